Source: an optimization exercise on an open RTL-to-GDS flow (aim: small area, a short achievable clock period and few clock cycles per item). Production flows keep margins and buffers that such runs may drop. Where RTL was checked, it was by simulation tests only, not by an equivalence proof against the original. Runs are listed by start time; runs that overlapped did not see each other's results, and the first one shown may already differ from the original design. Not every run is shown, and edits may drop behaviour that the tests do not exercise. Only the layout flow was run in runs 2 to 5, 8, 13, 14, 18 and 22; the RTL was not checked for function there.

$ cat design/flow/constraint.sdc
create_clock -name core_clock -period 9.5 [get_ports {clk_i}]
set_input_delay 1.9000 -clock core_clock [delete_from_list [all_inputs] [get_ports {clk_i}]]
set_output_delay 1.9000 -clock core_clock [all_outputs]
set_load 0.01 [all_outputs]
$ cat design/flow/config.mk
export PLATFORM = sky130hd
export DESIGN_NAME = haptic_pattern_sequencer
export DESIGN_NICKNAME = haptic_pattern_sequencer
export VERILOG_FILES = /design/flow/design.v
export SDC_FILE = /design/flow/constraint.sdc
export NUM_CORES = 4
export LEC_CHECK = 0
export CAP_MARGIN = 20
export CORE_MARGIN = 2
export CORE_UTILIZATION = 40
export SLEW_MARGIN = 20
$ cat design/flow/design.v
package hps_pkg;
  localparam int unsigned MAX_DISTANCE  = 2560;
  localparam int unsigned PATTERN_STEPS = 2;
  localparam logic [7:0] PULSE_LEVEL    = 8'd210;
  localparam int unsigned TAB_BITS      = 9;
  localparam logic [TAB_BITS-1:0] ON_MS        = 9'd45;
  localparam logic [TAB_BITS-1:0] OFF_FIRST_MS = 9'd120;
  localparam logic [TAB_BITS-1:0] OFF_LAST_MS  = 9'd260;
  localparam int unsigned CFG_IDX_BITS  = 1;
  localparam int unsigned CFG_DATA_BITS = 16;
  localparam logic [CFG_IDX_BITS-1:0] REG_THRESHOLD = 1'd0;
  localparam logic [CFG_IDX_BITS-1:0] REG_COOLDOWN  = 1'd1;
  localparam logic [14:0] RESET_THRESHOLD = 15'd13;
  localparam logic [15:0] RESET_COOLDOWN  = 16'd500;
  localparam logic FUNC_TICK   = 1'b0;
  localparam logic FUNC_PACKET = 1'b1;
  localparam int unsigned DIST_BITS   = $clog2(MAX_DISTANCE + 1);
  localparam int unsigned PROD_BITS   = DIST_BITS + 8;
  localparam int unsigned RECIP_SHIFT = PROD_BITS + $clog2(MAX_DISTANCE);
  localparam int unsigned RECIP_BITS  = PROD_BITS + 1;
  localparam logic [RECIP_BITS-1:0] RECIP = RECIP_BITS'(
      ((64'd1 << RECIP_SHIFT) + 64'(MAX_DISTANCE) - 64'd1) / 64'(MAX_DISTANCE));
  typedef struct packed {
    logic [14:0] target_threshold;
    logic [15:0] cooldown_ms;
  } hps_cfg_t;
  typedef struct packed {
    logic [31:0] now_ms;
    logic [31:0] step_deadline;
    logic [31:0] last_start_ms;
    logic        in_pattern;
    logic [1:0]  step_index;
    logic        phase_on;
    logic [7:0]  drive_level;
  } hps_state_t;
  typedef struct packed {
    logic [7:0] motor_level;
    logic       level_written;
    logic       pattern_active;
    logic       pattern_started;
  } hps_result_t;
  function automatic logic [TAB_BITS-1:0] on_ms(input logic [1:0] idx);
    logic [1:0] unused_idx;
    unused_idx = idx;
    on_ms = ON_MS;
  endfunction
  function automatic logic [TAB_BITS-1:0] off_ms(input logic [1:0] idx);
    off_ms = (idx == 2'd0) ? OFF_FIRST_MS : OFF_LAST_MS;
  endfunction
endpackage
module hps_cfg_regs (
  input  logic                             clk_i,
  input  logic                             rst_ni,
  input  logic                             cfg_valid_i,
  output logic                             cfg_ready_o,
  input  logic [hps_pkg::CFG_IDX_BITS-1:0]  cfg_index_i,
  input  logic [hps_pkg::CFG_DATA_BITS-1:0] cfg_data_i,
  output hps_pkg::hps_cfg_t                cfg_o
);
  hps_pkg::hps_cfg_t cfg_q, cfg_d;
  assign cfg_ready_o = 1'b1;
  always_comb begin
    cfg_d = cfg_q;
    if (cfg_valid_i) begin
      case (cfg_index_i)
        hps_pkg::REG_THRESHOLD: cfg_d.target_threshold = cfg_data_i[14:0];
        hps_pkg::REG_COOLDOWN:  cfg_d.cooldown_ms      = cfg_data_i[15:0];
        default:                cfg_d = cfg_q;
      endcase
    end
  end
  always_ff @(posedge clk_i or negedge rst_ni) begin
    if (!rst_ni) begin
      cfg_q.target_threshold <= hps_pkg::RESET_THRESHOLD;
      cfg_q.cooldown_ms      <= hps_pkg::RESET_COOLDOWN;
    end else begin
      cfg_q <= cfg_d;
    end
  end
  assign cfg_o = cfg_q;
endmodule
module hps_step (
  input  hps_pkg::hps_cfg_t    cfg_i,
  input  hps_pkg::hps_state_t  state_i,
  input  logic                 func_i,
  input  logic signed [15:0]   distance_i,
  output hps_pkg::hps_state_t  state_o,
  output hps_pkg::hps_result_t result_o
);
  localparam int unsigned MulBits = hps_pkg::PROD_BITS + hps_pkg::RECIP_BITS;
  hps_pkg::hps_state_t svc;
  logic [31:0] now_ms;
  logic [31:0] due_diff;
  logic [31:0] since_start;
  logic [1:0]  idx_next;
  logic        svc_written;
  logic        is_packet;
  logic        dist_neg;
  logic [14:0] dist_mag;
  logic        can_start;
  logic [14:0] dist_sat;
  logic [hps_pkg::DIST_BITS-1:0] dist_left;
  logic [hps_pkg::PROD_BITS-1:0] scaled;
  logic [MulBits-1:0]            quot_full;
  logic [7:0]                    guide_level;
  assign is_packet = (func_i == hps_pkg::FUNC_PACKET);
  assign now_ms    = is_packet ? state_i.now_ms : state_i.now_ms + 32'd1;
  assign due_diff  = now_ms - state_i.step_deadline;
  assign idx_next  = state_i.step_index + 2'd1;
  always_comb begin
    svc         = state_i;
    svc.now_ms  = now_ms;
    svc_written = 1'b0;
    if (state_i.in_pattern && !due_diff[31]) begin
      svc_written = 1'b1;
      if (state_i.phase_on) begin
        svc.drive_level   = 8'd0;
        svc.phase_on      = 1'b0;
        svc.step_deadline = now_ms + 32'(hps_pkg::off_ms(state_i.step_index));
      end else begin
        svc.step_index = idx_next;
        if (idx_next >= 2'(hps_pkg::PATTERN_STEPS)) begin
          svc.drive_level = 8'd0;
          svc.in_pattern  = 1'b0;
        end else begin
          svc.drive_level   = hps_pkg::PULSE_LEVEL;
          svc.phase_on      = 1'b1;
          svc.step_deadline = now_ms + 32'(hps_pkg::on_ms(idx_next));
        end
      end
    end
  end
  assign dist_neg    = distance_i[15];
  assign dist_mag    = distance_i[14:0];
  assign dist_sat    = (dist_mag > 15'(hps_pkg::MAX_DISTANCE)) ?
                       15'(hps_pkg::MAX_DISTANCE) : dist_mag;
  assign dist_left   = hps_pkg::DIST_BITS'(15'(hps_pkg::MAX_DISTANCE) - dist_sat);
  assign scaled      = {dist_left, 8'd0} - hps_pkg::PROD_BITS'(dist_left);
  assign quot_full   = MulBits'(scaled) * MulBits'(hps_pkg::RECIP);
  assign guide_level = quot_full[hps_pkg::RECIP_SHIFT +: 8];
  assign since_start = now_ms - state_i.last_start_ms;
  assign can_start   = !dist_neg && (dist_mag <= cfg_i.target_threshold) &&
                       !svc.in_pattern && (since_start > {16'd0, cfg_i.cooldown_ms});
  always_comb begin
    state_o                  = svc;
    result_o.level_written   = svc_written;
    result_o.pattern_started = 1'b0;
    if (is_packet) begin
      if (dist_neg) begin
        if (!svc.in_pattern) begin
          state_o.drive_level    = 8'd0;
          result_o.level_written = 1'b1;
        end
      end else if (can_start) begin
        state_o.last_start_ms    = now_ms;
        state_o.in_pattern       = 1'b1;
        state_o.step_index       = 2'd0;
        state_o.phase_on         = 1'b1;
        state_o.drive_level      = hps_pkg::PULSE_LEVEL;
        state_o.step_deadline    = now_ms + 32'(hps_pkg::on_ms(2'd0));
        result_o.level_written   = 1'b1;
        result_o.pattern_started = 1'b1;
      end else if (!svc.in_pattern) begin
        state_o.drive_level    = guide_level;
        result_o.level_written = 1'b1;
      end
    end
    result_o.motor_level    = state_o.drive_level;
    result_o.pattern_active = state_o.in_pattern;
  end
endmodule
module haptic_pattern_sequencer (
  input  logic                             clk_i,
  input  logic                             rst_ni,
  input  logic                             cfg_valid_i,
  output logic                             cfg_ready_o,
  input  logic [hps_pkg::CFG_IDX_BITS-1:0]  cfg_index_i,
  input  logic [hps_pkg::CFG_DATA_BITS-1:0] cfg_data_i,
  input  logic                             in_valid_i,
  output logic                             in_stall_o,
  input  logic                             func_i,
  input  logic signed [15:0]               distance_i,
  output logic                             out_valid_o,
  input  logic                             out_stall_i,
  output logic [7:0]                       motor_level_o,
  output logic                             level_written_o,
  output logic                             pattern_active_o,
  output logic                             pattern_started_o
);
  hps_pkg::hps_cfg_t    cfg;
  hps_pkg::hps_state_t  state_q, state_next;
  hps_pkg::hps_result_t res_q, res_next;
  logic                 in_valid_q, in_valid_d;
  logic                 func_q;
  logic signed [15:0]   distance_q;
  logic                 out_valid_q, out_valid_d;
  logic                 out_free;
  logic                 fire;
  logic                 accept;
  hps_cfg_regs u_cfg (
    .clk_i       (clk_i),
    .rst_ni      (rst_ni),
    .cfg_valid_i (cfg_valid_i),
    .cfg_ready_o (cfg_ready_o),
    .cfg_index_i (cfg_index_i),
    .cfg_data_i  (cfg_data_i),
    .cfg_o       (cfg)
  );
  assign out_free   = !out_valid_q || !out_stall_i;
  assign fire       = in_valid_q && out_free;
  assign in_stall_o = in_valid_q && !out_free;
  assign accept     = in_valid_i && !in_stall_o;
  always_comb begin
    in_valid_d = in_valid_q;
    if (accept) begin
      in_valid_d = 1'b1;
    end else if (fire) begin
      in_valid_d = 1'b0;
    end
  end
  always_comb begin
    out_valid_d = out_valid_q;
    if (fire) begin
      out_valid_d = 1'b1;
    end else if (!out_stall_i) begin
      out_valid_d = 1'b0;
    end
  end
  hps_step u_step (
    .cfg_i      (cfg),
    .state_i    (state_q),
    .func_i     (func_q),
    .distance_i (distance_q),
    .state_o    (state_next),
    .result_o   (res_next)
  );
  always_ff @(posedge clk_i or negedge rst_ni) begin
    if (!rst_ni) begin
      in_valid_q  <= 1'b0;
      out_valid_q <= 1'b0;
      state_q     <= '0;
    end else begin
      in_valid_q  <= in_valid_d;
      out_valid_q <= out_valid_d;
      if (fire) begin
        state_q <= state_next;
      end
    end
  end
  always_ff @(posedge clk_i) begin
    if (accept) begin
      func_q     <= func_i;
      distance_q <= distance_i;
    end
    if (fire) begin
      res_q <= res_next;
    end
  end
  assign out_valid_o       = out_valid_q;
  assign motor_level_o     = res_q.motor_level;
  assign level_written_o   = res_q.level_written;
  assign pattern_active_o  = res_q.pattern_active;
  assign pattern_started_o = res_q.pattern_started;
endmodule
$ cat design/flow/run.sh
#!/bin/bash
# synth_recipe.tcl (not shown) runs the flow's synth.tcl, then flattens the netlist and writes it again
# the make line also repeats each setting of config.mk as NAME=value (left out here)
make -C /OpenROAD-flow-scripts/flow DESIGN_CONFIG=/design/flow/config.mk WORK_HOME=/design/flow/orfs CLKGATE_MAP_FILE= SYNTH_SCRIPT=/design/flow/synth_recipe.tcl finish
==> summary.md, run 1 <==
- **most common cell after layout, fill and taps aside** inv_1
- **required time of the critical path** 9710 ps
- **time the worst path needs with I/O delays and setup** 9080 ps
- **vias post-DR** 16899
- **antenna violations before repair** 0
- **largest net degree at the start of global routing** 103
- **Setup Slack @ Placement** 48.3 ps
- **startpoint class of the critical path** flop
- **area of the core region** 0.0515 mm²
- **data arrival time of the worst path** 9280 ps
- **type of the most critical hold path** flop to flop
- **buffers from clock root to sink, at most** 2
- **Clock Skews** 11.5 ps
- **via count of the first global-routing pass** 16718
- **Worst Setup Path Type** flop to flop
- **commonest register cell after synthesis** dfrtp_1
- **routed wirelength normalized by instance count** 19.0 µm
- **count of nets left with antenna violations after detail routing** 0
- **initial core utilization** 0.406
- **fmax** 110 MHz
- **Row Count** 83
- **netlist area before placement** 0.0209 mm²
- **critical path endpoint category** flop
- **Synth Warn #** 3
- **# nets final** 2869
- **layout filler cell count** 5030
- **area fraction in compound gates after synthesis** 0.146
- **Async S/R FF share, synth** 0.834
- **clock latency of the later-clocked register in the worst-skew pair** 450 ps
- **CTS H-tree lvls** 4
- **detailed-route DRC error count** 0
- **Detail Placement HPWL** 47500 µm
- **initial DRC count** 1101
- **post-synthesis mux area share** 0.0341
- **cell count after synthesis** 2295
- **total overflow reported by the global router** 0
- **final number of max-transition violations** 0
- **highest-count cells in the layout ignoring fill and taps** 397 x inv_1, 289 x ha_1, 163 x nand2_1
- **fraction of final layout cells with drive strength greater than 1** 0.114
- **FF+latch area** 0.00438 mm²
- **antenna diode count** 0
- **Buffers on Ports** 51
- **global placer's final weighted congestion** 0.954
- **number of different library cells in the post-synthesis netlist** 104
- **layout-stage area growth over the synthesis result** 12.6%
- **Avg Inst Size Synth** 9.12 µm²
- **Num Clock Sinks** 169
- **die width** 233 µm
- **Worst Path Max Fanout** 8
- **final setup margin** 422 ps
- **peak per-stage delay on the critical path** 530 ps
- **worst hold stages** 1
- **CTS tree** built
- **actual slew at the worst max-slew pin** 1240 ps
- **height of the die** 233 µm
- **number of iterations in the first detailed-routing pass** 6
- **number of max-cap violations** 0
- **xor/xnor cell area share of the yosys netlist** 0.0709
- **IO Count** 53
- **wire length of the first global-routing pass** 93500 µm
- **Clk Tree Root Cell** clkbuf_16
- **Detailed Route WL** 58600 µm
- **area of the multi-input gates** 0.0149 mm²
- **Via-to-Cell Ratio** 5.48
- **result of the run** timing/DRC/antenna clean
- **Final Hold Violating Endpoints** 0
- **max-slew headroom at the worst pin** 0.169
- **Detail Route met2 WL** 26300 µm
- **part of the Yosys area used for sequential elements** 0.209
- **Net Count, Synth** 2773
- **synthesized-area fraction occupied by and/or/nand/nor cells** 0.134
- **FF+latch count, synth** 169
- **fraction of the mapped netlist area in adder cells** 0.313
- **highest metal layer used by the detailed router** met4
- **largest family of logic cells by synthesized area** adder cells
- **clock slew at reported path FFs** 70 ps
- **DIE AREA** 0.0542 mm²
- **DRT met1 WL** 29000 µm
- **setup violation total in the final timing report** 0
- **depth of the most critical reg-to-reg path** 40
- **overall global routing resource usage** 0.220
- **met3 wirelength from detailed routing** 2460 µm
- **worst hold margin** 495 ps
- **worst-path cell with the longest stage delay** fa_1
- **Inserted Clock Buffers** 17
- **final period utilization** 0.956
- **count of flip-flops with a built-in enable after synthesis** 28
## Yosys cell counts (8+ instances only)
cell / number / area share
inv_1: 399 / 0.072
ha_1: 298 / 0.18
nand2_1: 165 / 0.030
fa_1: 141 / 0.13
dfrtp_1: 132 / 0.16
nor2_1: 107 / 0.019
xnor2_1: 100 / 0.042
o21ai_0: 91 / 0.022
a21oi_1: 83 / 0.020
nand3_1: 55 / 0.013
xor2_1: 53 / 0.022
clkbuf_1: 43 / 0.0077
nor3_1: 38 / 0.0091
nand4_1: 36 / 0.011
mux2_2: 32 / 0.017
edfxtp_1: 28 / 0.040
a21o_1: 23 / 0.0083
mux2i_1: 23 / 0.011
o211ai_1: 20 / 0.0072
nor2b_1: 19 / 0.0057
o21a_1: 19 / 0.0068
a31oi_1: 16 / 0.0048
a22o_1: 14 / 0.0059
a211oi_1: 13 / 0.0047
a221oi_1: 13 / 0.0054
and3_1: 13 / 0.0039
nor4_1: 13 / 0.0039
o221ai_1: 13 / 0.0054
buf_2: 12 / 0.0029
nand2b_1: 12 / 0.0036
mux2_1: 11 / 0.0059
o21ai_1: 11 / 0.0026
or3_1: 11 / 0.0033
buf_4: 10 / 0.0036
a221o_1: 9 / 0.0043
and2_1: 9 / 0.0027
buf_6: 9 / 0.0048
dfstp_2: 9 / 0.011
o21bai_1: 9 / 0.0032
a2bb2oi_1: 8 / 0.0033
nor3b_1: 8 / 0.0029
## layout make-up
cell class,instances,area share
well taps,680,0.0361
flip-flops and latches,169,0.186
clock inverters,14,0.00695
multi-input cells,1646,0.633
inverters,404,0.0643
clock buffers,18,0.0182
repair buffers,153,0.0551
## registers in the layout, indices dropped and copies added (netlist names)
name	count
res_q	11
in_valid_q	1
out_valid_q	1
func_q	1
distance_q	16
u_cfg.cfg_q	31
state_q	108
## cells by family (layout without fill, tap and decap cells)
kind of cell | Yosys count | in the layout
AND/OR/NAND/NOR | 539 | 539
buffers and inverters | 480 | 589
AO/OA/AOI/OAI | 441 | 441
adder cells (fa/ha/maj) | 439 | 439
flip-flops | 169 | 169
XOR/XNOR | 160 | 160
multiplexers | 66 | 66
other | 1 | 1
## critical path, delay by kind of cell, from the launching register on
| family | cells | cell delay [ps] |
|---|---|---|
| fa+ha+maj | 10 | 3730 |
| compound gates | 11 | 1860 |
| simple gates | 7 | 1220 |
| buf+inv | 9 | 960 |
| xor+xnor | 3 | 660 |
| flops | 1 | 390 |
## through the flow
stage,setup TNS (ps),instance area (µm²),util,cells
2_1_floorplan,0,20900,-,2295
6_report,0,23600,0.458,3084
4_1_cts,0,23200,0.450,3073
3_5_place_dp,0,22600,0.438,3041
5_1_grt,-92.2,23600,0.458,3084
3_3_place_gp,0,22600,0.438,3041
## what timing repair did
item	CTS	global route
setup endpoints to repair	0	16
hold buffers	0	0
setup buffers	0	10
gates resized for setup	0	58
## routing by layer
| metal | GRT usage | vias up |
|---|---|---|
| li1 | - | 8076 |
| met1 | 0.325 | 8389 |
| met2 | 0.345 | 383 |
| met3 | 0.0306 | 51 |
| met4 | 0.0384 | 0 |
| met5 | 0 | - |
## worst paths after layout
check	start	to	slack [ps]
max	distance_q[14]	res_q[4]	420
min in group asynchronous	rst_ni	state_q[96]	1390
min reg2reg	state_q[27]	state_q[27]	490
max in group asynchronous	rst_ni	state_q[40]	7170
min	state_q[27]	state_q[27]	490
max reg2reg	distance_q[14]	res_q[4]	420
Testbench counts, summed over its fixed seeds: cycles 32,016, beats 32,000.
Power of run 1 is not shown: default switching activity piles up to over one toggle a cycle in this logic, so the estimate is an artifact.
==> inputs of run 2 (changes only) <==
==> design/flow/design.v (replaced) <==
package hps_pkg;
  localparam int unsigned MAX_DISTANCE = 2560;
  localparam logic [7:0] PULSE_LEVEL = 8'd210;
  localparam logic [8:0] T_ON1_END   = 9'd45;
  localparam logic [8:0] T_OFF1_END  = 9'd165;
  localparam logic [8:0] T_ON2_END   = 9'd210;
  localparam logic [8:0] T_OFF2_END  = 9'd470;
  localparam logic [14:0] RESET_THRESHOLD = 15'd13;
  localparam logic [15:0] RESET_COOLDOWN  = 16'd500;
  localparam logic FUNC_TICK   = 1'b0;
  localparam logic FUNC_PACKET = 1'b1;
endpackage
module hps_cfg_regs (
  input  logic        clk_i,
  input  logic        rst_ni,
  input  logic        cfg_valid_i,
  output logic        cfg_ready_o,
  input  logic        cfg_index_i,
  input  logic [15:0] cfg_data_i,
  output logic [14:0] thr_o,
  output logic [15:0] cool_o
);
  assign cfg_ready_o = 1'b1;
  always_ff @(posedge clk_i or negedge rst_ni) begin
    if (!rst_ni) begin
      thr_o  <= hps_pkg::RESET_THRESHOLD;
      cool_o <= hps_pkg::RESET_COOLDOWN;
    end else if (cfg_valid_i) begin
      if (cfg_index_i) cool_o <= cfg_data_i;
      else             thr_o  <= cfg_data_i[14:0];
    end
  end
endmodule
module hps_step (
  input  logic [14:0] thr_i,
  input  logic [15:0] distance_i,
  output logic        neg_o,      
  output logic        near_o,     
  output logic [7:0]  guide_o     
);
  logic [14:0] mag;
  logic [11:0] sat;
  logic [16:0] prod;
  assign mag    = distance_i[14:0];
  assign neg_o  = distance_i[15];
  assign near_o = !distance_i[15] && (mag <= thr_i);
  assign sat    = (mag >= 15'(hps_pkg::MAX_DISTANCE)) ? 12'd0 : 12'(hps_pkg::MAX_DISTANCE) - mag[11:0];
  assign prod   = 17'(sat) * 17'd51;
  assign guide_o = distance_i[15] ? 8'd0 : prod[16:9];
endmodule
module haptic_pattern_sequencer (
  input  logic               clk_i,
  input  logic               rst_ni,
  input  logic               cfg_valid_i,
  output logic               cfg_ready_o,
  input  logic [0:0]         cfg_index_i,
  input  logic [15:0]        cfg_data_i,
  input  logic               in_valid_i,
  output logic               in_stall_o,
  input  logic               func_i,
  input  logic signed [15:0] distance_i,
  output logic               out_valid_o,
  input  logic               out_stall_i,
  output logic [7:0]         motor_level_o,
  output logic               level_written_o,
  output logic               pattern_active_o,
  output logic               pattern_started_o
);
  logic [14:0] thr;
  logic [15:0] cool;
  hps_cfg_regs u_cfg (
    .clk_i       (clk_i),
    .rst_ni      (rst_ni),
    .cfg_valid_i (cfg_valid_i),
    .cfg_ready_o (cfg_ready_o),
    .cfg_index_i (cfg_index_i[0]),
    .cfg_data_i  (cfg_data_i),
    .thr_o       (thr),
    .cool_o      (cool)
  );
  logic sk_v, ir_v, p_v, out_v;
  logic adv, accept, fire;
  assign adv        = !out_v || !out_stall_i;
  assign in_stall_o = sk_v;
  assign accept     = in_valid_i && !sk_v;
  assign fire       = adv && p_v;
  always_ff @(posedge clk_i or negedge rst_ni) begin
    if (!rst_ni) begin
      sk_v  <= 1'b0;
      ir_v  <= 1'b0;
      p_v   <= 1'b0;
      out_v <= 1'b0;
    end else begin
      sk_v <= !adv && (sk_v || accept);
      if (adv) begin
        ir_v  <= sk_v || accept;
        p_v   <= ir_v;
        out_v <= p_v;
      end
    end
  end
  logic        sk_func, ir_func;
  logic [15:0] sk_dist, ir_dist;
  always_ff @(posedge clk_i) begin
    if (!sk_v) begin
      sk_func <= func_i;
      sk_dist <= distance_i;
    end
    if (adv) begin
      ir_func <= sk_v ? sk_func : func_i;
      ir_dist <= sk_v ? sk_dist : distance_i;
    end
  end
  logic       d_neg, d_near;
  logic [7:0] d_guide;
  logic       p_func, p_near;
  logic [7:0] p_guide;
  hps_step u_step (
    .thr_i      (thr),
    .distance_i (ir_dist),
    .neg_o      (d_neg),
    .near_o     (d_near),
    .guide_o    (d_guide)
  );
  always_ff @(posedge clk_i) begin
    if (adv) begin
      p_func  <= ir_func;
      p_near  <= d_near;
      p_guide <= d_guide;
    end
  end
  logic [16:0] since_q, since_inc;
  logic        gt_q, ge, gt;
  logic        active_q;
  logic [7:0]  level_q;
  logic        written_q, started_q;
  logic        tick, trans, start;
  logic [8:0]  t;
  assign tick      = (p_func == hps_pkg::FUNC_TICK);
  assign t         = since_q[8:0];
  assign since_inc = since_q[16] ? since_q : since_q + 17'd1;
  assign ge        = (since_q >= {1'b0, cool});
  assign gt        = (since_q >  {1'b0, cool});
  assign trans = tick && active_q &&
                 (t == hps_pkg::T_ON1_END - 9'd1 || t == hps_pkg::T_OFF1_END - 9'd1 ||
                  t == hps_pkg::T_ON2_END - 9'd1 || t == hps_pkg::T_OFF2_END - 9'd1);
  assign start = !tick && p_near && !active_q && gt_q;
  always_ff @(posedge clk_i or negedge rst_ni) begin
    if (!rst_ni) begin
      since_q  <= '0;
      gt_q     <= 1'b0;
      active_q <= 1'b0;
      level_q  <= '0;
    end else begin
      if (fire && tick)       gt_q <= ge;
      else if (fire && start) gt_q <= 1'b0;
      else                    gt_q <= gt;
      if (fire) begin
        if (tick) begin
          since_q <= since_inc;
          if (trans) begin
            level_q  <= (t == hps_pkg::T_OFF1_END - 9'd1) ? hps_pkg::PULSE_LEVEL : 8'd0;
            active_q <= (t != hps_pkg::T_OFF2_END - 9'd1);
          end
        end else if (!active_q) begin
          if (start) begin
            since_q  <= '0;
            active_q <= 1'b1;
            level_q  <= hps_pkg::PULSE_LEVEL;
          end else begin
            level_q  <= p_guide;
          end
        end
      end
    end
  end
  always_ff @(posedge clk_i) begin
    if (fire) begin
      written_q <= tick ? trans : !active_q;
      started_q <= start;
    end
  end
  assign out_valid_o       = out_v;
  assign motor_level_o     = level_q;
  assign level_written_o   = written_q;
  assign pattern_active_o  = active_q;
  assign pattern_started_o = started_q;
endmodule
==> summary.md, run 2 <==
- **IO Count** 53, unchanged
- **overall global routing resource usage** 0.168, -0.0518
- **FF+latch count, synth** 108, -36%
- **fraction of final layout cells with drive strength greater than 1** 0.107, -0.00652
- **type of the most critical hold path** flop to flop
- **DIE AREA** 0.0177 mm², -67%
- **number of max-cap violations** 0, unchanged
- **CTS tree** built
- **CTS H-tree lvls** 3, -1
- **height of the die** 133 µm, -43%
- **buffers from clock root to sink, at most** 2, unchanged
- **number of iterations in the first detailed-routing pass** 5, -1
- **antenna violations before repair** 0, unchanged
- **worst hold margin** 425 ps, -69.2 ps
- **clock slew at reported path FFs** 80 ps, about the same
- **vias post-DR** 4887, -71%
- **Num Clock Sinks** 108, -36%
- **Clock Skews** 10.5 ps, -0.998 ps
- **highest-count cells in the layout ignoring fill and taps** 79 x inv_1, 68 x ha_1, 53 x dfrtp_1
- **largest cells by area after synthesis** dfrtp_1 20%, edfxtp_1 13%, ha_1 13%
- **part of the Yosys area used for sequential elements** 0.417, +0.208
- **Buffers on Ports** 51, unchanged
- **Detail Placement HPWL** 10900 µm, -77%
- **detailed-route DRC error count** 0, unchanged
- **via count of the first global-routing pass** 4869, -71%
- **fmax** 180 MHz, +63%
- **die width** 133 µm, -43%
- **number of different library cells in the post-synthesis netlist** 61, -41%
- **Detailed Route WL** 14000 µm, -76%
- **netlist area before placement** 0.00665 mm², -68%
- **wire length of the first global-routing pass** 23700 µm, -75%
- **Most flops, register** since_q
- **data arrival time of the worst path** 5670 ps, -3610 ps
- **global placer's final weighted congestion** 0.909, -4.7%
- **clock latency of the later-clocked register in the worst-skew pair** 360 ps, -90 ps
- **required time of the critical path** 9610 ps, -100 ps
- **depth of the most critical reg-to-reg path** 16, -60%
- **Row Count** 47, -43%
- **area of the core region** 0.0164 mm², -68%
- **routed wirelength normalized by instance count** 15.0 µm, -21%
- **Setup Buffers After CTS** 0, unchanged
- **Final Hold Violating Endpoints** 0, unchanged
- **total overflow reported by the global router** 0, unchanged
- **time the worst path needs with I/O delays and setup** 5560 ps, -3520 ps
- **final period utilization** 0.585, -0.370
- **setup violation total in the final timing report** 0, unchanged
- **Worst Path Max Fanout** 6, -2
- **library cell with the highest instance count after synthesis** inv_1
- **Worst Setup Path Type** flop to flop
- **initial DRC count** 326, -70%
- **max-slew headroom at the worst pin** 0.311, +0.142
- **Via-to-Cell Ratio** 5.25, -4.1%
- **Clk Tree Root Cell** clkbuf_16
- **Placed Instances** 914, -70%
- **final number of max-transition violations** 0, unchanged
- **timing startpoint of the critical path** ir_dist[3]
- **endpoint of the lowest-slack register-to-register path** p_guide[5]
- **flip-flop count of the largest register, all copies and words added** 17, -84%
- **critical path endpoint category** flop
- **layout-stage area growth over the synthesis result** 16.3%
- **actual slew at the worst max-slew pin** 1020 ps, -219 ps
- **hold buffer count at CTS** 0, unchanged
- **reg2reg start** ir_dist[3]
- **Net Count, Synth** 776, -72%
- **cell types with the highest counts after synthesis** 79 x inv_1, 68 x ha_1, 53 x dfrtp_1
- **Avg Inst Size Synth** 10.1 µm², +11%
- **register-to-register path setup slack** 3940 ps, +3520 ps
- **non-filler instance count after layout** 930, -70%
- **commonest register cell after synthesis** dfrtp_1
- **count of nets left with antenna violations after detail routing** 0, unchanged
- **count of flip-flops with a built-in enable after synthesis** 29, +3.6%
- **end of the critical path** p_guide[5]
- **cell count after synthesis** 656, -71%
- **library cell occupying the most area in the post-synthesis netlist** dfrtp_1
- **largest net degree at the start of global routing** 63, -39%
- **initial core utilization** 0.405, -0.000967
- **antenna diode count** 0, unchanged
- **# nets final** 825, -71%
- **Inserted Clock Buffers** 9, -8
- **post-CTS sizing** 0, unchanged
- **startpoint class of the critical path** flop
- **layout filler cell count** 1494, -70%
- **result of the run** timing/DRC/antenna clean
- **RSZ-0062 raised after global routing** no
- **most common cell after layout, fill and taps aside** inv_1
- **Async S/R FF share, synth** 0.574, -0.260
- **utilization of the core after routing** 0.471, +0.0136
- **Synth Warn #** 2, -1
- **summed negative setup slack over all endpoints** 0 ps, unchanged
- **share of Yosys cell area claimed by the top area cell type** 0.199, +0.0213
-- run 2: cell count changes after synthesis, moves of 46 or more --
cell,before,now
inv_1,399,79
ha_1,298,68
fa_1,141,13
nand2_1,165,49
xnor2_1,100,12
dfrtp_1,132,53
nor2_1,107,36
a21oi_1,83,27
o21ai_0,91,40
xor2_1,53,7
-- run 2: per-layer routing --
metal / part of all wire / vias to the layer above / routed length, µm / GRT usage
li1: - / 2415 / - / -
met1: 0.47 / 2312 / 6570 / 0.220
met2: 0.47 / 136 / 6520 / 0.280
met3: 0.044 / 24 / 609 / 0.0326
met4: 0.020 / 0 / 283 / 0.0573
met5: 0 / - / 0 / 0
-- run 2: layout make-up --
type	count	area, µm²	share of cell area
Multi-Input combinational cell	452	3510	0.454
Clock buffer	9	225	0.0291
Clock inverter	7	116	0.0151
Timing Repair Buffer	54	528	0.0683
Sequential cell	108	2770	0.359
Tap cell	220	275	0.0356
Inverter	80	300	0.0388
-- run 2: logic make-up (layout without fill, tap and decap cells) --
| kind of cell | count (synthesis) | after routing | share of synthesized area |
|---|---|---|---|
| AND/OR/NAND/NOR | 181 | 181 | 0.139 |
| AO/OA/AOI/OAI | 128 | 128 | 0.126 |
| flip-flops | 108 | 108 | 0.417 |
| buffers and inverters | 96 | 150 | 0.0548 |
| adder cells (fa/ha/maj) | 81 | 81 | 0.167 |
| multiplexers | 42 | 42 | 0.0700 |
| XOR/XNOR | 19 | 19 | 0.0250 |
| other | 1 | 1 | 0.000564 |
-- run 2: through the flow --
step                      setup slack [ps]  instance area, µm²
after floorplan                       4280                6650
after global placement                4090                7390
after detailed placement              3980                7390
after CTS                             3960                7730
after global routing                  3680                7730
final                                 3940                7730
-- run 2: critical path, cell delays in order, from the launching register on --
cell      delay, ps
edfxtp_1        450
or4_4           600
or3_4           360
or4_4           450
xor2_1          150
nor2_1           80
ha_1            320
inv_1            60
fa_1            490
fa_1            510
inv_1            40
ha_1            340
a21o_1          220
a31oi_1         220
a21boi_0        260
a221oi_1        370
mux2_2          380
-- run 2: worst min path at each step --
stage / start / to / slack (ps) / depth (start not counted)
2_1_floorplan: ir_func / p_func / 400 / 0
3_3_place_gp: ir_func / p_func / 410 / 0
3_5_place_dp: ir_func / p_func / 410 / 0
4_1_cts: ir_func / p_func / 430 / 0
5_1_grt: ir_func / p_func / 440 / 0
6_report: ir_func / p_func / 430 / 0
Power of run 2 is not shown: the default activity estimate is doubtful for this run.
==> inputs of run 3 (changes only) <==
--- a/design/flow/design.v
+++ b/design/flow/design.v
@@ -35,17 +35,15 @@
   input  logic [14:0] thr_i,
   input  logic [15:0] distance_i,
-  output logic        neg_o,      
   output logic        near_o,     
   output logic [7:0]  guide_o     
 );
   logic [14:0] mag;
-  logic [11:0] sat;
-  logic [16:0] prod;
+  logic        far;
+  logic [17:0] z;
   assign mag    = distance_i[14:0];
-  assign neg_o  = distance_i[15];
   assign near_o = !distance_i[15] && (mag <= thr_i);
-  assign sat    = (mag >= 15'(hps_pkg::MAX_DISTANCE)) ? 12'd0 : 12'(hps_pkg::MAX_DISTANCE) - mag[11:0];
-  assign prod   = 17'(sat) * 17'd51;
-  assign guide_o = distance_i[15] ? 8'd0 : prod[16:9];
+  assign far     = distance_i[15] || (mag[14:12] != 3'd0) || (mag[11] && (mag[10] || mag[9]));
+  assign z       = {6'd0, mag[11:0]} * 18'd51 + 18'd511;
+  assign guide_o = far ? 8'd0 : ~z[16:9];
 endmodule
 module haptic_pattern_sequencer (
@@ -79,57 +77,55 @@
     .cool_o      (cool)
   );
-  logic sk_v, ir_v, p_v, out_v;
-  logic adv, accept, fire;
-  assign adv        = !out_v || !out_stall_i;
-  assign in_stall_o = sk_v;
-  assign accept     = in_valid_i && !sk_v;
-  assign fire       = adv && p_v;
+  logic ir_v, p_v, k_v, out_v;
+  logic mv, bv, adv, fire, accept;
+  assign mv         = !k_v;                      
+  assign bv         = k_v || p_v;                
+  assign adv        = !out_v || !out_stall_i;    
+  assign fire       = adv && bv;
+  assign in_stall_o = k_v;
+  assign accept     = in_valid_i && !k_v;
   always_ff @(posedge clk_i or negedge rst_ni) begin
     if (!rst_ni) begin
-      sk_v  <= 1'b0;
       ir_v  <= 1'b0;
       p_v   <= 1'b0;
+      k_v   <= 1'b0;
       out_v <= 1'b0;
     end else begin
-      sk_v <= !adv && (sk_v || accept);
-      if (adv) begin
-        ir_v  <= sk_v || accept;
-        p_v   <= ir_v;
-        out_v <= p_v;
+      if (mv) begin
+        ir_v <= accept;
+        p_v  <= ir_v;
       end
+      k_v <= bv && !adv;
+      if (adv) out_v <= bv;
     end
   end
-  logic        sk_func, ir_func;
-  logic [15:0] sk_dist, ir_dist;
-  always_ff @(posedge clk_i) begin
-    if (!sk_v) begin
-      sk_func <= func_i;
-      sk_dist <= distance_i;
-    end
-    if (adv) begin
-      ir_func <= sk_v ? sk_func : func_i;
-      ir_dist <= sk_v ? sk_dist : distance_i;
-    end
-  end
-  logic       d_neg, d_near;
-  logic [7:0] d_guide;
-  logic       p_func, p_near;
-  logic [7:0] p_guide;
+  logic        ir_func;
+  logic [15:0] ir_dist;
+  logic        d_near;
+  logic [7:0]  d_guide;
+  logic        p_func, p_near, k_func, k_near;
+  logic [7:0]  p_guide, k_guide;
   hps_step u_step (
     .thr_i      (thr),
     .distance_i (ir_dist),
-    .neg_o      (d_neg),
     .near_o     (d_near),
     .guide_o    (d_guide)
   );
   always_ff @(posedge clk_i) begin
-    if (adv) begin
+    if (mv) begin
+      ir_func <= func_i;
+      ir_dist <= distance_i;
       p_func  <= ir_func;
       p_near  <= d_near;
       p_guide <= d_guide;
+      k_func  <= p_func;
+      k_near  <= p_near;
+      k_guide <= p_guide;
     end
   end
-  logic [16:0] since_q, since_inc;
-  logic        gt_q, ge, gt;
+  logic        b_func, b_near;
+  logic [7:0]  b_guide;
+  logic [16:0] since_q, since_inc, cand;
+  logic        gt_q, cand_gt;
   logic        active_q;
   logic [7:0]  level_q;
@@ -137,13 +133,21 @@
   logic        tick, trans, start;
   logic [8:0]  t;
-  assign tick      = (p_func == hps_pkg::FUNC_TICK);
+  assign b_func  = k_v ? k_func  : p_func;
+  assign b_near  = k_v ? k_near  : p_near;
+  assign b_guide = k_v ? k_guide : p_guide;
+  assign tick      = (b_func == hps_pkg::FUNC_TICK);
   assign t         = since_q[8:0];
   assign since_inc = since_q[16] ? since_q : since_q + 17'd1;
-  assign ge        = (since_q >= {1'b0, cool});
-  assign gt        = (since_q >  {1'b0, cool});
+  assign cand      = (bv && tick) ? since_inc : since_q;
+  always_comb begin
+    logic c;
+    c = 1'b0;
+    for (int i = 0; i < 16; i++) c = (cand[i] & ~cool[i]) | ((cand[i] | ~cool[i]) & c);
+    cand_gt = cand[16] | c;
+  end
   assign trans = tick && active_q &&
                  (t == hps_pkg::T_ON1_END - 9'd1 || t == hps_pkg::T_OFF1_END - 9'd1 ||
                   t == hps_pkg::T_ON2_END - 9'd1 || t == hps_pkg::T_OFF2_END - 9'd1);
-  assign start = !tick && p_near && !active_q && gt_q;
+  assign start = bv && !tick && b_near && !active_q && gt_q;
   always_ff @(posedge clk_i or negedge rst_ni) begin
     if (!rst_ni) begin
@@ -153,10 +157,8 @@
       level_q  <= '0;
     end else begin
-      if (fire && tick)       gt_q <= ge;
-      else if (fire && start) gt_q <= 1'b0;
-      else                    gt_q <= gt;
+      if (adv) gt_q <= !start && cand_gt;
       if (fire) begin
+        since_q <= start ? 17'd0 : cand;
         if (tick) begin
-          since_q <= since_inc;
           if (trans) begin
             level_q  <= (t == hps_pkg::T_OFF1_END - 9'd1) ? hps_pkg::PULSE_LEVEL : 8'd0;
@@ -164,11 +166,6 @@
           end
         end else if (!active_q) begin
-          if (start) begin
-            since_q  <= '0;
-            active_q <= 1'b1;
-            level_q  <= hps_pkg::PULSE_LEVEL;
-          end else begin
-            level_q  <= p_guide;
-          end
+          level_q  <= start ? hps_pkg::PULSE_LEVEL : b_guide;
+          active_q <= start;
         end
       end
==> summary.md, run 3 <==
- **Buffers on Ports** 51, unchanged
- **# nets final** 799, -3.2%
- **worst-path cell with the longest stage delay** a2111oi_0
- **CTS H-tree lvls** 3, unchanged
- **flip-flop count of the largest register, all copies and words added** 17, unchanged
- **max-slew headroom at the worst pin** 0.455, +0.144
- **highest-count cells in the layout ignoring fill and taps** 87 x inv_1, 70 x ha_1, 53 x dfrtp_1
- **via count of the first global-routing pass** 4673, -4.0%
- **routed wirelength normalized by instance count** 15.0 µm, -0.50%
- **largest cells by area after synthesis** dfrtp_1 20%, ha_1 14%, edfxtp_1 13%
- **overall global routing resource usage** 0.165, -0.00366
- **result of the run** timing/DRC/antenna clean
- **time the worst path needs with I/O delays and setup** 4850 ps, -708 ps
- **summed negative setup slack over all endpoints** 0 ps, unchanged
- **largest net degree at the start of global routing** 63, unchanged
- **final setup margin** 4650 ps, +708 ps
- **fraction of final layout cells with drive strength greater than 1** 0.113, +0.00636
- **most common cell type on the critical path** inv_1
- **library cell with the highest instance count after synthesis** inv_1
- **required time of the critical path** 9580 ps, -30 ps
- **wire length of the first global-routing pass** 23100 µm, -2.7%
- **Worst Setup Path Type** flop to flop
- **Clock Skews** 11.2 ps, +0.695 ps
- **final number of max-transition violations** 0, unchanged
- **part of the Yosys area used for sequential elements** 0.407, -0.0104
- **number of max-cap violations** 0, unchanged
- **antenna violations before repair** 0, unchanged
- **initial DRC count** 226, -31%
- **netlist area before placement** 0.00647 mm², -2.6%
- **met3 capacity usage during global routing** 0.0394, +0.00678
- **GRT met2 Usage** 0.263, -0.0166
- **critical path buffer and inverter count** 4, +2
- **post-CTS sizing** 0, unchanged
- **Net Count, Synth** 753, -3.0%
- **total overflow reported by the global router** 0, unchanged
- **vias post-DR** 4529, -7.3%
- **Most flops, register** since_q
- **startpoint class of the critical path** flop
- **global placer's final weighted congestion** 0.860, -5.4%
- **count of nets left with antenna violations after detail routing** 0, unchanged
- **Async S/R FF share, synth** 0.614, +0.0398
- **area of the multi-input gates** 0.00342 mm², -2.7%
- **critical path endpoint category** flop
- **DIE AREA** 0.0172 mm², -2.5%
- **area of the core region** 0.0158 mm², -3.5%
- **library cell occupying the most area in the post-synthesis netlist** dfrtp_1
- **share of Yosys cell area claimed by the top area cell type** 0.205, +0.00536
- **Row Count** 46, -2.1%
- **met1 Track Usage GR** 0.222, +0.00193
- **Clk Tree Root Cell** clkbuf_16
- **layout-stage area growth over the synthesis result** 15.7%
- **most common cell after layout, fill and taps aside** inv_1
- **count of flip-flops with a built-in enable after synthesis** 29, unchanged
- **fmax** 206 MHz, +15%
- **cell count after synthesis** 628, -4.3%
- **RSZ-0062 raised after global routing** no
- **height of the die** 131 µm, -1.3%
- **die width** 131 µm, -1.3%
- **Setup Slack @ Placement** 4690 ps, +709 ps
- **number of iterations in the first detailed-routing pass** 4, -1
- **Detail Placement HPWL** 10300 µm, -4.9%
- **Setup Buffers After CTS** 0, unchanged
- **FF+latch area** 0.00263 mm², -5.1%
- **CTS tree** built
- **FF+latch count, synth** 101, -6.5%
- **top flop regs** since_q x17, ir_dist x16, u_cfg.cool_o x16
- **final period utilization** 0.510, -0.0746
- **initial core utilization** 0.409, +0.00384
- **hold buffer count at CTS** 0, unchanged
- **setup violation total in the final timing report** 0, unchanged
- **antenna diode count** 0, unchanged
- **detailed-route DRC error count** 0, unchanged
- **Synth Warn #** 2, unchanged
- **peak per-stage delay on the critical path** 590 ps, about the same
- **Final Hold Violating Endpoints** 0, unchanged
- **type of the most critical hold path** flop to flop
- **buffers from clock root to sink, at most** 2, unchanged
- **gate family responsible for the most delay along the worst path** adder cells
- **layout filler cell count** 1440, -3.6%
- **Num Clock Sinks** 101, -6.5%
- **number of different library cells in the post-synthesis netlist** 69, +13%
- **clock slew at reported path FFs** 70 ps, about the same
- **Avg Inst Size Synth** 10.3 µm², +1.7%
- **data arrival time of the worst path** 4930 ps, -740 ps
- **IO Count** 53, unchanged
- **commonest register cell after synthesis** dfrtp_1
- **cell types with the highest counts after synthesis** 87 x inv_1, 70 x ha_1, 53 x dfrtp_1
- **Detailed Route WL** 13400 µm, -4.2%
- **worst path cell trace** inv_1 -> ha_1 -> inv_1 -> fa_1 -> ha_1 -> inv_1 -> fa_1 -> inv_1 -> ha_1 -> a21o_1 -> a21o_1 -> a21o_1 -> a2111oi_0 -> nor3_1 -> o31ai_1 -> nand3_1 -> nor3b_1
- **Worst Path Max Fanout** 7, +1
- **clock latency of the later-clocked register in the worst-skew pair** 360 ps, about the same
- **gr busiest metal** met2
- **actual slew at the worst max-slew pin** 817 ps, -205 ps
- **Via-to-Cell Ratio** 5.06, -3.7%
- **Inserted Clock Buffers** 9, unchanged
==> run 3: path summary, 6_finish.rpt <==
kind / slack [ps] / cells past startpoint / endpoint / startpoint
max: 4650 / 17 / p_guide[7] / ir_dist[1]
min: 430 / 0 / p_func / ir_func
max reg2reg: 4650 / 17 / p_guide[7] / ir_dist[1]
min reg2reg: 430 / 0 / p_func / ir_func
max in group asynchronous: 7240 / 2 / u_cfg.thr_o[1] / rst_ni
min in group asynchronous: 1720 / 2 / since_q[14] / rst_ni
==> run 3: routing by layer <==
metal  up-vias  wire [µm]  part of all wire
met5         -          0                 0
met4         0        205             0.015
met3        18        563             0.042
met2        89       6190              0.46
met1      2157       6430              0.48
li1       2265          -                 -
==> run 3: area by class of cell <==
class | count | area share
inverter | 87 | 0.0436
multi-input combinational | 419 | 0.456
sequential | 101 | 0.352
clock buffer | 10 | 0.0319
timing repair buffer | 56 | 0.0735
tap | 216 | 0.0361
clock inverter | 6 | 0.00702
==> run 3: worst reg2reg max path: cells and delay by family, from the launching register on <==
kind	cells	cell delay [ps]
adder cells (fa/ha/maj)	5	1870
AO/OA/AOI/OAI	5	1510
flip-flops	1	480
AND/OR/NAND/NOR	3	430
buffers and inverters	4	290
==> run 3: logic make-up (layout without fill, tap and decap cells) <==
| kind of cell | count (synthesis) | after routing | synth area share |
|---|---|---|---|
| other | 1 | 1 | 0.000579 |
| buffers and inverters | 108 | 159 | 0.0655 |
| and+or+nand+nor | 146 | 146 | 0.113 |
| AOI/OAI and AO/OA | 124 | 124 | 0.131 |
| xor gates and xnor gates | 23 | 23 | 0.0311 |
| DFF | 101 | 101 | 0.407 |
| muxes | 36 | 36 | 0.0620 |
| adders and majority gates | 89 | 89 | 0.190 |
==> run 3: per-stage QoR <==
stage | utilization | std cells | hold WS [ps] | cell area [µm²]
3_5_place_dp | 0.455 | 879 | 431 | 7200
5_1_grt | 0.473 | 895 | 457 | 7490
3_3_place_gp | 0.454 | 878 | 407 | 7180
4_1_cts | 0.473 | 895 | 437 | 7490
6_report | 0.473 | 895 | 430 | 7490
2_1_floorplan | - | 628 | 400 | 6470
Power of run 3 is not shown: the default activity estimate is doubtful for this run.
==> inputs of run 4 (changes only) <==
--- a/design/flow/config.mk
+++ b/design/flow/config.mk
@@ -8,4 +8,5 @@
 export CAP_MARGIN = 20
 export CORE_MARGIN = 2
-export CORE_UTILIZATION = 40
+export CORE_UTILIZATION = 70
+export CTS_BUF_LIST = sky130_fd_sc_hd__clkbuf_4 sky130_fd_sc_hd__clkbuf_8
 export SLEW_MARGIN = 20
==> summary.md, run 4 <==
- **height of the die** 100 µm, -24%
- **summed negative setup slack over all endpoints** 0 ps, unchanged
- **clock slew at reported path FFs** 100 ps, +30 ps
- **worst-path cell with the longest stage delay** a2111oi_0
- **vias post-DR** 4595, +1.5%
- **Net Count, Synth** 753, unchanged
- **time the worst path needs with I/O delays and setup** 4930 ps, +79.7 ps
- **library cell occupying the most area in the post-synthesis netlist** dfrtp_1
- **data arrival time of the worst path** 5010 ps, +80 ps
- **routed wirelength normalized by instance count** 16.2 µm, +8.4%
- **count of nets left with antenna violations after detail routing** 0, unchanged
- **required time of the critical path** 9580 ps, about the same
- **Inserted Clock Buffers** 9, unchanged
- **number of max-cap violations** 0, unchanged
- **timing startpoint of the critical path** ir_dist[1]
- **wire length of the first global-routing pass** 21500 µm, -6.7%
- **Async S/R FF share, synth** 0.614, unchanged
- **largest net degree at the start of global routing** 63, unchanged
- **netlist area before placement** 0.00647 mm², unchanged
- **top flop regs** since_q x17, ir_dist x16, u_cfg.cool_o x16
- **startpoint class of the critical path** flop
- **type of the most critical hold path** flop to flop
- **# nets final** 798, -0.13%
- **Detailed Route WL** 12800 µm, -4.4%
- **Worst Setup Path Type** flop to flop
- **IO Count** 53, unchanged
- **via count of the first global-routing pass** 4693, +0.43%
- **Most flops, register** since_q
- **library cell with the highest instance count after synthesis** inv_1
- **antenna diode count** 0, unchanged
- **layout-stage area growth over the synthesis result** 12.0%
- **peak per-stage delay on the critical path** 630 ps, +40 ps
- **initial core utilization** 0.711, +0.302
- **Setup Buffers After CTS** 0, unchanged
- **critical path endpoint category** flop
- **die width** 100 µm, -24%
- **final number of max-transition violations** 0, unchanged
- **total non-filler cell area in the finished layout** 0.00725 mm², -3.2%
- **worst path cell trace** inv_1 -> ha_1 -> inv_1 -> fa_1 -> ha_1 -> inv_1 -> fa_1 -> inv_1 -> ha_1 -> a21o_1 -> a21o_1 -> a21o_1 -> a2111oi_0 -> nor3_1 -> o31ai_1 -> nand3_1 -> nor3b_1
- **flip-flop count of the largest register, all copies and words added** 17, unchanged
- **Worst Path Max Fanout** 7, unchanged
- **global placer's final weighted congestion** 0.950, +10%
- **FF+latch count, synth** 101, unchanged
- **share of Yosys cell area claimed by the top area cell type** 0.205, unchanged
- **area of the core region** 0.00911 mm², -42%
- **RSZ-0062 raised after global routing** no
- **Synth Warn #** 2, unchanged
- **final period utilization** 0.519, +0.00839
- **critical path buffer and inverter count** 4, unchanged
- **cell count after synthesis** 628, unchanged
- **area of the multi-input gates** 0.00342 mm², unchanged
- **buffers from clock root to sink, at most** 2, unchanged
- **setup violation total in the final timing report** 0, unchanged
- **CTS tree** built
- **count of flip-flops with a built-in enable after synthesis** 29, unchanged
- **Via-to-Cell Ratio** 5.82, +15%
- **gate family responsible for the most delay along the worst path** adder cells
- **initial DRC count** 176, -22%
- **DIE AREA** 0.0100 mm², -42%
- **FF+latch area** 0.00263 mm², unchanged
- **reg2reg start** ir_dist[1]
- **part of the Yosys area used for sequential elements** 0.407, unchanged
- **Row Count** 35, -24%
- **most common cell type on the critical path** inv_1
- **Clk Tree Root Cell** clkbuf_8
- **overall global routing resource usage** 0.270, +0.106
- **number of iterations in the first detailed-routing pass** 4, unchanged
- **actual slew at the worst max-slew pin** 1050 ps, +228 ps
- **Buffers on Ports** 51, unchanged
- **area of placed instances** 0.00705 mm², -2.0%
- **number of different library cells in the post-synthesis netlist** 69, unchanged
- **Num Clock Sinks** 101, unchanged
- **largest cells by area after synthesis** dfrtp_1 20%, ha_1 14%, edfxtp_1 13%
- **CTS H-tree lvls** 3, unchanged
- **Final Hold Violating Endpoints** 0, unchanged
- **clock latency of the later-clocked register in the worst-skew pair** 350 ps, about the same
- **antenna violations before repair** 0, unchanged
- **detailed-route DRC error count** 0, unchanged
- **post-CTS sizing** 0, unchanged
- **cell types with the highest counts after synthesis** 87 x inv_1, 70 x ha_1, 53 x dfrtp_1
- **non-filler instance count after layout** 789, -12%
- **Placed Instances** 773, -12%
- **max-slew headroom at the worst pin** 0.302, -0.153
- **fmax** 203 MHz, -1.6%
- **Detail Placement HPWL** 10100 µm, -1.9%
- **Avg Inst Size Synth** 10.3 µm², unchanged
- **total overflow reported by the global router** 0, unchanged
- **layout filler cell count** 587, -59%
- **commonest register cell after synthesis** dfrtp_1
- **highest-count cells in the layout ignoring fill and taps** 87 x inv_1, 70 x ha_1, 53 x dfrtp_1
- **most common cell after layout, fill and taps aside** inv_1
- **fraction of final layout cells with drive strength greater than 1** 0.112, -0.00131
- **Clock Skews** 14.3 ps, +3.15 ps
- **hold buffer count at CTS** 0, unchanged
- **result of the run** timing/DRC/antenna clean
- **start point of the worst min-delay path** ir_func
run 4: final timing paths:
| kind | endpoint | slack (ps) | cells after the start |
|---|---|---|---|
| max reg2reg | p_guide[7] | 4570 | 17 |
| max in group asynchronous | u_cfg.thr_o[1] | 7270 | 2 |
| max | p_guide[7] | 4570 | 17 |
| min in group asynchronous | since_q[11] | 1690 | 2 |
| min reg2reg | p_func | 460 | 0 |
| min | p_func | 460 | 0 |
run 4: metal layers:
metal | part of all wire | up-vias | GRT usage
met3 | 0.038 | 17 | 0.0397
met1 | 0.44 | 2200 | 0.349
met4 | 0.018 | 0 | 0.0864
met5 | 0 | - | 0
li1 | - | 2263 | -
met2 | 0.50 | 115 | 0.472
run 4: worst reg2reg max path, cell delays in order (launching register included):
cell       delay (ps)
edfxtp_1          470
inv_1             120
ha_1              340
inv_1              70
fa_1              460
ha_1              300
inv_1              50
fa_1              500
inv_1              40
ha_1              280
a21o_1            160
a21o_1            170
a21o_1            200
a2111oi_0         630
nor3_1            180
o31ai_1           410
nand3_1           120
nor3b_1           160
run 4: cells by family (layout without fill, tap and decap cells):
group / count (synthesis) / count (layout) / share of synthesized area
compound gates: 124 / 124 / 0.131
xor+xnor: 23 / 23 / 0.0311
fa+ha+maj: 89 / 89 / 0.190
buf+inv: 108 / 158 / 0.0655
flops: 101 / 101 / 0.407
mux: 36 / 36 / 0.0620
other cells: 1 / 1 / 0.000579
simple gates: 146 / 146 / 0.113
run 4: cell type report:
cell class | instances | area share
clock buffers | 10 | 0.0190
clock inverters | 6 | 0.00863
inverters | 87 | 0.0450
multi-input cells | 419 | 0.471
flip-flops and latches | 101 | 0.363
well taps | 111 | 0.0192
repair buffers | 55 | 0.0738
run 4: per-stage QoR:
stage | utilization | hold slack, ps | setup WS, ps
floorplan | - | 400 | 5070
global placement | 0.774 | 441 | 4840
detailed placement | 0.774 | 446 | 4630
CTS | 0.796 | 472 | 4600
global route | 0.796 | 471 | 4110
finish | 0.796 | 458 | 4570
Power of run 4 is not shown: the default activity estimate is doubtful for this run.
==> inputs of run 5 (changes only) <==
--- a/design/flow/config.mk
+++ b/design/flow/config.mk
@@ -6,7 +6,9 @@
 export NUM_CORES = 4
 export LEC_CHECK = 0
+export ABC_CLOCK_PERIOD_IN_PS = 3000
 export CAP_MARGIN = 20
 export CORE_MARGIN = 2
 export CORE_UTILIZATION = 70
 export CTS_BUF_LIST = sky130_fd_sc_hd__clkbuf_4 sky130_fd_sc_hd__clkbuf_8
+export SETUP_SLACK_MARGIN = 5
 export SLEW_MARGIN = 20
==> summary.md, run 5 <==
- **result of the run** timing/DRC/antenna clean
- **Most flops, register** since_q
- **RSZ-0062 raised after global routing** yes
- **largest cells by area after synthesis** dfrtp_1 20%, ha_1 14%, edfxtp_1 13%
- **number of iterations in the first detailed-routing pass** 4, unchanged
- **Row Count** 35, unchanged
- **overall global routing resource usage** 0.272, +0.00120
- **clock latency of the later-clocked register in the worst-skew pair** 360 ps, about the same
- **Final Hold Violating Endpoints** 0, unchanged
- **timing startpoint of the critical path** ir_dist[2]
- **layout filler cell count** 573, -2.4%
- **Via-to-Cell Ratio** 5.85, +0.51%
- **setup violation total in the final timing report** 0, unchanged
- **Buffers on Ports** 51, unchanged
- **critical path endpoint category** flop
- **antenna violations before repair** 0, unchanged
- **time the worst path needs with I/O delays and setup** 4320 ps, -605 ps
- **end of the critical path** p_guide[7]
- **largest net degree at the start of global routing** 63, unchanged
- **detailed-route DRC error count** 0, unchanged
- **max-slew headroom at the worst pin** 0.316, +0.0132
- **Clk Tree Root Cell** clkbuf_8
- **count of nets left with antenna violations after detail routing** 0, unchanged
- **Net Count, Synth** 753, unchanged
- **wire length of the first global-routing pass** 21700 µm, +0.52%
- **total overflow reported by the global router** 0, unchanged
- **number of max-cap violations** 0, unchanged
- **top flop regs** since_q x17, ir_dist x16, u_cfg.cool_o x16
- **initial DRC count** 201, +14%
- **via count of the first global-routing pass** 4721, +0.60%
- **FF+latch count, synth** 101, unchanged
- **Worst Path Max Fanout** 3, -4
- **Worst Setup Path Type** flop to flop
- **area of the core region** 0.00911 mm², unchanged
- **number of different library cells in the post-synthesis netlist** 69, unchanged
- **CTS tree** built
- **die width** 100 µm, unchanged
- **Detail Placement HPWL** 10100 µm, unchanged
- **cell types with the highest counts after synthesis** 87 x inv_1, 70 x ha_1, 53 x dfrtp_1
- **library cell occupying the most area in the post-synthesis netlist** dfrtp_1
- **required time of the critical path** 9590 ps, about the same
- **antenna diode count** 0, unchanged
- **highest-count cells in the layout ignoring fill and taps** 87 x inv_1, 70 x ha_1, 52 x dfrtp_1
- **actual slew at the worst max-slew pin** 1030 ps, -19.8 ps
- **Avg Inst Size Synth** 10.3 µm², unchanged
- **vias post-DR** 4642, +1.0%
- **# nets final** 802, +0.50%
- **count of flip-flops with a built-in enable after synthesis** 29, unchanged
- **global placer's final weighted congestion** 0.950, unchanged
- **Num Clock Sinks** 101, unchanged
- **depth of the most critical reg-to-reg path** 17, unchanged
- **share of Yosys cell area claimed by the top area cell type** 0.205, unchanged
- **IO Count** 53, unchanged
- **Synth Warn #** 2, unchanged
- **cell count after synthesis** 628, unchanged
- **worst path cell trace** inv_1 -> ha_1 -> inv_1 -> fa_1 -> ha_1 -> inv_1 -> fa_1 -> inv_1 -> ha_1 -> a21o_1 -> a21o_1 -> a21o_1 -> a2111oi_4 -> nor3_2 -> o31ai_2 -> nand3_1 -> nor3b_1
- **CTS H-tree lvls** 3, unchanged
- **worst-path cell with the longest stage delay** fa_1
- **initial core utilization** 0.711, unchanged
- **Inserted Clock Buffers** 9, unchanged
- **library cell with the highest instance count after synthesis** inv_1
- **routed wirelength normalized by instance count** 16.3 µm, +0.61%
- **netlist area before placement** 0.00647 mm², unchanged
- **part of the Yosys area used for sequential elements** 0.407, unchanged
- **data arrival time of the worst path** 4410 ps, -600 ps
- **clock slew at reported path FFs** 100 ps, about the same
- **final period utilization** 0.455, -0.0637
- **height of the die** 100 µm, unchanged
- **commonest register cell after synthesis** dfrtp_1
- **flip-flop count of the largest register, all copies and words added** 17, unchanged
- **endpoint of the lowest-slack register-to-register path** p_guide[7]
- **type of the most critical hold path** flop to flop
- **most common cell type on the critical path** inv_1
- **reg2reg start** ir_dist[2]
- **register-to-register path setup slack** 5180 ps, +610 ps
- **most common cell after layout, fill and taps aside** inv_1
- **final number of max-transition violations** 0, unchanged
- **fraction of final layout cells with drive strength greater than 1** 0.125, +0.0125
- **summed negative setup slack over all endpoints** 0 ps, unchanged
- **startpoint class of the critical path** flop
- **Detailed Route WL** 12900 µm, +1.1%
- **buffers from clock root to sink, at most** 2, unchanged
- **Clock Skews** 13.3 ps, -1.09 ps
- **layout-stage area growth over the synthesis result** 13.0%
- **DIE AREA** 0.0100 mm², unchanged
- **peak per-stage delay on the critical path** 500 ps, -130 ps
- **Async S/R FF share, synth** 0.614, unchanged
- **fmax** 231 MHz, +14%
[run 5: worst max-delay path: cells and delay by family (launching register included)]
kind,cells,cell delay (ps)
flip-flops,1,430
buffers and inverters,4,300
AND/OR/NAND/NOR,3,370
adder cells (fa/ha/maj),5,1780
AO/OA/AOI/OAI,5,1180
[run 5: cell families after synthesis]
family / after synthesis / share of synthesized area
AO/OA/AOI/OAI: 124 / 0.131
XOR/XNOR: 23 / 0.0311
adder cells (fa/ha/maj): 89 / 0.190
buffers and inverters: 108 / 0.0655
flip-flops: 101 / 0.407
multiplexers: 36 / 0.0620
other: 1 / 0.000579
AND/OR/NAND/NOR: 146 / 0.113
[run 5: what timing repair did]
item,CTS,global route
endpoints found under the setup margin,4,5
resized for setup,3,4
setup buffers,1,3
hold buffers,0,0
pin swaps,0,2
[run 5: final cells by class]
type / count / area (µm²) / share of cell area
Clock buffer: 10 / 138 / 0.0188
Clock inverter: 6 / 62.6 / 0.00855
Inverter: 87 / 327 / 0.0446
Multi-Input combinational cell: 419 / 3450 / 0.471
Sequential cell: 101 / 2640 / 0.360
Tap cell: 111 / 139 / 0.0190
Timing Repair Buffer: 59 / 566 / 0.0773
[run 5: worst min-delay path by stage]
stage,from,end,slack (ps),cells past startpoint
6_report,ir_func,p_func,460,0
5_1_grt,ir_func,p_func,470,0
4_1_cts,ir_func,p_func,470,0
3_5_place_dp,ir_func,p_func,450,0
3_3_place_gp,ir_func,p_func,440,0
2_1_floorplan,ir_func,p_func,400,0
[run 5: metal layers]
| layer | share of wire | GRT usage |
|---|---|---|
| met4 | 0.021 | 0.0864 |
| met5 | 0 | 0 |
| met2 | 0.50 | 0.475 |
| met1 | 0.44 | 0.350 |
| met3 | 0.038 | 0.0397 |
[run 5: metrics by stage]
step           instances  utilization  hold slack (ps)  setup WS (ps)  instance area [µm²]
2_1_floorplan        628            -              400           5070                 6470
3_3_place_gp         773        0.774              441           4840                 7050
3_5_place_dp         773        0.774              446           4630                 7050
4_1_cts              790        0.798              472           5010                 7270
5_1_grt              793        0.803              471           4980                 7310
6_report             793        0.803              460           5180                 7310
Power of run 5 is not shown: the default activity estimate is doubtful for this run.
==> inputs of run 6 (changes only) <==
--- a/design/flow/design.v
+++ b/design/flow/design.v
@@ -36,14 +36,23 @@
   input  logic [15:0] distance_i,
   output logic        near_o,     
-  output logic [7:0]  guide_o     
+  output logic [7:0]  t_o,
+  output logic        e_o
 );
   logic [14:0] mag;
   logic        far;
-  logic [17:0] z;
-  assign mag    = distance_i[14:0];
-  assign near_o = !distance_i[15] && (mag <= thr_i);
-  assign far     = distance_i[15] || (mag[14:12] != 3'd0) || (mag[11] && (mag[10] || mag[9]));
-  assign z       = {6'd0, mag[11:0]} * 18'd51 + 18'd511;
-  assign guide_o = far ? 8'd0 : ~z[16:9];
+  logic        c;
+  logic [17:0] m, v, z;
+  assign mag = distance_i[14:0];
+  always_comb begin
+    c = 1'b0;
+    for (int i = 0; i < 15; i++) c = (mag[i] & ~thr_i[i]) | ((mag[i] | ~thr_i[i]) & c);
+  end
+  assign near_o = !distance_i[15] && !c;
+  assign far = distance_i[15] || (mag[14:12] != 3'd0) || (mag[11] && (mag[10] || mag[9]));
+  assign m   = {6'd0, mag[11:0]};
+  assign v   = (m << 4) + m;       
+  assign z   = (v << 1) + v;       
+  assign t_o = z[16:9] | {8{far}};
+  assign e_o = (mag[8:0] != 9'd0) && !far;
 endmodule
 module haptic_pattern_sequencer (
@@ -102,13 +111,14 @@
   logic        ir_func;
   logic [15:0] ir_dist;
-  logic        d_near;
-  logic [7:0]  d_guide;
-  logic        p_func, p_near, k_func, k_near;
-  logic [7:0]  p_guide, k_guide;
+  logic        d_near, d_e;
+  logic [7:0]  d_t;
+  logic        p_func, p_near, p_e, k_func, k_near, k_e;
+  logic [7:0]  p_t, k_t;
   hps_step u_step (
     .thr_i      (thr),
     .distance_i (ir_dist),
     .near_o     (d_near),
-    .guide_o    (d_guide)
+    .t_o        (d_t),
+    .e_o        (d_e)
   );
   always_ff @(posedge clk_i) begin
@@ -118,12 +128,15 @@
       p_func  <= ir_func;
       p_near  <= d_near;
-      p_guide <= d_guide;
+      p_t     <= d_t;
+      p_e     <= d_e;
       k_func  <= p_func;
       k_near  <= p_near;
-      k_guide <= p_guide;
+      k_t     <= p_t;
+      k_e     <= p_e;
     end
   end
   logic        b_func, b_near;
-  logic [7:0]  b_guide;
+  logic [7:0]  b_t, b_guide;
+  logic        b_e;
   logic [16:0] since_q, since_inc, cand;
   logic        gt_q, cand_gt;
@@ -135,8 +148,17 @@
   assign b_func  = k_v ? k_func  : p_func;
   assign b_near  = k_v ? k_near  : p_near;
-  assign b_guide = k_v ? k_guide : p_guide;
+  assign b_t     = k_v ? k_t     : p_t;
+  assign b_e     = k_v ? k_e     : p_e;
+  assign b_guide = ~(b_t + {7'd0, b_e});
   assign tick      = (b_func == hps_pkg::FUNC_TICK);
   assign t         = since_q[8:0];
-  assign since_inc = since_q[16] ? since_q : since_q + 17'd1;
+  always_comb begin
+    logic c;
+    c = !since_q[16];
+    for (int i = 0; i < 17; i++) begin
+      since_inc[i] = since_q[i] ^ c;
+      c = c & since_q[i];
+    end
+  end
   assign cand      = (bv && tick) ? since_inc : since_q;
   always_comb begin
--- a/design/flow/config.mk
+++ b/design/flow/config.mk
@@ -6,5 +6,4 @@
 export NUM_CORES = 4
 export LEC_CHECK = 0
-export ABC_CLOCK_PERIOD_IN_PS = 3000
 export CAP_MARGIN = 20
 export CORE_MARGIN = 2
==> summary.md, run 6 <==
- **overall global routing resource usage** 0.287, +0.0153
- **Worst Setup Path Type** flop to flop
- **top flop regs** since_q x17, ir_dist x16, u_cfg.cool_o x16
- **flip-flop count of the largest register, all copies and words added** 17, unchanged
- **number of different library cells in the post-synthesis netlist** 69, unchanged
- **area of the core region** 0.00773 mm², -15%
- **vias post-DR** 4130, -11%
- **cell types with the highest counts after synthesis** 53 x dfrtp_1, 41 x ha_1, 37 x nand2_1
- **RSZ-0062 raised after global routing** no
- **FF+latch area** 0.00268 mm², +1.9%
- **Worst Path Max Fanout** 4, +1
- **height of the die** 93.5 µm, -6.6%
- **antenna violations before repair** 0, unchanged
- **data arrival time of the worst path** 4610 ps, +200 ps
- **layout-stage area growth over the synthesis result** 14.4%
- **critical path buffer and inverter count** 0, -4
- **final period utilization** 0.457, +0.00198
- **Num Clock Sinks** 103, +2.0%
- **worst path cell trace** ha_2 -> ha_1 -> ha_1 -> ha_1 -> ha_1 -> ha_1 -> ha_1 -> ha_1 -> ha_1 -> ha_1 -> ha_1 -> ha_1 -> ha_1 -> ha_1 -> ha_1 -> ha_1 -> nand2_1 -> xnor2_1 -> a31oi_1 -> o21ai_0 -> a21oi_1 -> nor2_1 -> nor2_1 -> nand2_1
- **most common cell type on the critical path** ha_1
- **Net Count, Synth** 580, -23%
- **# nets final** 634, -21%
- **largest cells by area after synthesis** dfrtp_1 24%, edfxtp_1 16%, ha_1 9.1%
- **antenna diode count** 0, unchanged
- **die width** 93.5 µm, -6.6%
- **Async S/R FF share, synth** 0.602, -0.0119
- **initial DRC count** 257, +28%
- **Detailed Route WL** 11700 µm, -9.6%
- **actual slew at the worst max-slew pin** 1030 ps, +6.05 ps
- **detailed-route DRC error count** 0, unchanged
- **part of the Yosys area used for sequential elements** 0.478, +0.0716
- **startpoint class of the critical path** flop
- **layout filler cell count** 450, -21%
- **Row Count** 32, -8.6%
- **DIE AREA** 0.00875 mm², -13%
- **Buffers on Ports** 51, unchanged
- **via count of the first global-routing pass** 4132, -12%
- **netlist area before placement** 0.00561 mm², -13%
- **library cell with the highest instance count after synthesis** dfrtp_1
- **fraction of final layout cells with drive strength greater than 1** 0.149, +0.0241
- **FF+latch count, synth** 103, +2.0%
- **commonest register cell after synthesis** dfrtp_1
- **Avg Inst Size Synth** 11.2 µm², +9.0%
- **setup violation total in the final timing report** 0, unchanged
- **number of max-cap violations** 0, unchanged
- **final number of max-transition violations** 0, unchanged
- **result of the run** timing/DRC/antenna clean
- **Inserted Clock Buffers** 9, unchanged
- **wire length of the first global-routing pass** 19400 µm, -10%
- **routed wirelength normalized by instance count** 17.7 µm, +8.6%
- **Detail Placement HPWL** 8830 µm, -13%
- **area of the multi-input gates** 0.00278 mm², -19%
- **IO Count** 53, unchanged
- **number of iterations in the first detailed-routing pass** 5, +1
- **Clock Skews** 9.08 ps, -4.18 ps
- **count of flip-flops with a built-in enable after synthesis** 30, +3.4%
- **highest-count cells in the layout ignoring fill and taps** 53 x dfrtp_1, 50 x clkdlybuf4s50_1, 40 x ha_1
- **fmax** 230 MHz, -0.43%
- **clock latency of the later-clocked register in the worst-skew pair** 370 ps, about the same
- **largest net degree at the start of global routing** 63, unchanged
- **time the worst path needs with I/O delays and setup** 4340 ps, +18.8 ps
- **most common cell after layout, fill and taps aside** dfrtp_1
- **library cell occupying the most area in the post-synthesis netlist** dfrtp_1
- **Clk Tree Root Cell** clkbuf_8
- **total overflow reported by the global router** 0, unchanged
- **Via-to-Cell Ratio** 6.26, +6.9%
- **share of Yosys cell area claimed by the top area cell type** 0.236, +0.0316
- **buffers from clock root to sink, at most** 2, unchanged
- **required time of the critical path** 9760 ps, +170 ps
- **Final Hold Violating Endpoints** 0, unchanged
- **utilization of the core after routing** 0.831, +0.0276
- **Synth Warn #** 3, +1
- **CTS H-tree lvls** 3, unchanged
- **critical path endpoint category** flop
- **peak per-stage delay on the critical path** 430 ps, -70 ps
- **global placer's final weighted congestion** 0.900, -5.2%
- **gate family responsible for the most delay along the worst path** adder cells
- **worst-path cell with the longest stage delay** dfrtp_1
- **Most flops, register** since_q
- **CTS tree** built
- **summed negative setup slack over all endpoints** 0 ps, unchanged
- **max-slew headroom at the worst pin** 0.312, -0.00404
- **initial core utilization** 0.726, +0.0152
- **type of the most critical hold path** flop to flop
- **cell count after synthesis** 499, -21%
- **count of nets left with antenna violations after detail routing** 0, unchanged
- **clock slew at reported path FFs** 100 ps, about the same
==> run 6: changes by cell type in the layout (fill, tap and decap cells not counted), moves of 7 or more <==
| cell | change |
|---|---|
| a21o_1 | -9 |
| ha_1 | -30 |
| fa_1 | -15 |
| inv_1 | -61 |
| mux2i_1 | +13 |
| o21ai_1 | +7 |
| a22o_1 | +14 |
| o21ai_0 | -18 |
| nand2_1 | -12 |
==> run 6: routing by layer <==
metal,GRT usage,vias to the layer above,share of wire
met5,0,-,0
met4,0.0907,0,0.017
met3,0.0669,21,0.059
met2,0.502,148,0.51
met1,0.352,2014,0.41
li1,-,1947,-
==> run 6: worst register-to-register path, delay by kind of cell (launching register included) <==
family,cells,cell delay (ps)
XOR/XNOR,1,90
AO/OA/AOI/OAI,3,480
adder cells (fa/ha/maj),16,2920
flip-flops,1,430
AND/OR/NAND/NOR,4,330
==> run 6: kinds of logic (layout without fill, tap and decap cells) <==
logic type,Yosys count,after routing,synth area share
AND/OR/NAND/NOR,122,122,0.115
other,1,1,0.000668
multiplexers,52,52,0.101
flip-flops,103,103,0.478
adder cells (fa/ha/maj),47,47,0.104
buffers and inverters,39,98,0.0308
XOR/XNOR,22,22,0.0343
AO/OA/AOI/OAI,113,113,0.136
==> run 6: stage by stage <==
step / cells / cell area (µm²) / hold slack (ps) / setup slack (ps)
after floorplan: 499 / 5610 / 400 / 5540
after global placement: 641 / 6180 / 406 / 5410
after detailed placement: 641 / 6180 / 437 / 5190
after CTS: 657 / 6370 / 455 / 5180
after global routing: 660 / 6420 / 475 / 4870
final: 660 / 6420 / 451 / 5160
==> run 6: area by class of cell <==
type                            instances  share of cell area
Clock buffer                           10              0.0214
Clock inverter                          6             0.00799
Inverter                               26              0.0152
Multi-Input combinational cell        357               0.433
Sequential cell                       103               0.418
Tap cell                              102              0.0199
Timing Repair Buffer                   56              0.0846
==> run 6: final timing paths <==
check | startpoint | to | slack [ps] | depth (start not counted)
setup / recovery | since_q[0] | gt_q | 5160 | 24
hold / removal | ir_func | p_func | 450 | 0
setup reg to reg | since_q[0] | gt_q | 5160 | 24
hold reg to reg | ir_func | p_func | 450 | 0
max in group asynchronous | rst_ni | u_cfg.thr_o[13] | 7320 | 2
min in group asynchronous | rst_ni | since_q[12] | 1670 | 2
==> run 6: timing repair <==
item                       CTS  global route
setup buffers                0             2
setup endpoints to repair    0             1
resized for setup            0             3
hold buffers                 0             0
Testbench counts for the RTL of run 6, summed over its fixed seeds: cycles 32,024, beats 32,000.
Power of run 6 is not shown: the default activity estimate is doubtful for this run.
==> inputs of run 7 (changes only) <==
--- a/design/flow/design.v
+++ b/design/flow/design.v
@@ -86,5 +86,5 @@
     .cool_o      (cool)
   );
-  logic ir_v, p_v, k_v, out_v;
+  logic ir_v, p_v, k_v, go_q, out_v;
   logic mv, bv, adv, fire, accept;
   assign mv         = !k_v;                      
@@ -92,5 +92,5 @@
   assign adv        = !out_v || !out_stall_i;    
   assign fire       = adv && bv;
-  assign in_stall_o = k_v;
+  assign in_stall_o = !go_q;      
   assign accept     = in_valid_i && !k_v;
   always_ff @(posedge clk_i or negedge rst_ni) begin
@@ -98,6 +98,7 @@
       ir_v  <= 1'b0;
       p_v   <= 1'b0;
-      k_v   <= 1'b0;
-      out_v <= 1'b0;
+      k_v     <= 1'b0;
+      go_q    <= 1'b1;
+      out_v   <= 1'b0;
     end else begin
       if (mv) begin
@@ -105,5 +106,6 @@
         p_v  <= ir_v;
       end
-      k_v <= bv && !adv;
+      k_v     <= bv && !adv;
+      go_q    <= !(bv && !adv);
       if (adv) out_v <= bv;
     end
@@ -139,6 +141,6 @@
   logic [7:0]  b_t, b_guide;
   logic        b_e;
-  logic [16:0] since_q, since_inc, cand;
-  logic        gt_q, cand_gt;
+  logic [16:0] since_q, since_inc;
+  logic        gt_q, gt_next;
   logic        active_q;
   logic [7:0]  level_q;
@@ -161,10 +163,9 @@
     end
   end
-  assign cand      = (bv && tick) ? since_inc : since_q;
   always_comb begin
-    logic c;
-    c = 1'b0;
-    for (int i = 0; i < 16; i++) c = (cand[i] & ~cool[i]) | ((cand[i] | ~cool[i]) & c);
-    cand_gt = cand[16] | c;
+    logic g;
+    g = bv && tick;
+    for (int i = 0; i < 16; i++) g = (since_q[i] & ~cool[i]) | ((since_q[i] | ~cool[i]) & g);
+    gt_next = since_q[16] | g;
   end
   assign trans = tick && active_q &&
@@ -179,7 +180,7 @@
       level_q  <= '0;
     end else begin
-      if (adv) gt_q <= !start && cand_gt;
+      if (adv) gt_q <= !start && gt_next;
       if (fire) begin
-        since_q <= start ? 17'd0 : cand;
+        since_q <= start ? 17'd0 : (tick ? since_inc : since_q);
         if (tick) begin
           if (trans) begin
==> summary.md, run 7 <==
- **result of the run** timing/DRC/antenna clean
- **clock slew at reported path FFs** 100 ps, about the same
- **Avg Inst Size Synth** 11.2 µm², -0.50%
- **endpoint of the lowest-slack register-to-register path** since_q[16]
- **IO Count** 53, unchanged
- **worst hold margin** 454 ps, +2.52 ps
- **overall global routing resource usage** 0.292, +0.00507
- **initial core utilization** 0.720, -0.00566
- **worst path cell trace** inv_1 -> ha_1 -> ha_1 -> ha_1 -> ha_1 -> ha_1 -> ha_1 -> ha_1 -> ha_1 -> ha_1 -> ha_1 -> ha_1 -> ha_1 -> ha_1 -> ha_1 -> ha_1 -> ha_1 -> nand3_1 -> xnor2_1 -> a21oi_1
- **largest cells by area after synthesis** dfrtp_1 24%, edfxtp_1 16%, ha_1 9.3%
- **required time of the critical path** 9720 ps, -40 ps
- **Detailed Route WL** 11600 µm, -1.1%
- **routed wirelength normalized by instance count** 17.7 µm, -0.37%
- **Row Count** 32, unchanged
- **flip-flop count of the largest register, all copies and words added** 17, unchanged
- **Setup Buffers After CTS** 0, unchanged
- **worst-path cell with the longest stage delay** dfrtp_1
- **detailed-route DRC error count** 0, unchanged
- **final period utilization** 0.401, -0.0557
- **clock latency of the later-clocked register in the worst-skew pair** 370 ps, about the same
- **Synth Warn #** 3, unchanged
- **part of the Yosys area used for sequential elements** 0.489, +0.0110
- **Detail Placement HPWL** 8590 µm, -2.6%
- **post-CTS sizing** 0, unchanged
- **reg2reg start** since_q[16]
- **initial DRC count** 149, -42%
- **time the worst path needs with I/O delays and setup** 3810 ps, -529 ps
- **data arrival time of the worst path** 4040 ps, -570 ps
- **register-to-register path setup slack** 5690 ps, +530 ps
- **critical path buffer and inverter count** 1, +1
- **Worst Setup Path Type** flop to flop
- **setup violation total in the final timing report** 0, unchanged
- **logic depth of the worst path, buffers included** 20, -17%
- **antenna diode count** 0, unchanged
- **total non-filler cell area in the finished layout** 0.00636 mm², -0.90%
- **peak per-stage delay on the critical path** 380 ps, -50 ps
- **cell types with the highest counts after synthesis** 53 x dfrtp_1, 45 x inv_1, 41 x ha_1
- **antenna violations before repair** 0, unchanged
- **gate family responsible for the most delay along the worst path** adder cells
- **Most flops, register** since_q
- **netlist area before placement** 0.00554 mm², -1.3%
- **buffers from clock root to sink, at most** 2, unchanged
- **actual slew at the worst max-slew pin** 1060 ps, +24.4 ps
- **CTS tree** built
- **FF+latch count, synth** 104, +0.97%
- **layout filler cell count** 458, +1.8%
- **Final Hold Violating Endpoints** 0, unchanged
- **CTS H-tree lvls** 3, unchanged
- **most common cell after layout, fill and taps aside** dfrtp_1
- **fmax** 262 MHz, +14%
- **Buffers on Ports** 51, unchanged
- **cell count after synthesis** 495, -0.80%
- **top flop regs** since_q x17, ir_dist x16, u_cfg.cool_o x16
- **fraction of final layout cells with drive strength greater than 1** 0.134, -0.0149
- **Num Clock Sinks** 104, +0.97%
- **Async S/R FF share, synth** 0.606, +0.00383
- **critical path endpoint category** flop
- **global placer's final weighted congestion** 0.848, -5.8%
- **area of placed instances** 0.00614 mm², -0.67%
- **largest net degree at the start of global routing** 64, +1.6%
- **final number of max-transition violations** 0, unchanged
- **FF+latch area** 0.00271 mm², +0.98%
- **library cell occupying the most area in the post-synthesis netlist** dfrtp_1
- **depth of the most critical reg-to-reg path** 20, -17%
- **number of max-cap violations** 0, unchanged
- **number of different library cells in the post-synthesis netlist** 62, -10%
- **wire length of the first global-routing pass** 19500 µm, +0.21%
- **area of the multi-input gates** 0.00260 mm², -6.4%
- **library cell with the highest instance count after synthesis** dfrtp_1
- **startpoint class of the critical path** flop
- **total overflow reported by the global router** 0, unchanged
- **highest-count cells in the layout ignoring fill and taps** 53 x dfrtp_1, 50 x clkdlybuf4s50_1, 45 x inv_1
- **Net Count, Synth** 576, -0.69%
- **area of the core region** 0.00769 mm², -0.52%
- **vias post-DR** 4055, -1.8%
- **# nets final** 629, -0.79%
- **type of the most critical hold path** flop to flop
- **via count of the first global-routing pass** 4065, -1.6%
- **hold buffer count at CTS** 0, unchanged
- **timing startpoint of the critical path** since_q[16]
- **Via-to-Cell Ratio** 6.19, -1.1%
- **RSZ-0062 raised after global routing** no
- **share of Yosys cell area claimed by the top area cell type** 0.239, +0.00310
- **summed negative setup slack over all endpoints** 0 ps, unchanged
- **height of the die** 92.9 µm, -0.62%
- **Clk Tree Root Cell** clkbuf_8
- **die width** 92.9 µm, -0.62%
- **count of nets left with antenna violations after detail routing** 0, unchanged
- **DIE AREA** 0.00864 mm², -1.2%
- **commonest register cell after synthesis** dfrtp_1
- **Worst Path Max Fanout** 3, -1
- **max-slew headroom at the worst pin** 0.295, -0.0163
- **layout-stage area growth over the synthesis result** 14.9%
- **end of the critical path** since_q[16]
- **Inserted Clock Buffers** 9, unchanged
- **most common cell type on the critical path** ha_1
- **count of flip-flops with a built-in enable after synthesis** 30, unchanged
- **Clock Skews** 13.9 ps, +4.80 ps
- **number of iterations in the first detailed-routing pass** 5, unchanged
==> run 7: changes by cell type after synthesis, moves of 6 or more <==
cell     previous run  this run
nor2_1             25        15
a32o_1              0        16
a31oi_1             7         1
a22o_1             15         0
mux2i_1            16         3
inv_1              26        45
o21ai_1             8         1
nand3_1            12         6
==> run 7: logic make-up after synthesis <==
logic type                 count (synthesis)  share of synthesized area
AOI/OAI and AO/OA                        120                      0.154
DFF                                      104                      0.489
and+or+nand+nor                          100                     0.0888
buffers and inverters                     58                     0.0411
adders and majority gates                 52                      0.115
muxes                                     37                     0.0746
xor gates and xnor gates                  23                     0.0364
other                                      1                   0.000677
==> run 7: cell type report <==
class                           count  share of cell area
Sequential cell                   104               0.426
Multi-Input combinational cell    333               0.409
Clock inverter                      5              0.0126
Inverter                           45              0.0266
Clock buffer                       11              0.0218
Timing Repair Buffer               55              0.0842
Tap cell                          102              0.0201
==> run 7: how the worst min path moves through the flow <==
stage	from	to	slack, ps	depth (start not counted)
after detailed placement	ir_func	p_func	450	0
after global routing	ir_func	p_func	470	0
final	ir_func	p_func	450	0
after floorplan	ir_func	p_func	400	0
after global placement	k_near	k_near	430	2
after CTS	ir_func	p_func	470	0
==> run 7: stage by stage <==
stage                util  cells  worst slack [ps]
floorplan               -    495              5930
global placement    0.799    639              5830
detailed placement  0.799    639              5720
CTS                 0.827    655              5680
global route        0.827    655              5440
finish              0.827    655              5690
==> run 7: per-layer routing <==
| layer | track usage | wire [µm] |
|---|---|---|
| met1 | 0.362 | 4810 |
| met2 | 0.507 | 5850 |
| met3 | 0.0578 | 591 |
| met4 | 0.109 | 309 |
| met5 | 0 | 0 |
Testbench counts for the RTL of run 7, summed over its fixed seeds: cycles 32,024, beats 32,000.
Power of run 7 is not shown: the default activity estimate is doubtful for this run.
==> inputs of run 8 (changes only) <==
--- a/design/flow/design.v
+++ b/design/flow/design.v
@@ -152,14 +152,11 @@
   assign b_t     = k_v ? k_t     : p_t;
   assign b_e     = k_v ? k_e     : p_e;
-  assign b_guide = ~(b_t + {7'd0, b_e});
+  always_comb begin
+    for (int i = 0; i < 8; i++) b_guide[i] = ~(b_t[i] ^ (b_e && (&(b_t | ~((8'd1 << i) - 8'd1)))));
+  end
   assign tick      = (b_func == hps_pkg::FUNC_TICK);
   assign t         = since_q[8:0];
   always_comb begin
-    logic c;
-    c = !since_q[16];
-    for (int i = 0; i < 17; i++) begin
-      since_inc[i] = since_q[i] ^ c;
-      c = c & since_q[i];
-    end
+    for (int i = 0; i < 17; i++) since_inc[i] = since_q[i] ^ (!since_q[16] && (&(since_q | ~((17'd1 << i) - 17'd1))));
   end
   always_comb begin
==> summary.md, run 8 <==
- **cell count after synthesis** 552, +12%
- **type of the most critical hold path** flop to flop
- **count of flip-flops with a built-in enable after synthesis** 30, unchanged
- **CTS tree** built
- **post-CTS sizing** 0, unchanged
- **initial DRC count** 163, +9.4%
- **time the worst path needs with I/O delays and setup** 4010 ps, +198 ps
- **summed negative setup slack over all endpoints** 0 ps, unchanged
- **cell types with the highest counts after synthesis** 53 x dfrtp_1, 39 x nor2_1, 38 x inv_1
- **vias post-DR** 4388, +8.2%
- **hold buffer count at CTS** 0, unchanged
- **Inserted Clock Buffers** 9, unchanged
- **Setup Slack @ Placement** 5390 ps, -325 ps
- **IO Count** 53, unchanged
- **library cell occupying the most area in the post-synthesis netlist** dfrtp_1
- **Detail Placement HPWL** 8990 µm, +4.6%
- **layout-stage area growth over the synthesis result** 12.9%
- **Num Clock Sinks** 104, unchanged
- **Most flops, register** since_q
- **non-filler instance count after layout** 711, +8.5%
- **fraction of final layout cells with drive strength greater than 1** 0.135, +0.00150
- **setup violation total in the final timing report** 0, unchanged
- **fmax** 249 MHz, -4.9%
- **count of nets left with antenna violations after detail routing** 0, unchanged
- **global placer's final weighted congestion** 0.904, +6.6%
- **area of the core region** 0.00809 mm², +5.3%
- **antenna violations before repair** 0, unchanged
- **Net Count, Synth** 617, +7.1%
- **timing startpoint of the critical path** ir_dist[4]
- **peak per-stage delay on the critical path** 500 ps, +120 ps
- **overall global routing resource usage** 0.288, -0.00429
- **total overflow reported by the global router** 0, unchanged
- **Worst Path Max Fanout** 6, +3
- **Async S/R FF share, synth** 0.606, unchanged
- **startpoint class of the critical path** flop
- **Synth Warn #** 3, unchanged
- **# nets final** 666, +5.9%
- **netlist area before placement** 0.00577 mm², +4.2%
- **number of max-cap violations** 0, unchanged
- **detailed-route DRC error count** 0, unchanged
- **final number of max-transition violations** 0, unchanged
- **top flop regs** since_q x17, ir_dist x16, u_cfg.cool_o x16
- **library cell with the highest instance count after synthesis** dfrtp_1
- **buffers from clock root to sink, at most** 2, unchanged
- **actual slew at the worst max-slew pin** 847 ps, -209 ps
- **highest-count cells in the layout ignoring fill and taps** 53 x dfrtp_1, 50 x clkdlybuf4s50_1, 39 x nor2_1
- **data arrival time of the worst path** 4250 ps, +210 ps
- **final setup margin** 5490 ps, -198 ps
- **Buffers on Ports** 51, unchanged
- **Clk Tree Root Cell** clkbuf_8
- **share of Yosys cell area claimed by the top area cell type** 0.230, -0.00961
- **clock latency of the later-clocked register in the worst-skew pair** 370 ps, about the same
- **required time of the critical path** 9740 ps, +20 ps
- **Via-to-Cell Ratio** 6.17, -0.31%
- **via count of the first global-routing pass** 4328, +6.5%
- **start point of the worst min-delay path** ir_func
- **part of the Yosys area used for sequential elements** 0.470, -0.0196
- **routed wirelength normalized by instance count** 16.7 µm, -5.3%
- **most common cell after layout, fill and taps aside** dfrtp_1
- **final period utilization** 0.422, +0.0209
- **DIE AREA** 0.00898 mm², +4.0%
- **FF+latch count, synth** 104, unchanged
- **max-slew headroom at the worst pin** 0.435, +0.140
- **flip-flop count of the largest register, all copies and words added** 17, unchanged
- **worst-path cell with the longest stage delay** edfxtp_1
- **RSZ-0062 raised after global routing** no
- **die width** 94.8 µm, +2.0%
- **Placed Instances** 695, +8.8%
- **most common cell type on the critical path** a21o_1
- **number of different library cells in the post-synthesis netlist** 75, +21%
- **Row Count** 33, +3.1%
- **clock slew at reported path FFs** 100 ps, about the same
- **reg2reg start** ir_dist[4]
- **number of iterations in the first detailed-routing pass** 5, unchanged
- **Avg Inst Size Synth** 10.5 µm², -6.6%
- **Detailed Route WL** 11900 µm, +2.8%
- **worst path cell trace** ha_1 -> fa_1 -> a21o_1 -> a21oi_1 -> nor2b_1 -> o31a_1 -> o22ai_1 -> xnor2_1 -> ha_1 -> a21o_1 -> a21o_1 -> nor4_1 -> a21oi_1 -> or3_1 -> nand3_1
- **result of the run** timing/DRC/antenna clean
- **critical path buffer and inverter count** 0, -1
- **Worst Setup Path Type** flop to flop
- **layout filler cell count** 530, +16%
- **critical path endpoint category** flop
- **largest net degree at the start of global routing** 64, unchanged
- **CTS H-tree lvls** 3, unchanged
- **initial core utilization** 0.713, -0.00748
- **height of the die** 94.8 µm, +2.0%
- **gate family responsible for the most delay along the worst path** compound AO/OA/AOI/OAI gates
- **Setup Buffers After CTS** 0, unchanged
- **commonest register cell after synthesis** dfrtp_1
- **wire length of the first global-routing pass** 20000 µm, +2.9%
- **antenna diode count** 0, unchanged
- **Clock Skews** 7.50 ps, -6.38 ps
- **Final Hold Violating Endpoints** 0, unchanged
- **largest cells by area after synthesis** dfrtp_1 23%, edfxtp_1 16%, mux2_2 7.0%
run 8: through the flow:
stage	hold WS, ps	util	area [µm²]
6_report	457	0.805	6520
3_5_place_dp	456	0.784	6340
5_1_grt	494	0.805	6520
4_1_cts	479	0.805	6520
2_1_floorplan	400	-	5770
3_3_place_gp	453	0.784	6340
run 8: cell families after synthesis:
logic type / share of synthesized area
compound gates: 0.151
other cells: 0.000650
buf+inv: 0.0393
xor+xnor: 0.0425
mux: 0.0811
fa+ha+maj: 0.0664
simple gates: 0.150
flops: 0.470
run 8: area by class of cell:
cell class                      instances  area, µm²  share of cell area
Multi-Input combinational cell        393       2830               0.435
Timing Repair Buffer                   53        520              0.0799
Sequential cell                       104       2710               0.416
Clock buffer                           11        139              0.0213
Clock inverter                          5       32.5             0.00499
Inverter                               40        150              0.0230
Tap cell                              105        131              0.0202
run 8: worst paths after layout:
path                                  end  slack, ps  depth (start not counted)
max in group asynchronous  u_cfg.thr_o[1]       7270                          2
min                                p_func        460                          0
max                                p_t[7]       5490                         15
min in group asynchronous      since_q[2]       1690                          2
max reg2reg                        p_t[7]       5490                         15
min reg2reg                        p_func        460                          0
run 8: per-layer routing:
layer | wire, µm | vias up | GRT usage | share of wire
li1 | - | 2110 | - | -
met2 | 5770 | 158 | 0.482 | 0.49
met3 | 684 | 37 | 0.0503 | 0.058
met5 | 0 | - | 0 | 0
met4 | 448 | 0 | 0.132 | 0.038
met1 | 4990 | 2083 | 0.365 | 0.42
Power of run 8 is not shown: the default activity estimate is doubtful for this run.
==> inputs of run 9 (changes only) <==
--- a/design/flow/design.v
+++ b/design/flow/design.v
@@ -152,11 +152,14 @@
   assign b_t     = k_v ? k_t     : p_t;
   assign b_e     = k_v ? k_e     : p_e;
-  always_comb begin
-    for (int i = 0; i < 8; i++) b_guide[i] = ~(b_t[i] ^ (b_e && (&(b_t | ~((8'd1 << i) - 8'd1)))));
-  end
+  assign b_guide = ~(b_t + {7'd0, b_e});
   assign tick      = (b_func == hps_pkg::FUNC_TICK);
   assign t         = since_q[8:0];
   always_comb begin
-    for (int i = 0; i < 17; i++) since_inc[i] = since_q[i] ^ (!since_q[16] && (&(since_q | ~((17'd1 << i) - 17'd1))));
+    logic c;
+    c = !since_q[16];
+    for (int i = 0; i < 17; i++) begin
+      since_inc[i] = since_q[i] ^ c;
+      c = c & since_q[i];
+    end
   end
   always_comb begin
==> design/flow/flow/run.sh (new file) <==
#!/bin/bash
# Standard layout, with the smallest buffer on each port instead of the resizer's default.
set -euo pipefail
bash standard.sh "BUFFER_PORTS_ARGS=-buffer_cell sky130_fd_sc_hd__buf_1" finish > standard_flow.log 2>&1
==> design/flow/standard.sh (new file) <==
#!/bin/bash
# synth_recipe.tcl (not shown) runs the flow's synth.tcl, then flattens the netlist and writes it again
# the make line also repeats each setting of config.mk as NAME=value (left out here)
make -C /OpenROAD-flow-scripts/flow DESIGN_CONFIG=/design/flow/config.mk WORK_HOME=/design/flow/orfs CLKGATE_MAP_FILE= SYNTH_SCRIPT=/design/flow/synth_recipe.tcl "${@:-finish}"
removed: design/flow/run.sh
==> summary.md, run 9 <==
- **cell types with the highest counts after synthesis** 53 x dfrtp_1, 45 x inv_1, 41 x ha_1
- **most common cell type on the critical path** ha_1
- **global placer's final weighted congestion** 0.859, -5.1%
- **worst path cell trace** ha_1 -> ha_1 -> ha_1 -> ha_1 -> ha_1 -> ha_1 -> ha_1 -> ha_1 -> ha_1 -> ha_1 -> ha_1 -> ha_1 -> ha_1 -> ha_1 -> ha_1 -> ha_1 -> a32o_1
- **largest net degree at the start of global routing** 64, unchanged
- **non-filler instance count after layout** 655, -7.9%
- **startpoint class of the critical path** flop
- **number of iterations in the first detailed-routing pass** 5, unchanged
- **FF+latch count, synth** 104, unchanged
- **count of nets left with antenna violations after detail routing** 0, unchanged
- **Net Count, Synth** 576, -6.6%
- **gate family responsible for the most delay along the worst path** adder cells
- **wire length of the first global-routing pass** 18600 µm, -7.1%
- **critical path endpoint category** flop
- **critical path buffer and inverter count** 0, unchanged
- **die width** 92.9 µm, -1.9%
- **clock slew at reported path FFs** 100 ps, about the same
- **Num Clock Sinks** 104, unchanged
- **fraction of final layout cells with drive strength greater than 1** 0.134, -0.00150
- **Final Hold Violating Endpoints** 0, unchanged
- **overall global routing resource usage** 0.273, -0.0147
- **Inserted Clock Buffers** 9, unchanged
- **detailed-route DRC error count** 0, unchanged
- **cell count after synthesis** 495, -10%
- **Clk Tree Root Cell** clkbuf_8
- **initial core utilization** 0.720, +0.00748
- **area of the core region** 0.00769 mm², -5.0%
- **actual slew at the worst max-slew pin** 940 ps, +93.2 ps
- **utilization of the core after routing** 0.793, -0.0121
- **height of the die** 92.9 µm, -1.9%
- **count of flip-flops with a built-in enable after synthesis** 30, unchanged
- **number of different library cells in the post-synthesis netlist** 62, -17%
- **peak per-stage delay on the critical path** 440 ps, -60 ps
- **final number of max-transition violations** 0, unchanged
- **via count of the first global-routing pass** 4012, -7.3%
- **routed wirelength normalized by instance count** 16.7 µm, about the same
- **final period utilization** 0.398, -0.0245
- **# nets final** 629, -5.6%
- **Clock Skews** 11.8 ps, +4.27 ps
- **max-slew headroom at the worst pin** 0.369, -0.0660
- **Async S/R FF share, synth** 0.606, unchanged
- **data arrival time of the worst path** 4050 ps, -200 ps
- **Row Count** 32, -3.0%
- **part of the Yosys area used for sequential elements** 0.489, +0.0196
- **CTS H-tree lvls** 3, unchanged
- **Placed Instances** 639, -8.1%
- **most common cell after layout, fill and taps aside** dfrtp_1
- **top flop regs** since_q x17, ir_dist x16, u_cfg.cool_o x16
- **worst hold margin** 460 ps, +3.74 ps
- **library cell with the highest instance count after synthesis** dfrtp_1
- **hold buffer count at CTS** 0, unchanged
- **time the worst path needs with I/O delays and setup** 3780 ps, -232 ps
- **antenna violations before repair** 0, unchanged
- **Buffers on Ports** 51, unchanged
- **clock latency of the later-clocked register in the worst-skew pair** 370 ps, about the same
- **Avg Inst Size Synth** 11.2 µm², +7.0%
- **flip-flop count of the largest register, all copies and words added** 17, unchanged
- **buffers from clock root to sink, at most** 2, unchanged
- **commonest register cell after synthesis** dfrtp_1
- **netlist area before placement** 0.00554 mm², -4.0%
- **highest-count cells in the layout ignoring fill and taps** 53 x dfrtp_1, 50 x buf_1, 44 x inv_1
- **post-CTS sizing** 0, unchanged
- **initial DRC count** 138, -15%
- **fmax** 265 MHz, +6.1%
- **Detail Placement HPWL** 8000 µm, -11%
- **result of the run** timing/DRC/antenna clean
- **Detailed Route WL** 11000 µm, -7.8%
- **vias post-DR** 4011, -8.6%
- **Most flops, register** since_q
- **Setup Buffers After CTS** 0, unchanged
- **RSZ-0062 raised after global routing** no
- **Via-to-Cell Ratio** 6.12, -0.78%
- **library cell occupying the most area in the post-synthesis netlist** dfrtp_1
- **summed negative setup slack over all endpoints** 0 ps, unchanged
- **Worst Setup Path Type** flop to flop
- **antenna diode count** 0, unchanged
- **required time of the critical path** 9770 ps, +30 ps
- **DIE AREA** 0.00864 mm², -3.8%
- **layout-stage area growth over the synthesis result** 10.1%
- **largest cells by area after synthesis** dfrtp_1 24%, edfxtp_1 16%, ha_1 9.3%
- **Worst Path Max Fanout** 5, -1
- **CTS tree** built
- **setup violation total in the final timing report** 0, unchanged
- **Synth Warn #** 3, unchanged
- **IO Count** 53, unchanged
- **share of Yosys cell area claimed by the top area cell type** 0.239, +0.00961
- **number of max-cap violations** 0, unchanged
- **total overflow reported by the global router** 0, unchanged
- **worst-path cell with the longest stage delay** dfrtp_1
- **type of the most critical hold path** flop to flop
==> run 9: cell types whose count changed after synthesis, moves of 6 or more <==
cell | previous run | this run
inv_1 | 38 | 45
nor2b_1 | 12 | 4
nand4_1 | 10 | 1
a21o_1 | 11 | 5
a32o_1 | 1 | 16
o21ai_0 | 18 | 27
ha_1 | 25 | 41
nor2_1 | 39 | 15
a21oi_1 | 29 | 19
nand3_1 | 22 | 6
==> run 9: final timing paths <==
kind,from,end,slack [ps],cells after the start
worst min register to register,ir_func,p_func,460,0
max in group asynchronous,rst_ni,u_cfg.cool_o[0],7290,2
min in group asynchronous,rst_ni,since_q[14],1690,2
worst max-delay path,since_q[0],since_q[15],5720,17
worst max register to register,since_q[0],since_q[15],5720,17
worst min-delay path,ir_func,p_func,460,0
==> run 9: cells by family (layout without fill, tap and decap cells) <==
logic type      Yosys count  in the layout  share of synthesized area
compound gates          120            120                      0.154
other cells               1              1                   0.000677
simple gates            100            100                     0.0888
flops                   104            104                      0.489
xor+xnor                 23             23                     0.0364
buf+inv                  58            116                     0.0411
mux                      37             37                     0.0746
fa+ha+maj                52             52                      0.115
==> run 9: per-layer routing <==
metal  vias to the layer above  global-route usage  part of all wire  wire, µm
li1                       1921                   -                 -         -
met1                      1954               0.352              0.44      4850
met2                       115               0.471              0.50      5510
met3                        21              0.0464             0.038       414
met4                         0              0.0895             0.018       194
met5                         -                   0                 0         0
==> run 9: final cells by class <==
cell class / instances / area (µm²)
Clock buffer: 11 / 139
Clock inverter: 5 / 129
Fill cell: 492 / 1590
Inverter: 45 / 169
Multi-Input combinational cell: 333 / 2600
Sequential cell: 104 / 2710
Tap cell: 102 / 128
Timing Repair Buffer: 55 / 223
==> run 9: worst register-to-register path, cell delays in order, from the launching register on <==
cell	delay (ps)
dfrtp_1	440
ha_1	220
ha_1	190
ha_1	190
ha_1	180
ha_1	180
ha_1	180
ha_1	180
ha_1	190
ha_1	180
ha_1	180
ha_1	180
ha_1	170
ha_1	180
ha_1	180
ha_1	180
ha_1	260
a32o_1	220
==> run 9: through the flow <==
stage	instance area (µm²)	worst slack [ps]
floorplan	5540	5930
global placement	5830	5830
detailed placement	5830	5750
CTS	6100	5730
global route	6100	5480
finish	6100	5720
Testbench counts for the RTL of run 9, summed over its fixed seeds: cycles 32,024, beats 32,000.
Power of run 9 is not shown: the default activity estimate is doubtful for this run.
==> inputs of run 10 (changes only) <==
==> design/flow/flow/run.sh (replaced) <==
#!/bin/bash
# Standard layout, with the smallest buffer on each port, and a clock tree of larger sink
# clusters without dummy loads.
set -euo pipefail
bash standard.sh \
  "BUFFER_PORTS_ARGS=-buffer_cell sky130_fd_sc_hd__buf_1" \
  "CTS_ARGS=-sink_clustering_enable -repair_clock_nets -dont_use_dummy_load -buf_list {sky130_fd_sc_hd__clkbuf_4 sky130_fd_sc_hd__clkbuf_8} -sink_clustering_size 40 -sink_clustering_max_diameter 60" \
  finish > standard_flow.log 2>&1
==> summary.md, run 10 <==
- **result of the run** timing/DRC/antenna clean
- **netlist area before placement** 0.00554 mm², unchanged
- **peak per-stage delay on the critical path** 390 ps, -50 ps
- **Detailed Route WL** 10700 µm, -2.4%
- **largest cells by area after synthesis** dfrtp_1 24%, edfxtp_1 16%, ha_1 9.3%
- **actual slew at the worst max-slew pin** 940 ps, +0.142 ps
- **Inserted Clock Buffers** 9, unchanged
- **library cell occupying the most area in the post-synthesis netlist** dfrtp_1
- **final number of max-transition violations** 0, unchanged
- **Avg Inst Size Synth** 11.2 µm², unchanged
- **overall global routing resource usage** 0.270, -0.00282
- **met3 wirelength from detailed routing** 628 µm, +52%
- **wire length of the first global-routing pass** 18300 µm, -1.5%
- **setup violation total in the final timing report** 0, unchanged
- **final setup margin** 5720 ps, +3.29 ps
- **layout-stage area growth over the synthesis result** 7.50%
- **# nets final** 629, unchanged
- **detailed-route DRC error count** 0, unchanged
- **total overflow reported by the global router** 0, unchanged
- **FF+latch count, synth** 104, unchanged
- **commonest register cell after synthesis** dfrtp_1
- **initial core utilization** 0.720, unchanged
- **Setup Buffers After CTS** 0, unchanged
- **total non-filler cell area in the finished layout** 0.00595 mm², -2.4%
- **cell count after synthesis** 495, unchanged
- **count of nets left with antenna violations after detail routing** 0, unchanged
- **worst path cell trace** inv_1 -> ha_1 -> ha_1 -> ha_1 -> ha_1 -> ha_1 -> ha_1 -> ha_1 -> ha_1 -> ha_1 -> ha_1 -> ha_1 -> ha_1 -> ha_1 -> ha_1 -> ha_1 -> ha_1 -> a32o_1
- **Row Count** 32, unchanged
- **die width** 92.9 µm, unchanged
- **post-CTS sizing** 0, unchanged
- **DRT met1 WL** 4620 µm, -4.7%
- **Via-to-Cell Ratio** 6.12, about the same
- **antenna diode count** 0, unchanged
- **DIE AREA** 0.00864 mm², unchanged
- **non-filler instance count after layout** 648, -1.1%
- **clock slew at reported path FFs** 100 ps, about the same
- **clock latency of the later-clocked register in the worst-skew pair** 370 ps, about the same
- **Final Hold Violating Endpoints** 0, unchanged
- **Net Count, Synth** 576, unchanged
- **max-slew headroom at the worst pin** 0.369, about the same
- **routed wirelength normalized by instance count** 16.5 µm, -1.3%
- **fraction of final layout cells with drive strength greater than 1** 0.123, -0.0111
- **number of different library cells in the post-synthesis netlist** 62, unchanged
- **Synth Warn #** 3, unchanged
- **type of the most critical hold path** flop to flop
- **CTS H-tree lvls** 3, unchanged
- **library cell with the highest instance count after synthesis** dfrtp_1
- **count of flip-flops with a built-in enable after synthesis** 30, unchanged
- **Placed Instances** 639, unchanged
- **Async S/R FF share, synth** 0.606, unchanged
- **Worst Path Max Fanout** 3, -2
- **number of max-cap violations** 0, unchanged
- **critical path endpoint category** flop
- **vias post-DR** 3968, -1.1%
- **Setup Slack @ Placement** 5750 ps, unchanged
- **area of placed instances** 0.00583 mm², unchanged
- **most common cell type on the critical path** ha_1
- **height of the die** 92.9 µm, unchanged
- **data arrival time of the worst path** 4040 ps, about the same
- **highest-count cells in the layout ignoring fill and taps** 53 x dfrtp_1, 50 x buf_1, 44 x inv_1
- **number of iterations in the first detailed-routing pass** 5, unchanged
- **final period utilization** 0.398, about the same
- **startpoint class of the critical path** flop
- **summed negative setup slack over all endpoints** 0 ps, unchanged
- **fmax** 265 MHz, about the same
- **share of Yosys cell area claimed by the top area cell type** 0.239, unchanged
- **most common cell after layout, fill and taps aside** dfrtp_1
- **highest metal layer used by the detailed router** met4
- **Clk Tree Root Cell** clkbuf_8
- **top flop regs** since_q x17, ir_dist x16, u_cfg.cool_o x16
- **area of the core region** 0.00769 mm², unchanged
- **hold buffer count at CTS** 0, unchanged
- **RSZ-0062 raised after global routing** no
- **Most flops, register** since_q
- **Detail Placement HPWL** 8000 µm, unchanged
- **CTS tree** built
- **Buffers on Ports** 51, unchanged
- **part of the Yosys area used for sequential elements** 0.489, unchanged
- **worst-path cell with the longest stage delay** dfrtp_1
- **largest net degree at the start of global routing** 64, unchanged
- **buffers from clock root to sink, at most** 2, unchanged
- **IO Count** 53, unchanged
- **global placer's final weighted congestion** 0.859, unchanged
- **Detail Route met2 WL** 5240 µm, -4.9%
- **flip-flop count of the largest register, all copies and words added** 17, unchanged
- **cell types with the highest counts after synthesis** 53 x dfrtp_1, 45 x inv_1, 41 x ha_1
- **Clock Skews** 28.0 ps, +16.2 ps
- **initial DRC count** 125, -9.4%
- **Num Clock Sinks** 104, unchanged
- **required time of the critical path** 9760 ps, about the same
- **antenna violations before repair** 0, unchanged
- **via count of the first global-routing pass** 3977, -0.87%
- **Worst Setup Path Type** flop to flop
- **time the worst path needs with I/O delays and setup** 3780 ps, -3.29 ps
## run 10: cell counts after synthesis
Identical to the previous run, type by type.
## run 10: layout make-up
type                    instances  area [µm²]
flip-flops and latches        104        2710
inverters                      45         169
well taps                     102         128
fillers                       513        1730
multi-input cells             333        2600
clock buffers                   9         124
repair buffers                 55         223
## run 10: cell families after synthesis
| family | share of synthesized area |
|---|---|
| AOI/OAI and AO/OA | 0.154 |
| xor gates and xnor gates | 0.0364 |
| adders and majority gates | 0.115 |
| buffers and inverters | 0.0411 |
| DFF | 0.489 |
| muxes | 0.0746 |
| other | 0.000677 |
| and+or+nand+nor | 0.0888 |
## run 10: metal layers
layer / global-route usage / vias to the layer above
met4: 0.0870 / 0
li1: - / 1911
met3: 0.0570 / 19
met5: 0 / -
met1: 0.347 / 1909
met2: 0.461 / 129
## run 10: final timing paths
path                       cells past startpoint   startpoint         endpoint  slack [ps]
min in group asynchronous                      2       rst_ni      since_q[13]        1680
min reg2reg                                    0      ir_func           p_func         460
max reg2reg                                   18  since_q[16]      since_q[15]        5720
min                                            0      ir_func           p_func         460
max in group asynchronous                      2       rst_ni  u_cfg.thr_o[12]        7260
max                                           18  since_q[16]      since_q[15]        5720
## run 10: critical path, delay by kind of cell, from the launching register on
| family | cells | cell delay, ps |
|---|---|---|
| buffers and inverters | 1 | 80 |
| AO/OA/AOI/OAI | 1 | 220 |
| flip-flops | 1 | 390 |
| adder cells (fa/ha/maj) | 16 | 2980 |
## run 10: per-stage QoR
stage	util	hold slack (ps)
6_report	0.774	456
5_1_grt	0.774	470
4_1_cts	0.774	463
3_5_place_dp	0.758	443
3_3_place_gp	0.758	435
2_1_floorplan	-	400
Power of run 10 is not shown: the default activity estimate is doubtful for this run.
==> inputs of run 11 (changes only) <==
--- a/design/flow/design.v
+++ b/design/flow/design.v
@@ -157,9 +157,12 @@
   always_comb begin
     logic c;
-    c = !since_q[16];
-    for (int i = 0; i < 17; i++) begin
-      since_inc[i] = since_q[i] ^ c;
-      c = c & since_q[i];
-    end
+    for (int k = 0; k < 17; k += 4) begin
+      c = &(since_q | ~((17'd1 << k) - 17'd1));
+      for (int i = k; i < k + 4 && i < 17; i++) begin
+        since_inc[i] = since_q[i] ^ c;
+        c = c & since_q[i];
+      end
+    end
+    if (since_q[16]) since_inc = since_q;
   end
   always_comb begin
==> summary.md, run 11 <==
- **Num Clock Sinks** 104, unchanged
- **DIE AREA** 0.00878 mm², +1.6%
- **setup violation total in the final timing report** 0, unchanged
- **area of placed instances** 0.00593 mm², +1.8%
- **largest net degree at the start of global routing** 64, unchanged
- **worst path cell trace** ha_1 -> fa_1 -> a211oi_1 -> o21bai_1 -> a21oi_1 -> xnor2_1 -> ha_1 -> o21ai_0 -> a211oi_1 -> nand3_1 -> a21oi_1 -> o31ai_1 -> o31a_1
- **xor/xnor cell area share of the yosys netlist** 0.0373, +0.000941
- **total overflow reported by the global router** 0, unchanged
- **count of flip-flops with a built-in enable after synthesis** 30, unchanged
- **top flop regs** since_q x17, ir_dist x16, u_cfg.cool_o x16
- **actual slew at the worst max-slew pin** 974 ps, +34.2 ps
- **synthesized-area fraction occupied by and/or/nand/nor cells** 0.121, +0.0323
- **die width** 93.7 µm, +0.82%
- **startpoint class of the critical path** flop
- **max-slew headroom at the worst pin** 0.346, -0.0229
- **commonest register cell after synthesis** dfrtp_1
- **antenna diode count** 0, unchanged
- **final period utilization** 0.403, +0.00579
- **Avg Inst Size Synth** 11.0 µm², -1.5%
- **gate family responsible for the most delay along the worst path** compound AO/OA/AOI/OAI gates
- **data arrival time of the worst path** 3930 ps, -110 ps
- **library cell with the highest instance count after synthesis** dfrtp_1
- **worst-path cell with the longest stage delay** edfxtp_1
- **CTS H-tree lvls** 3, unchanged
- **most common cell after layout, fill and taps aside** dfrtp_1
- **FF+latch count, synth** 104, unchanged
- **post-synthesis mux area share** 0.0953, +0.0207
- **IO Count** 53, unchanged
- **vias post-DR** 4061, +2.3%
- **Clk Tree Root Cell** clkbuf_8
- **routed wirelength normalized by instance count** 16.4 µm, -0.91%
- **netlist area before placement** 0.00563 mm², +1.7%
- **Buffers on Ports** 51, unchanged
- **Clock Skews** 35.0 ps, +7.01 ps
- **share of Yosys cell area claimed by the top area cell type** 0.235, -0.00404
- **Most flops, register** since_q
- **flip-flop count of the largest register, all copies and words added** 17, unchanged
- **initial core utilization** 0.725, +0.00482
- **clock latency of the later-clocked register in the worst-skew pair** 360 ps, about the same
- **wire length of the first global-routing pass** 18400 µm, +0.15%
- **Detail Placement HPWL** 8400 µm, +5.0%
- **antenna violations before repair** 0, unchanged
- **type of the most critical hold path** flop to flop
- **number of max-cap violations** 0, unchanged
- **final number of max-transition violations** 0, unchanged
- **fmax** 261 MHz, -1.4%
- **# nets final** 645, +2.5%
- **hold buffer count at CTS** 0, unchanged
- **highest-count cells in the layout ignoring fill and taps** 53 x dfrtp_1, 50 x buf_1, 45 x mux2_2
- **cell count after synthesis** 511, +3.2%
- **critical path buffer and inverter count** 0, -1
- **Detailed Route WL** 10900 µm, +2.0%
- **library cell occupying the most area in the post-synthesis netlist** dfrtp_1
- **Net Count, Synth** 589, +2.3%
- **overall global routing resource usage** 0.267, -0.00349
- **cell types with the highest counts after synthesis** 53 x dfrtp_1, 45 x mux2_2, 41 x inv_1
- **result of the run** timing/DRC/antenna clean
- **register-to-register path setup slack** 5670 ps, -60 ps
- **largest family of logic cells by synthesized area** simple AND/OR/NAND/NOR gates
- **CTS tree** built
- **Via-to-Cell Ratio** 6.09, -0.57%
- **required time of the critical path** 9600 ps, -160 ps
- **part of the Yosys area used for sequential elements** 0.481, -0.00826
- **post-CTS sizing** 0, unchanged
- **critical path endpoint category** flop
- **summed negative setup slack over all endpoints** 0 ps, unchanged
- **layout-stage area growth over the synthesis result** 7.55%, about the same
- **largest cells by area after synthesis** dfrtp_1 24%, edfxtp_1 16%, mux2_2 9.0%
- **RSZ-0062 raised after global routing** no
- **height of the die** 93.7 µm, +0.82%
- **total non-filler cell area in the finished layout** 0.00606 mm², +1.8%
- **buffers from clock root to sink, at most** 2, unchanged
- **utilization of the core after routing** 0.780, +0.00555
- **Final Hold Violating Endpoints** 0, unchanged
- **Synth Warn #** 3, unchanged
- **clock slew at reported path FFs** 80 ps, -20 ps
- **time the worst path needs with I/O delays and setup** 3830 ps, +55.0 ps
- **via count of the first global-routing pass** 4033, +1.4%
- **Async S/R FF share, synth** 0.606, unchanged
- **peak per-stage delay on the critical path** 470 ps, +80 ps
- **Inserted Clock Buffers** 9, unchanged
- **Worst Setup Path Type** flop to flop
- **fraction of the mapped netlist area in adder cells** 0.110, -0.00505
- **area fraction in compound gates after synthesis** 0.120, -0.0341
- **area of the core region** 0.00777 mm², +1.0%
- **Setup Buffers After CTS** 0, unchanged
- **detailed-route DRC error count** 0, unchanged
- **Worst Path Max Fanout** 5, +2
- **global placer's final weighted congestion** 0.936, +9.0%
- **fraction of final layout cells with drive strength greater than 1** 0.142, +0.0189
- **initial DRC count** 281, +120%
- **count of nets left with antenna violations after detail routing** 0, unchanged
- **Row Count** 32, unchanged
- **number of different library cells in the post-synthesis netlist** 60, -3.2%
- **number of iterations in the first detailed-routing pass** 5, unchanged
run 11: final timing paths:
check	start	to	depth (start not counted)
max	ir_dist[4]	p_t[7]	13
min	p_near	k_near	1
max reg2reg	ir_dist[4]	p_t[7]	13
min reg2reg	p_near	k_near	1
max in group asynchronous	rst_ni	u_cfg.thr_o[14]	2
min in group asynchronous	rst_ni	since_q[13]	2
run 11: layer usage:
metal | global-route usage | up-vias | routed length (µm)
met2 | 0.445 | 145 | 5310
met1 | 0.357 | 1937 | 4860
met4 | 0.101 | 0 | 215
met3 | 0.0345 | 18 | 527
li1 | - | 1961 | -
met5 | 0 | - | 0
run 11: stage by stage:
stage               hold slack (ps)  worst slack (ps)  cells
floorplan                       400              6110    511
global placement                456              5920    658
detailed placement              464              5790    658
CTS                             482              5750    667
global route                    503              5390    667
finish                          479              5670    667
run 11: area by class of cell:
type	instances	area, µm²
Timing Repair Buffer	54	215
Multi-Input combinational cell	357	2730
Tap cell	102	128
Clock buffer	9	124
Inverter	41	154
Sequential cell	104	2710
Fill cell	542	1710
run 11: cells by family (layout without fill, tap and decap cells):
kind of cell / after synthesis / count (layout)
DFF: 104 / 104
and+or+nand+nor: 131 / 131
adders and majority gates: 51 / 51
xor gates and xnor gates: 24 / 24
muxes: 48 / 48
AOI/OAI and AO/OA: 102 / 102
other: 1 / 1
buffers and inverters: 50 / 104
Testbench counts for the RTL of run 11, summed over its fixed seeds: cycles 32,024, beats 32,000.
Power of run 11 is not shown: the default activity estimate is doubtful for this run.
==> inputs of run 12 (changes only) <==
==> design/flow/flow/run.sh (replaced) <==
#!/bin/bash
# Standard layout, with the smallest buffer on each port, and a clock tree of larger sink
# clusters without dummy loads.
set -euo pipefail
bash standard.sh \
  "BUFFER_PORTS_ARGS=-buffer_cell sky130_fd_sc_hd__buf_1" \
  "CTS_ARGS=-sink_clustering_enable -repair_clock_nets -dont_use_dummy_load -buf_list {sky130_fd_sc_hd__clkbuf_4 sky130_fd_sc_hd__clkbuf_8} -sink_clustering_size 100 -sink_clustering_max_diameter 200" \
  finish > standard_flow.log 2>&1
==> summary.md, run 12 <==
- **result of the run** timing/DRC/antenna clean
- **type of the most critical hold path** flop to flop
- **die width** 93.7 µm, unchanged
- **cell count after synthesis** 511, unchanged
- **largest cells by area after synthesis** dfrtp_1 24%, edfxtp_1 16%, mux2_2 9.0%
- **overall global routing resource usage** 0.267, unchanged
- **Detail Placement HPWL** 8400 µm, unchanged
- **routed wirelength normalized by instance count** 16.4 µm, unchanged
- **IO Count** 53, unchanged
- **highest-count cells in the layout ignoring fill and taps** 53 x dfrtp_1, 50 x buf_1, 45 x mux2_2
- **antenna violations before repair** 0, unchanged
- **fmax** 261 MHz, unchanged
- **via count of the first global-routing pass** 4033, unchanged
- **cell types with the highest counts after synthesis** 53 x dfrtp_1, 45 x mux2_2, 41 x inv_1
- **part of the Yosys area used for sequential elements** 0.481, unchanged
- **endpoint of the lowest-slack register-to-register path** p_t[7]
- **antenna diode count** 0, unchanged
- **detailed-route DRC error count** 0, unchanged
- **Clk Tree Root Cell** clkbuf_8
- **Net Count, Synth** 589, unchanged
- **depth of the most critical reg-to-reg path** 13, unchanged
- **RSZ-0062 raised after global routing** no
- **CTS H-tree lvls** 3, unchanged
- **time the worst path needs with I/O delays and setup** 3830 ps, unchanged
- **clock slew at reported path FFs** 80 ps, about the same
- **area of the core region** 0.00777 mm², unchanged
- **register-to-register path setup slack** 5670 ps, about the same
- **number of different library cells in the post-synthesis netlist** 60, unchanged
- **netlist area before placement** 0.00563 mm², unchanged
- **initial core utilization** 0.725, unchanged
- **wire length of the first global-routing pass** 18400 µm, unchanged
- **CTS tree** built
- **Worst Setup Path Type** flop to flop
- **final period utilization** 0.403, unchanged
- **Worst Path Max Fanout** 5, unchanged
- **Inserted Clock Buffers** 9, unchanged
- **fraction of final layout cells with drive strength greater than 1** 0.142, unchanged
- **initial DRC count** 281, unchanged
- **critical path endpoint category** flop
- **vias post-DR** 4061, unchanged
- **startpoint class of the critical path** flop
- **clock latency of the later-clocked register in the worst-skew pair** 360 ps, about the same
- **summed negative setup slack over all endpoints** 0 ps, unchanged
- **height of the die** 93.7 µm, unchanged
- **area of placed instances** 0.00593 mm², unchanged
- **count of flip-flops with a built-in enable after synthesis** 30, unchanged
- **# nets final** 645, unchanged
- **required time of the critical path** 9600 ps, about the same
- **most common cell after layout, fill and taps aside** dfrtp_1
- **Avg Inst Size Synth** 11.0 µm², unchanged
- **flip-flop count of the largest register, all copies and words added** 17, unchanged
- **FF+latch count, synth** 104, unchanged
- **number of iterations in the first detailed-routing pass** 5, unchanged
- **post-CTS sizing** 0, unchanged
- **reg2reg start** ir_dist[4]
- **total non-filler cell area in the finished layout** 0.00606 mm², unchanged
- **hold buffer count at CTS** 0, unchanged
- **Buffers on Ports** 51, unchanged
- **Async S/R FF share, synth** 0.606, unchanged
- **final number of max-transition violations** 0, unchanged
- **Num Clock Sinks** 104, unchanged
- **timing startpoint of the critical path** ir_dist[4]
- **number of max-cap violations** 0, unchanged
- **Final Hold Violating Endpoints** 0, unchanged
- **count of nets left with antenna violations after detail routing** 0, unchanged
- **top flop regs** since_q x17, ir_dist x16, u_cfg.cool_o x16
- **buffers from clock root to sink, at most** 2, unchanged
- **layout-stage area growth over the synthesis result** 7.55%, unchanged
- **data arrival time of the worst path** 3930 ps, about the same
- **max-slew headroom at the worst pin** 0.346, unchanged
- **DIE AREA** 0.00878 mm², unchanged
- **Via-to-Cell Ratio** 6.09, unchanged
- **Clock Skews** 35.0 ps, unchanged
- **Row Count** 32, unchanged
- **setup violation total in the final timing report** 0, unchanged
- **actual slew at the worst max-slew pin** 974 ps, unchanged
- **library cell occupying the most area in the post-synthesis netlist** dfrtp_1
- **library cell with the highest instance count after synthesis** dfrtp_1
- **Most flops, register** since_q
- **largest net degree at the start of global routing** 64, unchanged
- **share of Yosys cell area claimed by the top area cell type** 0.235, unchanged
- **Setup Buffers After CTS** 0, unchanged
- **total overflow reported by the global router** 0, unchanged
- **end of the critical path** p_t[7]
- **Detailed Route WL** 10900 µm, unchanged
- **commonest register cell after synthesis** dfrtp_1
- **global placer's final weighted congestion** 0.936, unchanged
- **Synth Warn #** 3, unchanged
-- run 12: cell counts in the layout (fill, tap and decap cells not counted) --
Identical to the previous run, type by type.
-- run 12: layer usage --
layer / GRT usage / wire length (µm) / vias up
li1: - / - / 1961
met1: 0.357 / 4860 / 1937
met2: 0.445 / 5310 / 145
met3: 0.0345 / 527 / 18
met4: 0.101 / 215 / 0
met5: 0 / 0 / -
-- run 12: metrics by stage --
stage | instances | utilization | setup slack [ps] | hold slack [ps]
after global routing | 667 | 0.780 | 5390 | 503
final | 667 | 0.780 | 5670 | 479
after floorplan | 511 | - | 6110 | 400
after detailed placement | 658 | 0.764 | 5790 | 464
after global placement | 658 | 0.764 | 5920 | 456
after CTS | 667 | 0.780 | 5750 | 482
-- run 12: final cells by class --
| class | instances | area (µm²) |
|---|---|---|
| multi-input cells | 357 | 2730 |
| flip-flops and latches | 104 | 2710 |
| fillers | 542 | 1710 |
| repair buffers | 54 | 215 |
| inverters | 41 | 154 |
| well taps | 102 | 128 |
| clock buffers | 9 | 124 |
-- run 12: logic make-up (layout without fill, tap and decap cells) --
| family | Yosys count | in the layout | share of synthesized area |
|---|---|---|---|
| compound gates | 102 | 102 | 0.120 |
| xor+xnor | 24 | 24 | 0.0373 |
| fa+ha+maj | 51 | 51 | 0.110 |
| buf+inv | 50 | 104 | 0.0347 |
| flops | 104 | 104 | 0.481 |
| mux | 48 | 48 | 0.0953 |
| other cells | 1 | 1 | 0.000666 |
| simple gates | 131 | 131 | 0.121 |
-- run 12: critical path, cell delays in order, from the launching register on --
cell and delay, ps:
edfxtp_1 470, ha_1 250, fa_1 440, a211oi_1 340
o21bai_1 120, a21oi_1 180, xnor2_1 110, ha_1 380
o21ai_0 150, a211oi_1 410, nand3_1 130, a21oi_1 240
o31ai_1 110, o31a_1 250
-- run 12: how the worst min path moves through the flow --
stage / depth (start not counted) / slack [ps] / start / endpoint
detailed placement: 1 / 460 / p_near / k_near
global placement: 1 / 460 / p_near / k_near
floorplan: 0 / 400 / ir_func / p_func
global route: 1 / 500 / k_t[0] / k_t[0]
finish: 1 / 480 / p_near / k_near
CTS: 1 / 480 / p_near / k_near
Power of run 12 is not shown: the default activity estimate is doubtful for this run.
==> inputs of run 13 (changes only) <==
--- a/design/flow/design.v
+++ b/design/flow/design.v
@@ -36,11 +36,11 @@
   input  logic [15:0] distance_i,
   output logic        near_o,     
-  output logic [7:0]  t_o,
-  output logic        e_o
+  output logic        far_o,
+  output logic        e_o,
+  output logic [15:0] v_o
 );
   logic [14:0] mag;
-  logic        far;
   logic        c;
-  logic [17:0] m, v, z;
+  logic [15:0] m;
   assign mag = distance_i[14:0];
   always_comb begin
@@ -49,10 +49,8 @@
   end
   assign near_o = !distance_i[15] && !c;
-  assign far = distance_i[15] || (mag[14:12] != 3'd0) || (mag[11] && (mag[10] || mag[9]));
-  assign m   = {6'd0, mag[11:0]};
-  assign v   = (m << 4) + m;       
-  assign z   = (v << 1) + v;       
-  assign t_o = z[16:9] | {8{far}};
-  assign e_o = (mag[8:0] != 9'd0) && !far;
+  assign far_o = distance_i[15] || (mag[14:12] != 3'd0) || (mag[11] && (mag[10] || mag[9]));
+  assign e_o   = (mag[8:0] != 9'd0) && !far_o;
+  assign m     = {4'd0, mag[11:0]};
+  assign v_o   = (m << 4) + m;     
 endmodule
 module haptic_pattern_sequencer (
@@ -111,25 +109,31 @@
     end
   end
-  logic        ir_func;
-  logic [15:0] ir_dist;
-  logic        d_near, d_e;
-  logic [7:0]  d_t;
+  logic        d_near, d_far, d_e;
+  logic [15:0] d_v;
+  logic        ir_func, ir_near, ir_far, ir_e;
+  logic [15:0] ir_v3;
+  logic [16:0] z;
   logic        p_func, p_near, p_e, k_func, k_near, k_e;
   logic [7:0]  p_t, k_t;
   hps_step u_step (
     .thr_i      (thr),
-    .distance_i (ir_dist),
+    .distance_i (distance_i),
     .near_o     (d_near),
-    .t_o        (d_t),
-    .e_o        (d_e)
+    .far_o      (d_far),
+    .e_o        (d_e),
+    .v_o        (d_v)
   );
+  assign z = {ir_v3, 1'b0} + {1'b0, ir_v3};
   always_ff @(posedge clk_i) begin
     if (mv) begin
       ir_func <= func_i;
-      ir_dist <= distance_i;
+      ir_near <= d_near;
+      ir_far  <= d_far;
+      ir_e    <= d_e;
+      ir_v3   <= d_v;
       p_func  <= ir_func;
-      p_near  <= d_near;
-      p_t     <= d_t;
-      p_e     <= d_e;
+      p_near  <= ir_near;
+      p_t     <= z[16:9] | {8{ir_far}};
+      p_e     <= ir_e;
       k_func  <= p_func;
       k_near  <= p_near;
==> design/flow/flow/run.sh (replaced) <==
#!/bin/bash
# Standard layout, with the smallest buffer on each port, and a clock tree of larger sink
# clusters without dummy loads.
set -euo pipefail
bash standard.sh \
  "BUFFER_PORTS_ARGS=-buffer_cell sky130_fd_sc_hd__buf_1" \
  "CTS_ARGS=-sink_clustering_enable -repair_clock_nets -dont_use_dummy_load -buf_list {sky130_fd_sc_hd__clkbuf_4 sky130_fd_sc_hd__clkbuf_8} -sink_clustering_size 40 -sink_clustering_max_diameter 60" \
  finish > standard_flow.log 2>&1
==> summary.md, run 13 <==
- **commonest register cell after synthesis** dfrtp_1
- **largest net degree at the start of global routing** 64, unchanged
- **result of the run** timing/DRC/antenna clean
- **cell types with the highest counts after synthesis** 53 x dfrtp_1, 38 x inv_1, 37 x ha_1
- **most common cell type on the critical path** maj3_1
- **part of the Yosys area used for sequential elements** 0.505, +0.0242
- **fmax** 238 MHz, -8.9%
- **time the worst path needs with I/O delays and setup** 4210 ps, +376 ps
- **Via-to-Cell Ratio** 5.88, -3.5%
- **setup violation total in the final timing report** 0, unchanged
- **Most flops, register** since_q
- **total overflow reported by the global router** 0, unchanged
- **largest cells by area after synthesis** dfrtp_1 24%, edfxtp_1 18%, ha_1 8.4%
- **share of Yosys cell area claimed by the top area cell type** 0.239, +0.00388
- **fraction of final layout cells with drive strength greater than 1** 0.125, -0.0166
- **layout-stage area growth over the synthesis result** 7.68%
- **Async S/R FF share, synth** 0.589, -0.0170
- **post-CTS sizing** 0, unchanged
- **actual slew at the worst max-slew pin** 783 ps, -192 ps
- **Worst Path Max Fanout** 4, -1
- **Clock Skews** 21.0 ps, -14.0 ps
- **max-slew headroom at the worst pin** 0.478, +0.132
- **top flop regs** since_q x17, ir_v3 x16, u_cfg.cool_o x16
- **clock latency of the later-clocked register in the worst-skew pair** 370 ps, about the same
- **cell count after synthesis** 491, -3.9%
- **die width** 93.0 µm, -0.78%
- **Detailed Route WL** 10100 µm, -7.3%
- **highest-count cells in the layout ignoring fill and taps** 53 x dfrtp_1, 50 x buf_1, 37 x inv_1, 37 x ha_1, 35 x mux2_2
- **CTS tree** built
- **Setup Buffers After CTS** 0, unchanged
- **Synth Warn #** 3, unchanged
- **routed wirelength normalized by instance count** 15.7 µm, -4.3%
- **Net Count, Synth** 568, -3.6%
- **count of flip-flops with a built-in enable after synthesis** 33, +10%
- **peak per-stage delay on the critical path** 390 ps, -80 ps
- **worst path cell trace** buf_1 -> inv_1 -> maj3_1 -> maj3_1 -> maj3_1 -> o31a_1 -> or4b_1 -> maj3_1 -> a221oi_1 -> o22ai_1 -> o311ai_0
- **Final Hold Violating Endpoints** 0, unchanged
- **initial DRC count** 143, -49%
- **DIE AREA** 0.00864 mm², -1.6%
- **count of nets left with antenna violations after detail routing** 0, unchanged
- **antenna violations before repair** 0, unchanged
- **flip-flop count of the largest register, all copies and words added** 17, unchanged
- **Clk Tree Root Cell** clkbuf_8
- **netlist area before placement** 0.00554 mm², -1.6%
- **Worst Setup Path Type** input port to flop
- **Num Clock Sinks** 107, +2.9%
- **summed negative setup slack over all endpoints** 0 ps, unchanged
- **number of iterations in the first detailed-routing pass** 4, -1
- **overall global routing resource usage** 0.256, -0.0111
- **data arrival time of the worst path** 4320 ps, +390 ps
- **gate family responsible for the most delay along the worst path** adder cells
- **detailed-route DRC error count** 0, unchanged
- **height of the die** 93.0 µm, -0.78%
- **initial core utilization** 0.721, -0.00433
- **area of the core region** 0.00769 mm², -1.0%
- **Row Count** 32, unchanged
- **layout filler cell count** 529, -2.4%
- **number of max-cap violations** 0, unchanged
- **type of the most critical hold path** flop to flop
- **Inserted Clock Buffers** 9, unchanged
- **library cell with the highest instance count after synthesis** dfrtp_1
- **library cell occupying the most area in the post-synthesis netlist** dfrtp_1
- **Avg Inst Size Synth** 11.3 µm², +2.4%
- **via count of the first global-routing pass** 3706, -8.1%
- **clock slew at reported path FFs** 100 ps, +20 ps
- **most common cell after layout, fill and taps aside** dfrtp_1
- **startpoint class of the critical path** input port
- **hold buffer count at CTS** 0, unchanged
- **FF+latch count, synth** 107, +2.9%
- **Buffers on Ports** 51, unchanged
- **global placer's final weighted congestion** 0.854, -8.7%
- **final number of max-transition violations** 0, unchanged
- **Detail Placement HPWL** 7680 µm, -8.6%
- **vias post-DR** 3796, -6.5%
- **final period utilization** 0.443, +0.0395
- **wire length of the first global-routing pass** 17300 µm, -6.0%
- **# nets final** 623, -3.4%
- **critical path endpoint category** flop
- **buffers from clock root to sink, at most** 2, unchanged
- **antenna diode count** 0, unchanged
- **critical path buffer and inverter count** 2, +2
- **IO Count** 53, unchanged
- **worst-path cell with the longest stage delay** maj3_1
- **RSZ-0062 raised after global routing** no
- **CTS H-tree lvls** 3, unchanged
- **number of different library cells in the post-synthesis netlist** 53, -12%
- **required time of the critical path** 9610 ps, about the same
-- run 13: cell types whose count changed after synthesis, sizes merged, moves of 5 or more --
cell	before	now
o21bai	1	8
and3	7	2
o211ai	5	0
o31ai	3	10
nor2	27	14
nand2b	9	14
mux2	45	35
and2	5	0
-- run 13: final timing paths --
check / to / cells after the start / slack [ps] / startpoint
worst max-delay path: ir_near / 11 / 5290 / distance_i[1]
worst min-delay path: p_near / 0 / 430 / ir_near
worst max register to register: gt_q / 10 / 6180 / k_v
worst min register to register: p_near / 0 / 430 / ir_near
max in group asynchronous: u_cfg.cool_o[0] / 2 / 7280 / rst_ni
min in group asynchronous: since_q[13] / 2 / 1690 / rst_ni
-- run 13: metrics by stage --
stage                     hold WS [ps]  std cells  instance area [µm²]  setup slack (ps)  utilization
final                              432        646                 5970              5290        0.776
after global routing               438        646                 5970              5130        0.776
after CTS                          433        646                 5970              5320        0.776
after detailed placement           409        637                 5840              4920        0.760
after global placement             407        637                 5840              5000        0.760
after floorplan                    400        491                 5540              5300            -
-- run 13: cell families after synthesis --
| group | Yosys count | synth area share |
|---|---|---|
| xor gates and xnor gates | 21 | 0.0332 |
| other | 1 | 0.000677 |
| muxes | 39 | 0.0783 |
| adders and majority gates | 54 | 0.117 |
| DFF | 107 | 0.505 |
| and+or+nand+nor | 117 | 0.111 |
| AOI/OAI and AO/OA | 102 | 0.119 |
| buffers and inverters | 50 | 0.0352 |
-- run 13: per-layer routing --
layer | global-route usage | part of all wire | routed length, µm | vias up
met5 | 0 | 0 | 0 | -
met4 | 0.0846 | 0.022 | 218 | 0
met3 | 0.0483 | 0.049 | 491 | 25
met2 | 0.430 | 0.49 | 4930 | 110
met1 | 0.337 | 0.44 | 4480 | 1795
li1 | - | - | - | 1866
-- run 13: cell type report --
type | count | area (µm²) | area share
inverters | 39 | 146 | 0.0245
well taps | 102 | 128 | 0.0214
multi-input cells | 334 | 2550 | 0.427
flip-flops and latches | 107 | 2800 | 0.469
repair buffers | 55 | 223 | 0.0373
clock buffers | 9 | 124 | 0.0208
Power of run 13 is not shown: the default activity estimate is doubtful for this run.
==> inputs of run 14 (changes only) <==
--- a/design/flow/config.mk
+++ b/design/flow/config.mk
@@ -6,4 +6,5 @@
 export NUM_CORES = 4
 export LEC_CHECK = 0
+export ABC_AREA = 1
 export CAP_MARGIN = 20
 export CORE_MARGIN = 2
==> summary.md, run 14 <==
- **Worst Setup Path Type** input port to flop
- **wire length of the first global-routing pass** 18700 µm, +8.6%
- **netlist area before placement** 0.00567 mm², +2.3%
- **clock latency of the later-clocked register in the worst-skew pair** 370 ps, about the same
- **critical path endpoint category** flop
- **hold buffer count at CTS** 0, unchanged
- **summed negative setup slack over all endpoints** 0 ps, unchanged
- **start point of the worst min-delay path** ir_e
- **via count of the first global-routing pass** 4236, +14%
- **library cell with the highest instance count after synthesis** nand2_1
- **register-to-register path setup slack** 6760 ps, +580 ps
- **Avg Inst Size Synth** 8.73 µm², -23%
- **Detailed Route WL** 10900 µm, +7.3%
- **Worst Path Max Fanout** 5, +1
- **cell types with the highest counts after synthesis** 156 x nand2_1, 119 x inv_1, 59 x o21ai_0
- **time the worst path needs with I/O delays and setup** 3710 ps, -500 ps
- **post-CTS sizing** 0, unchanged
- **detailed-route DRC error count** 0, unchanged
- **Via-to-Cell Ratio** 5.46, -7.1%
- **endpoint of the lowest-slack register-to-register path** since_q[7]
- **part of the Yosys area used for sequential elements** 0.494, -0.0113
- **clock slew at reported path FFs** 100 ps, about the same
- **antenna violations before repair** 0, unchanged
- **type of the most critical hold path** flop to flop
- **routed wirelength normalized by instance count** 13.6 µm, -13%
- **count of flip-flops with a built-in enable after synthesis** 33, unchanged
- **buffers from clock root to sink, at most** 2, unchanged
- **Num Clock Sinks** 107, unchanged
- **FF+latch count, synth** 107, unchanged
- **DIE AREA** 0.00883 mm², +2.2%
- **Clk Tree Root Cell** clkbuf_8
- **highest-count cells in the layout ignoring fill and taps** 156 x nand2_1, 119 x inv_1, 59 x o21ai_0
- **vias post-DR** 4361, +15%
- **reg2reg start** k_v
- **final period utilization** 0.390, -0.0526
- **antenna diode count** 0, unchanged
- **CTS H-tree lvls** 3, unchanged
- **Clock Skews** 30.2 ps, +9.22 ps
- **largest cells by area after synthesis** dfrtp_1 23%, edfxtp_1 17%, nand2_1 10%
- **area of the core region** 0.00777 mm², +1.0%
- **CTS tree** built
- **number of max-cap violations** 0, unchanged
- **die width** 94.0 µm, +1.1%
- **library cell occupying the most area in the post-synthesis netlist** dfrtp_1
- **count of nets left with antenna violations after detail routing** 0, unchanged
- **required time of the critical path** 9590 ps, -20 ps
- **IO Count** 53, unchanged
- **Detail Placement HPWL** 8190 µm, +6.6%
- **data arrival time of the worst path** 3800 ps, -520 ps
- **hold endpoint** p_e
- **final number of max-transition violations** 0, unchanged
- **actual slew at the worst max-slew pin** 964 ps, +181 ps
- **initial core utilization** 0.730, +0.00884
- **number of iterations in the first detailed-routing pass** 5, +1
- **fmax** 270 MHz, +13%
- **largest net degree at the start of global routing** 64, unchanged
- **overall global routing resource usage** 0.272, +0.0159
- **global placer's final weighted congestion** 0.871, +2.0%
- **Buffers on Ports** 51, unchanged
- **total overflow reported by the global router** 0, unchanged
- **fraction of final layout cells with drive strength greater than 1** 0.0574, -0.0676
- **area of the multi-input gates** 0.00234 mm², -8.3%
- **Final Hold Violating Endpoints** 0, unchanged
- **flip-flop count of the largest register, all copies and words added** 17, unchanged
- **RSZ-0062 raised after global routing** no
- **worst hold stages** 0, unchanged
- **layout-stage area growth over the synthesis result** 6.64%
- **Inserted Clock Buffers** 9, unchanged
- **FF+latch area** 0.00280 mm², unchanged
- **# nets final** 776, +25%
- **Most flops, register** since_q
- **height of the die** 94.0 µm, +1.1%
- **cell count after synthesis** 649, +32%
- **share of Yosys cell area claimed by the top area cell type** 0.234, -0.00534
- **top flop regs** since_q x17, ir_v3 x16, u_cfg.cool_o x16
- **layout filler cell count** 568, +7.4%
- **setup violation total in the final timing report** 0, unchanged
- **result of the run** timing/DRC/antenna clean
- **initial DRC count** 194, +36%
- **depth of the most critical reg-to-reg path** 11, +1
- **max-slew headroom at the worst pin** 0.356, -0.122
- **most common cell after layout, fill and taps aside** nand2_1
- **number of different library cells in the post-synthesis netlist** 47, -11%
- **Net Count, Synth** 726, +28%
- **commonest register cell after synthesis** dfrtp_1
- **Row Count** 32, unchanged
- **Synth Warn #** 3, unchanged
- **Setup Buffers After CTS** 0, unchanged
- **Async S/R FF share, synth** 0.589, unchanged
- **startpoint class of the critical path** input port
-- run 14: cell types whose count changed after synthesis, moves of 7 or more --
cell,before,now
maj3_1,12,0
o21ai_0,26,59
o22ai_1,2,23
nand3_1,10,17
nor2b_1,12,0
mux2_2,35,0
inv_1,38,119
nand2b_1,14,0
nand2_1,33,156
xnor2_1,14,7
a22o_1,11,0
-- run 14: worst max-delay path by stage --
| stage | from | endpoint | slack (ps) | depth (start not counted) |
|---|---|---|---|---|
| 2_1_floorplan | distance_i[0] | ir_v3[14] | 5890 | 12 |
| 3_3_place_gp | distance_i[4] | ir_v3[14] | 5540 | 13 |
| 3_5_place_dp | distance_i[4] | ir_v3[14] | 5480 | 13 |
| 4_1_cts | distance_i[4] | ir_v3[14] | 5830 | 13 |
| 5_1_grt | distance_i[4] | ir_v3[14] | 5600 | 13 |
| 6_report | distance_i[4] | ir_v3[14] | 5790 | 13 |
-- run 14: layout make-up --
cell class / instances / area share
Multi-Input combinational cell: 408 / 0.386
Tap cell: 102 / 0.0211
Sequential cell: 107 / 0.463
Timing Repair Buffer: 52 / 0.0331
Inverter: 121 / 0.0756
Clock buffer: 9 / 0.0205
-- run 14: cells by family (layout without fill, tap and decap cells) --
logic type | Yosys count | count (layout) | synth area share
adder cells (fa/ha/maj) | 38 | 38 | 0.0852
buffers and inverters | 134 | 182 | 0.0938
AND/OR/NAND/NOR | 222 | 222 | 0.168
multiplexers | 1 | 1 | 0.00177
XOR/XNOR | 18 | 18 | 0.0278
flip-flops | 107 | 107 | 0.494
AO/OA/AOI/OAI | 128 | 128 | 0.128
other | 1 | 1 | 0.000662
-- run 14: layer usage --
metal | track usage | up-vias | wire (µm)
met3 | 0.0554 | 20 | 523
met2 | 0.472 | 114 | 5360
li1 | - | 2204 | -
met5 | 0 | - | 0
met4 | 0.0857 | 0 | 199
met1 | 0.342 | 2023 | 4780
-- run 14: through the flow --
step           std cells  utilization  hold slack [ps]  worst slack, ps  area (µm²)
6_report             799        0.778              416             5790        6040
5_1_grt              799        0.778              425             5600        6040
4_1_cts              799        0.778              418             5830        6040
3_5_place_dp         790        0.762              422             5480        5920
3_3_place_gp         790        0.762              409             5540        5920
2_1_floorplan        649            -              400             5890        5670
-- run 14: critical path, cell delays in order --
cell and delay, ps:
buf_1 190, ha_1 230, inv_1 60, fa_1 390
o21ai_0 310, a21oi_1 110, inv_1 60, a21oi_1 80
nor2_1 90, o21ai_0 70, nand2_1 100, nand2_1 70
xor2_1 140
Power of run 14 is not shown: the default activity estimate is doubtful for this run.
==> inputs of run 15 (changes only) <==
==> design/flow/design.v: back to that of run 7 <==
--- a/design/flow/config.mk
+++ b/design/flow/config.mk
@@ -10,5 +10,4 @@
 export CORE_MARGIN = 2
 export CORE_UTILIZATION = 70
-export CTS_BUF_LIST = sky130_fd_sc_hd__clkbuf_4 sky130_fd_sc_hd__clkbuf_8
 export SETUP_SLACK_MARGIN = 5
 export SLEW_MARGIN = 20
==> summary.md, run 15 <==
- **setup violation total in the final timing report** 0, unchanged
- **logic depth of the worst path, buffers included** 18, +5
- **Most flops, register** since_q
- **library cell with the highest instance count after synthesis** nand2_1
- **timing startpoint of the critical path** since_q[0]
- **area fraction in compound gates after synthesis** 0.144, +0.0155
- **share of Yosys cell area claimed by the top area cell type** 0.238, +0.00405
- **final number of max-transition violations** 0, unchanged
- **largest cells by area after synthesis** dfrtp_1 24%, edfxtp_1 16%, nand2_1 9.8%
- **CTS H-tree lvls** 3, unchanged
- **number of max-cap violations** 0, unchanged
- **type of the most critical hold path** flop to flop
- **worst-path cell with the longest stage delay** dfrtp_1
- **overall global routing resource usage** 0.265, -0.00647
- **via count of the first global-routing pass** 4008, -5.4%
- **critical path endpoint category** flop
- **endpoint of the lowest-slack register-to-register path** since_q[15]
- **layout-stage area growth over the synthesis result** 7.21%
- **Synth Warn #** 3, unchanged
- **layout filler cell count** 562, -1.1%
- **summed negative setup slack over all endpoints** 0 ps, unchanged
- **Detailed Route WL** 10800 µm, -0.89%
- **antenna diode count** 0, unchanged
- **largest net degree at the start of global routing** 64, unchanged
- **worst hold margin** 430 ps, +14.5 ps
- **antenna violations before repair** 0, unchanged
- **register-to-register path setup slack** 5710 ps, -1050 ps
- **post-CTS sizing** 0, unchanged
- **DIE AREA** 0.00869 mm², -1.6%
- **Inserted Clock Buffers** 9, unchanged
- **max-slew headroom at the worst pin** 0.435, +0.0793
- **data arrival time of the worst path** 4030 ps, +230 ps
- **global placer's final weighted congestion** 0.885, +1.6%
- **CTS tree** built
- **count of nets left with antenna violations after detail routing** 0, unchanged
- **# nets final** 775, -0.13%
- **flip-flop count of the largest register, all copies and words added** 17, unchanged
- **total overflow reported by the global router** 0, unchanged
- **Clk Tree Root Cell** clkbuf_8
- **Worst Setup Path Type** flop to flop
- **height of the die** 93.2 µm, -0.82%
- **cell count after synthesis** 643, -0.92%
- **FF+latch count, synth** 104, -2.8%
- **Async S/R FF share, synth** 0.606, +0.0170
- **Detail Placement HPWL** 8090 µm, -1.2%
- **count of flip-flops with a built-in enable after synthesis** 30, -9.1%
- **end of the critical path** since_q[15]
- **buffers from clock root to sink, at most** 2, unchanged
- **RSZ-0062 raised after global routing** no
- **initial DRC count** 250, +29%
- **netlist area before placement** 0.00557 mm², -1.7%
- **Row Count** 32, unchanged
- **vias post-DR** 4329, -0.73%
- **clock slew at reported path FFs** 90 ps, about the same
- **gate family responsible for the most delay along the worst path** adder cells
- **hold buffer count at CTS** 0, unchanged
- **Net Count, Synth** 724, -0.28%
- **wire length of the first global-routing pass** 18200 µm, -2.9%
- **routed wirelength normalized by instance count** 13.6 µm, -0.27%
- **number of different library cells in the post-synthesis netlist** 47, unchanged
- **actual slew at the worst max-slew pin** 845 ps, -119 ps
- **most common cell after layout, fill and taps aside** nand2_1
- **xor/xnor cell area share of the yosys netlist** 0.0220, -0.00581
- **required time of the critical path** 9740 ps, +150 ps
- **library cell occupying the most area in the post-synthesis netlist** dfrtp_1
- **Setup Buffers After CTS** 0, unchanged
- **detailed-route DRC error count** 0, unchanged
- **highest-count cells in the layout ignoring fill and taps** 145 x nand2_1, 99 x inv_1, 80 x o21ai_0
- **Buffers on Ports** 51, unchanged
- **Worst Path Max Fanout** 4, -1
- **time the worst path needs with I/O delays and setup** 3790 ps, +79.7 ps
- **reg2reg start** since_q[0]
- **worst path cell trace** ha_1 -> ha_1 -> ha_1 -> ha_1 -> ha_1 -> ha_1 -> ha_1 -> ha_1 -> ha_1 -> ha_1 -> ha_1 -> ha_1 -> ha_1 -> ha_1 -> ha_1 -> ha_1 -> nand3_1 -> o21ai_0
- **initial core utilization** 0.721, -0.00869
- **largest family of logic cells by synthesized area** simple AND/OR/NAND/NOR gates
- **post-synthesis mux area share** 0.00561, +0.00385
- **Final Hold Violating Endpoints** 0, unchanged
- **die width** 93.2 µm, -0.82%
- **fraction of the mapped netlist area in adder cells** 0.0957, +0.0105
- **final period utilization** 0.399, +0.00839
- **peak per-stage delay on the critical path** 420 ps, +30 ps
- **fmax** 264 MHz, -2.1%
- **Num Clock Sinks** 104, -2.8%
- **critical path buffer and inverter count** 0, -3
- **cell types with the highest counts after synthesis** 145 x nand2_1, 99 x inv_1, 80 x o21ai_0
- **depth of the most critical reg-to-reg path** 18, +7
- **area of the core region** 0.00773 mm², -0.52%
- **Via-to-Cell Ratio** 5.45, -0.11%
- **Avg Inst Size Synth** 8.66 µm², -0.78%
- **Clock Skews** 27.8 ps, -2.40 ps
- **synthesized-area fraction occupied by and/or/nand/nor cells** 0.168, -0.000905
- **most common cell type on the critical path** ha_1
- **number of iterations in the first detailed-routing pass** 4, -1
- **startpoint class of the critical path** flop
- **part of the Yosys area used for sequential elements** 0.486, -0.00763
- **result of the run** timing/DRC/antenna clean
- **clock latency of the later-clocked register in the worst-skew pair** 370 ps, about the same
- **commonest register cell after synthesis** dfrtp_1
- **top flop regs** since_q x17, ir_dist x16, u_cfg.cool_o x16
- **fraction of final layout cells with drive strength greater than 1** 0.0621, +0.00475
- **IO Count** 53, unchanged
==> run 15: cell count changes after synthesis, moves of 5 or more <==
cell | before | now
nor2_1 | 16 | 27
inv_1 | 119 | 99
a21oi_1 | 24 | 29
nand2_1 | 156 | 145
o22ai_1 | 23 | 8
o21ai_0 | 59 | 80
==> run 15: stage by stage <==
step	util	cells	setup WS, ps	area (µm²)
2_1_floorplan	-	643	6000	5570
3_3_place_gp	0.757	785	5880	5850
3_5_place_dp	0.757	785	5750	5850
4_1_cts	0.773	794	5740	5970
5_1_grt	0.773	794	5520	5970
6_report	0.773	794	5710	5970
==> run 15: final cells by class <==
cell class | instances | area, µm² | share of cell area
Clock buffer | 9 | 124 | 0.0207
Inverter | 103 | 387 | 0.0647
Multi-Input combinational cell | 424 | 2420 | 0.406
Sequential cell | 104 | 2710 | 0.454
Tap cell | 102 | 128 | 0.0214
Timing Repair Buffer | 52 | 200 | 0.0335
==> run 15: worst min-delay path by stage <==
stage                        end  cells past startpoint  slack, ps     from
final                     p_func                      0        430  ir_func
after global routing      p_func                      0        460  ir_func
after CTS                 p_func                      0        430  ir_func
after detailed placement  p_func                      0        410  ir_func
after global placement    p_func                      0        400  ir_func
after floorplan           p_func                      0        400  ir_func
==> run 15: cell families after synthesis <==
group	count (synthesis)
compound gates	143
buf+inv	115
other cells	1
mux	3
flops	104
xor+xnor	14
fa+ha+maj	42
simple gates	221
==> run 15: per-layer routing <==
metal | vias up | global-route usage | share of wire
met5 | - | 0 | 0
met2 | 106 | 0.453 | 0.48
met4 | 0 | 0.0797 | 0.016
met3 | 17 | 0.0475 | 0.049
li1 | 2218 | - | -
met1 | 1988 | 0.348 | 0.45
Testbench counts for the RTL of run 15, summed over its fixed seeds: cycles 32,024, beats 32,000.
Power of run 15 is not shown: the default activity estimate is doubtful for this run.
==> inputs of run 16 (changes only) <==
--- a/design/flow/design.v
+++ b/design/flow/design.v
@@ -157,9 +157,12 @@
   always_comb begin
     logic c;
-    c = !since_q[16];
-    for (int i = 0; i < 17; i++) begin
-      since_inc[i] = since_q[i] ^ c;
-      c = c & since_q[i];
-    end
+    for (int k = 0; k < 17; k += 4) begin
+      c = &(since_q | ~((17'd1 << k) - 17'd1));
+      for (int i = k; i < k + 4 && i < 17; i++) begin
+        since_inc[i] = since_q[i] ^ c;
+        c = c & since_q[i];
+      end
+    end
+    if (since_q[16]) since_inc = since_q;
   end
   always_comb begin
==> summary.md, run 16 <==
- **result of the run** timing/DRC/antenna clean
- **largest cells by area after synthesis** dfrtp_1 23%, edfxtp_1 16%, nand2_1 10%
- **RSZ-0062 raised after global routing** no
- **cell count after synthesis** 672, +4.5%
- **synthesized-area fraction occupied by and/or/nand/nor cells** 0.183, +0.0154
- **CTS H-tree lvls** 3, unchanged
- **summed negative setup slack over all endpoints** 0 ps, unchanged
- **initial DRC count** 314, +26%
- **Avg Inst Size Synth** 8.42 µm², -2.9%
- **wire length of the first global-routing pass** 19400 µm, +6.6%
- **peak per-stage delay on the critical path** 450 ps, +30 ps
- **count of flip-flops with a built-in enable after synthesis** 30, unchanged
- **total overflow reported by the global router** 0, unchanged
- **antenna diode count** 0, unchanged
- **xor/xnor cell area share of the yosys netlist** 0.0170, -0.00498
- **required time of the critical path** 9560 ps, -180 ps
- **height of the die** 93.9 µm, +0.73%
- **Num Clock Sinks** 104, unchanged
- **setup violation total in the final timing report** 0, unchanged
- **worst hold margin** 458 ps, +27.8 ps
- **fraction of the mapped netlist area in adder cells** 0.0876, -0.00807
- **Clock Skews** 28.1 ps, +0.244 ps
- **Worst Path Max Fanout** 4, unchanged
- **worst-path cell with the longest stage delay** edfxtp_1
- **number of iterations in the first detailed-routing pass** 5, +1
- **detailed-route DRC error count** 0, unchanged
- **most common cell after layout, fill and taps aside** nand2_1
- **final period utilization** 0.365, -0.0332
- **Inserted Clock Buffers** 9, unchanged
- **actual slew at the worst max-slew pin** 900 ps, +54.5 ps
- **Buffers on Ports** 51, unchanged
- **IO Count** 53, unchanged
- **Setup Buffers After CTS** 0, unchanged
- **# nets final** 802, +3.5%
- **final number of max-transition violations** 0, unchanged
- **Detailed Route WL** 11200 µm, +4.5%
- **time the worst path needs with I/O delays and setup** 3470 ps, -316 ps
- **fraction of final layout cells with drive strength greater than 1** 0.0637, +0.00157
- **total non-filler cell area in the finished layout** 0.00605 mm², +1.3%
- **area of the core region** 0.00777 mm², +0.52%
- **Via-to-Cell Ratio** 5.50, +0.94%
- **die width** 93.9 µm, +0.73%
- **data arrival time of the worst path** 3530 ps, -500 ps
- **count of nets left with antenna violations after detail routing** 0, unchanged
- **highest-count cells in the layout ignoring fill and taps** 154 x nand2_1, 122 x inv_1, 68 x o21ai_0
- **max-slew headroom at the worst pin** 0.399, -0.0364
- **layout filler cell count** 570, +1.4%
- **library cell with the highest instance count after synthesis** nand2_1
- **overall global routing resource usage** 0.280, +0.0144
- **clock latency of the later-clocked register in the worst-skew pair** 360 ps, about the same
- **library cell occupying the most area in the post-synthesis netlist** dfrtp_1
- **largest family of logic cells by synthesized area** simple AND/OR/NAND/NOR gates
- **buffers from clock root to sink, at most** 2, unchanged
- **Most flops, register** since_q
- **area fraction in compound gates after synthesis** 0.137, -0.00636
- **number of max-cap violations** 0, unchanged
- **Row Count** 32, unchanged
- **number of different library cells in the post-synthesis netlist** 48, +2.1%
- **vias post-DR** 4535, +4.8%
- **global placer's final weighted congestion** 0.857, -3.2%
- **area of placed instances** 0.00593 mm², +1.4%
- **netlist area before placement** 0.00566 mm², +1.5%
- **DIE AREA** 0.00882 mm², +1.5%
- **Async S/R FF share, synth** 0.606, unchanged
- **top flop regs** since_q x17, ir_dist x16, u_cfg.cool_o x16
- **most common cell type on the critical path** nand2_1
- **clock slew at reported path FFs** 100 ps, about the same
- **cell types with the highest counts after synthesis** 154 x nand2_1, 122 x inv_1, 68 x o21ai_0
- **utilization of the core after routing** 0.779, +0.00633
- **flip-flop count of the largest register, all copies and words added** 17, unchanged
- **share of Yosys cell area claimed by the top area cell type** 0.234, -0.00358
- **startpoint class of the critical path** flop
- **Synth Warn #** 3, unchanged
- **layout-stage area growth over the synthesis result** 7.01%
- **Clk Tree Root Cell** clkbuf_8
- **worst path cell trace** ha_1 -> fa_1 -> xor2_1 -> ha_1 -> nand2_1 -> nor2_1 -> a21boi_0 -> o21ai_0 -> nand2_1 -> a21oi_1 -> o21ai_0 -> nand3_1 -> nand2_1 -> a21oi_1 -> inv_1 -> nand2_1 -> nand3_1
- **type of the most critical hold path** flop to flop
- **commonest register cell after synthesis** dfrtp_1
- **routed wirelength normalized by instance count** 13.6 µm, +0.69%
- **critical path endpoint category** flop
- **part of the Yosys area used for sequential elements** 0.479, -0.00732
- **post-synthesis mux area share** 0.00177, -0.00384
- **post-CTS sizing** 0, unchanged
- **Final Hold Violating Endpoints** 0, unchanged
- **CTS tree** built
- **antenna violations before repair** 0, unchanged
- **fmax** 288 MHz, +9.1%
- **Worst Setup Path Type** flop to flop
- **hold buffer count at CTS** 0, unchanged
- **FF+latch count, synth** 104, unchanged
- **Net Count, Synth** 750, +3.6%
- **largest net degree at the start of global routing** 64, unchanged
- **via count of the first global-routing pass** 4426, +10%
- **initial core utilization** 0.728, +0.00724
- **Detail Placement HPWL** 8570 µm, +5.9%
-- run 16: cells by family (layout without fill, tap and decap cells) --
logic type	after synthesis	after routing
DFF	104	104
adders and majority gates	39	39
xor gates and xnor gates	11	11
muxes	1	1
buffers and inverters	137	187
AOI/OAI and AO/OA	137	137
and+or+nand+nor	242	242
other	1	1
-- run 16: stage by stage --
stage,setup WS [ps],instances
floorplan,6370,672
finish,6030,824
detailed placement,5930,815
CTS,6010,824
global placement,6060,815
global route,5700,824
-- run 16: cell type report --
class	instances	area [µm²]	area share
inverters	126	474	0.0783
multi-input cells	431	2420	0.399
repair buffers	52	200	0.0331
clock buffers	9	124	0.0205
well taps	102	128	0.0211
flip-flops and latches	104	2710	0.448
-- run 16: metal layers --
layer | share of wire | GRT usage
met5 | 0 | 0
met1 | 0.43 | 0.358
met2 | 0.48 | 0.485
met4 | 0.020 | 0.0857
met3 | 0.062 | 0.0514
-- run 16: final timing paths --
path	startpoint	endpoint	slack, ps	cells after the start
worst max-delay path	ir_dist[0]	p_t[7]	6030	17
worst min-delay path	p_t[0]	k_t[0]	460	2
worst max register to register	ir_dist[0]	p_t[7]	6030	17
worst min register to register	p_t[0]	k_t[0]	460	2
max in group asynchronous	rst_ni	u_cfg.thr_o[12]	7250	2
min in group asynchronous	rst_ni	level_q[2]	1690	2
-- run 16: worst max-delay path: cells and delay by family (launching register included) --
family | cells | cell delay [ps]
adder cells (fa/ha/maj) | 3 | 950
AO/OA/AOI/OAI | 5 | 910
AND/OR/NAND/NOR | 7 | 590
flip-flops | 1 | 450
XOR/XNOR | 1 | 210
buffers and inverters | 1 | 80
Testbench counts for the RTL of run 16, summed over its fixed seeds: cycles 32,024, beats 32,000.
Power of run 16 is not shown: the default activity estimate is doubtful for this run.
==> inputs of run 17 (changes only) <==
--- a/design/flow/flow/run.sh
+++ b/design/flow/flow/run.sh
@@ -6,3 +6,4 @@
   "BUFFER_PORTS_ARGS=-buffer_cell sky130_fd_sc_hd__buf_1" \
   "CTS_ARGS=-sink_clustering_enable -repair_clock_nets -dont_use_dummy_load -buf_list {sky130_fd_sc_hd__clkbuf_4 sky130_fd_sc_hd__clkbuf_8} -sink_clustering_size 40 -sink_clustering_max_diameter 60" \
+  "SETUP_SLACK_MARGIN=6.2" \
   finish > standard_flow.log 2>&1
==> summary.md, run 17 <==
- **result of the run** timing/DRC/antenna clean
- **Net Count, Synth** 750, unchanged
- **actual slew at the worst max-slew pin** 907 ps, +7.43 ps
- **worst-path cell with the longest stage delay** edfxtp_1
- **Via-to-Cell Ratio** 5.51, about the same
- **largest family of logic cells by synthesized area** simple AND/OR/NAND/NOR gates
- **timing startpoint of the critical path** ir_dist[6]
- **Worst Path Max Fanout** 4, unchanged
- **Avg Inst Size Synth** 8.42 µm², unchanged
- **time the worst path needs with I/O delays and setup** 3340 ps, -128 ps
- **commonest register cell after synthesis** dfrtp_1
- **start point of the worst min-delay path** ir_func
- **height of the die** 93.9 µm, unchanged
- **startpoint class of the critical path** flop
- **Detailed Route WL** 12100 µm, +7.5%
- **vias post-DR** 4626, +2.0%
- **Buffers on Ports** 51, unchanged
- **number of different library cells in the post-synthesis netlist** 48, unchanged
- **type of the most critical hold path** flop to flop
- **initial core utilization** 0.728, unchanged
- **Num Clock Sinks** 104, unchanged
- **CTS H-tree lvls** 3, unchanged
- **DIE AREA** 0.00882 mm², unchanged
- **detailed-route DRC error count** 0, unchanged
- **antenna diode count** 0, unchanged
- **most common cell after layout, fill and taps aside** nand2_1
- **worst path cell trace** ha_4 -> a21oi_2 -> nand2_1 -> xor2_1 -> inv_1 -> ha_1 -> a21oi_1 -> o21ai_0 -> o21ai_1 -> nand2_1 -> a21oi_2 -> o21ai_2 -> nand3_1 -> nand2_2 -> a21oi_2 -> inv_1 -> nand2_1 -> nand3_1
- **part of the Yosys area used for sequential elements** 0.479, unchanged
- **Most flops, register** since_q
- **layout filler cell count** 506, -11%
- **top flop regs** since_q x17, ir_dist x16, u_cfg.cool_o x16
- **setup violation total in the final timing report** 0, unchanged
- **fraction of the mapped netlist area in adder cells** 0.0876, unchanged
- **register-to-register path setup slack** 6160 ps, +130 ps
- **largest net degree at the start of global routing** 64, unchanged
- **die width** 93.9 µm, unchanged
- **summed negative setup slack over all endpoints** 0 ps, unchanged
- **largest cells by area after synthesis** dfrtp_1 23%, edfxtp_1 16%, nand2_1 10%
- **initial DRC count** 330, +5.1%
- **Worst Setup Path Type** flop to flop
- **data arrival time of the worst path** 3410 ps, -120 ps
- **Final Hold Violating Endpoints** 0, unchanged
- **peak per-stage delay on the critical path** 480 ps, +30 ps
- **routed wirelength normalized by instance count** 14.4 µm, +5.4%
- **post-synthesis mux area share** 0.00177, unchanged
- **IO Count** 53, unchanged
- **required time of the critical path** 9560 ps, about the same
- **highest-count cells in the layout ignoring fill and taps** 152 x nand2_1, 118 x inv_1, 66 x o21ai_0
- **Synth Warn #** 3, unchanged
- **final number of max-transition violations** 0, unchanged
- **Async S/R FF share, synth** 0.606, unchanged
- **antenna violations before repair** 0, unchanged
- **global placer's final weighted congestion** 0.857, unchanged
- **max-slew headroom at the worst pin** 0.390, -0.00908
- **count of nets left with antenna violations after detail routing** 0, unchanged
- **reg2reg start** ir_dist[6]
- **xor/xnor cell area share of the yosys netlist** 0.0170, unchanged
- **area fraction in compound gates after synthesis** 0.137, unchanged
- **via count of the first global-routing pass** 4441, +0.34%
- **CTS tree** built
- **final period utilization** 0.352, -0.0135
- **wire length of the first global-routing pass** 19500 µm, +0.50%
- **share of Yosys cell area claimed by the top area cell type** 0.234, unchanged
- **fraction of final layout cells with drive strength greater than 1** 0.121, +0.0569
- **Detail Placement HPWL** 8570 µm, unchanged
- **RSZ-0062 raised after global routing** yes
- **# nets final** 818, +2.0%
- **Clock Skews** 27.1 ps, -0.932 ps
- **hold endpoint** p_func
- **library cell occupying the most area in the post-synthesis netlist** dfrtp_1
- **Inserted Clock Buffers** 9, unchanged
- **overall global routing resource usage** 0.281, +0.00139
- **buffers from clock root to sink, at most** 2, unchanged
- **cell types with the highest counts after synthesis** 154 x nand2_1, 122 x inv_1, 68 x o21ai_0
- **endpoint of the lowest-slack register-to-register path** p_t[7]
- **FF+latch count, synth** 104, unchanged
- **Clk Tree Root Cell** clkbuf_8
- **total overflow reported by the global router** 0, unchanged
- **flip-flop count of the largest register, all copies and words added** 17, unchanged
- **number of max-cap violations** 0, unchanged
- **count of flip-flops with a built-in enable after synthesis** 30, unchanged
- **Row Count** 32, unchanged
- **netlist area before placement** 0.00566 mm², unchanged
- **worst hold stages** 0, -2
- **depth of the most critical reg-to-reg path** 18, +1
- **synthesized-area fraction occupied by and/or/nand/nor cells** 0.183, unchanged
- **library cell with the highest instance count after synthesis** nand2_1
- **cell count after synthesis** 672, unchanged
- **clock latency of the later-clocked register in the worst-skew pair** 360 ps, about the same
- **hold buffer count at CTS** 0, unchanged
- **critical path endpoint category** flop
- **layout-stage area growth over the synthesis result** 11.9%
- **number of iterations in the first detailed-routing pass** 5, unchanged
- **fmax** 299 MHz, +3.8%
- **clock slew at reported path FFs** 100 ps, about the same
- **area of the core region** 0.00777 mm², unchanged
## run 17: cell families (layout without fill, tap and decap cells)
group / count (synthesis) / after routing
other cells: 1 / 1
xor+xnor: 11 / 11
mux: 1 / 1
flops: 104 / 104
fa+ha+maj: 39 / 39
buf+inv: 137 / 203
compound gates: 137 / 137
simple gates: 242 / 242
## run 17: layout make-up
cell class	instances	area (µm²)	share of cell area
flip-flops and latches	104	2710	0.428
inverters	126	474	0.0749
multi-input cells	431	2570	0.406
repair buffers	68	324	0.0512
clock buffers	9	124	0.0196
well taps	102	128	0.0202
## run 17: how the worst max path moves through the flow
stage	endpoint	slack, ps	cells after the start
4_1_cts	p_t[7]	6200	19
3_3_place_gp	since_q[8]	6060	11
3_5_place_dp	since_q[0]	5930	11
2_1_floorplan	since_q[12]	6370	9
5_1_grt	p_t[7]	6030	18
6_report	p_t[7]	6160	18
## run 17: metrics by stage
step | cell area, µm² | utilization | cells | setup WS (ps) | hold slack [ps]
final | 6330 | 0.815 | 840 | 6160 | 459
after detailed placement | 5930 | 0.763 | 815 | 5930 | 435
after global routing | 6330 | 0.815 | 840 | 6030 | 471
after global placement | 5930 | 0.763 | 815 | 6060 | 413
after floorplan | 5660 | - | 672 | 6370 | 400
after CTS | 6080 | 0.782 | 826 | 6200 | 455
## run 17: what timing repair did
action	CTS	global route
setup endpoints to repair	3	17
resized for setup	3	27
pin swaps	0	10
setup buffers	2	14
## run 17: critical path, delay by kind of cell (launching register included)
family,cells,cell delay [ps]
buf+inv,2,150
fa+ha+maj,2,630
xor+xnor,1,170
simple gates,6,510
compound gates,7,1120
flops,1,480
## run 17: routing by layer
layer / part of all wire / track usage / wire length (µm) / vias up
met1: 0.44 / 0.359 / 5270 / 2145
met5: 0 / 0 / 0 / -
met3: 0.050 / 0.0514 / 607 / 24
met2: 0.49 / 0.488 / 5940 / 142
li1: - / - / - / 2315
met4: 0.022 / 0.0857 / 262 / 0
Power of run 17 is not shown: the default activity estimate is doubtful for this run.
==> inputs of run 18 (changes only) <==
--- a/design/flow/design.v
+++ b/design/flow/design.v
@@ -176,30 +176,42 @@
                   t == hps_pkg::T_ON2_END - 9'd1 || t == hps_pkg::T_OFF2_END - 9'd1);
   assign start = bv && !tick && b_near && !active_q && gt_q;
+  logic [16:0] since_n;
+  logic [7:0]  level_n;
+  logic        active_n, written_n;
+  always_comb begin
+    since_n   = since_q;
+    level_n   = level_q;
+    active_n  = active_q;
+    written_n = tick ? trans : !active_q;
+    if (bv) begin
+      if (tick) begin
+        since_n = since_inc;
+        if (trans) begin
+          level_n  = (t == hps_pkg::T_OFF1_END - 9'd1) ? hps_pkg::PULSE_LEVEL : 8'd0;
+          active_n = (t != hps_pkg::T_OFF2_END - 9'd1);
+        end
+      end else if (!active_q) begin
+        if (start) since_n = 17'd0;
+        level_n  = start ? hps_pkg::PULSE_LEVEL : b_guide;
+        active_n = start;
+      end
+    end
+  end
   always_ff @(posedge clk_i or negedge rst_ni) begin
     if (!rst_ni) begin
       since_q  <= '0;
-      gt_q     <= 1'b0;
       active_q <= 1'b0;
       level_q  <= '0;
-    end else begin
-      if (adv) gt_q <= !start && gt_next;
-      if (fire) begin
-        since_q <= start ? 17'd0 : (tick ? since_inc : since_q);
-        if (tick) begin
-          if (trans) begin
-            level_q  <= (t == hps_pkg::T_OFF1_END - 9'd1) ? hps_pkg::PULSE_LEVEL : 8'd0;
-            active_q <= (t != hps_pkg::T_OFF2_END - 9'd1);
-          end
-        end else if (!active_q) begin
-          level_q  <= start ? hps_pkg::PULSE_LEVEL : b_guide;
-          active_q <= start;
-        end
-      end
+    end else if (adv) begin
+      since_q  <= since_n;
+      active_q <= active_n;
+      level_q  <= level_n;
     end
   end
   always_ff @(posedge clk_i) begin
-    if (fire) begin
-      written_q <= tick ? trans : !active_q;
+    if (adv) begin
+      written_q <= written_n;
       started_q <= start;
+      gt_q      <= !start && gt_next;
     end
   end
--- a/design/flow/flow/run.sh
+++ b/design/flow/flow/run.sh
@@ -6,4 +6,3 @@
   "BUFFER_PORTS_ARGS=-buffer_cell sky130_fd_sc_hd__buf_1" \
   "CTS_ARGS=-sink_clustering_enable -repair_clock_nets -dont_use_dummy_load -buf_list {sky130_fd_sc_hd__clkbuf_4 sky130_fd_sc_hd__clkbuf_8} -sink_clustering_size 40 -sink_clustering_max_diameter 60" \
-  "SETUP_SLACK_MARGIN=6.2" \
   finish > standard_flow.log 2>&1
==> summary.md, run 18 <==
- **max-slew headroom at the worst pin** 0.401, +0.0114
- **number of iterations in the first detailed-routing pass** 4, -1
- **DIE AREA** 0.00900 mm², +2.1%
- **actual slew at the worst max-slew pin** 896 ps, -11.0 ps
- **Avg Inst Size Synth** 8.76 µm², +4.1%
- **clock slew at reported path FFs** 80 ps, -20 ps
- **Placed Instances** 804, -1.3%
- **final setup margin** 5860 ps, -301 ps
- **final period utilization** 0.384, +0.0317
- **buffers from clock root to sink, at most** 2, unchanged
- **largest family of logic cells by synthesized area** simple AND/OR/NAND/NOR gates
- **Via-to-Cell Ratio** 5.34, -3.1%
- **overall global routing resource usage** 0.267, -0.0143
- **antenna diode count** 0, unchanged
- **IO Count** 53, unchanged
- **Detail Placement HPWL** 8430 µm, -1.6%
- **hold buffer count at CTS** 0, unchanged
- **startpoint class of the critical path** flop
- **Final Hold Violating Endpoints** 0, unchanged
- **netlist area before placement** 0.00578 mm², +2.2%
- **height of the die** 94.9 µm, +1.0%
- **final number of max-transition violations** 0, unchanged
- **Row Count** 33, +3.1%
- **highest-count cells in the layout ignoring fill and taps** 154 x nand2_1, 119 x inv_1, 52 x dfrtp_1
- **cell count after synthesis** 660, -1.8%
- **critical path buffer and inverter count** 2, unchanged
- **post-synthesis mux area share** 0.00173, -0.0000383
- **Async S/R FF share, synth** 0.596, -0.00962
- **total overflow reported by the global router** 0, unchanged
- **Net Count, Synth** 738, -1.6%
- **Most flops, register** since_q
- **post-CTS sizing** 0, -3
- **library cell with the highest instance count after synthesis** nand2_1
- **top flop regs** since_q x17, ir_dist x16, u_cfg.cool_o x16
- **via count of the first global-routing pass** 4206, -5.3%
- **part of the Yosys area used for sequential elements** 0.470, -0.00950
- **area of the core region** 0.00809 mm², +4.2%
- **xor/xnor cell area share of the yosys netlist** 0.0271, +0.0100
- **Worst Setup Path Type** flop to flop
- **peak per-stage delay on the critical path** 470 ps, about the same
- **worst hold margin** 429 ps, -30.1 ps
- **result of the run** timing/DRC/antenna clean
- **initial core utilization** 0.714, -0.0138
- **Setup Buffers After CTS** 0, -2
- **fraction of final layout cells with drive strength greater than 1** 0.103, -0.0175
- **synthesized-area fraction occupied by and/or/nand/nor cells** 0.173, -0.0102
- **Detailed Route WL** 11000 µm, -9.2%
- **Inserted Clock Buffers** 9, unchanged
- **non-filler instance count after layout** 813, -3.2%
- **area fraction in compound gates after synthesis** 0.146, +0.00828
- **worst path cell trace** ha_1 -> fa_1 -> a21oi_1 -> o21bai_1 -> nand2_1 -> a21oi_1 -> nor2_1 -> xor2_1 -> inv_1 -> ha_1 -> a21oi_1 -> nor2_1 -> nor2_1 -> nand3_1 -> a21o_1 -> a21oi_1 -> inv_1 -> nand2_1 -> nand3_1
- **# nets final** 788, -3.7%
- **fraction of the mapped netlist area in adder cells** 0.0857, -0.00190
- **die width** 94.9 µm, +1.0%
- **count of flip-flops with a built-in enable after synthesis** 31, +3.3%
- **clock latency of the later-clocked register in the worst-skew pair** 360 ps, about the same
- **largest cells by area after synthesis** dfrtp_1 23%, edfxtp_1 16%, nand2_1 10%
- **summed negative setup slack over all endpoints** 0 ps, unchanged
- **initial DRC count** 187, -43%
- **library cell occupying the most area in the post-synthesis netlist** dfrtp_1
- **Buffers on Ports** 51, unchanged
- **layout filler cell count** 596, +18%
- **Setup Slack @ Placement** 5920 ps, -16.7 ps
- **Num Clock Sinks** 104, unchanged
- **routed wirelength normalized by instance count** 13.5 µm, -6.2%
- **Synth Warn #** 3, unchanged
- **layout-stage area growth over the synthesis result** 6.60%
- **type of the most critical hold path** flop to flop
- **RSZ-0062 raised after global routing** no
- **count of nets left with antenna violations after detail routing** 0, unchanged
- **fmax** 274 MHz, -8.3%
- **commonest register cell after synthesis** dfrtp_1
- **vias post-DR** 4340, -6.2%
- **number of max-cap violations** 0, unchanged
- **antenna violations before repair** 0, unchanged
- **global placer's final weighted congestion** 0.833, -2.8%
- **CTS H-tree lvls** 3, unchanged
- **Clk Tree Root Cell** clkbuf_8
- **CTS tree** built
- **largest net degree at the start of global routing** 63, -1.6%
- **required time of the critical path** 9560 ps, about the same
- **most common cell after layout, fill and taps aside** nand2_1
- **data arrival time of the worst path** 3710 ps, +300 ps
- **number of different library cells in the post-synthesis netlist** 51, +6.3%
- **critical path endpoint category** flop
- **FF+latch count, synth** 104, unchanged
- **detailed-route DRC error count** 0, unchanged
- **flip-flop count of the largest register, all copies and words added** 17, unchanged
- **Worst Path Max Fanout** 6, +2
- **gate family responsible for the most delay along the worst path** adder cells
- **wire length of the first global-routing pass** 18600 µm, -4.6%
- **time the worst path needs with I/O delays and setup** 3640 ps, +301 ps
- **Clock Skews** 29.6 ps, +2.50 ps
- **share of Yosys cell area claimed by the top area cell type** 0.225, -0.00940
- **setup violation total in the final timing report** 0, unchanged
- **register-to-register path setup slack** 5860 ps, -300 ps
- **cell types with the highest counts after synthesis** 154 x nand2_1, 119 x inv_1, 52 x dfrtp_1
- **worst-path cell with the longest stage delay** edfxtp_1
- **most common cell type on the critical path** a21oi_1
run 18: cell count changes after synthesis, moves of 6 or more:
cell,delta
a21oi_1,-7
a21oi_2,+6
inv_2,+6
nand3_1,-7
nor2_1,-14
o21ai_0,-17
o22ai_2,+10
run 18: layout make-up:
cell class | instances | area, µm² | area share
clock buffer | 9 | 124 | 0.0201
inverter | 129 | 487 | 0.0790
multi-input combinational | 414 | 2510 | 0.407
sequential | 104 | 2720 | 0.441
tap | 105 | 131 | 0.0213
timing repair buffer | 52 | 200 | 0.0325
run 18: worst reg2reg max path: cells and delay by family (launching register included):
family / cells / cell delay (ps)
DFF: 1 / 470
AOI/OAI and AO/OA: 6 / 930
and+or+nand+nor: 7 / 650
adders and majority gates: 3 / 1040
xor gates and xnor gates: 1 / 150
buffers and inverters: 2 / 160
run 18: logic make-up (layout without fill, tap and decap cells):
| group | count (synthesis) | in the layout |
|---|---|---|
| compound gates | 131 | 131 |
| xor+xnor | 17 | 17 |
| fa+ha+maj | 39 | 39 |
| buf+inv | 142 | 190 |
| flops | 104 | 104 |
| mux | 1 | 1 |
| other cells | 1 | 1 |
| simple gates | 225 | 225 |
run 18: metal layers:
metal | wire [µm] | GRT usage | vias to the layer above
li1 | - | - | 2230
met1 | 5090 | 0.352 | 2007
met2 | 5350 | 0.461 | 95
met3 | 432 | 0.0367 | 8
met4 | 97 | 0.0737 | 0
met5 | 0 | 0 | -
run 18: final timing paths:
kind,to,cells past startpoint,from
worst max register to register,p_t[7],19,ir_dist[4]
min in group asynchronous,level_q[2],2,rst_ni
worst min-delay path,p_func,0,ir_func
max in group asynchronous,u_cfg.thr_o[4],2,rst_ni
worst max-delay path,p_t[7],19,ir_dist[4]
worst min register to register,p_func,0,ir_func
run 18: stage by stage:
step / instance area [µm²] / utilization
floorplan: 5780 / -
global placement: 6040 / 0.746
detailed placement: 6040 / 0.746
CTS: 6160 / 0.762
global route: 6160 / 0.762
finish: 6160 / 0.762
Power of run 18 is not shown: the default activity estimate is doubtful for this run.
==> inputs of run 19 (changes only) <==
--- a/design/flow/design.v
+++ b/design/flow/design.v
@@ -176,42 +176,30 @@
                   t == hps_pkg::T_ON2_END - 9'd1 || t == hps_pkg::T_OFF2_END - 9'd1);
   assign start = bv && !tick && b_near && !active_q && gt_q;
-  logic [16:0] since_n;
-  logic [7:0]  level_n;
-  logic        active_n, written_n;
-  always_comb begin
-    since_n   = since_q;
-    level_n   = level_q;
-    active_n  = active_q;
-    written_n = tick ? trans : !active_q;
-    if (bv) begin
-      if (tick) begin
-        since_n = since_inc;
-        if (trans) begin
-          level_n  = (t == hps_pkg::T_OFF1_END - 9'd1) ? hps_pkg::PULSE_LEVEL : 8'd0;
-          active_n = (t != hps_pkg::T_OFF2_END - 9'd1);
-        end
-      end else if (!active_q) begin
-        if (start) since_n = 17'd0;
-        level_n  = start ? hps_pkg::PULSE_LEVEL : b_guide;
-        active_n = start;
-      end
-    end
-  end
   always_ff @(posedge clk_i or negedge rst_ni) begin
     if (!rst_ni) begin
       since_q  <= '0;
+      gt_q     <= 1'b0;
       active_q <= 1'b0;
       level_q  <= '0;
-    end else if (adv) begin
-      since_q  <= since_n;
-      active_q <= active_n;
-      level_q  <= level_n;
+    end else begin
+      if (adv) gt_q <= !start && gt_next;
+      if (fire) begin
+        since_q <= start ? 17'd0 : (tick ? since_inc : since_q);
+        if (tick) begin
+          if (trans) begin
+            level_q  <= (t == hps_pkg::T_OFF1_END - 9'd1) ? hps_pkg::PULSE_LEVEL : 8'd0;
+            active_q <= (t != hps_pkg::T_OFF2_END - 9'd1);
+          end
+        end else if (!active_q) begin
+          level_q  <= start ? hps_pkg::PULSE_LEVEL : b_guide;
+          active_q <= start;
+        end
+      end
     end
   end
   always_ff @(posedge clk_i) begin
-    if (adv) begin
-      written_q <= written_n;
+    if (fire) begin
+      written_q <= tick ? trans : !active_q;
       started_q <= start;
-      gt_q      <= !start && gt_next;
     end
   end
--- a/design/flow/flow/run.sh
+++ b/design/flow/flow/run.sh
@@ -6,3 +6,4 @@
   "BUFFER_PORTS_ARGS=-buffer_cell sky130_fd_sc_hd__buf_1" \
   "CTS_ARGS=-sink_clustering_enable -repair_clock_nets -dont_use_dummy_load -buf_list {sky130_fd_sc_hd__clkbuf_4 sky130_fd_sc_hd__clkbuf_8} -sink_clustering_size 40 -sink_clustering_max_diameter 60" \
+  "SETUP_SLACK_MARGIN=6.05" \
   finish > standard_flow.log 2>&1
==> summary.md, run 19 <==
- **most common cell after layout, fill and taps aside** nand2_1
- **via count of the first global-routing pass** 4426, +5.2%
- **commonest register cell after synthesis** dfrtp_1
- **Via-to-Cell Ratio** 5.52, +3.3%
- **count of nets left with antenna violations after detail routing** 0, unchanged
- **Net Count, Synth** 750, +1.6%
- **largest cells by area after synthesis** dfrtp_1 23%, edfxtp_1 16%, nand2_1 10%
- **fmax** 304 MHz, +11%
- **Inserted Clock Buffers** 9, unchanged
- **total overflow reported by the global router** 0, unchanged
- **critical path buffer and inverter count** 2, unchanged
- **Synth Warn #** 3, unchanged
- **number of iterations in the first detailed-routing pass** 5, +1
- **initial DRC count** 318, +70%
- **netlist area before placement** 0.00566 mm², -2.2%
- **critical path endpoint category** flop
- **overall global routing resource usage** 0.280, +0.0129
- **number of different library cells in the post-synthesis netlist** 48, -5.9%
- **utilization of the core after routing** 0.792, +0.0303
- **FF+latch count, synth** 104, unchanged
- **# nets final** 810, +2.8%
- **largest net degree at the start of global routing** 64, +1.6%
- **count of flip-flops with a built-in enable after synthesis** 30, -3.2%
- **type of the most critical hold path** flop to flop
- **antenna diode count** 0, unchanged
- **reg2reg start** ir_dist[0]
- **antenna violations before repair** 0, unchanged
- **share of Yosys cell area claimed by the top area cell type** 0.234, +0.00940
- **cell count after synthesis** 672, +1.8%
- **highest-count cells in the layout ignoring fill and taps** 154 x nand2_1, 122 x inv_1, 67 x o21ai_0
- **Final Hold Violating Endpoints** 0, unchanged
- **startpoint class of the critical path** flop
- **detailed-route DRC error count** 0, unchanged
- **register-to-register path setup slack** 6220 ps, +360 ps
- **number of max-cap violations** 0, unchanged
- **summed negative setup slack over all endpoints** 0 ps, unchanged
- **Detail Placement HPWL** 8570 µm, +1.6%
- **Most flops, register** since_q
- **die width** 93.9 µm, -1.0%
- **CTS tree** built
- **library cell with the highest instance count after synthesis** nand2_1
- **top flop regs** since_q x17, ir_dist x16, u_cfg.cool_o x16
- **worst hold margin** 456 ps, +27.0 ps
- **initial core utilization** 0.728, +0.0138
- **global placer's final weighted congestion** 0.857, +2.9%
- **area of the core region** 0.00777 mm², -4.0%
- **setup violation total in the final timing report** 0, unchanged
- **timing startpoint of the critical path** ir_dist[0]
- **layout-stage area growth over the synthesis result** 8.74%
- **Row Count** 32, -3.0%
- **gate family responsible for the most delay along the worst path** compound AO/OA/AOI/OAI gates
- **worst-path cell with the longest stage delay** edfxtp_1
- **Clock Skews** 28.9 ps, -0.679 ps
- **max-slew headroom at the worst pin** 0.403, +0.00241
- **routed wirelength normalized by instance count** 13.8 µm, +2.3%
- **Worst Path Max Fanout** 5, -1
- **fraction of final layout cells with drive strength greater than 1** 0.0836, -0.0195
- **depth of the most critical reg-to-reg path** 17, -2
- **cell types with the highest counts after synthesis** 154 x nand2_1, 122 x inv_1, 68 x o21ai_0
- **time the worst path needs with I/O delays and setup** 3280 ps, -359 ps
- **DIE AREA** 0.00882 mm², -2.1%
- **peak per-stage delay on the critical path** 440 ps, -30 ps
- **Avg Inst Size Synth** 8.42 µm², -3.9%
- **actual slew at the worst max-slew pin** 887 ps, -9.63 ps
- **endpoint of the lowest-slack register-to-register path** p_t[7]
- **logic depth of the worst path, buffers included** 17, -2
- **flip-flop count of the largest register, all copies and words added** 17, unchanged
- **part of the Yosys area used for sequential elements** 0.479, +0.00950
- **Clk Tree Root Cell** clkbuf_8
- **end of the critical path** p_t[7]
- **result of the run** timing/DRC/antenna clean
- **clock slew at reported path FFs** 100 ps, +20 ps
- **Detailed Route WL** 11500 µm, +4.7%
- **required time of the critical path** 9560 ps, about the same
- **Worst Setup Path Type** flop to flop
- **final period utilization** 0.346, -0.0378
- **wire length of the first global-routing pass** 19400 µm, +4.3%
- **RSZ-0062 raised after global routing** no
- **data arrival time of the worst path** 3340 ps, -370 ps
- **worst path cell trace** ha_1 -> fa_2 -> a21oi_1 -> o21bai_1 -> a21oi_1 -> o21bai_1 -> xor2_1 -> inv_1 -> ha_1 -> a21oi_2 -> o21ai_2 -> nand3_1 -> nand2_1 -> a21oi_2 -> inv_1 -> nand2_1 -> nand3_1
- **vias post-DR** 4590, +5.8%
- **CTS H-tree lvls** 3, unchanged
- **Buffers on Ports** 51, unchanged
- **library cell occupying the most area in the post-synthesis netlist** dfrtp_1
- **IO Count** 53, unchanged
- **height of the die** 93.9 µm, -1.0%
- **buffers from clock root to sink, at most** 2, unchanged
- **clock latency of the later-clocked register in the worst-skew pair** 360 ps, about the same
- **Async S/R FF share, synth** 0.606, +0.00962
- **Num Clock Sinks** 104, unchanged
- **final number of max-transition violations** 0, unchanged
run 19: changes by cell type after synthesis, sizes merged, moves of 3 or more:
cell | before | now
a22o | 5 | 2
inv | 129 | 125
xor2 | 13 | 9
a31oi | 1 | 4
nand3 | 18 | 24
nor2 | 22 | 32
buf | 7 | 4
nor4 | 6 | 3
o21ai | 61 | 72
o22ai | 20 | 11
nand4 | 5 | 8
run 19: area by class of cell:
type / count / area [µm²]
clock buffers: 9 / 124
flip-flops and latches: 104 / 2710
multi-input cells: 431 / 2450
well taps: 102 / 128
repair buffers: 60 / 260
fillers: 543 / 1620
inverters: 126 / 474
run 19: stage by stage:
step	std cells	area (µm²)	setup slack, ps
after floorplan	672	5660	6370
after global placement	815	5930	6060
after detailed placement	815	5930	5930
after CTS	824	6060	6070
after global routing	832	6150	6030
final	832	6150	6220
run 19: timing repair:
item                       in CTS  in global routing
setup buffers                   0                  8
gates cloned                    0                  0
gates resized for setup         1                  7
pin swaps                       0                  2
setup endpoints to repair       1                  3
hold buffers                    0                  0
run 19: worst min-delay path: cells and delay by family, from the launching register on:
family        cells  cell delay (ps)
simple gates      2              130
flops             1              320
run 19: cell families (layout without fill, tap and decap cells):
logic type / Yosys count / after routing / share of synthesized area
flops: 104 / 104 / 0.479
simple gates: 242 / 242 / 0.183
fa+ha+maj: 39 / 39 / 0.0876
other cells: 1 / 1 / 0.000663
buf+inv: 137 / 195 / 0.0936
compound gates: 137 / 137 / 0.137
mux: 1 / 1 / 0.00177
xor+xnor: 11 / 11 / 0.0170
run 19: how the worst min path moves through the flow:
stage,start,endpoint,cells past startpoint
2_1_floorplan,ir_func,p_func,0
6_report,p_t[0],k_t[0],2
4_1_cts,p_t[0],k_t[0],2
5_1_grt,ir_func,p_func,0
3_3_place_gp,ir_func,p_func,0
3_5_place_dp,ir_func,p_func,0
run 19: per-layer routing:
metal / GRT usage / part of all wire
met1: 0.358 / 0.43
met2: 0.485 / 0.49
met3: 0.0514 / 0.063
met4: 0.0857 / 0.020
met5: 0 / 0
Testbench counts for the RTL of run 19, summed over its fixed seeds: cycles 32,024, beats 32,000.
Power of run 19 is not shown: the default activity estimate is doubtful for this run.
==> inputs of run 20 (changes only) <==
--- a/design/flow/flow/run.sh
+++ b/design/flow/flow/run.sh
@@ -6,4 +6,4 @@
   "BUFFER_PORTS_ARGS=-buffer_cell sky130_fd_sc_hd__buf_1" \
   "CTS_ARGS=-sink_clustering_enable -repair_clock_nets -dont_use_dummy_load -buf_list {sky130_fd_sc_hd__clkbuf_4 sky130_fd_sc_hd__clkbuf_8} -sink_clustering_size 40 -sink_clustering_max_diameter 60" \
-  "SETUP_SLACK_MARGIN=6.05" \
+  "SETUP_SLACK_MARGIN=6.4" \
   finish > standard_flow.log 2>&1
==> summary.md, run 20 <==
- **result of the run** timing/DRC/antenna clean
- **routed wirelength normalized by instance count** 14.9 µm, +8.1%
- **FF+latch count, synth** 104, unchanged
- **Avg Inst Size Synth** 8.42 µm², unchanged
- **Synth Warn #** 3, unchanged
- **endpoint of the lowest-slack register-to-register path** p_t[7]
- **required time of the critical path** 9550 ps, about the same
- **buffers from clock root to sink, at most** 2, unchanged
- **fmax** 307 MHz, +0.79%
- **Worst Setup Path Type** flop to flop
- **register-to-register path setup slack** 6240 ps, +30 ps
- **flip-flop count of the largest register, all copies and words added** 17, unchanged
- **# nets final** 816, +0.74%
- **library cell with the highest instance count after synthesis** nand2_1
- **total overflow reported by the global router** 0, unchanged
- **Detail Route met2 WL** 6220 µm, +11%
- **vias post-DR** 4745, +3.4%
- **depth of the most critical reg-to-reg path** 20, +3
- **Via-to-Cell Ratio** 5.66, +2.6%
- **clock slew at reported path FFs** 90 ps, about the same
- **area of the core region** 0.00777 mm², unchanged
- **Num Clock Sinks** 104, unchanged
- **FF+latch area** 0.00271 mm², unchanged
- **IO Count** 53, unchanged
- **number of max-cap violations** 0, unchanged
- **die width** 93.9 µm, unchanged
- **overall global routing resource usage** 0.289, +0.00995
- **data arrival time of the worst path** 3310 ps, -30 ps
- **number of iterations in the first detailed-routing pass** 6, +1
- **initial core utilization** 0.728, unchanged
- **netlist area before placement** 0.00566 mm², unchanged
- **global placer's final weighted congestion** 0.878, +2.4%
- **count of nets left with antenna violations after detail routing** 0, unchanged
- **DIE AREA** 0.00882 mm², unchanged
- **critical path endpoint category** flop
- **share of Yosys cell area claimed by the top area cell type** 0.234, unchanged
- **RSZ-0062 raised after global routing** yes
- **commonest register cell after synthesis** dfrtp_1
- **highest-count cells in the layout ignoring fill and taps** 152 x nand2_1, 117 x inv_1, 65 x o21ai_0
- **cell types with the highest counts after synthesis** 154 x nand2_1, 122 x inv_1, 68 x o21ai_0
- **Clock Skews** 26.7 ps, -2.26 ps
- **Async S/R FF share, synth** 0.606, unchanged
- **area of the multi-input gates** 0.00259 mm², +5.7%
- **Final Hold Violating Endpoints** 0, unchanged
- **Net Count, Synth** 750, unchanged
- **actual slew at the worst max-slew pin** 1120 ps, +232 ps
- **initial DRC count** 334, +5.0%
- **library cell occupying the most area in the post-synthesis netlist** dfrtp_1
- **setup violation total in the final timing report** 0, unchanged
- **detailed-route DRC error count** 0, unchanged
- **Clk Tree Root Cell** clkbuf_8
- **Most flops, register** since_q
- **part of the Yosys area used for sequential elements** 0.479, unchanged
- **antenna diode count** 0, unchanged
- **Detailed Route WL** 12500 µm, +8.9%
- **wire length of the first global-routing pass** 20000 µm, +2.9%
- **layout filler cell count** 536, -1.3%
- **Row Count** 32, unchanged
- **DRT met1 WL** 5330 µm, +8.3%
- **time the worst path needs with I/O delays and setup** 3260 ps, -25.6 ps
- **final number of max-transition violations** 0, unchanged
- **Buffers on Ports** 51, unchanged
- **Detail Placement HPWL** 8690 µm, +1.4%
- **worst hold stages** 0, -2
- **highest metal layer used by the detailed router** met4
- **summed negative setup slack over all endpoints** 0 ps, unchanged
- **antenna violations before repair** 0, unchanged
- **CTS tree** built
- **type of the most critical hold path** flop to flop
- **top flop regs** since_q x17, ir_dist x16, u_cfg.cool_o x16
- **CTS H-tree lvls** 3, unchanged
- **number of different library cells in the post-synthesis netlist** 48, unchanged
- **hold endpoint** p_func
- **startpoint class of the critical path** flop
- **height of the die** 93.9 µm, unchanged
- **hold buffer count at CTS** 0, unchanged
- **largest cells by area after synthesis** dfrtp_1 23%, edfxtp_1 16%, nand2_1 10%
- **start point of the worst min-delay path** ir_func
- **count of flip-flops with a built-in enable after synthesis** 30, unchanged
- **reg2reg start** ir_dist[4]
- **clock latency of the later-clocked register in the worst-skew pair** 360 ps, about the same
- **max-slew headroom at the worst pin** 0.247, -0.156
- **Worst Path Max Fanout** 4, -1
- **most common cell after layout, fill and taps aside** nand2_1
- **largest net degree at the start of global routing** 64, unchanged
- **final period utilization** 0.343, -0.00269
- **Inserted Clock Buffers** 9, unchanged
- **met3 wirelength from detailed routing** 641 µm, -11%
- **fraction of final layout cells with drive strength greater than 1** 0.122, +0.0387
- **cell count after synthesis** 672, unchanged
- **via count of the first global-routing pass** 4514, +2.0%
- **layout-stage area growth over the synthesis result** 12.1%
run 20: cell counts after synthesis:
Identical to the previous run, type by type.
run 20: repair_timing:
item,CTS,global route
setup buffers,8,6
setup endpoints to repair,7,19
pin swaps,2,17
resized for setup,11,27
run 20: metrics by stage:
| step | util | worst slack [ps] | area, µm² | hold WS [ps] | std cells |
|---|---|---|---|---|---|
| after floorplan | - | 6470 | 5660 | 400 | 672 |
| after global placement | 0.764 | 6160 | 5930 | 413 | 815 |
| after detailed placement | 0.764 | 6020 | 5930 | 415 | 815 |
| after CTS | 0.794 | 6380 | 6170 | 437 | 832 |
| after global routing | 0.816 | 6070 | 6340 | 458 | 838 |
| final | 0.816 | 6240 | 6340 | 432 | 838 |
run 20: worst max-delay path, stage by stage, from the launching register on:
cell and delay, ps:
edfxtp_1 450, ha_4 200, fa_2 390, a21oi_2 140
o21bai_1 120, a21oi_1 160, o21bai_1 140, nand2_1 90
nand2_1 50, nand2_1 70, nand2_1 70, nand2_1 80
nand2_1 80, inv_2 110, ha_4 220, a21oi_2 130
nand2_2 90, a21oi_2 150, inv_1 70, nand2_1 80
nand3_1 60
run 20: worst max-delay path by stage:
| stage | startpoint | to | slack, ps | depth (start not counted) |
|---|---|---|---|---|
| final | ir_dist[4] | p_t[7] | 6240 | 20 |
| after detailed placement | out_stall_i | since_q[0] | 6020 | 11 |
| after global routing | ir_dist[4] | p_t[7] | 6070 | 17 |
| after global placement | out_stall_i | since_q[1] | 6160 | 11 |
| after floorplan | out_stall_i | since_q[12] | 6470 | 9 |
| after CTS | ir_dist[0] | p_t[7] | 6380 | 20 |
run 20: cells by family after synthesis:
group | synth area share
AND/OR/NAND/NOR | 0.183
AO/OA/AOI/OAI | 0.137
buffers and inverters | 0.0936
flip-flops | 0.479
adder cells (fa/ha/maj) | 0.0876
XOR/XNOR | 0.0170
other | 0.000663
multiplexers | 0.00177
run 20: layout make-up:
type                       instances  area share
clock buffer                       9      0.0195
timing repair buffer              66      0.0482
sequential                       104       0.428
inverter                         126      0.0754
tap                              102      0.0201
multi-input combinational        431       0.409
run 20: routing by layer:
| metal | vias up | track usage |
|---|---|---|
| met3 | 32 | 0.0337 |
| met5 | - | 0 |
| met2 | 172 | 0.493 |
| li1 | 2312 | - |
| met4 | 0 | 0.118 |
| met1 | 2229 | 0.377 |
Power of run 20 is not shown: the default activity estimate is doubtful for this run.
==> inputs of run 21 (changes only) <==
--- a/design/flow/flow/run.sh
+++ b/design/flow/flow/run.sh
@@ -6,4 +6,4 @@
   "BUFFER_PORTS_ARGS=-buffer_cell sky130_fd_sc_hd__buf_1" \
   "CTS_ARGS=-sink_clustering_enable -repair_clock_nets -dont_use_dummy_load -buf_list {sky130_fd_sc_hd__clkbuf_4 sky130_fd_sc_hd__clkbuf_8} -sink_clustering_size 40 -sink_clustering_max_diameter 60" \
-  "SETUP_SLACK_MARGIN=6.4" \
+  "SETUP_SLACK_MARGIN=6.05" \
   finish > standard_flow.log 2>&1
--- a/design/flow/config.mk
+++ b/design/flow/config.mk
@@ -10,4 +10,5 @@
 export CORE_MARGIN = 2
 export CORE_UTILIZATION = 70
+export GPL_TIMING_DRIVEN = 1
 export SETUP_SLACK_MARGIN = 5
 export SLEW_MARGIN = 20
==> summary.md, run 21 <==
- **vias post-DR** 4590, -3.3%
- **worst-path cell with the longest stage delay** edfxtp_1
- **Net Count, Synth** 750, unchanged
- **final number of max-transition violations** 0, unchanged
- **RSZ-0062 raised after global routing** no
- **area of the multi-input gates** 0.00245 mm², -5.4%
- **critical path endpoint category** flop
- **fmax** 304 MHz, -0.78%
- **clock latency of the later-clocked register in the worst-skew pair** 360 ps, about the same
- **met3 capacity usage during global routing** 0.0514, +0.0177
- **# nets final** 810, -0.74%
- **clock slew at reported path FFs** 100 ps, about the same
- **critical path buffer and inverter count** 2, unchanged
- **cell types with the highest counts after synthesis** 154 x nand2_1, 122 x inv_1, 68 x o21ai_0
- **result of the run** timing/DRC/antenna clean
- **top flop regs** since_q x17, ir_dist x16, u_cfg.cool_o x16
- **area of the core region** 0.00777 mm², unchanged
- **global placer's final weighted congestion** 0.857, -2.4%
- **Clock Skews** 28.9 ps, +2.26 ps
- **library cell with the highest instance count after synthesis** nand2_1
- **height of the die** 93.9 µm, unchanged
- **summed negative setup slack over all endpoints** 0 ps, unchanged
- **max-slew headroom at the worst pin** 0.403, +0.156
- **largest family of logic cells by synthesized area** simple AND/OR/NAND/NOR gates
- **endpoint of the lowest-slack register-to-register path** p_t[7]
- **CTS H-tree lvls** 3, unchanged
- **largest cells by area after synthesis** dfrtp_1 23%, edfxtp_1 16%, nand2_1 10%
- **Via-to-Cell Ratio** 5.52, -2.6%
- **layout filler cell count** 543, +1.3%
- **Clk Tree Root Cell** clkbuf_8
- **most common cell after layout, fill and taps aside** nand2_1
- **startpoint class of the critical path** flop
- **number of different library cells in the post-synthesis netlist** 48, unchanged
- **wire length of the first global-routing pass** 19400 µm, -2.8%
- **Detailed Route WL** 11500 µm, -8.2%
- **FF+latch area** 0.00271 mm², unchanged
- **worst hold stages** 2, +2
- **Worst Setup Path Type** flop to flop
- **via count of the first global-routing pass** 4426, -1.9%
- **Final Hold Violating Endpoints** 0, unchanged
- **commonest register cell after synthesis** dfrtp_1
- **hold endpoint** k_t[0]
- **data arrival time of the worst path** 3340 ps, +30 ps
- **register-to-register path setup slack** 6220 ps, -30 ps
- **Row Count** 32, unchanged
- **GRT met2 Usage** 0.485, -0.00893
- **worst path cell trace** ha_1 -> fa_2 -> a21oi_1 -> o21bai_1 -> a21oi_1 -> o21bai_1 -> xor2_1 -> inv_1 -> ha_1 -> a21oi_2 -> o21ai_2 -> nand3_1 -> nand2_1 -> a21oi_2 -> inv_1 -> nand2_1 -> nand3_1
- **Most flops, register** since_q
- **detailed-route DRC error count** 0, unchanged
- **flip-flop count of the largest register, all copies and words added** 17, unchanged
- **synthesized-area fraction occupied by and/or/nand/nor cells** 0.183, unchanged
- **time the worst path needs with I/O delays and setup** 3280 ps, +25.6 ps
- **Detail Placement HPWL** 8570 µm, -1.4%
- **count of flip-flops with a built-in enable after synthesis** 30, unchanged
- **die width** 93.9 µm, unchanged
- **peak per-stage delay on the critical path** 440 ps, about the same
- **FF+latch count, synth** 104, unchanged
- **IO Count** 53, unchanged
- **CTS tree** built
- **DIE AREA** 0.00882 mm², unchanged
- **library cell occupying the most area in the post-synthesis netlist** dfrtp_1
- **xor/xnor cell area share of the yosys netlist** 0.0170, unchanged
- **antenna diode count** 0, unchanged
- **actual slew at the worst max-slew pin** 887 ps, -232 ps
- **number of iterations in the first detailed-routing pass** 5, -1
- **largest net degree at the start of global routing** 64, unchanged
- **area fraction in compound gates after synthesis** 0.137, unchanged
- **number of max-cap violations** 0, unchanged
- **start point of the worst min-delay path** p_t[0]
- **Num Clock Sinks** 104, unchanged
- **initial core utilization** 0.728, unchanged
- **type of the most critical hold path** flop to flop
- **final period utilization** 0.346, +0.00269
- **Buffers on Ports** 51, unchanged
- **share of Yosys cell area claimed by the top area cell type** 0.234, unchanged
- **Worst Path Max Fanout** 5, +1
- **count of nets left with antenna violations after detail routing** 0, unchanged
- **layout-stage area growth over the synthesis result** 8.74%
- **routed wirelength normalized by instance count** 13.8 µm, -7.5%
- **Async S/R FF share, synth** 0.606, unchanged
- **overall global routing resource usage** 0.280, -0.00995
- **met1 Track Usage GR** 0.358, -0.0199
- **required time of the critical path** 9560 ps, about the same
- **cell count after synthesis** 672, unchanged
- **part of the Yosys area used for sequential elements** 0.479, unchanged
- **fraction of final layout cells with drive strength greater than 1** 0.0836, -0.0387
- **antenna violations before repair** 0, unchanged
- **fraction of the mapped netlist area in adder cells** 0.0876, unchanged
- **Inserted Clock Buffers** 9, unchanged
- **setup violation total in the final timing report** 0, unchanged
- **total overflow reported by the global router** 0, unchanged
- **Avg Inst Size Synth** 8.42 µm², unchanged
- **gate family responsible for the most delay along the worst path** compound AO/OA/AOI/OAI gates
- **Synth Warn #** 3, unchanged
- **initial DRC count** 318, -4.8%
- **reg2reg start** ir_dist[0]
- **depth of the most critical reg-to-reg path** 17, -15%
- **gr busiest metal** met2
- **hold buffer count at CTS** 0, unchanged
- **post-synthesis mux area share** 0.00177, unchanged
- **buffers from clock root to sink, at most** 2, unchanged
- **netlist area before placement** 0.00566 mm², unchanged
- **highest-count cells in the layout ignoring fill and taps** 154 x nand2_1, 122 x inv_1, 67 x o21ai_0
run 21: cell counts after synthesis:
Identical to the previous run, type by type.
run 21: worst min-delay path, stage by stage (launching register included):
cell	delay [ps]
edfxtp_1	320
nand2_1	50
nand2_1	80
run 21: cell families (layout without fill, tap and decap cells):
logic type	after synthesis	after routing
compound gates	137	137
xor+xnor	11	11
fa+ha+maj	39	39
buf+inv	137	195
flops	104	104
mux	1	1
other cells	1	1
simple gates	242	242
run 21: area by class of cell:
type / instances / share of cell area
inverter: 126 / 0.0771
timing repair buffer: 60 / 0.0423
multi-input combinational: 431 / 0.399
tap: 102 / 0.0207
sequential: 104 / 0.441
clock buffer: 9 / 0.0201
run 21: worst max path at each step:
stage,slack [ps],start,cells after the start,end
final,6220,ir_dist[0],17,p_t[7]
after floorplan,6370,out_stall_i,9,since_q[12]
after global routing,6030,ir_dist[4],17,p_t[7]
after CTS,6070,ir_dist[0],17,p_t[7]
after global placement,6060,out_stall_i,11,since_q[8]
after detailed placement,5930,out_stall_i,11,since_q[0]
run 21: routing by layer:
| metal | wire, µm | vias up |
|---|---|---|
| li1 | - | 2301 |
| met1 | 4930 | 2106 |
| met2 | 5600 | 159 |
| met3 | 724 | 24 |
| met4 | 227 | 0 |
| met5 | 0 | - |
run 21: through the flow:
stage	instances	cell area, µm²	worst slack [ps]	util	hold slack [ps]
after floorplan	672	5660	6370	-	400
after global placement	815	5930	6060	0.763	413
after detailed placement	815	5930	5930	0.763	435
after CTS	824	6060	6070	0.780	455
after global routing	832	6150	6030	0.792	471
final	832	6150	6220	0.792	456
run 21: what timing repair did:
item / CTS / global route
cloned: 0 / 0
setup endpoints to repair: 1 / 3
pin swaps: 0 / 2
setup buffers: 0 / 8
gates resized for setup: 1 / 7
Power of run 21 is not shown: the default activity estimate is doubtful for this run.
==> inputs of run 22 (changes only) <==
--- a/design/flow/design.v
+++ b/design/flow/design.v
@@ -176,30 +176,42 @@
                   t == hps_pkg::T_ON2_END - 9'd1 || t == hps_pkg::T_OFF2_END - 9'd1);
   assign start = bv && !tick && b_near && !active_q && gt_q;
+  logic [16:0] since_n;
+  logic [7:0]  level_n;
+  logic        active_n, written_n;
+  always_comb begin
+    since_n   = since_q;
+    level_n   = level_q;
+    active_n  = active_q;
+    written_n = tick ? trans : !active_q;
+    if (bv) begin
+      if (tick) begin
+        since_n = since_inc;
+        if (trans) begin
+          level_n  = (t == hps_pkg::T_OFF1_END - 9'd1) ? hps_pkg::PULSE_LEVEL : 8'd0;
+          active_n = (t != hps_pkg::T_OFF2_END - 9'd1);
+        end
+      end else if (!active_q) begin
+        if (start) since_n = 17'd0;
+        level_n  = start ? hps_pkg::PULSE_LEVEL : b_guide;
+        active_n = start;
+      end
+    end
+  end
   always_ff @(posedge clk_i or negedge rst_ni) begin
     if (!rst_ni) begin
       since_q  <= '0;
-      gt_q     <= 1'b0;
       active_q <= 1'b0;
       level_q  <= '0;
-    end else begin
-      if (adv) gt_q <= !start && gt_next;
-      if (fire) begin
-        since_q <= start ? 17'd0 : (tick ? since_inc : since_q);
-        if (tick) begin
-          if (trans) begin
-            level_q  <= (t == hps_pkg::T_OFF1_END - 9'd1) ? hps_pkg::PULSE_LEVEL : 8'd0;
-            active_q <= (t != hps_pkg::T_OFF2_END - 9'd1);
-          end
-        end else if (!active_q) begin
-          level_q  <= start ? hps_pkg::PULSE_LEVEL : b_guide;
-          active_q <= start;
-        end
-      end
+    end else if (adv) begin
+      since_q  <= since_n;
+      active_q <= active_n;
+      level_q  <= level_n;
     end
   end
   always_ff @(posedge clk_i) begin
-    if (fire) begin
-      written_q <= tick ? trans : !active_q;
+    if (adv) begin
+      written_q <= written_n;
       started_q <= start;
+      gt_q      <= !start && gt_next;
     end
   end
--- a/design/flow/config.mk
+++ b/design/flow/config.mk
@@ -10,5 +10,4 @@
 export CORE_MARGIN = 2
 export CORE_UTILIZATION = 70
-export GPL_TIMING_DRIVEN = 1
 export SETUP_SLACK_MARGIN = 5
 export SLEW_MARGIN = 20
==> summary.md, run 22 <==
- **clock slew at reported path FFs** 80 ps, -20 ps
- **layout filler cell count** 553, +1.8%
- **Buffers on Ports** 51, unchanged
- **Detail Placement HPWL** 8430 µm, -1.6%
- **final period utilization** 0.357, +0.0114
- **Synth Warn #** 3, unchanged
- **Avg Inst Size Synth** 8.76 µm², +4.1%
- **required time of the critical path** 9590 ps, +30 ps
- **number of iterations in the first detailed-routing pass** 5, unchanged
- **highest-count cells in the layout ignoring fill and taps** 154 x nand2_1, 118 x inv_1, 52 x dfrtp_1
- **buffers from clock root to sink, at most** 2, unchanged
- **clock latency of the later-clocked register in the worst-skew pair** 360 ps, about the same
- **CTS H-tree lvls** 3, unchanged
- **library cell occupying the most area in the post-synthesis netlist** dfrtp_1
- **Most flops, register** since_q
- **Via-to-Cell Ratio** 5.47, -0.82%
- **utilization of the core after routing** 0.787, -0.00524
- **number of different library cells in the post-synthesis netlist** 51, +6.3%
- **die width** 94.9 µm, +1.0%
- **count of flip-flops with a built-in enable after synthesis** 31, +3.3%
- **wire length of the first global-routing pass** 18600 µm, -4.0%
- **layout-stage area growth over the synthesis result** 10.1%
- **overall global routing resource usage** 0.267, -0.0122
- **Clock Skews** 30.2 ps, +1.25 ps
- **summed negative setup slack over all endpoints** 0 ps, unchanged
- **max-slew headroom at the worst pin** 0.395, -0.00801
- **post-synthesis mux area share** 0.00173, -0.0000383
- **largest family of logic cells by synthesized area** simple AND/OR/NAND/NOR gates
- **initial core utilization** 0.714, -0.0138
- **library cell with the highest instance count after synthesis** nand2_1
- **largest cells by area after synthesis** dfrtp_1 23%, edfxtp_1 16%, nand2_1 10%
- **data arrival time of the worst path** 3480 ps, +140 ps
- **time the worst path needs with I/O delays and setup** 3390 ps, +109 ps
- **hold buffer count at CTS** 0, unchanged
- **fraction of final layout cells with drive strength greater than 1** 0.139, +0.0553
- **detailed-route DRC error count** 0, unchanged
- **total overflow reported by the global router** 0, unchanged
- **netlist area before placement** 0.00578 mm², +2.2%
- **reg2reg start** ir_dist[5]
- **flip-flop count of the largest register, all copies and words added** 17, unchanged
- **Worst Setup Path Type** flop to flop
- **part of the Yosys area used for sequential elements** 0.470, -0.00950
- **FF+latch count, synth** 104, unchanged
- **Async S/R FF share, synth** 0.596, -0.00962
- **most common cell type on the critical path** nor2_1
- **largest net degree at the start of global routing** 63, -1.6%
- **Row Count** 33, +3.1%
- **type of the most critical hold path** flop to flop
- **timing startpoint of the critical path** ir_dist[5]
- **Num Clock Sinks** 104, unchanged
- **vias post-DR** 4514, -1.7%
- **final number of max-transition violations** 0, unchanged
- **IO Count** 53, unchanged
- **most common cell after layout, fill and taps aside** nand2_1
- **cell types with the highest counts after synthesis** 154 x nand2_1, 119 x inv_1, 52 x dfrtp_1
- **global placer's final weighted congestion** 0.833, -2.8%
- **antenna violations before repair** 1, +1
- **start point of the worst min-delay path** ir_func
- **setup violation total in the final timing report** 0, unchanged
- **result of the run** timing/DRC/antenna clean
- **worst path cell trace** buf_4 -> fa_2 -> a21oi_2 -> o21bai_2 -> nand2_1 -> a21oi_1 -> nor2_1 -> xor2_1 -> inv_2 -> ha_4 -> a21oi_2 -> nor2_1 -> nor2_1 -> nand3_1 -> a21o_1 -> buf_4 -> a21oi_1 -> o21ai_0
- **count of nets left with antenna violations after detail routing** 0, unchanged
- **initial DRC count** 227, -29%
- **actual slew at the worst max-slew pin** 905 ps, +18.0 ps
- **startpoint class of the critical path** flop
- **DIE AREA** 0.00900 mm², +2.1%
- **fraction of the mapped netlist area in adder cells** 0.0857, -0.00190
- **Final Hold Violating Endpoints** 0, unchanged
- **critical path endpoint category** flop
- **xor/xnor cell area share of the yosys netlist** 0.0271, +0.0100
- **CTS tree** built
- **cell count after synthesis** 660, -1.8%
- **RSZ-0062 raised after global routing** no
- **Detailed Route WL** 11600 µm, +0.82%
- **peak per-stage delay on the critical path** 470 ps, +30 ps
- **fmax** 295 MHz, -3.2%
- **number of max-cap violations** 0, unchanged
- **top flop regs** since_q x17, ir_dist x16, u_cfg.cool_o x16
- **antenna diode count** 0, unchanged
- **routed wirelength normalized by instance count** 14.0 µm, +1.7%
- **area of placed instances** 0.00604 mm², +1.9%
- **via count of the first global-routing pass** 4217, -4.7%
- **Net Count, Synth** 738, -1.6%
- **area of the core region** 0.00809 mm², +4.2%
- **area fraction in compound gates after synthesis** 0.146, +0.00828
- **# nets final** 800, -1.2%
- **share of Yosys cell area claimed by the top area cell type** 0.225, -0.00940
- **height of the die** 94.9 µm, +1.0%
- **total non-filler cell area in the finished layout** 0.00637 mm², +3.5%
- **commonest register cell after synthesis** dfrtp_1
- **synthesized-area fraction occupied by and/or/nand/nor cells** 0.173, -0.0102
- **Clk Tree Root Cell** clkbuf_8
- **worst-path cell with the longest stage delay** edfxtp_1
- **Inserted Clock Buffers** 9, unchanged
- **Worst Path Max Fanout** 6, +1
## run 22: cell count changes in the layout (fill, tap and decap cells not counted), sizes merged, moves of 6 or more
cell | previous run | this run
o21ai | 72 | 61
nor2 | 32 | 22
o22ai | 11 | 20
nand3 | 24 | 18
## run 22: critical path: cells and delay by family (launching register included)
family          cells  cell delay [ps]
compound gates      7              950
fa+ha+maj           2              660
simple gates        5              480
flops               1              470
buf+inv             3              410
xor+xnor            1              180
## run 22: what timing repair did
action                                  in CTS  in global routing
setup buffers                                2                 10
pin swaps                                    0                  6
cloned                                       0                  0
endpoints found under the setup margin       3                  4
gates resized for setup                      4                 12
## run 22: stage by stage
stage	worst slack (ps)	cells	hold slack, ps
after floorplan	6270	660	400
after global placement	6090	804	401
after detailed placement	5920	804	412
after CTS	6070	815	430
after global routing	6010	825	445
final	6110	825	430
## run 22: layer usage
layer,wire length [µm],part of all wire,vias up,GRT usage
li1,-,-,2262,-
met1,5160,0.45,2100,0.353
met2,5710,0.49,125,0.460
met3,518,0.045,25,0.0367
met4,173,0.015,2,0.0785
met5,13,0.0011,-,0
## run 22: logic make-up after synthesis
kind of cell,Yosys count
AO/OA/AOI/OAI,131
XOR/XNOR,17
adder cells (fa/ha/maj),39
buffers and inverters,142
flip-flops,104
multiplexers,1
other,1
AND/OR/NAND/NOR,225
## run 22: final timing paths
| kind | cells past startpoint | slack [ps] | to |
|---|---|---|---|
| hold reg to reg | 0 | 430 | p_func |
| setup reg to reg | 18 | 6110 | p_t[5] |
| max in group asynchronous | 2 | 7260 | u_cfg.thr_o[4] |
| hold / removal | 0 | 430 | p_func |
| setup / recovery | 18 | 6110 | p_t[5] |
| min in group asynchronous | 2 | 1690 | level_q[2] |
## run 22: cell type report
cell class / instances / area (µm²) / share of cell area
Sequential cell: 104 / 2720 / 0.426
Multi-Input combinational cell: 414 / 2620 / 0.411
Inverter: 129 / 487 / 0.0765
Timing Repair Buffer: 64 / 290 / 0.0456
Tap cell: 105 / 131 / 0.0206
Clock buffer: 9 / 124 / 0.0195
Power of run 22 is not shown: the default activity estimate is doubtful for this run.
==> inputs of run 23 (changes only) <==
--- a/design/flow/design.v
+++ b/design/flow/design.v
@@ -176,42 +176,30 @@
                   t == hps_pkg::T_ON2_END - 9'd1 || t == hps_pkg::T_OFF2_END - 9'd1);
   assign start = bv && !tick && b_near && !active_q && gt_q;
-  logic [16:0] since_n;
-  logic [7:0]  level_n;
-  logic        active_n, written_n;
-  always_comb begin
-    since_n   = since_q;
-    level_n   = level_q;
-    active_n  = active_q;
-    written_n = tick ? trans : !active_q;
-    if (bv) begin
-      if (tick) begin
-        since_n = since_inc;
-        if (trans) begin
-          level_n  = (t == hps_pkg::T_OFF1_END - 9'd1) ? hps_pkg::PULSE_LEVEL : 8'd0;
-          active_n = (t != hps_pkg::T_OFF2_END - 9'd1);
-        end
-      end else if (!active_q) begin
-        if (start) since_n = 17'd0;
-        level_n  = start ? hps_pkg::PULSE_LEVEL : b_guide;
-        active_n = start;
-      end
-    end
-  end
   always_ff @(posedge clk_i or negedge rst_ni) begin
     if (!rst_ni) begin
       since_q  <= '0;
+      gt_q     <= 1'b0;
       active_q <= 1'b0;
       level_q  <= '0;
-    end else if (adv) begin
-      since_q  <= since_n;
-      active_q <= active_n;
-      level_q  <= level_n;
+    end else begin
+      if (adv) gt_q <= !start && gt_next;
+      if (fire) begin
+        since_q <= start ? 17'd0 : (tick ? since_inc : since_q);
+        if (tick) begin
+          if (trans) begin
+            level_q  <= (t == hps_pkg::T_OFF1_END - 9'd1) ? hps_pkg::PULSE_LEVEL : 8'd0;
+            active_q <= (t != hps_pkg::T_OFF2_END - 9'd1);
+          end
+        end else if (!active_q) begin
+          level_q  <= start ? hps_pkg::PULSE_LEVEL : b_guide;
+          active_q <= start;
+        end
+      end
     end
   end
   always_ff @(posedge clk_i) begin
-    if (adv) begin
-      written_q <= written_n;
+    if (fire) begin
+      written_q <= tick ? trans : !active_q;
       started_q <= start;
-      gt_q      <= !start && gt_next;
     end
   end
--- a/design/flow/config.mk
+++ b/design/flow/config.mk
@@ -9,5 +9,5 @@
 export CAP_MARGIN = 20
 export CORE_MARGIN = 2
-export CORE_UTILIZATION = 70
+export CORE_UTILIZATION = 60
 export SETUP_SLACK_MARGIN = 5
 export SLEW_MARGIN = 20
==> summary.md, run 23 <==
- **buffers from clock root to sink, at most** 2, unchanged
- **Via-to-Cell Ratio** 5.26, -3.9%
- **Setup Slack @ Placement** 5910 ps, -5.95 ps
- **netlist area before placement** 0.00566 mm², -2.2%
- **layout-stage area growth over the synthesis result** 10.0%, about the same
- **required time of the critical path** 9740 ps, +150 ps
- **summed negative setup slack over all endpoints** 0 ps, unchanged
- **start point of the worst min-delay path** ir_func
- **critical path endpoint category** flop
- **Detail Route met2 WL** 5600 µm, -2.0%
- **DRT met1 WL** 5250 µm, +1.7%
- **Num Clock Sinks** 104, unchanged
- **endpoint of the lowest-slack register-to-register path** p_t[7]
- **setup violation total in the final timing report** 0, unchanged
- **most common cell after layout, fill and taps aside** nand2_1
- **clock latency of the later-clocked register in the worst-skew pair** 370 ps, about the same
- **count of flip-flops with a built-in enable after synthesis** 30, -3.2%
- **initial DRC count** 131, -42%
- **Detailed Route WL** 11500 µm, -0.77%
- **Clock Skews** 29.6 ps, -0.625 ps
- **Row Count** 35, +6.1%
- **Buffers on Ports** 51, unchanged
- **reg2reg start** ir_dist[1]
- **actual slew at the worst max-slew pin** 1040 ps, +136 ps
- **CTS H-tree lvls** 3, unchanged
- **highest-count cells in the layout ignoring fill and taps** 153 x nand2_1, 122 x inv_1, 67 x o21ai_0
- **commonest register cell after synthesis** dfrtp_1
- **depth of the most critical reg-to-reg path** 17, -1
- **via count of the first global-routing pass** 4280, +1.5%
- **final setup margin** 6260 ps, +151 ps
- **Async S/R FF share, synth** 0.606, +0.00962
- **type of the most critical hold path** flop to flop
- **data arrival time of the worst path** 3480 ps, about the same
- **flip-flop count of the largest register, all copies and words added** 17, unchanged
- **RSZ-0062 raised after global routing** no
- **routed wirelength normalized by instance count** 13.6 µm, -3.2%
- **# nets final** 815, +1.9%
- **worst hold stages** 0, unchanged
- **Most flops, register** since_q
- **area of the core region** 0.00920 mm², +14%
- **Detail Placement HPWL** 8500 µm, +0.85%
- **met3 wirelength from detailed routing** 435 µm, -16%
- **Worst Setup Path Type** input port to flop
- **Clk Tree Root Cell** clkbuf_8
- **max-slew headroom at the worst pin** 0.300, -0.0958
- **register-to-register path setup slack** 6270 ps, +160 ps
- **vias post-DR** 4450, -1.4%
- **final number of max-transition violations** 0, unchanged
- **Final Hold Violating Endpoints** 0, unchanged
- **antenna violations before repair** 0, -1
- **fmax** 308 MHz, +4.6%
- **top flop regs** since_q x17, ir_dist x16, u_cfg.cool_o x16
- **die width** 101 µm, +6.6%
- **number of max-cap violations** 0, unchanged
- **FF+latch count, synth** 104, unchanged
- **initial core utilization** 0.615, -0.0993
- **hold endpoint** p_func
- **number of different library cells in the post-synthesis netlist** 48, -5.9%
- **library cell occupying the most area in the post-synthesis netlist** dfrtp_1
- **cell count after synthesis** 672, +1.8%
- **library cell with the highest instance count after synthesis** nand2_1
- **count of nets left with antenna violations after detail routing** 0, unchanged
- **final period utilization** 0.341, -0.0159
- **largest cells by area after synthesis** dfrtp_1 23%, edfxtp_1 16%, nand2_1 10%
- **DIE AREA** 0.0102 mm², +14%
- **part of the Yosys area used for sequential elements** 0.479, +0.00950
- **cell types with the highest counts after synthesis** 154 x nand2_1, 122 x inv_1, 68 x o21ai_0
- **largest net degree at the start of global routing** 64, +1.6%
- **clock slew at reported path FFs** 100 ps, +20 ps
- **Inserted Clock Buffers** 9, unchanged
- **antenna diode count** 0, unchanged
- **total overflow reported by the global router** 0, unchanged
- **Avg Inst Size Synth** 8.42 µm², -3.9%
- **Worst Path Max Fanout** 16, +10
- **number of iterations in the first detailed-routing pass** 4, -1
- **layout filler cell count** 779, +41%
- **height of the die** 101 µm, +6.6%
- **IO Count** 53, unchanged
- **share of Yosys cell area claimed by the top area cell type** 0.234, +0.00940
- **highest metal layer used by the detailed router** met4
- **result of the run** timing/DRC/antenna clean
- **startpoint class of the critical path** input port
- **Net Count, Synth** 750, +1.6%
- **Synth Warn #** 3, unchanged
- **global placer's final weighted congestion** 0.876, +5.2%
- **fraction of final layout cells with drive strength greater than 1** 0.0939, -0.0450
- **detailed-route DRC error count** 0, unchanged
- **wire length of the first global-routing pass** 19100 µm, +2.4%
- **time the worst path needs with I/O delays and setup** 3240 ps, -151 ps
- **overall global routing resource usage** 0.238, -0.0293
- **CTS tree** built
## run 23: changes by cell type in the layout (fill, tap and decap cells not counted), moves of 4 or more
cell / delta
o21ai_0: +16
nor2_1: +14
o22ai_2: -10
a21oi_1: +7
inv_2: -7
nand3_1: +7
a21oi_2: -5
o21ai_1: -5
ha_1: +4
inv_1: +4
## run 23: worst max-delay path by stage
stage,end,slack (ps),from
CTS,p_t[7],6120,ir_dist[2]
detailed placement,since_q[1],5910,out_stall_i
finish,since_q[10],6260,out_stall_i
floorplan,since_q[12],6370,out_stall_i
global route,p_t[7],6010,ir_dist[1]
global placement,since_q[1],6050,out_stall_i
## run 23: layout make-up
class | count | area, µm² | area share
clock buffer | 9 | 124 | 0.0199
inverter | 126 | 474 | 0.0762
multi-input combinational | 431 | 2480 | 0.398
sequential | 104 | 2710 | 0.435
tap | 111 | 139 | 0.0223
timing repair buffer | 65 | 298 | 0.0478
## run 23: timing repair
item | in CTS | in global routing
hold buffers | 0 | 0
setup buffers | 0 | 13
setup endpoints to repair | 0 | 4
endpoints found under the hold margin | 0 | 0
gates resized for setup | 0 | 11
## run 23: metal layers
metal  vias up  track usage
li1       2302            -
met1      2048        0.309
met2        83        0.398
met3        17       0.0458
met4         0       0.0863
met5         -            0
## run 23: logic make-up (layout without fill, tap and decap cells)
kind of cell,count (synthesis),after routing,share of synthesized area
simple gates,242,242,0.183
compound gates,137,137,0.137
buf+inv,137,200,0.0936
flops,104,104,0.479
fa+ha+maj,39,39,0.0876
xor+xnor,11,11,0.0170
other cells,1,1,0.000663
mux,1,1,0.00177
## run 23: per-stage QoR
step	instance area, µm²	instances	util	hold slack [ps]
6_report	6220	846	0.677	444
5_1_grt	6220	846	0.677	459
4_1_cts	6060	833	0.659	445
3_5_place_dp	5940	824	0.646	421
3_3_place_gp	5940	824	0.646	405
2_1_floorplan	5660	672	-	400
## run 23: critical path, cell delays in order
cell	delay [ps]
buf_1	70
nand2_1	80
inv_1	70
nor2_1	320
inv_1	200
nor2_2	190
nand2_2	100
clkinv_2	180
nor2_1	120
inv_2	150
o21ai_0	90
Testbench counts for the RTL of run 23, summed over its fixed seeds: cycles 32,024, beats 32,000.
Power of run 23 is not shown: the default activity estimate is doubtful for this run.
==> inputs of run 24 (changes only) <==
--- a/design/flow/config.mk
+++ b/design/flow/config.mk
@@ -6,8 +6,7 @@
 export NUM_CORES = 4
 export LEC_CHECK = 0
-export ABC_AREA = 1
 export CAP_MARGIN = 20
 export CORE_MARGIN = 2
-export CORE_UTILIZATION = 60
+export CORE_UTILIZATION = 70
 export SETUP_SLACK_MARGIN = 5
 export SLEW_MARGIN = 20
==> summary.md, run 24 <==
- **critical path buffer and inverter count** 1, -4
- **data arrival time of the worst path** 3600 ps, +120 ps
- **layout-stage area growth over the synthesis result** 13.5%
- **Avg Inst Size Synth** 11.0 µm², +31%
- **# nets final** 667, -18%
- **Most flops, register** since_q
- **Buffers on Ports** 51, unchanged
- **fmax** 285 MHz, -7.5%
- **max-slew headroom at the worst pin** 0.348, +0.0484
- **Via-to-Cell Ratio** 6.26, +19%
- **final number of max-transition violations** 0, unchanged
- **height of the die** 93.7 µm, -7.3%
- **cell types with the highest counts after synthesis** 53 x dfrtp_1, 45 x mux2_2, 41 x inv_1
- **largest net degree at the start of global routing** 64, unchanged
- **Synth Warn #** 3, unchanged
- **endpoint of the lowest-slack register-to-register path** p_t[7]
- **Inserted Clock Buffers** 9, unchanged
- **Detail Placement HPWL** 8400 µm, -1.1%
- **cell count after synthesis** 511, -24%
- **initial core utilization** 0.725, +0.110
- **final period utilization** 0.369, +0.0277
- **routed wirelength normalized by instance count** 17.9 µm, +32%
- **Clock Skews** 34.2 ps, +4.66 ps
- **register-to-register path setup slack** 5990 ps, -280 ps
- **critical path endpoint category** flop
- **via count of the first global-routing pass** 4097, -4.3%
- **wire length of the first global-routing pass** 18900 µm, -1.2%
- **clock latency of the later-clocked register in the worst-skew pair** 360 ps, about the same
- **share of Yosys cell area claimed by the top area cell type** 0.235, +0.000990
- **Num Clock Sinks** 104, unchanged
- **summed negative setup slack over all endpoints** 0 ps, unchanged
- **die width** 93.7 µm, -7.3%
- **Final Hold Violating Endpoints** 0, unchanged
- **antenna diode count** 0, unchanged
- **peak per-stage delay on the critical path** 450 ps, +130 ps
- **flip-flop count of the largest register, all copies and words added** 17, unchanged
- **Clk Tree Root Cell** clkbuf_8
- **number of max-cap violations** 0, unchanged
- **setup violation total in the final timing report** 0, unchanged
- **RSZ-0062 raised after global routing** yes
- **reg2reg start** ir_dist[7]
- **worst hold stages** 1, +1
- **count of flip-flops with a built-in enable after synthesis** 30, unchanged
- **Worst Path Max Fanout** 4, -12
- **library cell with the highest instance count after synthesis** dfrtp_1
- **top flop regs** since_q x17, ir_dist x16, u_cfg.cool_o x16
- **detailed-route DRC error count** 0, unchanged
- **number of iterations in the first detailed-routing pass** 5, +1
- **vias post-DR** 4311, -3.1%
- **CTS H-tree lvls** 3, unchanged
- **part of the Yosys area used for sequential elements** 0.481, +0.00202
- **highest-count cells in the layout ignoring fill and taps** 53 x dfrtp_1, 50 x buf_1, 45 x mux2_2
- **start point of the worst min-delay path** p_near
- **worst path cell trace** buf_4 -> ha_4 -> a21oi_1 -> o21ai_0 -> or2_2 -> xnor2_2 -> ha_4 -> nor3_2 -> a211oi_2 -> nand3_1 -> a21oi_2 -> o31ai_2 -> o31a_1
- **number of different library cells in the post-synthesis netlist** 60, +25%
- **clock slew at reported path FFs** 80 ps, -20 ps
- **initial DRC count** 291, +120%
- **total overflow reported by the global router** 0, unchanged
- **DIE AREA** 0.00878 mm², -14%
- **most common cell type on the critical path** ha_4
- **Detailed Route WL** 12300 µm, +7.2%
- **Net Count, Synth** 589, -21%
- **time the worst path needs with I/O delays and setup** 3510 ps, +263 ps
- **startpoint class of the critical path** flop
- **netlist area before placement** 0.00563 mm², -0.42%
- **actual slew at the worst max-slew pin** 972 ps, -69.0 ps
- **hold endpoint** k_near
- **fraction of final layout cells with drive strength greater than 1** 0.223, +0.129
- **Row Count** 32, -8.6%
- **commonest register cell after synthesis** dfrtp_1
- **hold buffer count at CTS** 0, unchanged
- **Worst Setup Path Type** flop to flop
- **worst-path cell with the longest stage delay** edfxtp_1
- **library cell occupying the most area in the post-synthesis netlist** dfrtp_1
- **type of the most critical hold path** flop to flop
- **gate family responsible for the most delay along the worst path** compound AO/OA/AOI/OAI gates
- **overall global routing resource usage** 0.274, +0.0364
- **CTS tree** built
- **FF+latch count, synth** 104, unchanged
- **result of the run** timing/DRC/antenna clean
- **largest cells by area after synthesis** dfrtp_1 24%, edfxtp_1 16%, mux2_2 9.0%
- **most common cell after layout, fill and taps aside** dfrtp_1
- **global placer's final weighted congestion** 0.936, +6.8%
- **Async S/R FF share, synth** 0.606, unchanged
- **required time of the critical path** 9600 ps, -140 ps
- **count of nets left with antenna violations after detail routing** 0, unchanged
- **IO Count** 53, unchanged
- **area of the core region** 0.00777 mm², -16%
- **antenna violations before repair** 0, unchanged
- **depth of the most critical reg-to-reg path** 13, -4
- **buffers from clock root to sink, at most** 2, unchanged
==> run 24: logic make-up after synthesis <==
| kind of cell | after synthesis | synth area share |
|---|---|---|
| buffers and inverters | 50 | 0.0347 |
| DFF | 104 | 0.481 |
| other | 1 | 0.000666 |
| AOI/OAI and AO/OA | 102 | 0.120 |
| muxes | 48 | 0.0953 |
| adders and majority gates | 51 | 0.110 |
| and+or+nand+nor | 131 | 0.121 |
| xor gates and xnor gates | 24 | 0.0373 |
==> run 24: metal layers <==
layer  GRT usage  vias to the layer above  share of wire
li1            -                     2003              -
met1       0.368                     2083           0.43
met2       0.460                      189           0.49
met3      0.0345                       36          0.048
met4       0.101                        0          0.033
met5           0                        -              0
==> run 24: layout make-up <==
| cell class | instances | area [µm²] |
|---|---|---|
| Tap cell | 102 | 128 |
| Sequential cell | 104 | 2710 |
| Multi-Input combinational cell | 357 | 2900 |
| Fill cell | 474 | 1370 |
| Clock buffer | 9 | 124 |
| Inverter | 41 | 154 |
| Timing Repair Buffer | 76 | 380 |
==> run 24: repair_timing <==
action	in CTS	in global routing
cloned	0	0
setup endpoints to repair	3	10
setup buffers	6	16
pin swaps	3	24
gates resized for setup	5	32
==> run 24: per-stage QoR <==
stage / hold WS [ps] / instances / util / worst slack [ps] / instance area, µm²
floorplan: 400 / 511 / - / 6110 / 5630
global placement: 456 / 658 / 0.764 / 5920 / 5930
detailed placement: 464 / 658 / 0.764 / 5790 / 5930
CTS: 482 / 673 / 0.789 / 6060 / 6130
global route: 503 / 689 / 0.823 / 5800 / 6390
finish: 479 / 689 / 0.823 / 5990 / 6390
==> run 24: how the worst max path moves through the flow <==
| stage | from | end | slack, ps | cells after the start |
|---|---|---|---|---|
| finish | ir_dist[7] | p_t[7] | 5990 | 13 |
| global route | ir_dist[7] | p_t[7] | 5800 | 13 |
| CTS | ir_dist[0] | p_t[7] | 6060 | 15 |
| detailed placement | ir_dist[4] | p_t[7] | 5790 | 13 |
| global placement | ir_dist[4] | p_t[7] | 5920 | 13 |
| floorplan | ir_dist[4] | p_t[7] | 6110 | 13 |
Power of run 24 is not shown: the default activity estimate is doubtful for this run.

==> separate check: timing with driven ports <==
No port has a modelled driver above. Below, the same layouts with a new extraction and two added sets of constraints. Step 1: set_driving_cell puts a clkbuf_16 on clk_i and a buf_2 on each other input, an assumption about the parent block. Step 2 also shifts input and output timing later by t, the mid clock arrival at the registers, as if the neighbouring blocks saw the same clock. Three values: no drivers, after step 1, after step 2; two values: the first two.
run | t (ns) | setup WS [ns] | worst hold slack (ns) | worst setup path after step 2 | clock arrival spread, ns
run 1 | 0.500 | 0.422 / 0.422 / 0.422 | 0.495 / 0.495 / 0.495 | register to register | 0.012 / 0.012
run 2 | 0.395 | 3.942 / 3.942 / 3.942 | 0.425 / 0.425 / 0.425 | register to register | 0.012 / 0.012
run 3 | 0.394 | 4.650 / 4.650 / 4.650 | 0.430 / 0.430 / 0.430 | register to register | 0.012 / 0.012
run 4 | 0.383 | 4.571 / 4.571 / 4.571 | 0.458 / 0.458 / 0.458 | register to register | 0.019 / 0.019
run 5 | 0.384 | 5.176 / 5.176 / 5.176 | 0.460 / 0.460 / 0.460 | register to register | 0.016 / 0.016
run 6 | 0.401 | 5.157 / 5.157 / 5.157 | 0.451 / 0.451 / 0.451 | register to register | 0.010 / 0.010
run 7 | 0.397 | 5.686 / 5.686 / 5.686 | 0.454 / 0.454 / 0.454 | register to register | 0.014 / 0.015
run 8 | 0.398 | 5.488 / 5.488 / 5.355 | 0.457 / 0.457 / 0.457 | input to register | 0.010 / 0.011
run 9 | 0.396 | 5.720 / 5.720 / 5.720 | 0.460 / 0.460 / 0.460 | register to register | 0.014 / 0.014
run 10 | 0.382 | 5.723 / 5.723 / 5.723 | 0.456 / 0.456 / 0.456 | register to register | 0.028 / 0.028
run 11 | 0.374 | 5.668 / 5.668 / 5.668 | 0.479 / 0.479 / 0.479 | register to register | 0.035 / 0.035
run 12 | 0.374 | 5.668 / 5.668 / 5.668 | 0.479 / 0.479 / 0.479 | register to register | 0.035 / 0.035
run 13 | 0.391 | 5.293 / 5.305 / 4.914 | 0.432 / 0.432 / 0.432 | input to register | 0.030 / 0.030
run 14 | 0.386 | 5.793 / 5.804 / 5.418 | 0.416 / 0.416 / 0.416 | input to register | 0.034 / 0.033
run 15 | 0.389 | 5.713 / 5.713 / 5.713 | 0.430 / 0.430 / 0.430 | register to register | 0.037 / 0.037
run 16 | 0.380 | 6.029 / 6.029 / 5.840 | 0.458 / 0.458 / 0.458 | input to register | 0.030 / 0.030
run 17 | 0.381 | 6.157 / 6.157 / 6.038 | 0.459 / 0.459 / 0.459 | input to register | 0.028 / 0.027
run 18 | 0.376 | 5.856 / 5.856 / 5.856 | 0.429 / 0.429 / 0.429 | register to register | 0.030 / 0.029
run 19 | 0.378 | 6.215 / 6.215 / 5.869 | 0.456 / 0.456 / 0.456 | input to register | 0.029 / 0.029
run 20 | 0.380 | 6.241 / 6.241 / 6.189 | 0.432 / 0.432 / 0.432 | input to register | 0.029 / 0.028
run 21 | 0.378 | 6.215 / 6.215 / 5.869 | 0.456 / 0.456 / 0.456 | input to register | 0.029 / 0.029
run 22 | 0.374 | 6.107 / 6.107 / 6.107 | 0.430 / 0.430 / 0.430 | register to register | 0.031 / 0.031
run 23 | 0.389 | 6.257 / 6.268 / 5.879 | 0.444 / 0.444 / 0.444 | input to register | 0.030 / 0.029
run 24 | 0.379 | 5.994 / 5.994 / 5.843 | 0.479 / 0.479 / 0.479 | input to register | 0.036 / 0.036
After both steps every run listed still meets setup and hold. The setup slack of run 13, which loses most, moves by +0.012 ns with the drivers and by -0.379 ns with both steps.
